Background: an optimization exercise with open tools, aiming at small area, a short achievable clock period and few clock cycles. Do not read the settings as production practice. In this exercise RTL edits were held to simulation tests only and were not proved equivalent to the original. Order is by start time. A run may have started before the one above it ended, and the first run may already hold edits. The series may have gaps, and a smaller design here may also do less where the tests do not look. Power is estimated from default activity; no workload was simulated.

==> design/flow/design.v <==
package tpu_pkg;
    localparam int ARRAY_DIM = 4;
    localparam int DATA_W = 8;
    localparam int ACC_W  = 32;
    localparam int OPND_WORD_W = ARRAY_DIM * DATA_W;
    localparam int C_WORD_W = ARRAY_DIM * ACC_W;
    localparam int INDEX_W = 16;
    localparam int DIM_W = 8;
    localparam int FLUSH_CYCLES = 7;
    localparam logic [1:0] SEQ_IDLE  = 2'd0;
    localparam logic [1:0] SEQ_FEED  = 2'd1;
    localparam logic [1:0] SEQ_FLUSH = 2'd2;
    localparam logic [1:0] SEQ_WRITE = 2'd3;
endpackage
`timescale 1ns/1ps
import tpu_pkg::*;
module tile_sequencer
(
    input  logic               clk,
    input  logic               rst_n,
    input  logic               start_valid,
    input  logic [DIM_W-1:0]   k_dim,
    input  logic [DIM_W-1:0]   m_dim,
    input  logic [DIM_W-1:0]   n_dim,
    output logic               start_ready,
    output logic [INDEX_W-1:0] a_index,
    output logic [INDEX_W-1:0] b_index,
    output logic               feed,
    output logic               acc_clear,
    output logic [1:0]         col_sel,
    output logic               col_write
);
    logic [1:0]         state;
    logic [DIM_W-1:0]   k_lat;
    logic [DIM_W-1:0]   m_lat;
    logic [DIM_W-3:0]   m_last;
    logic [DIM_W-3:0]   n_last;
    logic [DIM_W-3:0]   mt_cnt;
    logic [DIM_W-3:0]   nt_cnt;
    logic [DIM_W-1:0]   k_cnt;
    logic [DIM_W-1:0]   flush_cnt;
    logic [1:0]         col_cnt;
    logic [INDEX_W-1:0] b_base;
    logic [DIM_W-1:0]   m_dim_m1;
    logic [DIM_W-1:0]   n_dim_m1;
    logic               accept;
    logic               last_k;
    logic               last_flush;
    logic               last_mt;
    logic               last_nt;
    assign accept     = start_valid && start_ready;
    assign m_dim_m1   = m_dim - 1'b1;
    assign n_dim_m1   = n_dim - 1'b1;
    assign last_k     = k_cnt == k_lat - 1'b1;
    assign last_flush = flush_cnt == DIM_W'(FLUSH_CYCLES - 1);
    assign last_mt    = mt_cnt == m_last;
    assign last_nt    = nt_cnt == n_last;
    always_ff @(posedge clk or negedge rst_n) begin
        if (!rst_n) begin
            state     <= SEQ_IDLE;
            k_lat     <= '0;
            m_lat     <= '0;
            m_last    <= '0;
            n_last    <= '0;
            mt_cnt    <= '0;
            nt_cnt    <= '0;
            k_cnt     <= '0;
            flush_cnt <= '0;
            col_cnt   <= '0;
            a_index   <= '0;
            b_index   <= '0;
            b_base    <= '0;
        end else begin
            case (state)
                SEQ_IDLE: begin
                    if (accept) begin
                        k_lat   <= k_dim;
                        m_lat   <= m_dim;
                        m_last  <= m_dim_m1[DIM_W-1:2];
                        n_last  <= n_dim_m1[DIM_W-1:2];
                        mt_cnt  <= '0;
                        nt_cnt  <= '0;
                        k_cnt   <= '0;
                        b_base  <= '0;
                        state   <= SEQ_FEED;
                    end
                end
                SEQ_FEED: begin
                    a_index <= a_index + 1'b1;
                    b_index <= b_index + 1'b1;
                    if (last_k) begin
                        k_cnt <= '0;
                        state <= SEQ_FLUSH;
                    end else begin
                        k_cnt <= k_cnt + 1'b1;
                    end
                end
                SEQ_FLUSH: begin
                    if (last_flush) begin
                        flush_cnt <= '0;
                        state     <= SEQ_WRITE;
                    end else begin
                        flush_cnt <= flush_cnt + 1'b1;
                    end
                end
                SEQ_WRITE: begin
                    col_cnt <= col_cnt + 1'b1;
                    if (col_cnt == 2'd3) begin
                        if (!last_mt) begin
                            mt_cnt  <= mt_cnt + 1'b1;
                            b_index <= b_base;
                            state   <= SEQ_FEED;
                        end else if (!last_nt) begin
                            mt_cnt  <= '0;
                            nt_cnt  <= nt_cnt + 1'b1;
                            a_index <= '0;
                            b_base  <= b_index;
                            state   <= SEQ_FEED;
                        end else begin
                            a_index <= '0;
                            b_index <= '0;
                            state   <= SEQ_IDLE;
                        end
                    end
                end
                default: begin
                    state <= SEQ_IDLE;
                end
            endcase
        end
    end
    assign start_ready = state == SEQ_IDLE;
    assign feed        = state == SEQ_FEED;
    assign acc_clear   = feed && k_cnt == '0;
    assign col_sel     = col_cnt;
    assign col_write   = state == SEQ_WRITE && {mt_cnt, col_cnt} < m_lat;
endmodule
`timescale 1ns/1ps
import tpu_pkg::*;
module operand_skew
(
    input  logic                   clk,
    input  logic                   rst_n,
    input  logic                   feed,
    input  logic [OPND_WORD_W-1:0] a_data,
    input  logic [OPND_WORD_W-1:0] b_data,
    output logic [OPND_WORD_W-1:0] top_lanes,
    output logic [OPND_WORD_W-1:0] left_lanes
);
    for (genvar l = 0; l < ARRAY_DIM; l++) begin : g_lane
        logic [DATA_W-1:0] a_dly [l+1];
        logic [DATA_W-1:0] b_dly [l+1];
        logic [DATA_W-1:0] a_lane;
        logic [DATA_W-1:0] b_lane;
        assign a_lane = feed ? a_data[OPND_WORD_W-1-l*DATA_W -: DATA_W] : '0;
        assign b_lane = feed ? b_data[OPND_WORD_W-1-l*DATA_W -: DATA_W] : '0;
        always_ff @(posedge clk or negedge rst_n) begin
            if (!rst_n) begin
                for (int i = 0; i <= l; i++) begin
                    a_dly[i] <= '0;
                    b_dly[i] <= '0;
                end
            end else begin
                a_dly[0] <= a_lane;
                b_dly[0] <= b_lane;
                for (int i = 1; i <= l; i++) begin
                    a_dly[i] <= a_dly[i-1];
                    b_dly[i] <= b_dly[i-1];
                end
            end
        end
        assign top_lanes[OPND_WORD_W-1-l*DATA_W -: DATA_W]  = a_dly[l];
        assign left_lanes[OPND_WORD_W-1-l*DATA_W -: DATA_W] = b_dly[l];
    end
endmodule
`timescale 1ns/1ps
import tpu_pkg::*;
module mac_pe
(
    input  logic              clk,
    input  logic              rst_n,
    input  logic              clear,
    input  logic [DATA_W-1:0] a_in,
    input  logic [DATA_W-1:0] b_in,
    output logic [DATA_W-1:0] a_out,
    output logic [DATA_W-1:0] b_out,
    output logic [ACC_W-1:0]  acc
);
    logic [2*DATA_W-1:0] product;
    logic [ACC_W-1:0]    acc_base;
    assign product  = a_in * b_in;
    assign acc_base = clear ? '0 : acc;
    always_ff @(posedge clk or negedge rst_n) begin
        if (!rst_n) begin
            a_out <= '0;
            b_out <= '0;
            acc   <= '0;
        end else begin
            a_out <= a_in;
            b_out <= b_in;
            acc   <= acc_base + {{(ACC_W-2*DATA_W){1'b0}}, product};
        end
    end
endmodule
`timescale 1ns/1ps
import tpu_pkg::*;
module result_drain
(
    input  logic                                 clk,
    input  logic                                 rst_n,
    input  logic                                 start_accept,
    input  logic [ARRAY_DIM*ARRAY_DIM*ACC_W-1:0] acc_flat,
    input  logic [1:0]                           col_sel,
    input  logic                                 col_write,
    output logic                                 c_wr_en,
    output logic [INDEX_W-1:0]                   c_index,
    output logic [C_WORD_W-1:0]                  c_data
);
    logic [C_WORD_W-1:0] col_word;
    always_comb begin
        for (int r = 0; r < ARRAY_DIM; r++) begin
            col_word[C_WORD_W-1-r*ACC_W -: ACC_W] =
                acc_flat[(r*ARRAY_DIM + int'(col_sel))*ACC_W +: ACC_W];
        end
    end
    always_ff @(posedge clk or negedge rst_n) begin
        if (!rst_n) begin
            c_wr_en <= 1'b0;
        end else begin
            c_wr_en <= col_write;
        end
    end
    always_ff @(posedge clk) begin
        if (col_write) begin
            c_data <= col_word;
        end
    end
    always_ff @(posedge clk or negedge rst_n) begin
        if (!rst_n) begin
            c_index <= '0;
        end else if (start_accept) begin
            c_index <= '0;
        end else if (c_wr_en) begin
            c_index <= c_index + 1'b1;
        end
    end
endmodule
`timescale 1ns/1ps
import tpu_pkg::*;
module systolic_tpu
(
    input  logic                   clk,
    input  logic                   rst_n,
    input  logic                   start_valid,
    output logic                   start_ready,
    input  logic [DIM_W-1:0]       k_dim,
    input  logic [DIM_W-1:0]       m_dim,
    input  logic [DIM_W-1:0]       n_dim,
    output logic [INDEX_W-1:0]     a_index,
    input  logic [OPND_WORD_W-1:0] a_data,
    output logic [INDEX_W-1:0]     b_index,
    input  logic [OPND_WORD_W-1:0] b_data,
    output logic                   c_wr_en,
    output logic [INDEX_W-1:0]     c_index,
    output logic [C_WORD_W-1:0]    c_data
);
    logic                                 feed;
    logic                                 acc_clear;
    logic [1:0]                           col_sel;
    logic                                 col_write;
    logic                                 start_accept;
    logic [OPND_WORD_W-1:0]               top_lanes;
    logic [OPND_WORD_W-1:0]               left_lanes;
    logic [ARRAY_DIM*ARRAY_DIM*ACC_W-1:0] acc_flat;
    logic [DATA_W-1:0]                    a_link [ARRAY_DIM+1][ARRAY_DIM];
    logic [DATA_W-1:0]                    b_link [ARRAY_DIM][ARRAY_DIM+1];
    assign start_accept = start_valid && start_ready;
    tile_sequencer tile_sequencer_i (
        .clk         (clk),
        .rst_n       (rst_n),
        .start_valid (start_valid),
        .k_dim       (k_dim),
        .m_dim       (m_dim),
        .n_dim       (n_dim),
        .start_ready (start_ready),
        .a_index     (a_index),
        .b_index     (b_index),
        .feed        (feed),
        .acc_clear   (acc_clear),
        .col_sel     (col_sel),
        .col_write   (col_write)
    );
    operand_skew operand_skew_i (
        .clk        (clk),
        .rst_n      (rst_n),
        .feed       (feed),
        .a_data     (a_data),
        .b_data     (b_data),
        .top_lanes  (top_lanes),
        .left_lanes (left_lanes)
    );
    for (genvar i = 0; i < ARRAY_DIM; i++) begin : g_edge
        assign a_link[0][i] = top_lanes[OPND_WORD_W-1-i*DATA_W -: DATA_W];
        assign b_link[i][0] = left_lanes[OPND_WORD_W-1-i*DATA_W -: DATA_W];
    end
    for (genvar r = 0; r < ARRAY_DIM; r++) begin : g_row
        for (genvar c = 0; c < ARRAY_DIM; c++) begin : g_col
            mac_pe mac_pe_i (
                .clk   (clk),
                .rst_n (rst_n),
                .clear (acc_clear),
                .a_in  (a_link[r][c]),
                .b_in  (b_link[r][c]),
                .a_out (a_link[r+1][c]),
                .b_out (b_link[r][c+1]),
                .acc   (acc_flat[(r*ARRAY_DIM+c)*ACC_W +: ACC_W])
            );
        end
    end
    result_drain result_drain_i (
        .clk          (clk),
        .rst_n        (rst_n),
        .start_accept (start_accept),
        .acc_flat     (acc_flat),
        .col_sel      (col_sel),
        .col_write    (col_write),
        .c_wr_en      (c_wr_en),
        .c_index      (c_index),
        .c_data       (c_data)
    );
endmodule
==> design/flow/run.sh <==
#!/bin/bash
# synth_recipe.tcl (not shown) runs the flow's synth.tcl, then flattens the netlist and writes it again
# the make line also repeats each setting of config.mk as NAME=value (left out here)
make -C /OpenROAD-flow-scripts/flow DESIGN_CONFIG=/design/flow/config.mk WORK_HOME=/design/flow/orfs CLKGATE_MAP_FILE= SYNTH_SCRIPT=/design/flow/synth_recipe.tcl finish
==> design/flow/config.mk <==
export PLATFORM = sky130hd
export DESIGN_NAME = systolic_tpu
export DESIGN_NICKNAME = systolic_tpu
export VERILOG_FILES = /design/flow/design.v
export SDC_FILE = /design/flow/constraint.sdc
export NUM_CORES = 4
export LEC_CHECK = 0
export CAP_MARGIN = 20
export CORE_MARGIN = 2
export CORE_UTILIZATION = 40
export SLEW_MARGIN = 20
==> design/flow/constraint.sdc <==
create_clock -name core_clock -period 7.0 [get_ports {clk}]
set_input_delay 1.4000 -clock core_clock [delete_from_list [all_inputs] [get_ports {clk}]]
set_output_delay 1.4000 -clock core_clock [all_outputs]
set_load 0.01 [all_outputs]
==> impl_results.md, run 1 <==
* Slew margin rel. at 28.2%
* # setup viols final at 0
* Worst VDD drop at about 0.26 mV
* Post_cts resized at 0
* Row count at 169
* Post-synthesis sequential area ratio at between 30% and 40%
* Worst hold path type: flop to flop
* Fin crit period at between 6000 and 7000 ps
* Hold_buf cts at 0
* Clock latency (worst-skew pair) at 810 ps
* H-tree Lvls at 4
* DRT Wirelength at around 230 mm
* DP Area at between 90,000 and 100,000 um2
* Worst-Margin Slew at between 1000 and 1500 ps
* Width of the chip at between 400 and 500 um
* Count of final hold-check violations at 0
* Ys flop type: dfrtp_1
* Final ANT Viol Nets at 0
* Slowest stage delay, CP at ~550 ps
* Worst-path cell chain: inv_1 -> ha_1 -> nor4bb_2 -> buf_4 -> nand2_4 -> buf_12 -> buf_4 -> nand2_1 -> fa_1 -> inv_1 -> fa_1 -> fa_1 -> inv_1 -> fa_1 -> inv_1 -> ha_1 -> a2111oi_0 -> o21ai_0 -> and4_1 -> o21ai_0 -> a211oi_1 -> mux2i_1
* Core ar. at 211,000 um2
* Post-place setup slack at between 300 and 400 ps
* Commonest non-fill, non-tap cells in the layout: 1,343 x inv_1, 987 x dfrtp_1, 879 x and2_1
* Mapped Cells at 8,217
* 1st-pass router iterations at 6
* Ys async rst share at between 80 and 90%
* Number of I/O pins at approximately 270
* Number of flops mapped to enable cells by yosys at around 130
* Final #Nets at about 10,000
* Worst setup SP type: flop
* GRT Util Overall at approximately 21%
* First-pass GRT wire length at approximately 360 mm
* CP Class: flop to flop
* Yosys warnings at 17
* Setup bufs post-CTS at 0
* DRC viols at 0
* CTS tree: built
* Status: complete, no violations
* Via density at 5.21
* Critical path required time at approximately 7700 ps
* GP Congestion at between 0.9 and 1
* Die ar. at 216,000 um2
* IO Port Bufs at between 200 and 300
* Synthesized cell area at 84,900 um2
* Global route overflow at 0
* CTS root buf: clkbuf_16
* Fin worst setup slack at ~390 ps
* Share of cells above drive strength 1 at between 5 and 6%
* Most common cell after layout, fill and taps aside: inv_1
* Fmax achieved at around 150 MHz
* Final period util at around 94%
* Seq cells post-synth at approximately 1,100
* RSZ-0062 raised after global routing: no
* Final Max Tran Viols at 0
* DIE HEIGHT at around 460 um
* Number of antenna violations at the first check in global routing at 19
* Setup TNS Final at 0 ps
* Total power per unit cell area at around 470 nW/um2
* Crit end category: flop
* Dpl cells at between 10,000 and 15,000
* Worst hold slack at 340 ps
* CP Data Arrival Time at around 7300 ps
* Worst-path fanout max at 25
* Post-route cell area at slightly below 100,000 um2
* DR vias at 59,771
* Number of max-cap violations at 0
* Largest net degree at the start of global routing at 158
* Num CTS Buffers at 142
* Initial DRC Count at 3,812
* Avg Inst Size Synth at between 10 and 15 um2
* Netlist cell types at 87
* Clock sinks at 1,117
* Clock skew at ~33 ps
* Clock-pin slew on the worst setup and hold paths at around 50 ps
* Area Growth Syn to Fin at 13.2%
* Vias in the first global route at ~64,000
* Slowest-stage cell, CP: fa_1
* Drt wl/cell at 19.6 um
* Clock tree buffer depth at 3
* Fin cells at about 11,000
* P_leak at around 46 nW
* DP HPWL at approximately 170 mm
* Initial core utilization at 40.1%
worst max-delay path, delay by kind of cell (launching register included):
family / cells / cell delay [ps]
and+or+nand+nor: 4 / 1000
muxes: 1 / 140
adders and majority gates: 6 / 2430
DFF: 1 / 440
AOI/OAI and AO/OA: 4 / 1420
buffers and inverters: 7 / 950
final timing paths:
path | slack (ps) | cells after the start | from | end
worst min register to register | 340 | 0 | operand_skew_i.g_lane[3].b_dly[1][0] | operand_skew_i.g_lane[3].b_dly[2][0]
worst max-delay path | 390 | 22 | tile_sequencer_i.k_cnt[0] | g_row[2].g_col[0].mac_pe_i.acc[26]
worst max register to register | 390 | 22 | tile_sequencer_i.k_cnt[0] | g_row[2].g_col[0].mac_pe_i.acc[26]
min in group asynchronous | 610 | 1 | rst_n | g_row[2].g_col[1].mac_pe_i.acc[6]
worst min-delay path | 340 | 0 | operand_skew_i.g_lane[3].b_dly[1][0] | operand_skew_i.g_lane[3].b_dly[2][0]
max in group asynchronous | 4820 | 3 | rst_n | tile_sequencer_i.a_index[10]
report_power, final:
part | switching (mW) | leakage [nW] | total, mW | internal [mW]
clock network | 3.14 | 2.39 | 7.67 | 4.54
registers | 1.43 | 13.1 | 9.66 | 8.23
logic | 15.5 | 30.4 | 27.5 | 12.0
total | 20.0 | 45.9 | 44.8 | 24.8
flip-flops by register name, indices dropped and copies added (netlist names):
name                         count
g_row.g_col.mac_pe_i.a_out      96
g_row.g_col.mac_pe_i.acc       512
g_row.g_col.mac_pe_i.b_out      96
operand_skew_i.g_lane.a_dly     80
operand_skew_i.g_lane.b_dly     80
result_drain_i.c_data          128
result_drain_i.c_index          16
result_drain_i.c_wr_en           1
tile_sequencer_i.a_index        16
tile_sequencer_i.b_base         16
tile_sequencer_i.b_index        16
tile_sequencer_i.col_cnt         2
tile_sequencer_i.flush_cnt       8
tile_sequencer_i.k_cnt           8
tile_sequencer_i.k_lat           8
tile_sequencer_i.m_last          6
tile_sequencer_i.m_lat           8
tile_sequencer_i.mt_cnt          6
tile_sequencer_i.n_last          6
tile_sequencer_i.nt_cnt          6
tile_sequencer_i.state           2
per-layer routing:
metal / wire [um] / vias up / GRT usage [%] / share of wire [%]
met1: 100000 / 30638 / 29.1 / 44
met5: 39 / - / 0 / 0.017
met3: 11900 / 343 / 3.46 / 5.3
met4: 7290 / 6 / 6.75 / 3.2
li1: - / 27416 / - / -
met2: 106000 / 1368 / 35.0 / 47
cell type report:
| class | instances | area [um2] |
|---|---|---|
| Inverter | 1343 | 5040 |
| Multi-Input combinational cell | 5603 | 50700 |
| Timing Repair Buffer | 324 | 3250 |
| Fill cell | 19800 | 115000 |
| Clock buffer | 193 | 4150 |
| Clock inverter | 68 | 744 |
| Antenna cell | 7 | 17.5 |
| Sequential cell | 1117 | 28600 |
| Tap cell | 2821 | 3530 |
cells in the mapped netlist, drive strengths merged, types with 22 or more instances:
master,n,area [um2]
a211oi,42,315
a21o,102,767
a21oi,287,1440
a22o,22,193
a31oi,45,282
and2,882,5520
and3,67,424
buf,36,151
clkbuf,118,443
dfrtp,989,24700
edfxtp,128,3840
fa,800,16000
ha,678,8480
inv,1343,5040
mux2i,46,460
mux4,128,2880
nand2,863,3240
nand2b,53,332
nand3,119,596
nand4,70,438
nor2,265,995
nor2b,45,282
nor3,71,355
nor4,26,169
o211ai,29,218
o21a,44,330
o21ai,228,1140
o21bai,26,195
o31ai,28,215
or3,72,452
or4,24,180
xnor2,223,1950
xor2,96,841
per-stage QoR:
stage / utilization, % / power, mW
global placement: 43.1 / 36.3
floorplan: - / 30.5
global route: 45.4 / 49.6
finish: 45.4 / 44.8
CTS: 45.4 / 45.1
detailed placement: 43.1 / 37.1
cell families (layout without fill, tap and decap cells):
group	count (synthesis)	count (layout)	synth area share [%]
multiplexers	180	180	4.02
AND/OR/NAND/NOR	2631	2631	16.0
flip-flops	1117	1117	33.7
AO/OA/AOI/OAI	995	995	7.52
other	0	7	0
buffers and inverters	1497	1928	6.64
adder cells (fa/ha/maj)	1478	1478	28.9
XOR/XNOR	319	319	3.29
Testbench counts, summed over its fixed seeds: cycles 53,325.
==> run 2: changes to the inputs <==
==> design/flow/design.v (replaced) <==
package tpu_pkg;
    localparam int ARRAY_DIM = 4;
    localparam int DATA_W = 8;
    localparam int ACC_W  = 32;
    localparam int SUM_W  = 24;
    localparam int OPND_WORD_W = ARRAY_DIM * DATA_W;
    localparam int C_WORD_W = ARRAY_DIM * ACC_W;
    localparam int INDEX_W = 16;
    localparam int IDX_W = 14;
    localparam int DIM_W = 8;
    localparam logic [1:0] PH_READ  = 2'd0;
    localparam logic [1:0] PH_GAP   = 2'd1;
    localparam logic [1:0] PH_DRAIN = 2'd2;
endpackage
`timescale 1ns/1ps
import tpu_pkg::*;
module tile_sequencer
(
    input  logic               clk,
    input  logic               rst_n,
    input  logic               start_valid,
    input  logic [DIM_W-1:0]   k_dim,
    input  logic [DIM_W-1:0]   m_dim,
    input  logic [DIM_W-1:0]   n_dim,
    output logic               start_ready,
    output logic [INDEX_W-1:0] a_index,
    output logic [INDEX_W-1:0] b_index,
    output logic               rd,
    output logic               first_k,
    output logic               tile_done,
    output logic [1:0]         tile_cols_m1
);
    logic               busy;
    logic [1:0]         phase;
    logic [DIM_W-1:0]   k_m1;
    logic [DIM_W-3:0]   m_last;
    logic [DIM_W-3:0]   n_last;
    logic [1:0]         v_last;
    logic [DIM_W-3:0]   mt_cnt;
    logic [DIM_W-3:0]   nt_cnt;
    logic [DIM_W-1:0]   k_cnt;
    logic [1:0]         cnt;
    logic [IDX_W-1:0]   a_idx;
    logic [IDX_W-1:0]   b_idx;
    logic [IDX_W-1:0]   b_base;
    logic [DIM_W-1:0]   m_dim_m1;
    logic [DIM_W-1:0]   n_dim_m1;
    logic [DIM_W-1:0]   k_m1_e;
    logic [DIM_W-3:0]   m_last_e;
    logic [DIM_W-3:0]   n_last_e;
    logic [1:0]         v_last_e;
    logic               last_k;
    logic               last_mt;
    logic               last_nt;
    assign m_dim_m1 = m_dim - 1'b1;
    assign n_dim_m1 = n_dim - 1'b1;
    assign k_m1_e   = busy ? k_m1   : k_dim - 1'b1;
    assign m_last_e = busy ? m_last : m_dim_m1[DIM_W-1:2];
    assign n_last_e = busy ? n_last : n_dim_m1[DIM_W-1:2];
    assign v_last_e = busy ? v_last : m_dim_m1[1:0];
    assign rd       = busy ? phase == PH_READ : start_valid;
    assign last_k   = k_cnt == k_m1_e;
    assign last_mt  = mt_cnt == m_last_e;
    assign last_nt  = nt_cnt == n_last_e;
    assign first_k      = k_cnt == '0;
    assign tile_done    = rd && last_k;
    assign tile_cols_m1 = last_mt ? v_last_e : 2'd3;
    always_ff @(posedge clk or negedge rst_n) begin
        if (!rst_n) begin
            busy   <= 1'b0;
            phase  <= PH_READ;
            k_m1   <= '0;
            m_last <= '0;
            n_last <= '0;
            v_last <= '0;
            mt_cnt <= '0;
            nt_cnt <= '0;
            k_cnt  <= '0;
            cnt    <= '0;
            a_idx  <= '0;
            b_idx  <= '0;
            b_base <= '0;
        end else begin
            if (!busy && start_valid) begin
                busy   <= 1'b1;
                k_m1   <= k_m1_e;
                m_last <= m_last_e;
                n_last <= n_last_e;
                v_last <= v_last_e;
            end
            if (rd) begin
                if (!last_k) begin
                    k_cnt <= k_cnt + 1'b1;
                    a_idx <= a_idx + 1'b1;
                    b_idx <= b_idx + 1'b1;
                end else begin
                    k_cnt <= '0;
                    cnt   <= tile_cols_m1;
                    if (!last_mt) begin
                        mt_cnt <= mt_cnt + 1'b1;
                        a_idx  <= a_idx + 1'b1;
                        b_idx  <= b_base;
                        phase  <= tile_cols_m1 == 2'd0 ? PH_READ : PH_GAP;
                    end else if (!last_nt) begin
                        mt_cnt <= '0;
                        nt_cnt <= nt_cnt + 1'b1;
                        a_idx  <= '0;
                        b_idx  <= b_idx + 1'b1;
                        b_base <= b_idx + 1'b1;
                        phase  <= tile_cols_m1 == 2'd0 ? PH_READ : PH_GAP;
                    end else begin
                        mt_cnt <= '0;
                        nt_cnt <= '0;
                        a_idx  <= '0;
                        b_idx  <= '0;
                        b_base <= '0;
                        phase  <= PH_DRAIN;
                    end
                end
            end else if (busy) begin
                cnt <= cnt - 1'b1;
                if (phase == PH_GAP && cnt == 2'd1) begin
                    phase <= PH_READ;
                end
                if (phase == PH_DRAIN && cnt == 2'd0) begin
                    phase <= PH_READ;
                    busy  <= 1'b0;
                end
            end
        end
    end
    assign start_ready = !busy;
    assign a_index     = {{(INDEX_W-IDX_W){1'b0}}, a_idx};
    assign b_index     = {{(INDEX_W-IDX_W){1'b0}}, b_idx};
endmodule
`timescale 1ns/1ps
import tpu_pkg::*;
module operand_skew
(
    input  logic                   clk,
    input  logic                   rd,
    input  logic                   first_k,
    input  logic [OPND_WORD_W-1:0] a_data,
    input  logic [OPND_WORD_W-1:0] b_data,
    output logic [OPND_WORD_W-1:0] a_q,
    output logic [OPND_WORD_W-1:0] b_q,
    output logic                   clear
);
    always_ff @(posedge clk) begin
        a_q   <= rd ? a_data : '0;
        b_q   <= b_data;
        clear <= rd && first_k;
    end
endmodule
`timescale 1ns/1ps
import tpu_pkg::*;
module mac_pe
(
    input  logic              clk,
    input  logic              clear,
    input  logic [DATA_W-1:0] a_in,
    input  logic [DATA_W-1:0] b_in,
    output logic [SUM_W-1:0]  acc
);
    always_ff @(posedge clk) begin
        acc <= (acc & {SUM_W{!clear}}) + SUM_W'(a_in * b_in);
    end
endmodule
`timescale 1ns/1ps
import tpu_pkg::*;
module result_drain
(
    input  logic                                 clk,
    input  logic                                 rst_n,
    input  logic                                 start_accept,
    input  logic                                 tile_done,
    input  logic [1:0]                           tile_cols_m1,
    input  logic [ARRAY_DIM*ARRAY_DIM*SUM_W-1:0] acc_flat,
    output logic                                 c_wr_en,
    output logic [INDEX_W-1:0]                   c_index,
    output logic [C_WORD_W-1:0]                  c_data
);
    logic             wpend;
    logic [1:0]       wn_m1;
    logic [1:0]       wcol;
    logic [1:0]       wrem;
    logic [IDX_W-1:0] c_idx;
    always_ff @(posedge clk or negedge rst_n) begin
        if (!rst_n) begin
            wpend   <= 1'b0;
            wn_m1   <= '0;
            c_wr_en <= 1'b0;
            wcol    <= '0;
            wrem    <= '0;
        end else begin
            wpend <= tile_done;
            wn_m1 <= tile_cols_m1;
            if (wpend) begin
                c_wr_en <= 1'b1;
                wcol    <= '0;
                wrem    <= wn_m1;
            end else if (c_wr_en && wrem != '0) begin
                wcol <= wcol + 1'b1;
                wrem <= wrem - 1'b1;
            end else begin
                c_wr_en <= 1'b0;
            end
        end
    end
    always_ff @(posedge clk or negedge rst_n) begin
        if (!rst_n) begin
            c_idx <= '0;
        end else if (start_accept) begin
            c_idx <= '0;
        end else if (c_wr_en) begin
            c_idx <= c_idx + 1'b1;
        end
    end
    assign c_index = {{(INDEX_W-IDX_W){1'b0}}, c_idx};
    always_comb begin
        for (int r = 0; r < ARRAY_DIM; r++) begin
            c_data[C_WORD_W-1-r*ACC_W -: ACC_W] = {{(ACC_W-SUM_W){1'b0}},
                acc_flat[(r*ARRAY_DIM + int'(wcol))*SUM_W +: SUM_W]};
        end
    end
endmodule
`timescale 1ns/1ps
import tpu_pkg::*;
module systolic_tpu
(
    input  logic                   clk,
    input  logic                   rst_n,
    input  logic                   start_valid,
    output logic                   start_ready,
    input  logic [DIM_W-1:0]       k_dim,
    input  logic [DIM_W-1:0]       m_dim,
    input  logic [DIM_W-1:0]       n_dim,
    output logic [INDEX_W-1:0]     a_index,
    input  logic [OPND_WORD_W-1:0] a_data,
    output logic [INDEX_W-1:0]     b_index,
    input  logic [OPND_WORD_W-1:0] b_data,
    output logic                   c_wr_en,
    output logic [INDEX_W-1:0]     c_index,
    output logic [C_WORD_W-1:0]    c_data
);
    logic                                 rd;
    logic                                 first_k;
    logic                                 tile_done;
    logic [1:0]                           tile_cols_m1;
    logic                                 clear;
    logic [OPND_WORD_W-1:0]               a_q;
    logic [OPND_WORD_W-1:0]               b_q;
    logic [ARRAY_DIM*ARRAY_DIM*SUM_W-1:0] acc_flat;
    tile_sequencer tile_sequencer_i (
        .clk          (clk),
        .rst_n        (rst_n),
        .start_valid  (start_valid),
        .k_dim        (k_dim),
        .m_dim        (m_dim),
        .n_dim        (n_dim),
        .start_ready  (start_ready),
        .a_index      (a_index),
        .b_index      (b_index),
        .rd           (rd),
        .first_k      (first_k),
        .tile_done    (tile_done),
        .tile_cols_m1 (tile_cols_m1)
    );
    operand_skew operand_skew_i (
        .clk     (clk),
        .rd      (rd),
        .first_k (first_k),
        .a_data  (a_data),
        .b_data  (b_data),
        .a_q     (a_q),
        .b_q     (b_q),
        .clear   (clear)
    );
    for (genvar r = 0; r < ARRAY_DIM; r++) begin : g_row
        for (genvar c = 0; c < ARRAY_DIM; c++) begin : g_col
            mac_pe mac_pe_i (
                .clk   (clk),
                .clear (clear),
                .a_in  (a_q[OPND_WORD_W-1-c*DATA_W -: DATA_W]),
                .b_in  (b_q[OPND_WORD_W-1-r*DATA_W -: DATA_W]),
                .acc   (acc_flat[(r*ARRAY_DIM+c)*SUM_W +: SUM_W])
            );
        end
    end
    result_drain result_drain_i (
        .clk          (clk),
        .rst_n        (rst_n),
        .start_accept (start_valid && start_ready),
        .tile_done    (tile_done),
        .tile_cols_m1 (tile_cols_m1),
        .acc_flat     (acc_flat),
        .c_wr_en      (c_wr_en),
        .c_index      (c_index),
        .c_data       (c_data)
    );
endmodule
==> run 2 against run 1 <==
Via count down 2.9%. Non-clock buffer count up 77. Final cell count down 7.2%. Clock-buffer cell count down 96. Utilization down 0.68 points. Sequential share of layout area down 15 points. Worst setup slack better by 51 ps. Fmax up 0.77%. Critical path type unchanged. Critical endpoint is now g_row[0].g_col[2].mac_pe_i.acc[21]. Largest cell class unchanged.
==> impl_results.md, run 2 <==
* Status: complete, no violations
* Initial DRC Count at about 4,400
* Fmax achieved at between 150 and 200 MHz
* Area of the multi-input gates at 55,400 um2
* DR vias at 58,011
* Final Max Tran Viols at 0
* Number of I/O pins at approximately 270
* GP Congestion at between 0.9 and 1
* Clock tree buffer depth at 3
* DIE HEIGHT at between 400 and 500 um
* Worst-path fanout max at 20
* Netlist cell types at 92
* Final ANT Viol Nets at 0
* Worst hold slack at between 400 and 500 ps
* Row count at ~160
* Post-synth top area cell: fa_1
* CP Data Arrival Time at 7110 ps
* Slowest stage delay, CP at about 990 ps
* Width of the chip at 428 um
* DRC viols at 0
* Register area at approximately 12,000 um2
* Top-area cell type share of the netlist area at 16.5%
* Count of final hold-check violations at 0
* Via density at between 5 and 6
* Ys flop type: dfxtp_1
* Post-synthesis sequential area ratio at 16.3%
* Synth top area cells: fa_1 16%, ha_1 15%, dfxtp_1 12%, and2_1 8.0%, mux4_2 5.1%
* Worst setup SP type: flop
* Core ar. at 179,000 um2
* Largest net degree at the start of global routing at 171
* Final #Nets at roughly 9,800
* Yosys warnings at 4
* Slowest-stage cell, CP: dfxtp_1
* IO Port Bufs at 230
* Clock-pin slew on the worst setup and hold paths at approximately 60 ps
* Regs by FF count: g_row.g_col.mac_pe_i.acc: 384 flops, operand_skew_i.a_q: 32 flops, operand_skew_i.b_q: 32 flops
* GRT Util Overall at between 20% and 30%
* Synthesized cell area at 72,000 um2
* Most common cell in the synthesized netlist: and2_1
* Ys async rst share at between 10% and 20%
* Vias in the first global route at about 58,000
* Num CTS Buffers at between 70 and 80
* Slew margin rel. at 25.7%
* Setup TNS Final at 0 ps
* 1st-pass router iterations at 6
* DRT Wirelength at 223 mm
* Worst-Margin Slew at between 1000 and 1500 ps
* RSZ-0062 raised after global routing: no
* Initial core utilization at around two fifths
* Most common cell after layout, fill and taps aside: and2_1
* Max reg flops at around 380
* Area Growth Syn to Fin at 11.0%
* Clock latency (worst-skew pair) at a little over 700 ps
* Worst hold path type: flop to flop
* Final period util at 93.8%
* Largest delay contributor family on the critical path: adder cells
* # setup viols final at 0
* First-pass GRT wire length at roughly 340 mm
* Share of cells above drive strength 1 at approximately 7%
* Clock sinks at 560
* Crit end category: flop
* Number of fill cells at ~17,000
* Avg Inst Size Synth at ~8.9 um2
* CTS tree: built
* Number of flops mapped to enable cells by yosys at 0
* Top reg by flops: g_row.g_col.mac_pe_i.acc
* Clock skew at around 41 ps
* H-tree Lvls at 3
* Number of max-cap violations at 0
* Synth cell count leaders: 922 x and2_1, 866 x inv_1, 847 x ha_1, 592 x fa_1, 490 x nand2_1
* Mapped Cells at just over 8,000
* Seq cells post-synth at 560
* Critical path required time at between 7000 and 8000 ps
* CTS root buf: clkbuf_16
* Global route overflow at 0
* Drt wl/cell at 20.9 um
* Setup bufs post-CTS at 0
* Fin crit period at ~6600 ps
* Worst-path cell chain: buf_4 -> and2_1 -> fa_1 -> ha_1 -> inv_1 -> fa_1 -> fa_1 -> inv_1 -> ha_1 -> nor2b_1 -> o211ai_1 -> nand2_1 -> a21oi_1 -> xnor2_1 -> ha_1 -> nand4_1 -> o21ai_0 -> a41o_1 -> nand2_1 -> or3_1 -> mux2i_1
* CP Class: flop to flop
* Die ar. at 183,000 um2
* Worst path bufs/invs at 3
* Number of antenna violations at the first check in global routing at 26
* Commonest non-fill, non-tap cells in the layout: 922 x and2_1, 866 x inv_1, 844 x ha_1
* DP HPWL at 178 mm
==> run 2: cell count changes in the layout (fill, tap and decap cells not counted), sizes merged, moves of 86 or more <==
| cell | delta |
|---|---|
| a21oi | +148 |
| buf | +115 |
| clkbuf | -96 |
| dfrtp | -878 |
| dfxtp | +449 |
| edfxtp | -128 |
| fa | -208 |
| ha | +169 |
| inv | -489 |
| nand2 | -373 |
| nor2 | +127 |
| nor2b | +358 |
| xnor2 | +168 |
| xor2 | +86 |
==> run 2: stage by stage <==
step                setup slack, ps  util [%]  std cells  cell area (um2)
floorplan                      1310         -       8168            72100
global placement                530      43.2      10507            77200
detailed placement              450      43.2      10507            77200
CTS                             407      44.7      10644            79900
global route                   13.4      44.7      10646            79900
finish                          437      44.8      10652            79900
==> run 2: final timing paths <==
path	end	depth (start not counted)	slack, ps	startpoint
max in group asynchronous	tile_sequencer_i.mt_cnt[2]	3	5190	rst_n
min in group asynchronous	tile_sequencer_i.a_idx[9]	1	610	rst_n
hold reg to reg	result_drain_i.wrem[0]	2	460	result_drain_i.wn_m1[0]
setup / recovery	g_row[0].g_col[2].mac_pe_i.acc[21]	21	440	operand_skew_i.a_q[11]
setup reg to reg	g_row[0].g_col[2].mac_pe_i.acc[21]	21	440	operand_skew_i.a_q[11]
hold / removal	result_drain_i.wrem[0]	2	460	result_drain_i.wn_m1[0]
==> run 2: cell families after synthesis <==
group                      share of synthesized area, %
AOI/OAI and AO/OA                                  11.2
buffers and inverters                              6.92
and+or+nand+nor                                    20.1
DFF                                                16.3
xor gates and xnor gates                           7.00
other                                           0.00521
muxes                                              7.29
adders and majority gates                          31.2
==> run 2: worst reg2reg max path, delay by kind of cell, from the launching register on <==
family / cells / cell delay (ps)
adders and majority gates: 6 / 2300
and+or+nand+nor: 6 / 1060
DFF: 1 / 990
AOI/OAI and AO/OA: 4 / 950
xor gates and xnor gates: 1 / 580
buffers and inverters: 3 / 400
muxes: 1 / 130
==> run 2: final cells by class <==
class / count / share of cell area, %
clock buffer: 97 / 2.64
timing repair buffer: 401 / 4.74
antenna: 7 / 0.0219
clock inverter: 40 / 0.728
multi-input combinational: 6323 / 69.4
tap: 2355 / 3.69
inverter: 869 / 4.08
sequential: 560 / 14.7
==> run 2: layer usage <==
layer	track usage, %	share of wire, %
met2	38.9	46
met4	11.5	5.5
met3	3.50	5.9
met5	0	0.035
met1	31.5	43
==> run 2: repair_timing <==
item                       CTS  global route
setup endpoints to repair    0            12
hold buffers                 0             0
gates resized for setup      0             5
Testbench counts for the RTL of run 2, summed over its fixed seeds: cycles 43,447.
Power of run 2 is not shown: default switching activity piles up to over one toggle a cycle in this logic, so the estimate is an artifact.
==> run 3: changes to the inputs <==
--- a/design/flow/design.v
+++ b/design/flow/design.v
@@ -3,6 +3,7 @@
     localparam int DATA_W = 8;
     localparam int ACC_W  = 32;
     localparam int SUM_W  = 24;
+    localparam int NCY    = 5;
     localparam int OPND_WORD_W = ARRAY_DIM * DATA_W;
     localparam int C_WORD_W = ARRAY_DIM * ACC_W;
     localparam int INDEX_W = 16;
@@ -11,6 +12,7 @@
     localparam logic [1:0] PH_READ  = 2'd0;
     localparam logic [1:0] PH_GAP   = 2'd1;
     localparam logic [1:0] PH_DRAIN = 2'd2;
+    localparam logic [1:0] PH_FIN   = 2'd3;
 endpackage
 `timescale 1ns/1ps
 import tpu_pkg::*;
@@ -123,6 +125,9 @@
                     phase <= PH_READ;
                 end
                 if (phase == PH_DRAIN && cnt == 2'd0) begin
+                    phase <= PH_FIN;
+                end
+                if (phase == PH_FIN) begin
                     phase <= PH_READ;
                     busy  <= 1'b0;
                 end
@@ -160,12 +165,288 @@
     input  logic              clear,
     input  logic [DATA_W-1:0] a_in,
     input  logic [DATA_W-1:0] b_in,
-    output logic [SUM_W-1:0]  acc
+    output logic [SUM_W-1:0]  s,
+    output logic [NCY-1:0]   cy
 );
+    logic [64-1:0]   pp;
+    logic [SUM_W-1:0] sg;
+    logic [NCY-1:0]   cg;
+    logic [SUM_W-1:0] s_d;
+    logic [NCY-1:0]   cy_d;
+    logic s1;
+    logic c2;
+    logic s3;
+    logic c4;
+    logic s5;
+    logic c6;
+    logic s7;
+    logic c8;
+    logic s9;
+    logic c10;
+    logic s11;
+    logic c12;
+    logic s13;
+    logic c14;
+    logic s15;
+    logic c16;
+    logic s17;
+    logic c18;
+    logic s19;
+    logic c20;
+    logic s21;
+    logic c22;
+    logic s23;
+    logic c24;
+    logic s25;
+    logic c26;
+    logic s27;
+    logic c28;
+    logic s29;
+    logic c30;
+    logic s31;
+    logic c32;
+    logic s33;
+    logic c34;
+    logic s35;
+    logic c36;
+    logic s37;
+    logic c38;
+    logic s39;
+    logic c40;
+    logic s41;
+    logic c42;
+    logic s43;
+    logic c44;
+    logic s45;
+    logic c46;
+    logic s47;
+    logic c48;
+    logic s49;
+    logic c50;
+    logic s51;
+    logic c52;
+    logic s53;
+    logic c54;
+    logic s55;
+    logic c56;
+    logic s57;
+    logic c58;
+    logic s59;
+    logic c60;
+    logic s61;
+    logic c62;
+    logic s63;
+    logic c64;
+    logic s65;
+    logic c66;
+    logic s67;
+    logic c68;
+    logic s69;
+    logic c70;
+    logic s71;
+    logic c72;
+    logic s73;
+    logic c74;
+    logic s75;
+    logic c76;
+    logic s77;
+    logic c78;
+    logic s79;
+    logic c80;
+    logic s81;
+    logic c82;
+    logic s83;
+    logic c84;
+    logic s85;
+    logic c86;
+    logic s87;
+    logic c88;
+    logic s89;
+    logic c90;
+    logic s91;
+    logic c92;
+    logic s93;
+    logic c94;
+    logic s95;
+    logic c96;
+    logic s97;
+    logic c98;
+    logic s99;
+    logic c100;
+    logic s101;
+    logic c102;
+    logic s103;
+    logic c104;
+    logic s105;
+    logic c106;
+    logic s107;
+    logic c108;
+    logic s109;
+    logic c110;
+    logic s111;
+    logic c112;
+    logic s113;
+    logic c114;
+    logic s115;
+    logic c116;
+    logic s117;
+    logic c118;
+    logic s119;
+    logic c120;
+    logic s121;
+    logic c122;
+    logic s123;
+    logic c124;
+    for (genvar i = 0; i < DATA_W; i++) begin : g_pp
+        for (genvar k = 0; k < DATA_W; k++) begin : g_k
+            assign pp[i*DATA_W+k] = a_in[i] & b_in[k];
+        end
+    end
+    assign sg = s & {SUM_W{!clear}};
+    assign cg = cy & {5{!clear}};
+    assign s1 = pp[4] ^ pp[11];
+    assign c2 = pp[4] & pp[11];
+    assign s3 = pp[5] ^ pp[12] ^ pp[19];
+    assign c4 = (pp[5] & pp[12]) | (pp[5] & pp[19]) | (pp[12] & pp[19]);
+    assign s5 = pp[6] ^ pp[13] ^ pp[20];
+    assign c6 = (pp[6] & pp[13]) | (pp[6] & pp[20]) | (pp[13] & pp[20]);
+    assign s7 = pp[27] ^ pp[34];
+    assign c8 = pp[27] & pp[34];
+    assign s9 = pp[7] ^ pp[14] ^ pp[21];
+    assign c10 = (pp[7] & pp[14]) | (pp[7] & pp[21]) | (pp[14] & pp[21]);
+    assign s11 = pp[28] ^ pp[35] ^ pp[42];
+    assign c12 = (pp[28] & pp[35]) | (pp[28] & pp[42]) | (pp[35] & pp[42]);
+    assign s13 = pp[49] ^ pp[56];
+    assign c14 = pp[49] & pp[56];
+    assign s15 = pp[15] ^ pp[22] ^ pp[29];
+    assign c16 = (pp[15] & pp[22]) | (pp[15] & pp[29]) | (pp[22] & pp[29]);
+    assign s17 = pp[36] ^ pp[43] ^ pp[50];
+    assign c18 = (pp[36] & pp[43]) | (pp[36] & pp[50]) | (pp[43] & pp[50]);
+    assign s19 = pp[57] ^ sg[8] ^ cg[1];
+    assign c20 = (pp[57] & sg[8]) | (pp[57] & cg[1]) | (sg[8] & cg[1]);
+    assign s21 = pp[23] ^ pp[30] ^ pp[37];
+    assign c22 = (pp[23] & pp[30]) | (pp[23] & pp[37]) | (pp[30] & pp[37]);
+    assign s23 = pp[44] ^ pp[51] ^ pp[58];
+    assign c24 = (pp[44] & pp[51]) | (pp[44] & pp[58]) | (pp[51] & pp[58]);
+    assign s25 = pp[31] ^ pp[38] ^ pp[45];
+    assign c26 = (pp[31] & pp[38]) | (pp[31] & pp[45]) | (pp[38] & pp[45]);
+    assign s27 = pp[3] ^ pp[10];
+    assign c28 = pp[3] & pp[10];
+    assign s29 = pp[18] ^ pp[25] ^ pp[32];
+    assign c30 = (pp[18] & pp[25]) | (pp[18] & pp[32]) | (pp[25] & pp[32]);
+    assign s31 = sg[4] ^ cg[0];
+    assign c32 = sg[4] & cg[0];
+    assign s33 = pp[26] ^ pp[33] ^ pp[40];
+    assign c34 = (pp[26] & pp[33]) | (pp[26] & pp[40]) | (pp[33] & pp[40]);
+    assign s35 = sg[5] ^ s3 ^ c2;
+    assign c36 = (sg[5] & s3) | (sg[5] & c2) | (s3 & c2);
+    assign s37 = pp[41] ^ pp[48] ^ sg[6];
+    assign c38 = (pp[41] & pp[48]) | (pp[41] & sg[6]) | (pp[48] & sg[6]);
+    assign s39 = s5 ^ s7 ^ c4;
+    assign c40 = (s5 & s7) | (s5 & c4) | (s7 & c4);
+    assign s41 = sg[7] ^ s9 ^ s11;
+    assign c42 = (sg[7] & s9) | (sg[7] & s11) | (s9 & s11);
+    assign s43 = s13 ^ c6 ^ c8;
+    assign c44 = (s13 & c6) | (s13 & c8) | (c6 & c8);
+    assign s45 = s15 ^ s17 ^ s19;
+    assign c46 = (s15 & s17) | (s15 & s19) | (s17 & s19);
+    assign s47 = c10 ^ c12 ^ c14;
+    assign c48 = (c10 & c12) | (c10 & c14) | (c12 & c14);
+    assign s49 = sg[9] ^ s21 ^ s23;
+    assign c50 = (sg[9] & s21) | (sg[9] & s23) | (s21 & s23);
+    assign s51 = c16 ^ c18 ^ c20;
+    assign c52 = (c16 & c18) | (c16 & c20) | (c18 & c20);
+    assign s53 = pp[52] ^ pp[59] ^ sg[10];
+    assign c54 = (pp[52] & pp[59]) | (pp[52] & sg[10]) | (pp[59] & sg[10]);
+    assign s55 = s25 ^ c22 ^ c24;
+    assign c56 = (s25 & c22) | (s25 & c24) | (c22 & c24);
+    assign s57 = pp[39] ^ pp[46] ^ pp[53];
+    assign c58 = (pp[39] & pp[46]) | (pp[39] & pp[53]) | (pp[46] & pp[53]);
+    assign s59 = pp[60] ^ sg[11] ^ c26;
+    assign c60 = (pp[60] & sg[11]) | (pp[60] & c26) | (sg[11] & c26);
+    assign s61 = pp[47] ^ pp[54] ^ pp[61];
+    assign c62 = (pp[47] & pp[54]) | (pp[47] & pp[61]) | (pp[54] & pp[61]);
+    assign s63 = sg[12] ^ cg[2];
+    assign c64 = sg[12] & cg[2];
+    assign s65 = pp[55] ^ pp[62];
+    assign c66 = pp[55] & pp[62];
+    assign s67 = pp[2] ^ pp[9];
+    assign c68 = pp[2] & pp[9];
+    assign s69 = pp[17] ^ pp[24] ^ sg[3];
+    assign c70 = (pp[17] & pp[24]) | (pp[17] & sg[3]) | (pp[24] & sg[3]);
+    assign s71 = s1 ^ s29 ^ s31;
+    assign c72 = (s1 & s29) | (s1 & s31) | (s29 & s31);
+    assign s73 = s33 ^ s35 ^ c30;
+    assign c74 = (s33 & s35) | (s33 & c30) | (s35 & c30);
+    assign s75 = s37 ^ s39 ^ c34;
+    assign c76 = (s37 & s39) | (s37 & c34) | (s39 & c34);
+    assign s77 = s41 ^ s43 ^ c38;
+    assign c78 = (s41 & s43) | (s41 & c38) | (s43 & c38);
+    assign s79 = s45 ^ s47 ^ c42;
+    assign c80 = (s45 & s47) | (s45 & c42) | (s47 & c42);
+    assign s81 = s49 ^ s51 ^ c46;
+    assign c82 = (s49 & s51) | (s49 & c46) | (s51 & c46);
+    assign s83 = s53 ^ s55 ^ c50;
+    assign c84 = (s53 & s55) | (s53 & c50) | (s55 & c50);
+    assign s85 = s57 ^ s59 ^ c54;
+    assign c86 = (s57 & s59) | (s57 & c54) | (s59 & c54);
+    assign s87 = s61 ^ s63 ^ c58;
+    assign c88 = (s61 & s63) | (s61 & c58) | (s63 & c58);
+    assign s89 = sg[13] ^ s65 ^ c62;
+    assign c90 = (sg[13] & s65) | (sg[13] & c62) | (s65 & c62);
+    assign s91 = pp[63] ^ sg[14];
+    assign c92 = pp[63] & sg[14];
+    assign s93 = pp[1] ^ pp[8];
+    assign c94 = pp[1] & pp[8];
+    assign s95 = pp[16] ^ sg[2] ^ s67;
+    assign c96 = (pp[16] & sg[2]) | (pp[16] & s67) | (sg[2] & s67);
+    assign s97 = s27 ^ s69 ^ c68;
+    assign c98 = (s27 & s69) | (s27 & c68) | (s69 & c68);
+    assign s99 = c28 ^ s71 ^ c70;
+    assign c100 = (c28 & s71) | (c28 & c70) | (s71 & c70);
+    assign s101 = c32 ^ s73 ^ c72;
+    assign c102 = (c32 & s73) | (c32 & c72) | (s73 & c72);
+    assign s103 = c36 ^ s75 ^ c74;
+    assign c104 = (c36 & s75) | (c36 & c74) | (s75 & c74);
+    assign s105 = c40 ^ s77 ^ c76;
+    assign c106 = (c40 & s77) | (c40 & c76) | (s77 & c76);
+    assign s107 = c44 ^ s79 ^ c78;
+    assign c108 = (c44 & s79) | (c44 & c78) | (s79 & c78);
+    assign s109 = c48 ^ s81 ^ c80;
+    assign c110 = (c48 & s81) | (c48 & c80) | (s81 & c80);
+    assign s111 = c52 ^ s83 ^ c82;
+    assign c112 = (c52 & s83) | (c52 & c82) | (s83 & c82);
+    assign s113 = c56 ^ s85 ^ c84;
+    assign c114 = (c56 & s85) | (c56 & c84) | (s85 & c84);
+    assign s115 = c60 ^ s87 ^ c86;
+    assign c116 = (c60 & s87) | (c60 & c86) | (s87 & c86);
+    assign s117 = c64 ^ s89 ^ c88;
+    assign c118 = (c64 & s89) | (c64 & c88) | (s89 & c88);
+    assign s119 = c66 ^ s91 ^ c90;
+    assign c120 = (c66 & s91) | (c66 & c90) | (s91 & c90);
+    assign s121 = sg[15] ^ c92;
+    assign c122 = sg[15] & c92;
+    assign s123 = sg[16] ^ cg[3];
+    assign c124 = sg[16] & cg[3];
+    assign {cy_d[0], s_d[3:0]} = 5'({s97, s95, sg[1], pp[0]}) + 5'({c96, c94, s93, sg[0]});
+    assign {cy_d[1], s_d[7:4]} = 5'({s105, s103, s101, s99}) + 5'({c104, c102, c100, c98});
+    assign {cy_d[2], s_d[11:8]} = 5'({s113, s111, s109, s107}) + 5'({c112, c110, c108, c106});
+    assign {cy_d[3], s_d[15:12]} = 5'({s121, s119, s117, s115}) + 5'({c120, c118, c116, c114});
+    assign {cy_d[4], s_d[19:16]} = 5'({sg[19], sg[18], sg[17], s123}) + 5'({1'b0, 1'b0, c124, c122});
+    assign s_d[23:20] = {sg[23], sg[22], sg[21], sg[20]} + {1'b0, 1'b0, 1'b0, cg[4]};
     always_ff @(posedge clk) begin
-        acc <= (acc & {SUM_W{!clear}}) + SUM_W'(a_in * b_in);
+        s  <= s_d;
+        cy <= cy_d;
     end
 endmodule
+module sum_resolve
+(
+    input  logic [SUM_W-1:0] s,
+    input  logic [NCY-1:0]   cy,
+    output logic [SUM_W-1:0] sum
+);
+    assign sum = s + ((SUM_W'(cy[0]) << 4) | (SUM_W'(cy[1]) << 8) | (SUM_W'(cy[2]) << 12) | (SUM_W'(cy[3]) << 16) | (SUM_W'(cy[4]) << 20));
+endmodule
 `timescale 1ns/1ps
 import tpu_pkg::*;
 module result_drain
@@ -175,38 +456,65 @@
     input  logic                                 start_accept,
     input  logic                                 tile_done,
     input  logic [1:0]                           tile_cols_m1,
-    input  logic [ARRAY_DIM*ARRAY_DIM*SUM_W-1:0] acc_flat,
+    input  logic [ARRAY_DIM*ARRAY_DIM*SUM_W-1:0] s_flat,
+    input  logic [ARRAY_DIM*ARRAY_DIM*NCY-1:0]   cy_flat,
     output logic                                 c_wr_en,
     output logic [INDEX_W-1:0]                   c_index,
     output logic [C_WORD_W-1:0]                  c_data
 );
     logic             wpend;
     logic [1:0]       wn_m1;
+    logic             take;
     logic [1:0]       wcol;
     logic [1:0]       wrem;
     logic [IDX_W-1:0] c_idx;
+    logic [SUM_W-1:0] c_sum [ARRAY_DIM];
     always_ff @(posedge clk or negedge rst_n) begin
         if (!rst_n) begin
             wpend   <= 1'b0;
             wn_m1   <= '0;
-            c_wr_en <= 1'b0;
+            take    <= 1'b0;
             wcol    <= '0;
             wrem    <= '0;
+            c_wr_en <= 1'b0;
         end else begin
-            wpend <= tile_done;
-            wn_m1 <= tile_cols_m1;
+            wpend   <= tile_done;
+            wn_m1   <= tile_cols_m1;
+            c_wr_en <= take;
             if (wpend) begin
-                c_wr_en <= 1'b1;
-                wcol    <= '0;
-                wrem    <= wn_m1;
-            end else if (c_wr_en && wrem != '0) begin
+                take <= 1'b1;
+                wcol <= '0;
+                wrem <= wn_m1;
+            end else if (take && wrem != '0) begin
                 wcol <= wcol + 1'b1;
                 wrem <= wrem - 1'b1;
             end else begin
-                c_wr_en <= 1'b0;
+                take <= 1'b0;
             end
         end
     end
+    for (genvar r = 0; r < ARRAY_DIM; r++) begin : g_lane
+        logic [SUM_W-1:0] s_sel;
+        logic [NCY-1:0]   cy_sel;
+        logic [SUM_W-1:0] sum;
+        always_comb begin
+            case (wcol)
+                2'd0:    begin s_sel = s_flat[(r*ARRAY_DIM+0)*SUM_W +: SUM_W]; cy_sel = cy_flat[(r*ARRAY_DIM+0)*NCY +: NCY]; end
+                2'd1:    begin s_sel = s_flat[(r*ARRAY_DIM+1)*SUM_W +: SUM_W]; cy_sel = cy_flat[(r*ARRAY_DIM+1)*NCY +: NCY]; end
+                2'd2:    begin s_sel = s_flat[(r*ARRAY_DIM+2)*SUM_W +: SUM_W]; cy_sel = cy_flat[(r*ARRAY_DIM+2)*NCY +: NCY]; end
+                default: begin s_sel = s_flat[(r*ARRAY_DIM+3)*SUM_W +: SUM_W]; cy_sel = cy_flat[(r*ARRAY_DIM+3)*NCY +: NCY]; end
+            endcase
+        end
+        sum_resolve sum_resolve_i (
+            .s   (s_sel),
+            .cy  (cy_sel),
+            .sum (sum)
+        );
+        always_ff @(posedge clk) begin
+            c_sum[r] <= sum;
+        end
+        assign c_data[C_WORD_W-1-r*ACC_W -: ACC_W] = {{(ACC_W-SUM_W){1'b0}}, c_sum[r]};
+    end
     always_ff @(posedge clk or negedge rst_n) begin
         if (!rst_n) begin
             c_idx <= '0;
@@ -217,12 +525,6 @@
         end
     end
     assign c_index = {{(INDEX_W-IDX_W){1'b0}}, c_idx};
-    always_comb begin
-        for (int r = 0; r < ARRAY_DIM; r++) begin
-            c_data[C_WORD_W-1-r*ACC_W -: ACC_W] = {{(ACC_W-SUM_W){1'b0}},
-                acc_flat[(r*ARRAY_DIM + int'(wcol))*SUM_W +: SUM_W]};
-        end
-    end
 endmodule
 `timescale 1ns/1ps
 import tpu_pkg::*;
@@ -250,7 +552,8 @@
     logic                                 clear;
     logic [OPND_WORD_W-1:0]               a_q;
     logic [OPND_WORD_W-1:0]               b_q;
-    logic [ARRAY_DIM*ARRAY_DIM*SUM_W-1:0] acc_flat;
+    logic [ARRAY_DIM*ARRAY_DIM*SUM_W-1:0] s_flat;
+    logic [ARRAY_DIM*ARRAY_DIM*NCY-1:0]   cy_flat;
     tile_sequencer tile_sequencer_i (
         .clk          (clk),
         .rst_n        (rst_n),
@@ -283,7 +586,8 @@
                 .clear (clear),
                 .a_in  (a_q[OPND_WORD_W-1-c*DATA_W -: DATA_W]),
                 .b_in  (b_q[OPND_WORD_W-1-r*DATA_W -: DATA_W]),
-                .acc   (acc_flat[(r*ARRAY_DIM+c)*SUM_W +: SUM_W])
+                .s     (s_flat[(r*ARRAY_DIM+c)*SUM_W +: SUM_W]),
+                .cy    (cy_flat[(r*ARRAY_DIM+c)*NCY +: NCY])
             );
         end
     end
@@ -293,7 +597,8 @@
         .start_accept (start_valid && start_ready),
         .tile_done    (tile_done),
         .tile_cols_m1 (tile_cols_m1),
-        .acc_flat     (acc_flat),
+        .s_flat       (s_flat),
+        .cy_flat      (cy_flat),
         .c_wr_en      (c_wr_en),
         .c_index      (c_index),
         .c_data       (c_data)
--- a/design/flow/config.mk
+++ b/design/flow/config.mk
@@ -8,4 +8,5 @@
 export CAP_MARGIN = 20
 export CORE_MARGIN = 2
 export CORE_UTILIZATION = 40
+export SETUP_SLACK_MARGIN = 2.5
 export SLEW_MARGIN = 20
==> run 3 against run 2 <==
Final cell count decreased by 17%. Fmax up 50%. Design area is 10% lower. Worst hold slack lost 62 ps. Clock skew is 7.8 ps higher. Worst setup slack gained 2200 ps. Sequential cell count up 177. Critical path type is now input port to flop.
==> impl_results.md, run 3 <==
* Status: complete, no violations
* Width of the chip at between 400 and 500 um
* DIE HEIGHT at between 400 and 500 um
* Worst-Margin Slew at roughly 920 ps
* Final ANT Viol Nets at 0
* Worst path bufs/invs at 2
* Worst-path cell chain: clkdlybuf4s50_1 -> or4_4 -> o31a_1 -> o31ai_2 -> xnor2_1 -> or3_4 -> or2_1 -> buf_4 -> or4_4 -> o211ai_2
* RSZ-0062 raised after global routing: yes
* Row count at about 150
* Vias in the first global route at ~50,000
* CP Data Arrival Time at between 5000 and 6000 ps
* Yosys warnings at 5
* Hold_sp: result_drain_i.take
* First-pass GRT wire length at roughly 270 mm
* Count of final hold-check violations at 0
* 1st-pass router iterations at 8
* Largest delay contributor family on the critical path: simple AND/OR/NAND/NOR gates
* Synth cell count leaders: 929 x inv_1, 880 x fa_1, 625 x dfxtp_1, 614 x nand2_1, 581 x and2_1
* Critical Path Source: m_dim[0]
* Global route overflow at 0
* Number of I/O pins at between 200 and 300
* Clock tree buffer depth at 3
* Crit end category: flop
* Share of cells above drive strength 1 at between 4 and 5%
* Post-place setup slack at 1730 ps
* DR vias at 45,384
* Number of fill cells at around 15,000
* Synthesized cell area at ~64,000 um2
* Number of flops mapped to enable cells by yosys at 0
* Netlist cell types at between 70 and 80
* Final Max Tran Viols at 0
* Worst path most repeated cell: or4_4
* Most common cell in the synthesized netlist: inv_1
* Largest net degree at the start of global routing at 195
* Worst hold path type: flop to flop
* Hold_buf cts at 0
* Critical path required time at around 7700 ps
* DRT Wirelength at 171 mm
* Clock latency (worst-skew pair) at about 740 ps
* Final period util at 62.7%
* Most common cell after layout, fill and taps aside: inv_1
* Commonest non-fill, non-tap cells in the layout: 929 x inv_1, 880 x fa_1, 614 x nand2_1
* GRT Util Overall at 21.4%
* Worst setup SP type: input port
* Mapped Cells at roughly 6,700
* H-tree Lvls at 3
* Fin worst setup slack at ~2600 ps
* # setup viols final at 0
* CTS root buf: clkbuf_16
* Die ar. at between 150,000 and 200,000 um2
* Via density at between 5 and 6
* Max reg flops at 384
* Core ar. at around 160,000 um2
* Top reg by flops: g_row.g_col.mac_pe_i.s
* Slew margin rel. at between 30% and 40%
* Initial core utilization at 40.2%
* Post-synthesis sequential area ratio at between 20% and 30%
* IO Port Bufs at 230
* Slowest-stage cell, CP: or4_4
* Num CTS Buffers at between 90 and 100
* Avg Inst Size Synth at ~9.6 um2
* Post-synth top area cell: fa_1
* Number of antenna violations at the first check in global routing at 13
* Critical R2R Launch: operand_skew_i.b_q[29]
* Setup TNS Final at 0 ps
* Final Core Density at roughly 45%
* Clock sinks at roughly 740
* Slowest stage delay, CP at 610 ps
* Synth top area cells: fa_1 27%, dfxtp_1 19%, ha_1 11%, and2_1 5.7%, inv_1 5.4%
* DP HPWL at 118 mm
* Drt wl/cell at 19.2 um
* Initial DRC Count at about 2,600
* DRC viols at 0
* Worst hold slack at 396 ps
* Seq cells post-synth at between 700 and 800
* Fmax achieved at 228 MHz
* Final #Nets at about 8,000
* Clock skew at between 40 and 50 ps
* Worst-path fanout max at 21
* Fin crit period at 4390 ps
* CTS tree: built
* Ys flop type: dfxtp_1
* Regs by FF count: g_row.g_col.mac_pe_i.s: 384 flops, result_drain_i.c_sum: 96 flops, g_row.g_col.mac_pe_i.cy: 80 flops
* Clock-pin slew on the worst setup and hold paths at around 60 ps
* Number of max-cap violations at 0
* CP Class: input port to flop
* GP Congestion at between 0.8 and 0.9
* Ys async rst share at between 10% and 20%
* Top-area cell type share of the netlist area at a little over a quarter
* Area Growth Syn to Fin at 11.9%
run 3: cell types whose count changed after synthesis, sizes merged, moves of 107 or more:
| cell | before | now |
|---|---|---|
| a21oi | 435 | 203 |
| a222oi | 1 | 114 |
| and2 | 923 | 581 |
| dfxtp | 449 | 625 |
| fa | 592 | 880 |
| ha | 847 | 552 |
| mux4 | 163 | 0 |
| nand2 | 490 | 614 |
| nand2b | 27 | 134 |
| nor2 | 392 | 197 |
| o21ai | 248 | 113 |
| xnor2 | 391 | 239 |
run 3: area by class of cell:
class,count,area (um2),share of cell area [%]
Multi-Input combinational cell,4640,44100,61.3
Sequential cell,737,15400,21.4
Inverter,931,3500,4.87
Timing Repair Buffer,317,3130,4.35
Clock buffer,134,2740,3.81
Tap cell,2086,2610,3.63
Clock inverter,44,520,0.724
Antenna cell,2,5.00,0.00696
run 3: cells by family (layout without fill, tap and decap cells):
kind of cell	Yosys count	after routing	synth area share [%]
AOI/OAI and AO/OA	695	695	7.46
xor gates and xnor gates	342	342	4.68
adders and majority gates	1432	1432	38.2
buffers and inverters	1323	1426	7.97
DFF	737	737	23.8
muxes	42	42	0.658
other	1	40	0.00583
and+or+nand+nor	2091	2091	17.2
run 3: layer usage:
layer / global-route usage, % / vias to the layer above / routed length, um
met5: 0 / - / 0
met4: 7.34 / 0 / 5670
met3: 2.83 / 301 / 8350
met2: 38.2 / 1063 / 85600
met1: 26.4 / 23031 / 71000
li1: - / 20989 / -
run 3: path summary, 6_finish.rpt:
check                                              endpoint  slack (ps)  cells after the start
setup / recovery                 tile_sequencer_i.nt_cnt[4]        2610                     10
hold / removal                       result_drain_i.c_wr_en         400                      0
setup reg to reg           g_row[0].g_col[0].mac_pe_i.cy[2]        2670                     11
hold reg to reg                      result_drain_i.c_wr_en         400                      0
max in group asynchronous         tile_sequencer_i.a_idx[4]        4980                      2
min in group asynchronous         tile_sequencer_i.b_idx[5]         800                      1
run 3: repair_timing:
| item | 4_1_cts | 5_1_grt |
|---|---|---|
| resized for setup | 7 | 25 |
| pin swaps | 1 | 0 |
| endpoints found under the setup margin | 33 | 60 |
| cloned | 0 | 1 |
| setup buffers | 3 | 1 |
run 3: stage by stage:
step | cell area (um2) | std cells
final | 71900 | 8891
after global routing | 71900 | 8890
after CTS | 71800 | 8887
after detailed placement | 68500 | 8706
after global placement | 68500 | 8706
after floorplan | 64400 | 6700
Testbench counts for the RTL of run 3, summed over its fixed seeds: cycles 43,639.
Power of run 3 is not shown: the default activity estimate is doubtful for this run.
==> run 4: changes to the inputs <==
--- a/design/flow/config.mk
+++ b/design/flow/config.mk
@@ -5,8 +5,9 @@
 export SDC_FILE = /design/flow/constraint.sdc
 export NUM_CORES = 4
 export LEC_CHECK = 0
+export ABC_CLOCK_PERIOD_IN_PS = 3500
 export CAP_MARGIN = 20
 export CORE_MARGIN = 2
 export CORE_UTILIZATION = 40
-export SETUP_SLACK_MARGIN = 2.5
+export SETUP_SLACK_MARGIN = 3.5
 export SLEW_MARGIN = 20
==> run 4 against run 3 <==
Non-clock buffer count up 473. Fmax up 13%. Clock skew down 3.7 ps. Critical path depth rose by 1. Sequential cell count unchanged. Synthesized cell count unchanged. Critical path type is now flop to flop.
==> impl_results.md, run 4 <==
* Status: complete, no violations
* Mapped Cells at about 6,700
* Clock-pin slew on the worst setup and hold paths at approximately 60 ps
* CTS tree: built
* Final ANT Viol Nets at 0
* DRT Wirelength at ~220 mm
* Number of antenna violations at the first check in global routing at 21
* Via density at 5.32
* Worst Setup EP: g_row[0].g_col[0].mac_pe_i.cy[2]
* Regs by FF count: g_row.g_col.mac_pe_i.s: 384 flops, result_drain_i.c_sum: 96 flops, g_row.g_col.mac_pe_i.cy: 80 flops
* Row count at roughly 150
* Critical Path Source: operand_skew_i.clear
* Seq cells post-synth at 737
* Num CTS Buffers at 96
* Worst hold path type: flop to flop
* Ys async rst share at 15.2%
* # setup viols final at 0
* DP Area at a little under 70,000 um2
* Synth cell count leaders: 929 x inv_1, 880 x fa_1, 625 x dfxtp_1, 614 x nand2_1, 581 x and2_1
* Avg Inst Size Synth at just under 10 um2
* Commonest non-fill, non-tap cells in the layout: 792 x inv_1, 720 x fa_1, 563 x dfxtp_1
* DP HPWL at around 120 mm
* Slew margin rel. at 32.2%
* H-tree Lvls at 3
* Final #Nets at around 8,700
* Largest net degree at the start of global routing at between 70 and 80
* Critical R2R Launch: operand_skew_i.clear
* First-pass GRT wire length at 325 mm
* Worst setup SP type: flop
* DR vias at approximately 50,000
* Critical path required time at ~7600 ps
* Crit end category: flop
* Share of cells above drive strength 1 at roughly a fifth
* Top reg by flops: g_row.g_col.mac_pe_i.s
* DRC viols at 0
* RR Endpoint: g_row[0].g_col[0].mac_pe_i.cy[2]
* Ys flop type: dfxtp_1
* Clock tree buffer depth at 3
* Worst-Margin Slew at about 1000 ps
* Worst-path fanout max at 7
* Synthesized cell area at 64,300 um2
* Post-route cell area at just over 80,000 um2
* Clock skew at roughly 45 ps
* GRT Util Overall at about a quarter
* CP Data Arrival Time at between 4000 and 5000 ps
* Global route overflow at 0
* Clock sinks at 737
* 1st-pass router iterations at 8
* Post-synth top area cell: fa_1
* DIE HEIGHT at about 400 um
* CP Class: flop to flop
* Vias in the first global route at 51,917
* IO Port Bufs at 230
* Width of the chip at just over 400 um
* Top-area cell type share of the netlist area at between 20 and 30%
* Area Growth Syn to Fin at 28.6%
* Most common cell after layout, fill and taps aside: inv_1
* Count of final hold-check violations at 0
* Number of max-cap violations at 0
* Number of flops mapped to enable cells by yosys at 0
* Die ar. at 164,000 um2
* Drt wl/cell at between 20 and 25 um
* Final period util at a little under three fifths
* Setup TNS Final at 0 ps
* Number of I/O pins at ~270
* Yosys warnings at 5
* Initial DRC Count at around 4,000
* Netlist cell types at 73
* RSZ-0062 raised after global routing: yes
* Synth top area cells: fa_1 27%, dfxtp_1 19%, ha_1 11%, and2_1 5.7%, inv_1 5.4%
* Initial core utilization at between 40% and 50%
* Most common cell in the synthesized netlist: inv_1
* Post-synthesis sequential area ratio at a little under a quarter
* Core ar. at 160,000 um2
* GP Congestion at between 0.8 and 0.9
* Fin crit period at a little under 4000 ps
* Worst reg2reg path depth at 11
* R2R Setup Slk at approximately 3100 ps
* Max reg flops at approximately 380
* CTS root buf: clkbuf_16
* Clock latency (worst-skew pair) at approximately 740 ps
* Final Max Tran Viols at 0
* Fmax achieved at between 200 and 300 MHz
==> run 4: worst min path at each step <==
| stage | endpoint | slack (ps) | cells after the start | start |
|---|---|---|---|---|
| detailed placement | result_drain_i.c_wr_en | 400 | 0 | result_drain_i.take |
| global route | result_drain_i.c_wr_en | 410 | 0 | result_drain_i.take |
| floorplan | result_drain_i.c_wr_en | 370 | 0 | result_drain_i.take |
| finish | result_drain_i.c_wr_en | 400 | 0 | result_drain_i.take |
| CTS | result_drain_i.c_wr_en | 410 | 0 | result_drain_i.take |
| global placement | result_drain_i.c_wr_en | 400 | 0 | result_drain_i.take |
==> run 4: cell families after synthesis <==
family,Yosys count,synth area share (%)
AND/OR/NAND/NOR,2091,17.2
adder cells (fa/ha/maj),1432,38.2
buffers and inverters,1323,7.97
flip-flops,737,23.8
AO/OA/AOI/OAI,695,7.46
XOR/XNOR,342,4.68
multiplexers,42,0.658
other,1,0.00583
==> run 4: area by class of cell <==
cell class | count | area [um2]
timing repair buffer | 790 | 10900
tap | 2086 | 2610
sequential | 737 | 15500
fill | 14140 | 77400
inverter | 931 | 3520
antenna | 10 | 25.0
multi-input combinational | 4643 | 46700
clock inverter | 41 | 566
clock buffer | 137 | 2720
==> run 4: routing by layer <==
layer	share of wire (%)	GRT usage, %	up-vias	routed length (um)
met4	6.6	13.4	10	14700
met1	39	33.3	25308	86500
met5	0.029	0	-	64
li1	-	-	22023	-
met3	9.3	6.23	566	20600
met2	45	42.5	1998	101000
==> run 4: what timing repair did <==
action,4_1_cts,5_1_grt
resized for setup,729,394
hold buffers,0,0
setup endpoints to repair,377,254
cloned,69,23
pin swaps,389,353
setup buffers,250,146
==> run 4: critical path, stage by stage (launching register included) <==
cell and delay, ps:
dfxtp_4 390, buf_12 190, buf_16 190, nor2b_4 60
fa_1 550, fa_1 450, fa_2 560, fa_1 440
ha_2 210, fa_2 360, a21o_1 200, a21o_1 180
==> run 4: metrics by stage <==
step / hold WS (ps) / worst slack [ps] / std cells / utilization (%)
after floorplan: 368 / 3120 / 6700 / -
after global placement: 404 / 2080 / 8699 / 43.1
after detailed placement: 396 / 1950 / 8699 / 43.1
after CTS: 408 / 3200 / 9196 / 49.7
after global routing: 415 / 3050 / 9366 / 51.6
final: 398 / 3120 / 9375 / 51.6
Power of run 4 is not shown: the default activity estimate is doubtful for this run.
==> run 5: changes to the inputs <==
--- a/design/flow/design.v
+++ b/design/flow/design.v
@@ -54,6 +54,7 @@
     logic               last_k;
     logic               last_mt;
     logic               last_nt;
+    logic [1:0]         gap;
     assign m_dim_m1 = m_dim - 1'b1;
     assign n_dim_m1 = n_dim - 1'b1;
     assign k_m1_e   = busy ? k_m1   : k_dim - 1'b1;
@@ -67,6 +68,8 @@
     assign first_k      = k_cnt == '0;
     assign tile_done    = rd && last_k;
     assign tile_cols_m1 = last_mt ? v_last_e : 2'd3;
+    assign gap = k_m1_e[DIM_W-1:2] == '0 && tile_cols_m1 > k_m1_e[1:0] ?
+                 tile_cols_m1 - k_m1_e[1:0] : 2'd0;
     always_ff @(posedge clk or negedge rst_n) begin
         if (!rst_n) begin
             busy   <= 1'b0;
@@ -97,25 +100,26 @@
                     b_idx <= b_idx + 1'b1;
                 end else begin
                     k_cnt <= '0;
-                    cnt   <= tile_cols_m1;
+                    cnt   <= gap;
                     if (!last_mt) begin
                         mt_cnt <= mt_cnt + 1'b1;
                         a_idx  <= a_idx + 1'b1;
                         b_idx  <= b_base;
-                        phase  <= tile_cols_m1 == 2'd0 ? PH_READ : PH_GAP;
+                        phase  <= gap == 2'd0 ? PH_READ : PH_GAP;
                     end else if (!last_nt) begin
                         mt_cnt <= '0;
                         nt_cnt <= nt_cnt + 1'b1;
                         a_idx  <= '0;
                         b_idx  <= b_idx + 1'b1;
                         b_base <= b_idx + 1'b1;
-                        phase  <= tile_cols_m1 == 2'd0 ? PH_READ : PH_GAP;
+                        phase  <= gap == 2'd0 ? PH_READ : PH_GAP;
                     end else begin
                         mt_cnt <= '0;
                         nt_cnt <= '0;
                         a_idx  <= '0;
                         b_idx  <= '0;
                         b_base <= '0;
+                        cnt    <= tile_cols_m1;
                         phase  <= PH_DRAIN;
                     end
                 end
@@ -142,19 +146,36 @@
 import tpu_pkg::*;
 module operand_skew
 (
-    input  logic                   clk,
-    input  logic                   rd,
-    input  logic                   first_k,
-    input  logic [OPND_WORD_W-1:0] a_data,
-    input  logic [OPND_WORD_W-1:0] b_data,
-    output logic [OPND_WORD_W-1:0] a_q,
-    output logic [OPND_WORD_W-1:0] b_q,
-    output logic                   clear
+    input  logic                                 clk,
+    input  logic                                 rd,
+    input  logic                                 first_k,
+    input  logic [OPND_WORD_W-1:0]               a_data,
+    input  logic [OPND_WORD_W-1:0]               b_data,
+    output logic [OPND_WORD_W-1:0]               a_col,
+    output logic [ARRAY_DIM*OPND_WORD_W-1:0]     b_col,
+    output logic [ARRAY_DIM-1:0]                 clr_col
 );
+    logic [OPND_WORD_W-1:0] b_dly [ARRAY_DIM];
+    logic                   clr_dly [ARRAY_DIM];
     always_ff @(posedge clk) begin
-        a_q   <= rd ? a_data : '0;
-        b_q   <= b_data;
-        clear <= rd && first_k;
+        b_dly[0]   <= b_data;
+        clr_dly[0] <= rd && first_k;
+        for (int c = 1; c < ARRAY_DIM; c++) begin
+            b_dly[c]   <= b_dly[c-1];
+            clr_dly[c] <= clr_dly[c-1];
+        end
+    end
+    for (genvar c = 0; c < ARRAY_DIM; c++) begin : g_col
+        logic [DATA_W-1:0] a_dly [c+1];
+        always_ff @(posedge clk) begin
+            a_dly[0] <= rd ? a_data[OPND_WORD_W-1-c*DATA_W -: DATA_W] : '0;
+            for (int i = 1; i <= c; i++) begin
+                a_dly[i] <= a_dly[i-1];
+            end
+        end
+        assign a_col[OPND_WORD_W-1-c*DATA_W -: DATA_W]        = a_dly[c];
+        assign b_col[c*OPND_WORD_W +: OPND_WORD_W]            = b_dly[c];
+        assign clr_col[c]                                     = clr_dly[c];
     end
 endmodule
 `timescale 1ns/1ps
@@ -549,9 +570,9 @@
     logic                                 first_k;
     logic                                 tile_done;
     logic [1:0]                           tile_cols_m1;
-    logic                                 clear;
-    logic [OPND_WORD_W-1:0]               a_q;
-    logic [OPND_WORD_W-1:0]               b_q;
+    logic [ARRAY_DIM-1:0]                 clr_col;
+    logic [OPND_WORD_W-1:0]               a_col;
+    logic [ARRAY_DIM*OPND_WORD_W-1:0]     b_col;
     logic [ARRAY_DIM*ARRAY_DIM*SUM_W-1:0] s_flat;
     logic [ARRAY_DIM*ARRAY_DIM*NCY-1:0]   cy_flat;
     tile_sequencer tile_sequencer_i (
@@ -575,17 +596,17 @@
         .first_k (first_k),
         .a_data  (a_data),
         .b_data  (b_data),
-        .a_q     (a_q),
-        .b_q     (b_q),
-        .clear   (clear)
+        .a_col   (a_col),
+        .b_col   (b_col),
+        .clr_col (clr_col)
     );
     for (genvar r = 0; r < ARRAY_DIM; r++) begin : g_row
         for (genvar c = 0; c < ARRAY_DIM; c++) begin : g_col
             mac_pe mac_pe_i (
                 .clk   (clk),
-                .clear (clear),
-                .a_in  (a_q[OPND_WORD_W-1-c*DATA_W -: DATA_W]),
-                .b_in  (b_q[OPND_WORD_W-1-r*DATA_W -: DATA_W]),
+                .clear (clr_col[c]),
+                .a_in  (a_col[OPND_WORD_W-1-c*DATA_W -: DATA_W]),
+                .b_in  (b_col[c*OPND_WORD_W + OPND_WORD_W-1-r*DATA_W -: DATA_W]),
                 .s     (s_flat[(r*ARRAY_DIM+c)*SUM_W +: SUM_W]),
                 .cy    (cy_flat[(r*ARRAY_DIM+c)*NCY +: NCY])
             );
==> run 5 against run 4 <==
Sequential share of layout area increased by 2.3 points. Critical path depth up 12. Die area grew 6.7%. Worst hold slack got worse by 82 ps. Synthesized area is 6.8% higher. Critical endpoint is now result_drain_i.wn_m1[0]. Clock-buffer cell count rose by 4. Utilization decreased by 0.47 points. Clock skew grew 13 ps. Via count up 4.2%. Sequential cell count is 147 higher.
==> impl_results.md, run 5 <==
* Avg Inst Size Synth at between 9 and 10 um2
* Final Max Tran Viols at 0
* Status: complete, no violations
* Synth cell count leaders: 1,118 x inv_1, 881 x fa_1, 821 x and2_1, 772 x dfxtp_1, 554 x ha_1
* 1st-pass router iterations at 7
* CP Data Arrival Time at 4550 ps
* Worst-path fanout max at 6
* Number of max-cap violations at 0
* Number of flops mapped to enable cells by yosys at 0
* Width of the chip at ~420 um
* Clock-pin slew on the worst setup and hold paths at approximately 60 ps
* DIE HEIGHT at 418 um
* Ys async rst share at between 10% and 20%
* Worst reg2reg path depth at 13
* Fin crit period at 3890 ps
* Adder-Cell Fraction of Synth Area at between 30% and 40%
* Worst setup SP type: input port
* Number of antenna violations at the first check in global routing at 35
* Regs by FF count: g_row.g_col.mac_pe_i.s: 384 flops, operand_skew_i.b_dly: 128 flops, result_drain_i.c_sum: 96 flops
* Seq cells post-synth at 884
* Initial core utilization at 40.1%
* Hold_buf cts at 0
* Hold path cells at 0
* Fmax achieved at between 200 and 300 MHz
* CP Class: input port to flop
* Row count at about 150
* Initial DRC Count at about 4,500
* Clock tree buffer depth at 3
* Count of final hold-check violations at 0
* Most common cell in the synthesized netlist: inv_1
* Post-synthesis sequential area ratio at a little over a quarter
* CTS tree: built
* Via density at about 5.2
* Mapped Cells at roughly 7,000
* Number of I/O pins at roughly 270
* First-pass GRT wire length at ~340 mm
* Core ar. at approximately 170,000 um2
* Compound-Gate Fraction of Synth Area at about 7.0%
* Main combinational cell family by area after synthesis: adder cells
* GP Congestion at ~0.86
* Area Growth Syn to Fin at 27.5%
* Setup TNS Final at 0 ps
* Simple-Gate Fraction of Synth Area at about 18%
* Commonest non-fill, non-tap cells in the layout: 963 x inv_1, 738 x fa_1, 704 x and2_1
* Crit end category: flop
* Final period util at 55.5%
* DRC viols at 0
* Critical path required time at approximately 7700 ps
* GRT Util Overall at 26.2%
* H-tree Lvls at 3
* Largest net degree at the start of global routing at 96
* Post-synth top area cell: fa_1
* Top-area cell type share of the netlist area at around a quarter
* Vias in the first global route at about 54,000
* Top reg by flops: g_row.g_col.mac_pe_i.s
* RSZ-0062 raised after global routing: yes
* DP Area at 73,500 um2
* Slew margin rel. at about an eighth
* DP HPWL at around 140 mm
* Num CTS Buffers at 108
* Netlist cell types at 80
* Synth top area cells: fa_1 26%, dfxtp_1 23%, ha_1 10%, and2_1 7.5%, inv_1 6.1%
* Most common cell after layout, fill and taps aside: inv_1
* Multiplexer area fraction after synthesis at 0.341%
* Final #Nets at around 9,000
* Global route overflow at 0
* Ys flop type: dfxtp_1
* Clock sinks at roughly 900
* Final Core Density at 51.2%
* Worst-Margin Slew at roughly 1300 ps
* Clock latency (worst-skew pair) at 790 ps
* XOR/XNOR Fraction of Synth Area at about 4.6%
* Drt wl/cell at around 24 um
* IO Port Bufs at 230
* # setup viols final at 0
* Worst hold path type: flop to flop
* Yosys warnings at 11
* DR vias at 51,980
* CTS root buf: clkbuf_16
* Final ANT Viol Nets at 0
* Clock skew at between 50 and 60 ps
* Share of cells above drive strength 1 at between 20% and 30%
* Post-route cell area at 87,500 um2
* Number of fill cells at around 15,000
* Die ar. at around 170,000 um2
* DRT Wirelength at ~240 mm
* Synthesized cell area at 68,600 um2
* Max reg flops at about 380
-- run 5: final cells by class --
type	count	area, um2	area share [%]
Clock buffer	141	3060	3.50
Multi-Input combinational cell	4702	47800	54.7
Sequential cell	884	18500	21.1
Inverter	1119	4260	4.87
Timing Repair Buffer	808	10200	11.7
Antenna cell	17	42.5	0.0486
Tap cell	2233	2790	3.19
Clock inverter	59	807	0.922
-- run 5: worst paths after layout --
path                                                          start                                   to  slack (ps)
worst min-delay path            operand_skew_i.g_col[2].a_dly[1][2]  operand_skew_i.g_col[2].a_dly[2][2]         320
worst min register to register  operand_skew_i.g_col[2].a_dly[1][2]  operand_skew_i.g_col[2].a_dly[2][2]         320
worst max register to register  operand_skew_i.g_col[1].a_dly[1][5]     g_row[1].g_col[1].mac_pe_i.cy[2]        3130
min in group asynchronous                                     rst_n           tile_sequencer_i.m_last[1]         730
worst max-delay path                                       m_dim[3]              result_drain_i.wn_m1[0]        3110
max in group asynchronous                                     rst_n                tile_sequencer_i.busy        4990
-- run 5: cell families (layout without fill, tap and decap cells) --
logic type | Yosys count | after routing
and+or+nand+nor | 2140 | 2141
adders and majority gates | 1435 | 1435
buffers and inverters | 1415 | 2127
DFF | 884 | 884
AOI/OAI and AO/OA | 709 | 709
xor gates and xnor gates | 356 | 356
muxes | 23 | 23
other | 1 | 55
-- run 5: worst max-delay path, cell delays in order --
cell and delay (ps):
buf_12 100, buf_8 120, or4_4 420, a32o_2 250, a21oi_2 120, a41oi_2 140, or4_4 580, nor2_4 170
buf_4 140, buf_6 90, buf_6 80, buf_6 80, buf_6 80, buf_6 80, buf_6 80, buf_6 80
buf_6 80, buf_6 80, buf_6 90, buf_6 90, buf_6 90, buf_6 90, inv_4 30
-- run 5: per-stage QoR --
stage	hold slack (ps)	worst slack, ps	instances
3_3_place_gp	311	1770	9219
6_report	316	3110	9963
4_1_cts	319	3140	9792
2_1_floorplan	310	2530	7000
5_1_grt	320	3020	9952
3_5_place_dp	312	1690	9224
-- run 5: metal layers --
metal	track usage (%)	part of all wire (%)	wire length [um]	vias to the layer above
met5	0	0.041	97	-
met4	14.0	6.1	14400	14
met3	4.91	8.5	19900	583
met2	41.8	46	108000	2117
met1	33.8	40	93500	26194
li1	-	-	-	23072
-- run 5: what timing repair did --
item                                    4_1_cts  5_1_grt
cloned                                       35       15
gates resized for setup                     778      465
endpoints found under the setup margin      341      282
setup buffers                               333      136
pin swaps                                   481      389
Testbench counts for the RTL of run 5, summed over its fixed seeds: cycles 41,281.
Power of run 5 is not shown: the default activity estimate is doubtful for this run.
==> run 6: changes to the inputs <==
--- a/design/flow/design.v
+++ b/design/flow/design.v
@@ -33,6 +33,7 @@
     output logic [1:0]         tile_cols_m1
 );
     logic               busy;
+    logic               first;
     logic [1:0]         phase;
     logic [DIM_W-1:0]   k_m1;
     logic [DIM_W-3:0]   m_last;
@@ -47,37 +48,44 @@
     logic [IDX_W-1:0]   b_base;
     logic [DIM_W-1:0]   m_dim_m1;
     logic [DIM_W-1:0]   n_dim_m1;
-    logic [DIM_W-1:0]   k_m1_e;
-    logic [DIM_W-3:0]   m_last_e;
-    logic [DIM_W-3:0]   n_last_e;
-    logic [1:0]         v_last_e;
+    logic               accept;
+    logic               step;
+    logic               k1_first;
+    logic [IDX_W-1:0]   a_cur;
+    logic [IDX_W-1:0]   b_cur;
     logic               last_k;
     logic               last_mt;
     logic               last_nt;
     logic [1:0]         gap;
     assign m_dim_m1 = m_dim - 1'b1;
     assign n_dim_m1 = n_dim - 1'b1;
-    assign k_m1_e   = busy ? k_m1   : k_dim - 1'b1;
-    assign m_last_e = busy ? m_last : m_dim_m1[DIM_W-1:2];
-    assign n_last_e = busy ? n_last : n_dim_m1[DIM_W-1:2];
-    assign v_last_e = busy ? v_last : m_dim_m1[1:0];
-    assign rd       = busy ? phase == PH_READ : start_valid;
-    assign last_k   = k_cnt == k_m1_e;
-    assign last_mt  = mt_cnt == m_last_e;
-    assign last_nt  = nt_cnt == n_last_e;
-    assign first_k      = k_cnt == '0;
-    assign tile_done    = rd && last_k;
-    assign tile_cols_m1 = last_mt ? v_last_e : 2'd3;
-    assign gap = k_m1_e[DIM_W-1:2] == '0 && tile_cols_m1 > k_m1_e[1:0] ?
-                 tile_cols_m1 - k_m1_e[1:0] : 2'd0;
+    assign accept   = start_valid && !busy;
+    assign step     = busy && phase == PH_READ;
+    assign k1_first = first && k_m1 == '0;
+    assign a_cur    = k1_first ? '0 : a_idx;
+    assign b_cur    = k1_first ? '0 : b_idx;
+    assign last_k   = k1_first || k_cnt == k_m1;
+    assign last_mt  = mt_cnt == m_last;
+    assign last_nt  = nt_cnt == n_last;
+    assign rd           = accept || (step && !k1_first);
+    assign first_k      = accept || k_cnt == '0;
+    assign tile_done    = step && last_k;
+    assign tile_cols_m1 = last_mt ? v_last : 2'd3;
+    assign gap = k_m1[DIM_W-1:2] == '0 && tile_cols_m1 > k_m1[1:0] ?
+                 tile_cols_m1 - k_m1[1:0] : 2'd0;
+    always_ff @(posedge clk) begin
+        if (accept) begin
+            k_m1   <= k_dim - 1'b1;
+            m_last <= m_dim_m1[DIM_W-1:2];
+            n_last <= n_dim_m1[DIM_W-1:2];
+            v_last <= m_dim_m1[1:0];
+        end
+    end
     always_ff @(posedge clk or negedge rst_n) begin
         if (!rst_n) begin
             busy   <= 1'b0;
+            first  <= 1'b0;
             phase  <= PH_READ;
-            k_m1   <= '0;
-            m_last <= '0;
-            n_last <= '0;
-            v_last <= '0;
             mt_cnt <= '0;
             nt_cnt <= '0;
             k_cnt  <= '0;
@@ -86,14 +94,14 @@
             b_idx  <= '0;
             b_base <= '0;
         end else begin
-            if (!busy && start_valid) begin
-                busy   <= 1'b1;
-                k_m1   <= k_m1_e;
-                m_last <= m_last_e;
-                n_last <= n_last_e;
-                v_last <= v_last_e;
-            end
-            if (rd) begin
+            first <= accept;
+            if (accept) begin
+                busy  <= 1'b1;
+                phase <= PH_READ;
+                k_cnt <= 8'd1;
+                a_idx <= 14'd1;
+                b_idx <= 14'd1;
+            end else if (step) begin
                 if (!last_k) begin
                     k_cnt <= k_cnt + 1'b1;
                     a_idx <= a_idx + 1'b1;
@@ -103,15 +111,15 @@
                     cnt   <= gap;
                     if (!last_mt) begin
                         mt_cnt <= mt_cnt + 1'b1;
-                        a_idx  <= a_idx + 1'b1;
+                        a_idx  <= a_cur + 1'b1;
                         b_idx  <= b_base;
                         phase  <= gap == 2'd0 ? PH_READ : PH_GAP;
                     end else if (!last_nt) begin
                         mt_cnt <= '0;
                         nt_cnt <= nt_cnt + 1'b1;
                         a_idx  <= '0;
-                        b_idx  <= b_idx + 1'b1;
-                        b_base <= b_idx + 1'b1;
+                        b_idx  <= b_cur + 1'b1;
+                        b_base <= b_cur + 1'b1;
                         phase  <= gap == 2'd0 ? PH_READ : PH_GAP;
                     end else begin
                         mt_cnt <= '0;
==> design/flow/config.mk (replaced) <==
export PLATFORM = sky130hd
export DESIGN_NAME = systolic_tpu
export DESIGN_NICKNAME = systolic_tpu
export VERILOG_FILES = /design/flow/design.v
export SDC_FILE = /design/flow/constraint.sdc
export NUM_CORES = 4
export LEC_CHECK = 0
export CAP_MARGIN = 20
export CORE_MARGIN = 2
export CORE_UTILIZATION = 40
export SETUP_SLACK_MARGIN = 3.0
export SLEW_MARGIN = 20
==> run 6 against run 5 <==
Still clean on timing, DRC and antenna. Non-clock buffer count decreased by 451. Global-route usage decreased by 3.9 points. Clock skew increased by 11 ps. Worst hold slack got worse by 7.7 ps. Design area decreased by 13%. Fmax decreased by 0.96%. Routed wire length decreased by 18%. Final cell count decreased by 8.0%. Synthesized area decreased by 2.6%. Critical path type is now flop to flop.
==> impl_results.md, run 6 <==
* Status: complete, no violations
* DIE HEIGHT at approximately 410 um
* Width of the chip at between 400 and 500 um
* DRC viols at 0
* Number of I/O pins at around 270
* Global route overflow at 0
* Top-area cell type share of the netlist area at roughly a quarter
* Synth cell count leaders: 928 x inv_1, 881 x fa_1, 772 x dfxtp_1, 604 x nand2_1, 562 x and2_1
* Final Max Tran Viols at 0
* Crit end category: flop
* Share of cells above drive strength 1 at slightly below 6%
* H-tree Lvls at 3
* Fin cells at 9,163
* Slew margin rel. at around 18%
* Fin crit period at 3920 ps
* Dpl cells at 8,903
* Netlist cell types at between 70 and 80
* Clock latency (worst-skew pair) at around 750 ps
* # setup viols final at 0
* Worst setup SP type: flop
* GP Congestion at 0.891
* IO Port Bufs at 230
* Worst-path fanout max at 26
* Regs by FF count: g_row.g_col.mac_pe_i.s: 384 flops, operand_skew_i.b_dly: 128 flops, result_drain_i.c_sum: 96 flops
* Count of final hold-check violations at 0
* Ys async rst share at approximately 10%
* Clock-pin slew on the worst setup and hold paths at about 60 ps
* CP Data Arrival Time at 4560 ps
* Worst hold path type: flop to flop
* GRT Util Overall at around 22%
* Die ar. at 170,000 um2
* Mapped Cells at approximately 6,700
* CP Class: flop to flop
* DR vias at 46,898
* Commonest non-fill, non-tap cells in the layout: 927 x inv_1, 877 x fa_1, 721 x dfxtp_1
* Seq cells post-synth at just under 900
* Post-synth top area cell: fa_1
* Max reg flops at 384
* Core ar. at between 150,000 and 200,000 um2
* Final ANT Viol Nets at 0
* CTS tree: built
* Yosys warnings at 11
* Clock tree buffer depth at 3
* Setup TNS Final at 0 ps
* Largest net degree at the start of global routing at around 100
* Ys flop type: dfxtp_1
* Clock sinks at 885
* Drt wl/cell at between 20 and 25 um
* Initial core utilization at 40.4%
* Number of antenna violations at the first check in global routing at 6
* Fmax achieved at 255 MHz
* Initial DRC Count at ~3,700
* Final #Nets at 8,411
* RSZ-0062 raised after global routing: yes
* DP HPWL at between 100 and 150 mm
* Critical path required time at around 7600 ps
* Area Growth Syn to Fin at 14.3%
* Synth top area cells: fa_1 26%, dfxtp_1 23%, ha_1 10%, and2_1 5.3%, inv_1 5.2%
* Num CTS Buffers at 105
* Number of flops mapped to enable cells by yosys at 22
* Number of max-cap violations at 0
* Vias in the first global route at roughly 49,000
* DRT Wirelength at approximately 190 mm
* First-pass GRT wire length at 291 mm
* Top reg by flops: g_row.g_col.mac_pe_i.s
* Via density at 5.12
* Clock skew at around 70 ps
* 1st-pass router iterations at 12
* Most common cell after layout, fill and taps aside: inv_1
* Final period util at 56.1%
* Most common cell in the synthesized netlist: inv_1
* Avg Inst Size Synth at about 10 um2
* CTS root buf: clkbuf_16
* Post-synthesis sequential area ratio at about 28%
* Worst-Margin Slew at 1230 ps
* Row count at 149
* Synthesized cell area at between 60,000 and 70,000 um2
run 6: cell count changes after synthesis, sizes merged, moves of 15 or more:
cell	before	now
a21oi	196	167
and2	822	562
clkbuf	214	186
dfrtp	112	91
edfxtp	0	22
inv	1118	929
mux2i	20	38
nand2	355	604
nand2b	119	137
nor2b	451	399
xnor2	240	225
run 6: what timing repair did:
action	CTS	global route
gates cloned	0	13
hold buffers	0	0
setup buffers	15	26
gates resized for setup	62	117
endpoints found under the setup margin	127	85
pin swaps	6	11
run 6: layer usage:
metal,part of all wire [%],GRT usage (%)
met5,0.015,0
met4,2.7,5.62
met3,9.1,5.50
met2,43,33.3
met1,45,32.2
run 6: worst max-delay path, stage by stage, from the launching register on:
cell and delay [ps]:
dfrtp_2 430, inv_1 120, ha_4 290, buf_16 220, a222oi_1 830, a21oi_1 160
ha_1 400, inv_1 100, or3_1 390, o221ai_4 200, a41oi_2 210, o21ai_2 210
nand2_1 90, xnor2_1 120
run 6: metrics by stage:
stage | worst slack (ps) | cell area [um2] | utilization (%) | hold WS [ps]
after floorplan | 2980 | 67000 | - | 310
final | 3080 | 76400 | 46.2 | 308
after detailed placement | 2430 | 71300 | 43.1 | 312
after global placement | 2570 | 71300 | 43.1 | 310
after CTS | 2990 | 75400 | 45.6 | 303
after global routing | 2970 | 76400 | 46.2 | 308
run 6: final timing paths:
path                                                     start                                  end  slack (ps)  cells after the start
max                                     result_drain_i.wcol[1]          result_drain_i.c_sum[2][23]        3080                     13
min                        operand_skew_i.g_col[3].a_dly[0][4]  operand_skew_i.g_col[3].a_dly[1][4]         310                      0
max reg2reg                             result_drain_i.wcol[1]          result_drain_i.c_sum[2][23]        3080                     13
min reg2reg                operand_skew_i.g_col[3].a_dly[0][4]  operand_skew_i.g_col[3].a_dly[1][4]         310                      0
max in group asynchronous                                rst_n               result_drain_i.wcol[0]        5180                      2
min in group asynchronous                                rst_n           tile_sequencer_i.mt_cnt[4]         650                      1
run 6: kinds of logic (layout without fill, tap and decap cells):
kind of cell / Yosys count / count (layout) / share of synthesized area [%]
and+or+nand+nor: 2094 / 2094 / 16.6
buffers and inverters: 1207 / 1482 / 7.13
AOI/OAI and AO/OA: 655 / 655 / 6.91
other: 1 / 41 / 0.00561
xor gates and xnor gates: 340 / 340 / 4.46
adders and majority gates: 1437 / 1437 / 36.8
DFF: 885 / 885 / 27.5
muxes: 40 / 40 / 0.603
run 6: final cells by class:
class	instances	area [um2]
diodes	3	7.51
clock buffers	136	2890
clock inverters	59	719
fillers	15485	89000
inverters	930	3500
multi-input cells	4604	43900
flip-flops and latches	885	18500
well taps	2189	2740
repair buffers	357	4110
Testbench counts for the RTL of run 6, summed over its fixed seeds: cycles 41,281.
Power of run 6 is not shown: default switching activity piles up to over one toggle a cycle in this logic, so the estimate is an artifact.
==> run 7: changes to the inputs <==
--- a/design/flow/design.v
+++ b/design/flow/design.v
@@ -3,7 +3,7 @@
     localparam int DATA_W = 8;
     localparam int ACC_W  = 32;
     localparam int SUM_W  = 24;
-    localparam int NCY    = 5;
+    localparam int NCY    = 11;
     localparam int OPND_WORD_W = ARRAY_DIM * DATA_W;
     localparam int C_WORD_W = ARRAY_DIM * ACC_W;
     localparam int INDEX_W = 16;
@@ -160,6 +160,7 @@
     input  logic [OPND_WORD_W-1:0]               a_data,
     input  logic [OPND_WORD_W-1:0]               b_data,
     output logic [OPND_WORD_W-1:0]               a_col,
+    output logic [ARRAY_DIM*(DATA_W+2)-1:0]      a3_col,
     output logic [ARRAY_DIM*OPND_WORD_W-1:0]     b_col,
     output logic [ARRAY_DIM-1:0]                 clr_col
 );
@@ -175,12 +176,26 @@
     end
     for (genvar c = 0; c < ARRAY_DIM; c++) begin : g_col
         logic [DATA_W-1:0] a_dly [c+1];
+        logic [DATA_W-1:0] a_in;
+        logic [DATA_W+1:0] a3_in;
+        logic [DATA_W+1:0] a3_q;
         always_ff @(posedge clk) begin
             a_dly[0] <= rd ? a_data[OPND_WORD_W-1-c*DATA_W -: DATA_W] : '0;
             for (int i = 1; i <= c; i++) begin
                 a_dly[i] <= a_dly[i-1];
             end
         end
+        if (c == 0) begin : g_in
+            assign a_in  = a_data[OPND_WORD_W-1 -: DATA_W];
+            assign a3_in = rd ? {2'b00, a_in} + {1'b0, a_in, 1'b0} : '0;
+        end else begin : g_dly
+            assign a_in  = a_dly[c-1];
+            assign a3_in = {2'b00, a_in} + {1'b0, a_in, 1'b0};
+        end
+        always_ff @(posedge clk) begin
+            a3_q <= a3_in;
+        end
+        assign a3_col[c*(DATA_W+2) +: DATA_W+2]               = a3_q;
         assign a_col[OPND_WORD_W-1-c*DATA_W -: DATA_W]        = a_dly[c];
         assign b_col[c*OPND_WORD_W +: OPND_WORD_W]            = b_dly[c];
         assign clr_col[c]                                     = clr_dly[c];
@@ -193,11 +208,12 @@
     input  logic              clk,
     input  logic              clear,
     input  logic [DATA_W-1:0] a_in,
+    input  logic [DATA_W+1:0] a3_in,
     input  logic [DATA_W-1:0] b_in,
     output logic [SUM_W-1:0]  s,
     output logic [NCY-1:0]   cy
 );
-    logic [64-1:0]   pp;
+    logic [39:0]      pp;
     logic [SUM_W-1:0] sg;
     logic [NCY-1:0]   cg;
     logic [SUM_W-1:0] s_d;
@@ -286,183 +302,115 @@
     logic c82;
     logic s83;
     logic c84;
-    logic s85;
-    logic c86;
-    logic s87;
-    logic c88;
-    logic s89;
-    logic c90;
-    logic s91;
-    logic c92;
-    logic s93;
-    logic c94;
-    logic s95;
-    logic c96;
-    logic s97;
-    logic c98;
-    logic s99;
-    logic c100;
-    logic s101;
-    logic c102;
-    logic s103;
-    logic c104;
-    logic s105;
-    logic c106;
-    logic s107;
-    logic c108;
-    logic s109;
-    logic c110;
-    logic s111;
-    logic c112;
-    logic s113;
-    logic c114;
-    logic s115;
-    logic c116;
-    logic s117;
-    logic c118;
-    logic s119;
-    logic c120;
-    logic s121;
-    logic c122;
-    logic s123;
-    logic c124;
-    for (genvar i = 0; i < DATA_W; i++) begin : g_pp
-        for (genvar k = 0; k < DATA_W; k++) begin : g_k
-            assign pp[i*DATA_W+k] = a_in[i] & b_in[k];
-        end
+    logic [DATA_W+1:0] a1;
+    logic [DATA_W+1:0] a2;
+    assign a1 = {2'b00, a_in};
+    assign a2 = {1'b0, a_in, 1'b0};
+    for (genvar j = 0; j < 4; j++) begin : g_pp
+        logic d1, d2, d3;
+        assign d1 = b_in[2*j+1:2*j] == 2'd1;
+        assign d2 = b_in[2*j+1:2*j] == 2'd2;
+        assign d3 = b_in[2*j+1:2*j] == 2'd3;
+        assign pp[j*10 +: 10] = ({10{d1}} & a1) | ({10{d2}} & a2) | ({10{d3}} & a3_in);
     end
     assign sg = s & {SUM_W{!clear}};
-    assign cg = cy & {5{!clear}};
-    assign s1 = pp[4] ^ pp[11];
-    assign c2 = pp[4] & pp[11];
-    assign s3 = pp[5] ^ pp[12] ^ pp[19];
-    assign c4 = (pp[5] & pp[12]) | (pp[5] & pp[19]) | (pp[12] & pp[19]);
-    assign s5 = pp[6] ^ pp[13] ^ pp[20];
-    assign c6 = (pp[6] & pp[13]) | (pp[6] & pp[20]) | (pp[13] & pp[20]);
-    assign s7 = pp[27] ^ pp[34];
-    assign c8 = pp[27] & pp[34];
-    assign s9 = pp[7] ^ pp[14] ^ pp[21];
-    assign c10 = (pp[7] & pp[14]) | (pp[7] & pp[21]) | (pp[14] & pp[21]);
-    assign s11 = pp[28] ^ pp[35] ^ pp[42];
-    assign c12 = (pp[28] & pp[35]) | (pp[28] & pp[42]) | (pp[35] & pp[42]);
-    assign s13 = pp[49] ^ pp[56];
-    assign c14 = pp[49] & pp[56];
-    assign s15 = pp[15] ^ pp[22] ^ pp[29];
-    assign c16 = (pp[15] & pp[22]) | (pp[15] & pp[29]) | (pp[22] & pp[29]);
-    assign s17 = pp[36] ^ pp[43] ^ pp[50];
-    assign c18 = (pp[36] & pp[43]) | (pp[36] & pp[50]) | (pp[43] & pp[50]);
-    assign s19 = pp[57] ^ sg[8] ^ cg[1];
-    assign c20 = (pp[57] & sg[8]) | (pp[57] & cg[1]) | (sg[8] & cg[1]);
-    assign s21 = pp[23] ^ pp[30] ^ pp[37];
-    assign c22 = (pp[23] & pp[30]) | (pp[23] & pp[37]) | (pp[30] & pp[37]);
-    assign s23 = pp[44] ^ pp[51] ^ pp[58];
-    assign c24 = (pp[44] & pp[51]) | (pp[44] & pp[58]) | (pp[51] & pp[58]);
-    assign s25 = pp[31] ^ pp[38] ^ pp[45];
-    assign c26 = (pp[31] & pp[38]) | (pp[31] & pp[45]) | (pp[38] & pp[45]);
-    assign s27 = pp[3] ^ pp[10];
-    assign c28 = pp[3] & pp[10];
-    assign s29 = pp[18] ^ pp[25] ^ pp[32];
-    assign c30 = (pp[18] & pp[25]) | (pp[18] & pp[32]) | (pp[25] & pp[32]);
-    assign s31 = sg[4] ^ cg[0];
-    assign c32 = sg[4] & cg[0];
-    assign s33 = pp[26] ^ pp[33] ^ pp[40];
-    assign c34 = (pp[26] & pp[33]) | (pp[26] & pp[40]) | (pp[33] & pp[40]);
-    assign s35 = sg[5] ^ s3 ^ c2;
-    assign c36 = (sg[5] & s3) | (sg[5] & c2) | (s3 & c2);
-    assign s37 = pp[41] ^ pp[48] ^ sg[6];
-    assign c38 = (pp[41] & pp[48]) | (pp[41] & sg[6]) | (pp[48] & sg[6]);
-    assign s39 = s5 ^ s7 ^ c4;
-    assign c40 = (s5 & s7) | (s5 & c4) | (s7 & c4);
-    assign s41 = sg[7] ^ s9 ^ s11;
-    assign c42 = (sg[7] & s9) | (sg[7] & s11) | (s9 & s11);
-    assign s43 = s13 ^ c6 ^ c8;
-    assign c44 = (s13 & c6) | (s13 & c8) | (c6 & c8);
-    assign s45 = s15 ^ s17 ^ s19;
-    assign c46 = (s15 & s17) | (s15 & s19) | (s17 & s19);
-    assign s47 = c10 ^ c12 ^ c14;
-    assign c48 = (c10 & c12) | (c10 & c14) | (c12 & c14);
-    assign s49 = sg[9] ^ s21 ^ s23;
-    assign c50 = (sg[9] & s21) | (sg[9] & s23) | (s21 & s23);
-    assign s51 = c16 ^ c18 ^ c20;
-    assign c52 = (c16 & c18) | (c16 & c20) | (c18 & c20);
-    assign s53 = pp[52] ^ pp[59] ^ sg[10];
-    assign c54 = (pp[52] & pp[59]) | (pp[52] & sg[10]) | (pp[59] & sg[10]);
-    assign s55 = s25 ^ c22 ^ c24;
-    assign c56 = (s25 & c22) | (s25 & c24) | (c22 & c24);
-    assign s57 = pp[39] ^ pp[46] ^ pp[53];
-    assign c58 = (pp[39] & pp[46]) | (pp[39] & pp[53]) | (pp[46] & pp[53]);
-    assign s59 = pp[60] ^ sg[11] ^ c26;
-    assign c60 = (pp[60] & sg[11]) | (pp[60] & c26) | (sg[11] & c26);
-    assign s61 = pp[47] ^ pp[54] ^ pp[61];
-    assign c62 = (pp[47] & pp[54]) | (pp[47] & pp[61]) | (pp[54] & pp[61]);
-    assign s63 = sg[12] ^ cg[2];
-    assign c64 = sg[12] & cg[2];
-    assign s65 = pp[55] ^ pp[62];
-    assign c66 = pp[55] & pp[62];
-    assign s67 = pp[2] ^ pp[9];
-    assign c68 = pp[2] & pp[9];
-    assign s69 = pp[17] ^ pp[24] ^ sg[3];
-    assign c70 = (pp[17] & pp[24]) | (pp[17] & sg[3]) | (pp[24] & sg[3]);
-    assign s71 = s1 ^ s29 ^ s31;
-    assign c72 = (s1 & s29) | (s1 & s31) | (s29 & s31);
-    assign s73 = s33 ^ s35 ^ c30;
-    assign c74 = (s33 & s35) | (s33 & c30) | (s35 & c30);
-    assign s75 = s37 ^ s39 ^ c34;
-    assign c76 = (s37 & s39) | (s37 & c34) | (s39 & c34);
-    assign s77 = s41 ^ s43 ^ c38;
-    assign c78 = (s41 & s43) | (s41 & c38) | (s43 & c38);
-    assign s79 = s45 ^ s47 ^ c42;
-    assign c80 = (s45 & s47) | (s45 & c42) | (s47 & c42);
-    assign s81 = s49 ^ s51 ^ c46;
-    assign c82 = (s49 & s51) | (s49 & c46) | (s51 & c46);
-    assign s83 = s53 ^ s55 ^ c50;
-    assign c84 = (s53 & s55) | (s53 & c50) | (s55 & c50);
-    assign s85 = s57 ^ s59 ^ c54;
-    assign c86 = (s57 & s59) | (s57 & c54) | (s59 & c54);
-    assign s87 = s61 ^ s63 ^ c58;
-    assign c88 = (s61 & s63) | (s61 & c58) | (s63 & c58);
-    assign s89 = sg[13] ^ s65 ^ c62;
-    assign c90 = (sg[13] & s65) | (sg[13] & c62) | (s65 & c62);
-    assign s91 = pp[63] ^ sg[14];
-    assign c92 = pp[63] & sg[14];
-    assign s93 = pp[1] ^ pp[8];
-    assign c94 = pp[1] & pp[8];
-    assign s95 = pp[16] ^ sg[2] ^ s67;
-    assign c96 = (pp[16] & sg[2]) | (pp[16] & s67) | (sg[2] & s67);
-    assign s97 = s27 ^ s69 ^ c68;
-    assign c98 = (s27 & s69) | (s27 & c68) | (s69 & c68);
-    assign s99 = c28 ^ s71 ^ c70;
-    assign c100 = (c28 & s71) | (c28 & c70) | (s71 & c70);
-    assign s101 = c32 ^ s73 ^ c72;
-    assign c102 = (c32 & s73) | (c32 & c72) | (s73 & c72);
-    assign s103 = c36 ^ s75 ^ c74;
-    assign c104 = (c36 & s75) | (c36 & c74) | (s75 & c74);
-    assign s105 = c40 ^ s77 ^ c76;
-    assign c106 = (c40 & s77) | (c40 & c76) | (s77 & c76);
-    assign s107 = c44 ^ s79 ^ c78;
-    assign c108 = (c44 & s79) | (c44 & c78) | (s79 & c78);
-    assign s109 = c48 ^ s81 ^ c80;
-    assign c110 = (c48 & s81) | (c48 & c80) | (s81 & c80);
-    assign s111 = c52 ^ s83 ^ c82;
-    assign c112 = (c52 & s83) | (c52 & c82) | (s83 & c82);
-    assign s113 = c56 ^ s85 ^ c84;
-    assign c114 = (c56 & s85) | (c56 & c84) | (s85 & c84);
-    assign s115 = c60 ^ s87 ^ c86;
-    assign c116 = (c60 & s87) | (c60 & c86) | (s87 & c86);
-    assign s117 = c64 ^ s89 ^ c88;
-    assign c118 = (c64 & s89) | (c64 & c88) | (s89 & c88);
-    assign s119 = c66 ^ s91 ^ c90;
-    assign c120 = (c66 & s91) | (c66 & c90) | (s91 & c90);
-    assign s121 = sg[15] ^ c92;
-    assign c122 = sg[15] & c92;
-    assign s123 = sg[16] ^ cg[3];
-    assign c124 = sg[16] & cg[3];
-    assign {cy_d[0], s_d[3:0]} = 5'({s97, s95, sg[1], pp[0]}) + 5'({c96, c94, s93, sg[0]});
-    assign {cy_d[1], s_d[7:4]} = 5'({s105, s103, s101, s99}) + 5'({c104, c102, c100, c98});
-    assign {cy_d[2], s_d[11:8]} = 5'({s113, s111, s109, s107}) + 5'({c112, c110, c108, c106});
-    assign {cy_d[3], s_d[15:12]} = 5'({s121, s119, s117, s115}) + 5'({c120, c118, c116, c114});
-    assign {cy_d[4], s_d[19:16]} = 5'({sg[19], sg[18], sg[17], s123}) + 5'({1'b0, 1'b0, c124, c122});
-    assign s_d[23:20] = {sg[23], sg[22], sg[21], sg[20]} + {1'b0, 1'b0, 1'b0, cg[4]};
+    assign cg = cy & {11{!clear}};
+    assign s1 = pp[4] ^ pp[12];
+    assign c2 = pp[4] & pp[12];
+    assign s3 = pp[5] ^ pp[13];
+    assign c4 = pp[5] & pp[13];
+    assign s5 = pp[6] ^ pp[14] ^ pp[22];
+    assign c6 = (pp[6] & pp[14]) | (pp[6] & pp[22]) | (pp[14] & pp[22]);
+    assign s7 = pp[30] ^ sg[6];
+    assign c8 = pp[30] & sg[6];
+    assign s9 = pp[7] ^ pp[15] ^ pp[23];
+    assign c10 = (pp[7] & pp[15]) | (pp[7] & pp[23]) | (pp[15] & pp[23]);
+    assign s11 = pp[31] ^ sg[7];
+    assign c12 = pp[31] & sg[7];
+    assign s13 = pp[8] ^ pp[16] ^ pp[24];
+    assign c14 = (pp[8] & pp[16]) | (pp[8] & pp[24]) | (pp[16] & pp[24]);
+    assign s15 = pp[32] ^ sg[8] ^ cg[3];
+    assign c16 = (pp[32] & sg[8]) | (pp[32] & cg[3]) | (sg[8] & cg[3]);
+    assign s17 = pp[9] ^ pp[17] ^ pp[25];
+    assign c18 = (pp[9] & pp[17]) | (pp[9] & pp[25]) | (pp[17] & pp[25]);
+    assign s19 = pp[33] ^ sg[9];
+    assign c20 = pp[33] & sg[9];
+    assign s21 = pp[18] ^ pp[26] ^ pp[34];
+    assign c22 = (pp[18] & pp[26]) | (pp[18] & pp[34]) | (pp[26] & pp[34]);
+    assign s23 = sg[10] ^ cg[4];
+    assign c24 = sg[10] & cg[4];
+    assign s25 = pp[19] ^ pp[27] ^ pp[35];
+    assign c26 = (pp[19] & pp[27]) | (pp[19] & pp[35]) | (pp[27] & pp[35]);
+    assign s27 = pp[28] ^ pp[36];
+    assign c28 = pp[28] & pp[36];
+    assign s29 = pp[2] ^ pp[10];
+    assign c30 = pp[2] & pp[10];
+    assign s31 = pp[3] ^ pp[11];
+    assign c32 = pp[3] & pp[11];
+    assign s33 = pp[20] ^ sg[4] ^ cg[1];
+    assign c34 = (pp[20] & sg[4]) | (pp[20] & cg[1]) | (sg[4] & cg[1]);
+    assign s35 = pp[21] ^ sg[5] ^ s3;
+    assign c36 = (pp[21] & sg[5]) | (pp[21] & s3) | (sg[5] & s3);
+    assign s37 = cg[2] ^ s5 ^ s7;
+    assign c38 = (cg[2] & s5) | (cg[2] & s7) | (s5 & s7);
+    assign s39 = s9 ^ s11 ^ c6;
+    assign c40 = (s9 & s11) | (s9 & c6) | (s11 & c6);
+    assign s41 = s13 ^ s15 ^ c10;
+    assign c42 = (s13 & s15) | (s13 & c10) | (s15 & c10);
+    assign s43 = s17 ^ s19 ^ c14;
+    assign c44 = (s17 & s19) | (s17 & c14) | (s19 & c14);
+    assign s45 = s21 ^ s23 ^ c18;
+    assign c46 = (s21 & s23) | (s21 & c18) | (s23 & c18);
+    assign s47 = sg[11] ^ s25 ^ c22;
+    assign c48 = (sg[11] & s25) | (sg[11] & c22) | (s25 & c22);
+    assign s49 = sg[12] ^ cg[5] ^ s27;
+    assign c50 = (sg[12] & cg[5]) | (sg[12] & s27) | (cg[5] & s27);
+    assign s51 = pp[29] ^ pp[37] ^ sg[13];
+    assign c52 = (pp[29] & pp[37]) | (pp[29] & sg[13]) | (pp[37] & sg[13]);
+    assign s53 = pp[38] ^ sg[14];
+    assign c54 = pp[38] & sg[14];
+    assign s55 = sg[2] ^ cg[0];
+    assign c56 = sg[2] & cg[0];
+    assign s57 = sg[3] ^ s31 ^ c30;
+    assign c58 = (sg[3] & s31) | (sg[3] & c30) | (s31 & c30);
+    assign s59 = s1 ^ s33 ^ c32;
+    assign c60 = (s1 & s33) | (s1 & c32) | (s33 & c32);
+    assign s61 = c2 ^ s35 ^ c34;
+    assign c62 = (c2 & s35) | (c2 & c34) | (s35 & c34);
+    assign s63 = c4 ^ s37 ^ c36;
+    assign c64 = (c4 & s37) | (c4 & c36) | (s37 & c36);
+    assign s65 = c8 ^ s39 ^ c38;
+    assign c66 = (c8 & s39) | (c8 & c38) | (s39 & c38);
+    assign s67 = c12 ^ s41 ^ c40;
+    assign c68 = (c12 & s41) | (c12 & c40) | (s41 & c40);
+    assign s69 = c16 ^ s43 ^ c42;
+    assign c70 = (c16 & s43) | (c16 & c42) | (s43 & c42);
+    assign s71 = c20 ^ s45 ^ c44;
+    assign c72 = (c20 & s45) | (c20 & c44) | (s45 & c44);
+    assign s73 = c24 ^ s47 ^ c46;
+    assign c74 = (c24 & s47) | (c24 & c46) | (s47 & c46);
+    assign s75 = c26 ^ s49 ^ c48;
+    assign c76 = (c26 & s49) | (c26 & c48) | (s49 & c48);
+    assign s77 = c28 ^ s51 ^ c50;
+    assign c78 = (c28 & s51) | (c28 & c50) | (s51 & c50);
+    assign s79 = cg[6] ^ s53 ^ c52;
+    assign c80 = (cg[6] & s53) | (cg[6] & c52) | (s53 & c52);
+    assign s81 = pp[39] ^ sg[15] ^ c54;
+    assign c82 = (pp[39] & sg[15]) | (pp[39] & c54) | (sg[15] & c54);
+    assign s83 = sg[16] ^ cg[7];
+    assign c84 = sg[16] & cg[7];
+    assign {cy_d[0], s_d[1:0]} = 3'({pp[1], pp[0]}) + 3'({sg[1], sg[0]});
+    assign {cy_d[1], s_d[3:2]} = 3'({s57, s29}) + 3'({c56, s55});
+    assign {cy_d[2], s_d[5:4]} = 3'({s61, s59}) + 3'({c60, c58});
+    assign {cy_d[3], s_d[7:6]} = 3'({s65, s63}) + 3'({c64, c62});
+    assign {cy_d[4], s_d[9:8]} = 3'({s69, s67}) + 3'({c68, c66});
+    assign {cy_d[5], s_d[11:10]} = 3'({s73, s71}) + 3'({c72, c70});
+    assign {cy_d[6], s_d[13:12]} = 3'({s77, s75}) + 3'({c76, c74});
+    assign {cy_d[7], s_d[15:14]} = 3'({s81, s79}) + 3'({c80, c78});
+    assign {cy_d[8], s_d[17:16]} = 3'({sg[17], s83}) + 3'({c84, c82});
+    assign {cy_d[9], s_d[19:18]} = 3'({sg[19], sg[18]}) + 3'({1'b0, cg[8]});
+    assign {cy_d[10], s_d[21:20]} = 3'({sg[21], sg[20]}) + 3'({1'b0, cg[9]});
+    assign s_d[23:22] = {sg[23], sg[22]} + {1'b0, cg[10]};
     always_ff @(posedge clk) begin
         s  <= s_d;
         cy <= cy_d;
@@ -474,7 +422,7 @@
     input  logic [NCY-1:0]   cy,
     output logic [SUM_W-1:0] sum
 );
-    assign sum = s + ((SUM_W'(cy[0]) << 4) | (SUM_W'(cy[1]) << 8) | (SUM_W'(cy[2]) << 12) | (SUM_W'(cy[3]) << 16) | (SUM_W'(cy[4]) << 20));
+    assign sum = s + ((SUM_W'(cy[0]) << 2) | (SUM_W'(cy[1]) << 4) | (SUM_W'(cy[2]) << 6) | (SUM_W'(cy[3]) << 8) | (SUM_W'(cy[4]) << 10) | (SUM_W'(cy[5]) << 12) | (SUM_W'(cy[6]) << 14) | (SUM_W'(cy[7]) << 16) | (SUM_W'(cy[8]) << 18) | (SUM_W'(cy[9]) << 20) | (SUM_W'(cy[10]) << 22));
 endmodule
 `timescale 1ns/1ps
 import tpu_pkg::*;
@@ -580,6 +528,7 @@
     logic [1:0]                           tile_cols_m1;
     logic [ARRAY_DIM-1:0]                 clr_col;
     logic [OPND_WORD_W-1:0]               a_col;
+    logic [ARRAY_DIM*(DATA_W+2)-1:0]      a3_col;
     logic [ARRAY_DIM*OPND_WORD_W-1:0]     b_col;
     logic [ARRAY_DIM*ARRAY_DIM*SUM_W-1:0] s_flat;
     logic [ARRAY_DIM*ARRAY_DIM*NCY-1:0]   cy_flat;
@@ -605,6 +554,7 @@
         .a_data  (a_data),
         .b_data  (b_data),
         .a_col   (a_col),
+        .a3_col  (a3_col),
         .b_col   (b_col),
         .clr_col (clr_col)
     );
@@ -614,6 +564,7 @@
                 .clk   (clk),
                 .clear (clr_col[c]),
                 .a_in  (a_col[OPND_WORD_W-1-c*DATA_W -: DATA_W]),
+                .a3_in (a3_col[c*(DATA_W+2) +: DATA_W+2]),
                 .b_in  (b_col[c*OPND_WORD_W + OPND_WORD_W-1-r*DATA_W -: DATA_W]),
                 .s     (s_flat[(r*ARRAY_DIM+c)*SUM_W +: SUM_W]),
                 .cy    (cy_flat[(r*ARRAY_DIM+c)*NCY +: NCY])
--- a/design/flow/config.mk
+++ b/design/flow/config.mk
@@ -8,5 +8,5 @@
 export CAP_MARGIN = 20
 export CORE_MARGIN = 2
 export CORE_UTILIZATION = 40
-export SETUP_SLACK_MARGIN = 3.0
+export SETUP_SLACK_MARGIN = 2.5
 export SLEW_MARGIN = 20
==> run 7 against run 6 <==
Still clean on timing, DRC and antenna. Sequential share of layout area grew 3.3 points. Clock skew shrank 9.2 ps. Die area grew 2.1%.
==> impl_results.md, run 7 <==
* Die ar. at 174,000 um2
* Slowest-stage cell, CP: buf_4
* Commonest non-fill, non-tap cells in the layout: 869 x dfxtp_1, 866 x inv_1, 629 x fa_1
* GRT Util Overall at between 20% and 30%
* DIE HEIGHT at 417 um
* Count of final hold-check violations at 0
* Drt wl/cell at 24.1 um
* Post-synthesis sequential area ratio at approximately 31%
* Status: complete, no violations
* CP Class: flop to flop
* DRT Wirelength at approximately 210 mm
* Hold_buf cts at 0
* CTS root buf: clkbuf_16
* Top-area cell type share of the netlist area at between 20% and 30%
* Worst-path fanout max at 47
* Critical R2R Launch: result_drain_i.wcol[1]
* Initial core utilization at 40.3%
* Number of I/O pins at 269
* Max reg flops at roughly 380
* Synth cell count leaders: 904 x dfxtp_1, 866 x inv_1, 629 x fa_1, 539 x nor2b_1, 520 x ha_1
* Avg Inst Size Synth at a little over 10 um2
* First-pass GRT wire length at ~320 mm
* Synthesized cell area at slightly below 70,000 um2
* Worst-path cell chain: inv_1 -> ha_4 -> buf_4 -> a222oi_1 -> mux2i_1 -> ha_1 -> a31oi_1 -> a21boi_2 -> o21bai_2 -> and3_1 -> or3_1
* Global route overflow at 0
* Number of flops mapped to enable cells by yosys at 22
* Fmax achieved at around 230 MHz
* GP Congestion at 0.919
* RR Endpoint: result_drain_i.c_sum[0][23]
* Width of the chip at ~420 um
* Via density at roughly 5.5
* Final period util at between 60 and 70%
* Slowest stage delay, CP at roughly 620 ps
* Slew margin rel. at ~29%
* Fin worst setup slack at approximately 2700 ps
* Row count at 151
* Worst setup SP type: flop
* Netlist cell types at 78
* Tot Pwr at between 30 and 40 mW
* Crit end category: flop
* Worst hold path type: flop to flop
* Most common cell in the synthesized netlist: dfxtp_1
* Most common cell after layout, fill and taps aside: dfxtp_1
* Initial DRC Count at between 4,000 and 5,000
* Clock-pin slew on the worst setup and hold paths at around 60 ps
* DRC viols at 0
* Worst reg2reg path depth at 11
* Vias in the first global route at approximately 50,000
* Synth top area cells: dfxtp_1 27%, fa_1 18%, ha_1 9.5%, mux2_2 7.8%, nor2b_1 4.9%
* Top reg by flops: g_row.g_col.mac_pe_i.s
* Clock skew at around 60 ps
* Post-route cell area at about 76,000 um2
* Total power per unit cell area at roughly 480 nW/um2
* Critical Path Source: result_drain_i.wcol[1]
* Dpl cells at 8,666
* Worst hold slack at approximately 320 ps
* Number of antenna violations at the first check in global routing at 21
* Final Max Tran Viols at 0
* Fin cells at around 8,900
* Fin crit period at 4310 ps
* H-tree Lvls at 3
* Worst-Margin Slew at approximately 1100 ps
* Regs by FF count: g_row.g_col.mac_pe_i.s: 384 flops, g_row.g_col.mac_pe_i.cy: 176 flops, operand_skew_i.b_dly: 128 flops
* # setup viols final at 0
* P_leak at around 36 nW
* IO Port Bufs at 230
* Worst Setup EP: result_drain_i.c_sum[0][23]
* Area Growth Syn to Fin at 12.1%
* Clock sinks at around 1,000
* Largest net degree at the start of global routing at approximately 150
* Number of max-cap violations at 0
* Share of cells above drive strength 1 at approximately an eighth
* Final Core Density at 45.1%
* DP Area at between 70,000 and 80,000 um2
* Final ANT Viol Nets at 0
* Final #Nets at slightly below 8,000
* Clock latency (worst-skew pair) at 800 ps
* Core ar. at approximately 170,000 um2
* Worst VDD drop at roughly 0.26 mV
* 1st-pass router iterations at 11
* RSZ-0062 raised after global routing: no
* Ys flop type: dfxtp_1
* DR vias at just under 50,000
* Post-synth top area cell: dfxtp_1
* CP Data Arrival Time at about 5000 ps
* Critical path required time at 7670 ps
* Ys async rst share at between 8 and 9%
* Seq cells post-synth at 1,017
* Setup TNS Final at 0 ps
* R2R Setup Slk at approximately 2700 ps
* CTS tree: built
* DP HPWL at 153 mm
* Clock tree buffer depth at 3
* Post-place setup slack at between 2000 and 2500 ps
* Num CTS Buffers at 119
* Mapped Cells at approximately 6,600
* Yosys warnings at 11
==> run 7: changes by cell type in the layout (fill, tap and decap cells not counted), sizes merged, moves of 113 or more <==
cell	previous run	this run
and2	562	65
mux2	2	475
nor2b	399	539
a22o	4	262
nand2	604	188
fa	881	629
xnor2	225	112
a22oi	4	196
dfxtp	772	904
==> run 7: power breakdown <==
part	total (mW)	leakage, nW	switching [mW]	internal [mW]
clock	6.83	2.09	2.78	4.05
combinational	19.7	24.8	11.1	8.60
sequential	10.3	8.93	2.31	8.03
==> run 7: routing by layer <==
| metal | global-route usage [%] | routed length [um] | vias to the layer above |
|---|---|---|---|
| met2 | 39.0 | 97000 | 1940 |
| met4 | 11.3 | 11200 | 6 |
| met1 | 32.4 | 90200 | 24642 |
| li1 | - | - | 21986 |
| met5 | 0 | 38 | - |
| met3 | 4.40 | 16100 | 451 |
==> run 7: worst min path at each step <==
stage / from / endpoint / slack, ps / cells past startpoint
3_3_place_gp: operand_skew_i.g_col[2].a_dly[0][4] / operand_skew_i.g_col[2].a_dly[1][4] / 320 / 0
5_1_grt: operand_skew_i.g_col[3].a_dly[0][1] / operand_skew_i.g_col[3].a_dly[1][1] / 330 / 0
6_report: operand_skew_i.g_col[3].a_dly[0][1] / operand_skew_i.g_col[3].a_dly[1][1] / 320 / 0
3_5_place_dp: operand_skew_i.g_col[3].a_dly[1][0] / operand_skew_i.g_col[3].a_dly[2][0] / 310 / 0
2_1_floorplan: operand_skew_i.g_col[2].a_dly[0][0] / operand_skew_i.g_col[2].a_dly[1][0] / 310 / 0
4_1_cts: operand_skew_i.g_col[3].a_dly[1][0] / operand_skew_i.g_col[3].a_dly[2][0] / 330 / 0
==> run 7: timing repair <==
item,in CTS,in global routing
setup endpoints to repair,16,17
hold endpoints to repair,0,0
setup buffers,3,2
resized for setup,3,9
pin swaps,1,1
==> run 7: layout make-up <==
cell class                      count  area [um2]
Multi-Input combinational cell   4263       42000
Fill cell                       15822       93000
Antenna cell                       15        37.5
Clock buffer                      150        3290
Inverter                          868        3270
Clock inverter                     76        1020
Tap cell                         2218        2780
Timing Repair Buffer              305        3000
Sequential cell                  1017       21100
==> run 7: kinds of logic after synthesis <==
group                    share of synthesized area [%]
adder cells (fa/ha/maj)                           28.0
other                                          0.00550
XOR/XNOR                                          2.36
multiplexers                                      8.99
flip-flops                                        30.8
AO/OA/AOI/OAI                                     11.1
AND/OR/NAND/NOR                                   10.8
buffers and inverters                             7.95
==> run 7: critical path, delay by kind of cell (launching register included) <==
kind | cells | cell delay, ps
AO/OA/AOI/OAI | 4 | 1310
adder cells (fa/ha/maj) | 2 | 820
AND/OR/NAND/NOR | 2 | 520
buffers and inverters | 2 | 810
flip-flops | 1 | 440
multiplexers | 1 | 220
Testbench counts for the RTL of run 7, summed over its fixed seeds: cycles 41,281.
==> run 8: changes to the inputs <==
--- a/design/flow/design.v
+++ b/design/flow/design.v
@@ -422,7 +422,55 @@
     input  logic [NCY-1:0]   cy,
     output logic [SUM_W-1:0] sum
 );
-    assign sum = s + ((SUM_W'(cy[0]) << 2) | (SUM_W'(cy[1]) << 4) | (SUM_W'(cy[2]) << 6) | (SUM_W'(cy[3]) << 8) | (SUM_W'(cy[4]) << 10) | (SUM_W'(cy[5]) << 12) | (SUM_W'(cy[6]) << 14) | (SUM_W'(cy[7]) << 16) | (SUM_W'(cy[8]) << 18) | (SUM_W'(cy[9]) << 20) | (SUM_W'(cy[10]) << 22));
+    logic [NCY:0] cin;
+    logic [NCY-1:0] g;
+    logic [NCY-1:0] p;
+    assign sum[1:0] = s[1:0];
+    assign cin[0] = 1'b0;
+    assign g[0] = &s[3:2] & cy[0];
+    assign p[0] = (&s[3:2] & !cy[0]) | (s[3:2] == 2'd2 & cy[0]);
+    assign cin[1] = g[0] | (p[0] & cin[0]);
+    assign sum[3:2] = s[3:2] + 2'(cy[0]) + 2'(cin[0]);
+    assign g[1] = &s[5:4] & cy[1];
+    assign p[1] = (&s[5:4] & !cy[1]) | (s[5:4] == 2'd2 & cy[1]);
+    assign cin[2] = g[1] | (p[1] & cin[1]);
+    assign sum[5:4] = s[5:4] + 2'(cy[1]) + 2'(cin[1]);
+    assign g[2] = &s[7:6] & cy[2];
+    assign p[2] = (&s[7:6] & !cy[2]) | (s[7:6] == 2'd2 & cy[2]);
+    assign cin[3] = g[2] | (p[2] & cin[2]);
+    assign sum[7:6] = s[7:6] + 2'(cy[2]) + 2'(cin[2]);
+    assign g[3] = &s[9:8] & cy[3];
+    assign p[3] = (&s[9:8] & !cy[3]) | (s[9:8] == 2'd2 & cy[3]);
+    assign cin[4] = g[3] | (p[3] & cin[3]);
+    assign sum[9:8] = s[9:8] + 2'(cy[3]) + 2'(cin[3]);
+    assign g[4] = &s[11:10] & cy[4];
+    assign p[4] = (&s[11:10] & !cy[4]) | (s[11:10] == 2'd2 & cy[4]);
+    assign cin[5] = g[4] | (p[4] & cin[4]);
+    assign sum[11:10] = s[11:10] + 2'(cy[4]) + 2'(cin[4]);
+    assign g[5] = &s[13:12] & cy[5];
+    assign p[5] = (&s[13:12] & !cy[5]) | (s[13:12] == 2'd2 & cy[5]);
+    assign cin[6] = g[5] | (p[5] & cin[5]);
+    assign sum[13:12] = s[13:12] + 2'(cy[5]) + 2'(cin[5]);
+    assign g[6] = &s[15:14] & cy[6];
+    assign p[6] = (&s[15:14] & !cy[6]) | (s[15:14] == 2'd2 & cy[6]);
+    assign cin[7] = g[6] | (p[6] & cin[6]);
+    assign sum[15:14] = s[15:14] + 2'(cy[6]) + 2'(cin[6]);
+    assign g[7] = &s[17:16] & cy[7];
+    assign p[7] = (&s[17:16] & !cy[7]) | (s[17:16] == 2'd2 & cy[7]);
+    assign cin[8] = g[7] | (p[7] & cin[7]);
+    assign sum[17:16] = s[17:16] + 2'(cy[7]) + 2'(cin[7]);
+    assign g[8] = &s[19:18] & cy[8];
+    assign p[8] = (&s[19:18] & !cy[8]) | (s[19:18] == 2'd2 & cy[8]);
+    assign cin[9] = g[8] | (p[8] & cin[8]);
+    assign sum[19:18] = s[19:18] + 2'(cy[8]) + 2'(cin[8]);
+    assign g[9] = &s[21:20] & cy[9];
+    assign p[9] = (&s[21:20] & !cy[9]) | (s[21:20] == 2'd2 & cy[9]);
+    assign cin[10] = g[9] | (p[9] & cin[9]);
+    assign sum[21:20] = s[21:20] + 2'(cy[9]) + 2'(cin[9]);
+    assign g[10] = &s[23:22] & cy[10];
+    assign p[10] = (&s[23:22] & !cy[10]) | (s[23:22] == 2'd2 & cy[10]);
+    assign cin[11] = g[10] | (p[10] & cin[10]);
+    assign sum[23:22] = s[23:22] + 2'(cy[10]) + 2'(cin[10]);
 endmodule
 `timescale 1ns/1ps
 import tpu_pkg::*;
@@ -442,7 +490,7 @@
     logic             wpend;
     logic [1:0]       wn_m1;
     logic             take;
-    logic [1:0]       wcol;
+    logic [3:0]       wsel;
     logic [1:0]       wrem;
     logic [IDX_W-1:0] c_idx;
     logic [SUM_W-1:0] c_sum [ARRAY_DIM];
@@ -451,7 +499,7 @@
             wpend   <= 1'b0;
             wn_m1   <= '0;
             take    <= 1'b0;
-            wcol    <= '0;
+            wsel    <= '0;
             wrem    <= '0;
             c_wr_en <= 1'b0;
         end else begin
@@ -460,10 +508,10 @@
             c_wr_en <= take;
             if (wpend) begin
                 take <= 1'b1;
-                wcol <= '0;
+                wsel <= 4'b0001;
                 wrem <= wn_m1;
             end else if (take && wrem != '0) begin
-                wcol <= wcol + 1'b1;
+                wsel <= {wsel[2:0], 1'b0};
                 wrem <= wrem - 1'b1;
             end else begin
                 take <= 1'b0;
@@ -475,12 +523,12 @@
         logic [NCY-1:0]   cy_sel;
         logic [SUM_W-1:0] sum;
         always_comb begin
-            case (wcol)
-                2'd0:    begin s_sel = s_flat[(r*ARRAY_DIM+0)*SUM_W +: SUM_W]; cy_sel = cy_flat[(r*ARRAY_DIM+0)*NCY +: NCY]; end
-                2'd1:    begin s_sel = s_flat[(r*ARRAY_DIM+1)*SUM_W +: SUM_W]; cy_sel = cy_flat[(r*ARRAY_DIM+1)*NCY +: NCY]; end
-                2'd2:    begin s_sel = s_flat[(r*ARRAY_DIM+2)*SUM_W +: SUM_W]; cy_sel = cy_flat[(r*ARRAY_DIM+2)*NCY +: NCY]; end
-                default: begin s_sel = s_flat[(r*ARRAY_DIM+3)*SUM_W +: SUM_W]; cy_sel = cy_flat[(r*ARRAY_DIM+3)*NCY +: NCY]; end
-            endcase
+            s_sel  = '0;
+            cy_sel = '0;
+            for (int c = 0; c < ARRAY_DIM; c++) begin
+                s_sel  = s_sel  | ({SUM_W{wsel[c]}} & s_flat[(r*ARRAY_DIM+c)*SUM_W +: SUM_W]);
+                cy_sel = cy_sel | ({NCY{wsel[c]}}   & cy_flat[(r*ARRAY_DIM+c)*NCY +: NCY]);
+            end
         end
         sum_resolve sum_resolve_i (
             .s   (s_sel),
--- a/design/flow/config.mk
+++ b/design/flow/config.mk
@@ -5,8 +5,9 @@
 export SDC_FILE = /design/flow/constraint.sdc
 export NUM_CORES = 4
 export LEC_CHECK = 0
+export ABC_AREA = 1
 export CAP_MARGIN = 20
 export CORE_MARGIN = 2
 export CORE_UTILIZATION = 40
-export SETUP_SLACK_MARGIN = 2.5
+export SETUP_SLACK_MARGIN = 3.0
 export SLEW_MARGIN = 20
==> run 8 against run 7 <==
Synthesized cell count increased by 8.7%. Clock power increased by 1%. Design area decreased by 5.0%. Sequential cell count increased by 2. Final cell count increased by 6.9%. First-iteration DRC count increased by 19%. Sequential power decreased by 18%. Utilization increased by 0.66 points. Clock-buffer cell count decreased by 4. Critical path type unchanged. Still clean. Combinational power decreased by 44%. Die area decreased by 6.0%. Global-route usage increased by 1.8 points.
==> impl_results.md, run 8 <==
* Hold_sp: operand_skew_i.g_col[3].a_dly[1][3]
* Synth cell count leaders: 1,488 x inv_1, 1,128 x nand2_1, 904 x dfxtp_1, 738 x nor2_1, 669 x fa_1
* Synth top area cells: dfxtp_1 28%, fa_1 21%, ha_1 9.2%, inv_1 8.7%, nand2_1 6.6%
* Commonest non-fill, non-tap cells in the layout: 1,477 x inv_1, 1,128 x nand2_1, 885 x dfxtp_1
* Slew margin rel. at roughly a fifth
* DIE HEIGHT at just over 400 um
* Clock-pin slew on the worst setup and hold paths at ~60 ps
* Number of max-cap violations at 0
* Post-synthesis sequential area ratio at 32.9%
* Regs by FF count: g_row.g_col.mac_pe_i.s: 384 flops, g_row.g_col.mac_pe_i.cy: 176 flops, operand_skew_i.b_dly: 128 flops
* Status: complete, no violations
* Ys flop type: dfxtp_1
* RR Endpoint: g_row[3].g_col[1].mac_pe_i.s[11]
* 1st-pass router iterations at 6
* Final period util at between 50% and 60%
* Worst setup SP type: flop
* Area Growth Syn to Fin at 13.3%
* Post-place setup slack at approximately 2700 ps
* IO Port Bufs at 230
* Number of I/O pins at 269
* CTS root buf: clkbuf_16
* Worst VDD drop at 0.227 mV
* Row count at around 150
* Num CTS Buffers at 115
* DRT Wirelength at 215 mm
* Top-area cell type share of the netlist area at approximately 28%
* First-pass GRT wire length at 323 mm
* Area of the multi-input gates at around 36,000 um2
* Setup TNS Final at 0 ps
* Number of antenna violations at the first check in global routing at 12
* # setup viols final at 0
* DRC viols at 0
* Worst path bufs/invs at 3
* Synthesized cell area at roughly 64,000 um2
* RSZ-0062 raised after global routing: no
* Core ar. at 159,000 um2
* H-tree Lvls at 3
* Crit end category: flop
* Width of the chip at a little over 400 um
* Count of final hold-check violations at 0
* Die ar. at between 150,000 and 200,000 um2
* Largest net degree at the start of global routing at 80
* P_leak at roughly 35 nW
* Clock latency (worst-skew pair) at 780 ps
* Number of flops mapped to enable cells by yosys at 22
* Ys async rst share at under 10%
* Register area at about 21,000 um2
* Worst-Margin Slew at around 1200 ps
* DP HPWL at ~160 mm
* Total power per unit cell area at about 360 nW/um2
* Fin worst setup slack at between 3000 and 4000 ps
* Worst-path fanout max at 17
* Number of fill cells at ~15,000
* Slowest-stage cell, CP: inv_1
* Hold path cells at 0
* Global route overflow at 0
* Slowest stage delay, CP at about 670 ps
* GP Congestion at 0.952
* Most common cell after layout, fill and taps aside: inv_1
* Drt wl/cell at approximately 23 um
* Post-synth top area cell: dfxtp_1
* Initial DRC Count at approximately 5,000
* Clock skew at around 79 ps
* Yosys warnings at 11
* Final #Nets at 8,574
* Largest delay contributor family on the critical path: adder cells
* Critical R2R Launch: operand_skew_i.g_col[1].a_dly[1][4]
* CP Class: flop to flop
* Worst path most repeated cell: fa_1
* Most common cell in the synthesized netlist: inv_1
* GRT Util Overall at around a quarter
* CP Data Arrival Time at 4530 ps
* Max reg flops at between 300 and 400
* R2R Setup Slk at a little over 3000 ps
* Mapped Cells at 7,209
* Worst reg2reg path depth at 9
* Fin crit period at around 4000 ps
* Netlist cell types at 60
* Worst hold path type: flop to flop
* Worst-path cell chain: inv_1 -> o221ai_1 -> fa_1 -> inv_1 -> fa_1 -> inv_1 -> fa_1 -> ha_1 -> fa_1
* Initial core utilization at between 40 and 50%
* Fmax achieved at 254 MHz
* Top reg by flops: g_row.g_col.mac_pe_i.s
* Clock tree buffer depth at 3
* Via density at 5.34
* Avg Inst Size Synth at 8.90 um2
* DR vias at roughly 50,000
* CTS tree: built
* Clock sinks at between 1,000 and 1,500
* Vias in the first global route at approximately 50,000
* Hold_buf cts at 0
* Final Max Tran Viols at 0
* Share of cells above drive strength 1 at about 4.7%
* Hold Path End: operand_skew_i.g_col[3].a_dly[2][3]
* Critical path required time at between 7000 and 8000 ps
* Seq cells post-synth at 1,019
* Final ANT Viol Nets at 0
-- run 8: cell types whose count changed after synthesis, sizes merged, moves of 134 or more --
cell and change:
nor2b -539, a222oi -134, mux2 -471, a22oi -194, nor2 +543, nand2b -163
nand2 +943, inv +633, clkbuf -244, a22o -243, o221ai +352, o22ai +263
-- run 8: metrics by stage --
stage          std cells  util [%]  instance area (um2)  hold WS [ps]  power [mW]
2_1_floorplan       7246         -                64300           310        16.0
3_3_place_gp        9281      42.8                68000           314        18.9
3_5_place_dp        9281      42.8                68000           312        19.4
4_1_cts             9510      45.7                72500           326        26.5
5_1_grt             9526      45.8                72700           329        28.9
6_report            9528      45.8                72700           324        26.3
-- run 8: where the power goes --
group / internal, mW / switching, mW / total [mW]
Sequential: 7.55 / 0.886 / 8.44
Combinational: 4.47 / 6.52 / 11.0
Clock: 4.14 / 2.77 / 6.91
-- run 8: worst max path at each step --
| stage | start | endpoint | slack (ps) | cells after the start |
|---|---|---|---|---|
| floorplan | operand_skew_i.clr_dly[0] | g_row[0].g_col[0].mac_pe_i.s[9] | 3520 | 11 |
| global placement | result_drain_i.wsel[3] | result_drain_i.c_sum[1][23] | 2680 | 17 |
| detailed placement | result_drain_i.wsel[3] | result_drain_i.c_sum[1][23] | 2670 | 17 |
| CTS | result_drain_i.wsel[2] | result_drain_i.c_sum[1][23] | 2890 | 17 |
| global route | result_drain_i.wsel[2] | result_drain_i.c_sum[1][23] | 3010 | 17 |
| finish | operand_skew_i.g_col[1].a_dly[1][4] | g_row[3].g_col[1].mac_pe_i.s[11] | 3060 | 9 |
-- run 8: per-layer routing --
layer,vias to the layer above,wire length [um],share of wire [%],GRT usage [%]
li1,23123,-,-,-
met1,24970,95600,44,37.7
met2,2334,91600,43,38.9
met3,405,21500,10,6.39
met4,4,6340,2.9,8.43
met5,-,23,0.011,0
-- run 8: worst reg2reg max path: stages, from the launching register on --
cell and delay (ps):
dfxtp_2 470, inv_1 680, o221ai_1 300, fa_1 550
inv_1 60, fa_1 530, inv_1 50, fa_1 460
ha_1 230, fa_1 430
-- run 8: what timing repair did --
| item | CTS | global route |
|---|---|---|
| setup endpoints to repair | 112 | 51 |
| setup buffers | 10 | 6 |
| gates resized for setup | 19 | 21 |
| gates cloned | 0 | 0 |
-- run 8: cell families after synthesis --
logic type	share of synthesized area (%)
and+or+nand+nor	12.8
other	0.00585
adders and majority gates	30.1
DFF	32.9
muxes	0.0702
AOI/OAI and AO/OA	11.2
xor gates and xnor gates	1.82
buffers and inverters	11.1
-- run 8: final cells by class --
type	instances	area share, %
well taps	2072	3.57
clock inverters	73	1.64
clock buffers	146	4.38
multi-input cells	4416	49.6
inverters	1503	7.83
flip-flops and latches	1019	29.1
repair buffers	287	3.86
diodes	12	0.0413
Testbench counts for the RTL of run 8, summed over its fixed seeds: cycles 41,281.
==> run 9: changes to the inputs <==
--- a/design/flow/design.v
+++ b/design/flow/design.v
@@ -3,7 +3,7 @@
     localparam int DATA_W = 8;
     localparam int ACC_W  = 32;
     localparam int SUM_W  = 24;
-    localparam int NCY    = 11;
+    localparam int NCY    = 8;
     localparam int OPND_WORD_W = ARRAY_DIM * DATA_W;
     localparam int C_WORD_W = ARRAY_DIM * ACC_W;
     localparam int INDEX_W = 16;
@@ -314,7 +314,7 @@
         assign pp[j*10 +: 10] = ({10{d1}} & a1) | ({10{d2}} & a2) | ({10{d3}} & a3_in);
     end
     assign sg = s & {SUM_W{!clear}};
-    assign cg = cy & {11{!clear}};
+    assign cg = cy & {8{!clear}};
     assign s1 = pp[4] ^ pp[12];
     assign c2 = pp[4] & pp[12];
     assign s3 = pp[5] ^ pp[13];
@@ -407,10 +407,7 @@
     assign {cy_d[5], s_d[11:10]} = 3'({s73, s71}) + 3'({c72, c70});
     assign {cy_d[6], s_d[13:12]} = 3'({s77, s75}) + 3'({c76, c74});
     assign {cy_d[7], s_d[15:14]} = 3'({s81, s79}) + 3'({c80, c78});
-    assign {cy_d[8], s_d[17:16]} = 3'({sg[17], s83}) + 3'({c84, c82});
-    assign {cy_d[9], s_d[19:18]} = 3'({sg[19], sg[18]}) + 3'({1'b0, cg[8]});
-    assign {cy_d[10], s_d[21:20]} = 3'({sg[21], sg[20]}) + 3'({1'b0, cg[9]});
-    assign s_d[23:22] = {sg[23], sg[22]} + {1'b0, cg[10]};
+    assign s_d[23:16] = {sg[23], sg[22], sg[21], sg[20], sg[19], sg[18], sg[17], s83} + {1'b0, 1'b0, 1'b0, 1'b0, 1'b0, 1'b0, c84, c82};
     always_ff @(posedge clk) begin
         s  <= s_d;
         cy <= cy_d;
@@ -455,22 +452,10 @@
     assign p[6] = (&s[15:14] & !cy[6]) | (s[15:14] == 2'd2 & cy[6]);
     assign cin[7] = g[6] | (p[6] & cin[6]);
     assign sum[15:14] = s[15:14] + 2'(cy[6]) + 2'(cin[6]);
-    assign g[7] = &s[17:16] & cy[7];
-    assign p[7] = (&s[17:16] & !cy[7]) | (s[17:16] == 2'd2 & cy[7]);
+    assign g[7] = &s[23:16] & cy[7];
+    assign p[7] = (&s[23:16] & !cy[7]) | (s[23:16] == 8'd254 & cy[7]);
     assign cin[8] = g[7] | (p[7] & cin[7]);
-    assign sum[17:16] = s[17:16] + 2'(cy[7]) + 2'(cin[7]);
-    assign g[8] = &s[19:18] & cy[8];
-    assign p[8] = (&s[19:18] & !cy[8]) | (s[19:18] == 2'd2 & cy[8]);
-    assign cin[9] = g[8] | (p[8] & cin[8]);
-    assign sum[19:18] = s[19:18] + 2'(cy[8]) + 2'(cin[8]);
-    assign g[9] = &s[21:20] & cy[9];
-    assign p[9] = (&s[21:20] & !cy[9]) | (s[21:20] == 2'd2 & cy[9]);
-    assign cin[10] = g[9] | (p[9] & cin[9]);
-    assign sum[21:20] = s[21:20] + 2'(cy[9]) + 2'(cin[9]);
-    assign g[10] = &s[23:22] & cy[10];
-    assign p[10] = (&s[23:22] & !cy[10]) | (s[23:22] == 2'd2 & cy[10]);
-    assign cin[11] = g[10] | (p[10] & cin[10]);
-    assign sum[23:22] = s[23:22] + 2'(cy[10]) + 2'(cin[10]);
+    assign sum[23:16] = s[23:16] + 8'(cy[7]) + 8'(cin[7]);
 endmodule
 `timescale 1ns/1ps
 import tpu_pkg::*;
--- a/design/flow/config.mk
+++ b/design/flow/config.mk
@@ -8,6 +8,6 @@
 export ABC_AREA = 1
 export CAP_MARGIN = 20
 export CORE_MARGIN = 2
-export CORE_UTILIZATION = 40
-export SETUP_SLACK_MARGIN = 3.0
+export CORE_UTILIZATION = 55
+export SETUP_SLACK_MARGIN = 3.5
 export SLEW_MARGIN = 20
==> run 9 against run 8 <==
Still clean. Utilization rose by 18 points. Routed wire length rose by 2.5%. Clock skew fell by 52 ps. Synthesized cell count rose by 1.9%. Clock power fell by 12%. Worst hold slack got worse by 2.4 ps. Non-clock buffer count rose by 162. Fmax rose by 12%. Critical endpoint is now result_drain_i.c_sum[2][22].
==> impl_results.md, run 9 <==
* Number of antenna violations at the first check in global routing at 11
* Final period util at about half
* Register area at between 20,000 and 25,000 um2
* DRT Wirelength at around 220 mm
* Multiplexer area fraction after synthesis at 0%
* Slew margin rel. at between 30% and 40%
* # setup viols final at 0
* Max reg flops at around 380
* Seq pwr share at 27.4%
* Number of flops mapped to enable cells by yosys at 22
* Worst-Margin Slew at between 1000 and 1500 ps
* Final #Nets at 8,809
* Num CTS Buffers at 107
* Most common cell after layout, fill and taps aside: inv_1
* Total power per unit cell area at approximately 460 nW/um2
* N_diodes at 0
* DIE HEIGHT at ~340 um
* CP Data Arrival Time at approximately 4100 ps
* Avg Inst Size Synth at 8.61 um2
* Area Growth Syn to Fin at 15.7%
* Proportion of power drawn by combinational gates at about 54%
* CP Class: flop to flop
* DP HPWL at about 160 mm
* Post-synthesis sequential area ratio at between 30% and 40%
* IO Port Bufs at 230
* Worst-path fanout max at between 40 and 50
* Global route overflow at 0
* Width of the chip at roughly 340 um
* Final Core Density at around 64%
* Area of the multi-input gates at about 37,000 um2
* Initial core utilization at between 50% and 60%
* Status: complete, no violations
* First-pass GRT wire length at 327 mm
* Clock skew at between 20 and 30 ps
* Netlist cell types at 60
* Crit end category: flop
* Row count at roughly 120
* Initial DRC Count at 6,292
* Number of fill cells at just under 10,000
* Simple-Gate Fraction of Synth Area at between 15 and 20%
* Core ar. at 114,000 um2
* RSZ-0062 raised after global routing: yes
* Clock-pin slew on the worst setup and hold paths at about 60 ps
* 1st-pass router iterations at 7
* P_int at 18.5 mW
* Synth top area cells: dfxtp_1 27%, fa_1 21%, inv_1 8.7%, nand2_1 8.3%, ha_1 8.1%
* Commonest non-fill, non-tap cells in the layout: 1,403 x inv_1, 1,336 x nand2_1, 774 x dfxtp_1
* Top-area cell type share of the netlist area at 27.1%
* Adder-Cell Fraction of Synth Area at 28.9%
* Share of cells above drive strength 1 at slightly below 10%
* CTS root buf: clkbuf_16
* Tot Pwr at between 30 and 40 mW
* Number of I/O pins at between 200 and 300
* GRT Util Overall at about 37%
* DR vias at 53,345
* Ys flop type: dfxtp_1
* Worst hold path type: flop to flop
* Post-synth top area cell: dfxtp_1
* Worst setup SP type: flop
* Critical path required time at 7590 ps
* Hold_buf cts at 0
* Final ANT Viol Nets at 0
* Clock sinks at 971
* Vias in the first global route at 51,777
* Mapped Cells at around 7,300
* XOR/XNOR Fraction of Synth Area at under 10%
* Sw power at 15.1 mW
* Setup TNS Final at 0 ps
* Regs by FF count: g_row.g_col.mac_pe_i.s: 384 flops, g_row.g_col.mac_pe_i.cy: 128 flops, operand_skew_i.b_dly: 128 flops
* Largest net degree at the start of global routing at 82
* CTS tree: built
* Drt wl/cell at roughly 24 um
* Fmax achieved at around 280 MHz
* Clock latency (worst-skew pair) at about 720 ps
* GP Congestion at 1.00
* Sw Ratio at approximately 45%
* Ys async rst share at about a tenth
* Yosys warnings at 11
* Final Max Tran Viols at 0
* Number of max-cap violations at 0
* Top reg by flops: g_row.g_col.mac_pe_i.s
* DRC viols at 0
* Clk pwr share at approximately 18%
* H-tree Lvls at 3
* Synth cell count leaders: 1,466 x inv_1, 1,397 x nand2_1, 856 x dfxtp_1, 685 x nor2_1, 657 x fa_1
* Fin crit period at roughly 3500 ps
* Via density at approximately 5.8
* Most common cell in the synthesized netlist: inv_1
* Main combinational cell family by area after synthesis: adder cells
* Compound-Gate Fraction of Synth Area at between 10% and 20%
* Worst VDD drop at 0.264 mV
* Seq cells post-synth at 971
* Die ar. at about 120,000 um2
* Count of final hold-check violations at 0
* P_leak at about 35 nW
* Synthesized cell area at around 63,000 um2
* Clock tree buffer depth at 3
run 9: final cells by class:
class                           count  share of cell area (%)
Timing Repair Buffer              449                    6.22
Clock inverter                     60                   0.952
Multi-Input combinational cell   4636                    50.3
Sequential cell                   971                    27.7
Inverter                         1484                    7.99
Clock buffer                      142                    4.23
Tap cell                         1512                    2.59
run 9: metrics by stage:
step | cells | hold WS [ps] | instance area [um2] | setup slack (ps)
floorplan | 7385 | 310 | 63400 | 3500
detailed placement | 8864 | 312 | 66500 | 2650
finish | 9254 | 322 | 73200 | 3480
global route | 9254 | 330 | 73200 | 3330
global placement | 8864 | 310 | 66500 | 2700
CTS | 9181 | 317 | 71900 | 3470
run 9: final timing paths:
kind	from	to	slack (ps)	cells after the start
setup / recovery	result_drain_i.wsel[0]	result_drain_i.c_sum[2][22]	3480	15
hold / removal	operand_skew_i.g_col[2].a_dly[0][4]	operand_skew_i.g_col[2].a_dly[1][4]	320	0
setup reg to reg	result_drain_i.wsel[0]	result_drain_i.c_sum[2][22]	3480	15
hold reg to reg	operand_skew_i.g_col[2].a_dly[0][4]	operand_skew_i.g_col[2].a_dly[1][4]	320	0
max in group asynchronous	rst_n	result_drain_i.c_idx[3]	5180	2
min in group asynchronous	rst_n	tile_sequencer_i.b_base[13]	670	1
run 9: cell families (layout without fill, tap and decap cells):
logic type / count (synthesis) / in the layout
AOI/OAI and AO/OA: 967 / 967
xor gates and xnor gates: 187 / 187
adders and majority gates: 1069 / 1069
buffers and inverters: 1778 / 2135
DFF: 971 / 971
other: 1 / 38
and+or+nand+nor: 2375 / 2375
run 9: power groups by stage:
stage	registers [mW]	clock network, mW	logic (mW)
finish	9.20	6.10	18.2
global route	9.29	6.36	20.9
CTS	9.29	6.15	17.5
detailed placement	9.29	0	16.8
global placement	9.29	0	16.2
floorplan	8.32	0	12.1
run 9: timing repair:
action / CTS / global route
setup endpoints to repair: 322 / 137
cloned: 2 / 1
setup buffers: 113 / 72
pin swaps: 0 / 2
resized for setup: 183 / 199
run 9: critical path: stages (launching register included):
cell and delay, ps:
dfrtp_4 520, inv_2 170, buf_12 290, o22ai_1 260
or2_2 400, nand3_1 80, nand2_1 60, nand3_1 150
nand3_1 110, nand3_1 80, nand2_1 140, fa_1 490
ha_1 260, nand2_1 100, nor3_1 70, xor2_1 170
run 9: metal layers:
| layer | up-vias | part of all wire [%] | global-route usage, % | routed length [um] |
|---|---|---|---|---|
| met5 | - | 0.018 | 0 | 40 |
| met4 | 8 | 4.8 | 13.7 | 10500 |
| met3 | 625 | 11 | 7.93 | 24800 |
| met2 | 3114 | 44 | 57.7 | 96600 |
| met1 | 25731 | 40 | 51.4 | 88500 |
| li1 | 23867 | - | - | - |
Testbench counts for the RTL of run 9, summed over its fixed seeds: cycles 41,281.
==> run 10: changes to the inputs <==
--- a/design/flow/config.mk
+++ b/design/flow/config.mk
@@ -9,5 +9,5 @@
 export CAP_MARGIN = 20
 export CORE_MARGIN = 2
 export CORE_UTILIZATION = 55
-export SETUP_SLACK_MARGIN = 3.5
+export SETUP_SLACK_MARGIN = 4.0
 export SLEW_MARGIN = 20
==> run 10 against run 9 <==
Routed wire length rose by 8.2%. Die area did not move. Non-clock buffer count is 324 higher.
==> impl_results.md, run 10 <==
* Status: complete, no violations
* Initial DRC Count at between 6,000 and 7,000
* Avg Inst Size Synth at around 8.6 um2
* Most common cell after layout, fill and taps aside: inv_1
* Fin cells at 9,594
* DR vias at 56,045
* Hold path cells at 0
* Via density at slightly below 6
* 1st-pass router iterations at 9
* Tot Pwr at between 30 and 40 mW
* Synthesized cell area at 63,300 um2
* Final #Nets at 9,144
* H-tree Lvls at 3
* P_leak at 38.5 nW
* Clock tree buffer depth at 3
* Final period util at a little under half
* Ys flop type: dfxtp_1
* DP Area at approximately 68,000 um2
* Vias in the first global route at about 54,000
* DIE HEIGHT at roughly 340 um
* Hold Path End: operand_skew_i.g_col[3].a_dly[2][2]
* Yosys warnings at 11
* Clock sinks at between 900 and 1,000
* Die ar. at around 120,000 um2
* GP Congestion at roughly 0.97
* IO Port Bufs at 230
* Netlist cell types at 60
* Synth top area cells: dfxtp_1 27%, fa_1 21%, inv_1 8.7%, nand2_1 8.3%, ha_1 8.1%
* Num CTS Buffers at 109
* Ys async rst share at around a tenth
* Seq cells post-synth at about 970
* Critical R2R Launch: operand_skew_i.g_col[2].a_dly[2][6]
* CTS root buf: clkbuf_16
* Crit end category: flop
* Post-synthesis sequential area ratio at between 30% and 40%
* Final ANT Viol Nets at 0
* Count of final hold-check violations at 0
* CTS tree: built
* Regs by FF count: g_row.g_col.mac_pe_i.s: 384 flops, g_row.g_col.mac_pe_i.cy: 128 flops, operand_skew_i.b_dly: 128 flops
* Worst-path fanout max at 8
* Global route overflow at 0
* Clk pwr share at ~16%
* Number of I/O pins at 269
* First-pass GRT wire length at 344 mm
* Row count at ~120
* Hold_sp: operand_skew_i.g_col[3].a_dly[1][2]
* DRC viols at 0
* Width of the chip at about 340 um
* RR Endpoint: g_row[3].g_col[2].mac_pe_i.s[11]
* Critical path required time at ~7700 ps
* Clock-pin slew on the worst setup and hold paths at around 70 ps
* Fmax achieved at 302 MHz
* Final Core Density at between 70 and 80%
* DRT Wirelength at between 200 and 250 mm
* Final Max Tran Viols at 0
* Post-synth top area cell: dfxtp_1
* Top reg by flops: g_row.g_col.mac_pe_i.s
* Clock skew at about 45 ps
* Number of flops mapped to enable cells by yosys at 22
* Total power per unit cell area at between 400 and 500 nW/um2
* Slew margin rel. at 48.2%
* CP Class: flop to flop
* Worst VDD drop at about 0.32 mV
* Worst reg2reg path depth at 12
* Worst-Margin Slew at about 780 ps
* Area Growth Syn to Fin at 29.8%
* Setup TNS Final at 0 ps
* GRT Util Overall at 39.2%
* Sw power at ~17 mW
* Largest net degree at the start of global routing at between 50 and 60
* Worst setup SP type: flop
* Share of cells above drive strength 1 at between 20% and 30%
* Clock latency (worst-skew pair) at about 730 ps
* R2R Setup Slk at 3690 ps
* DP HPWL at 164 mm
* Synth cell count leaders: 1,466 x inv_1, 1,397 x nand2_1, 856 x dfxtp_1, 685 x nor2_1, 657 x fa_1
* # setup viols final at 0
* Drt wl/cell at between 20 and 25 um
* Mapped Cells at about 7,300
* Commonest non-fill, non-tap cells in the layout: 1,300 x inv_1, 1,164 x nand2_1, 680 x dfxtp_1
* CP Data Arrival Time at approximately 4000 ps
* Seq pwr share at between 20 and 25%
* RSZ-0062 raised after global routing: yes
* P_int at 20.2 mW
* Fin crit period at 3310 ps
* Dpl cells at between 8,000 and 9,000
* Top-area cell type share of the netlist area at a little over a quarter
* Sw Ratio at between 40% and 50%
* Number of antenna violations at the first check in global routing at 11
* Most common cell in the synthesized netlist: inv_1
* Core ar. at 114,000 um2
* Max reg flops at between 300 and 400
* Worst hold path type: flop to flop
* Number of max-cap violations at 0
* Initial core utilization at a little under three fifths
* Proportion of power drawn by combinational gates at 58.8%
* Post-route cell area at around 82,000 um2
## run 10: cell counts after synthesis
No cell type changed its count.
## run 10: power groups by stage
stage	clock [mW]	sequential, mW	combinational (mW)
final	6.02	9.20	21.7
after global routing	6.27	9.29	24.3
after detailed placement	0	9.27	17.2
after floorplan	0	8.35	13.0
after CTS	6.06	9.10	20.2
after global placement	0	9.27	16.7
## run 10: worst max path at each step
stage / cells after the start / endpoint / slack [ps] / startpoint
after global routing: 11 / g_row[3].g_col[3].mac_pe_i.s[9] / 3660 / operand_skew_i.g_col[3].a3_q[8]
after global placement: 8 / tile_sequencer_i.b_idx[12] / 2710 / start_valid
after CTS: 11 / g_row[2].g_col[2].mac_pe_i.s[9] / 3770 / operand_skew_i.g_col[2].a_dly[2][5]
final: 12 / g_row[3].g_col[2].mac_pe_i.s[11] / 3690 / operand_skew_i.g_col[2].a_dly[2][6]
after floorplan: 11 / g_row[0].g_col[3].mac_pe_i.s[9] / 3960 / operand_skew_i.g_col[3].a_dly[3][6]
after detailed placement: 8 / tile_sequencer_i.b_idx[6] / 2710 / start_valid
## run 10: kinds of logic (layout without fill, tap and decap cells)
kind of cell               count (synthesis)  after routing  share of synthesized area, %
other                                      1             41                       0.00593
buffers and inverters                   1778           2472                          11.0
and+or+nand+nor                         2375           2375                          15.1
DFF                                      971            971                          31.8
xor gates and xnor gates                 187            187                          2.59
adders and majority gates               1069           1069                          28.9
AOI/OAI and AO/OA                        967            967                          10.6
## run 10: area by class of cell
type / instances / area (um2)
antenna: 3 / 7.51
clock buffer: 158 / 3190
clock inverter: 48 / 543
fill: 8589 / 32000
inverter: 1484 / 6210
multi-input combinational: 4636 / 41200
sequential: 971 / 20700
tap: 1512 / 1890
timing repair buffer: 773 / 8330
timing repair inverter: 9 / 103
## run 10: timing repair
item	in CTS	in global routing
gates cloned	21	12
hold buffers	0	0
setup buffers	356	127
endpoints found under the setup margin	527	211
hold endpoints to repair	0	0
pin swaps	216	269
gates resized for setup	1161	486
## run 10: routing by layer
metal,global-route usage (%),vias to the layer above,part of all wire [%],wire [um]
li1,-,24597,-,-
met4,17.8,8,6.5,15400
met2,58.0,3401,42,101000
met3,9.86,916,11,27400
met5,0,-,0.026,63
met1,54.3,27123,40,95100
## run 10: stage by stage
| step | setup slack [ps] | hold slack (ps) |
|---|---|---|
| finish | 3690 | 325 |
| global route | 3660 | 332 |
| CTS | 3770 | 325 |
| detailed placement | 2710 | 312 |
| global placement | 2710 | 311 |
| floorplan | 3960 | 310 |
## run 10: worst max-delay path, stage by stage (launching register included)
cell and delay (ps):
dfxtp_2 330, buf_12 130, buf_12 150, buf_12 160, nand2_4 80, o221ai_2 100
fa_2 540, inv_1 60, fa_1 480, inv_1 50, fa_1 460, ha_2 210
fa_2 510
==> run 11: changes to the inputs <==
--- a/design/flow/design.v
+++ b/design/flow/design.v
@@ -423,38 +423,74 @@
     logic [NCY-1:0] g;
     logic [NCY-1:0] p;
     assign sum[1:0] = s[1:0];
-    assign cin[0] = 1'b0;
     assign g[0] = &s[3:2] & cy[0];
     assign p[0] = (&s[3:2] & !cy[0]) | (s[3:2] == 2'd2 & cy[0]);
-    assign cin[1] = g[0] | (p[0] & cin[0]);
-    assign sum[3:2] = s[3:2] + 2'(cy[0]) + 2'(cin[0]);
     assign g[1] = &s[5:4] & cy[1];
     assign p[1] = (&s[5:4] & !cy[1]) | (s[5:4] == 2'd2 & cy[1]);
-    assign cin[2] = g[1] | (p[1] & cin[1]);
-    assign sum[5:4] = s[5:4] + 2'(cy[1]) + 2'(cin[1]);
     assign g[2] = &s[7:6] & cy[2];
     assign p[2] = (&s[7:6] & !cy[2]) | (s[7:6] == 2'd2 & cy[2]);
-    assign cin[3] = g[2] | (p[2] & cin[2]);
-    assign sum[7:6] = s[7:6] + 2'(cy[2]) + 2'(cin[2]);
     assign g[3] = &s[9:8] & cy[3];
     assign p[3] = (&s[9:8] & !cy[3]) | (s[9:8] == 2'd2 & cy[3]);
-    assign cin[4] = g[3] | (p[3] & cin[3]);
-    assign sum[9:8] = s[9:8] + 2'(cy[3]) + 2'(cin[3]);
     assign g[4] = &s[11:10] & cy[4];
     assign p[4] = (&s[11:10] & !cy[4]) | (s[11:10] == 2'd2 & cy[4]);
-    assign cin[5] = g[4] | (p[4] & cin[4]);
-    assign sum[11:10] = s[11:10] + 2'(cy[4]) + 2'(cin[4]);
     assign g[5] = &s[13:12] & cy[5];
     assign p[5] = (&s[13:12] & !cy[5]) | (s[13:12] == 2'd2 & cy[5]);
-    assign cin[6] = g[5] | (p[5] & cin[5]);
-    assign sum[13:12] = s[13:12] + 2'(cy[5]) + 2'(cin[5]);
     assign g[6] = &s[15:14] & cy[6];
     assign p[6] = (&s[15:14] & !cy[6]) | (s[15:14] == 2'd2 & cy[6]);
-    assign cin[7] = g[6] | (p[6] & cin[6]);
-    assign sum[15:14] = s[15:14] + 2'(cy[6]) + 2'(cin[6]);
     assign g[7] = &s[23:16] & cy[7];
     assign p[7] = (&s[23:16] & !cy[7]) | (s[23:16] == 8'd254 & cy[7]);
-    assign cin[8] = g[7] | (p[7] & cin[7]);
+    logic gk0_1, pk0_1;
+    assign gk0_1 = g[1] | (p[1] & g[0]);
+    assign pk0_1 = p[1] & p[0];
+    logic gk0_3, pk0_3;
+    assign gk0_3 = g[3] | (p[3] & g[2]);
+    assign pk0_3 = p[3] & p[2];
+    logic gk0_5, pk0_5;
+    assign gk0_5 = g[5] | (p[5] & g[4]);
+    assign pk0_5 = p[5] & p[4];
+    logic gk0_7, pk0_7;
+    assign gk0_7 = g[7] | (p[7] & g[6]);
+    assign pk0_7 = p[7] & p[6];
+    logic gk1_2, pk1_2;
+    assign gk1_2 = g[2] | (p[2] & gk0_1);
+    assign pk1_2 = p[2] & pk0_1;
+    logic gk1_3, pk1_3;
+    assign gk1_3 = gk0_3 | (pk0_3 & gk0_1);
+    assign pk1_3 = pk0_3 & pk0_1;
+    logic gk1_6, pk1_6;
+    assign gk1_6 = g[6] | (p[6] & gk0_5);
+    assign pk1_6 = p[6] & pk0_5;
+    logic gk1_7, pk1_7;
+    assign gk1_7 = gk0_7 | (pk0_7 & gk0_5);
+    assign pk1_7 = pk0_7 & pk0_5;
+    logic gk2_4, pk2_4;
+    assign gk2_4 = g[4] | (p[4] & gk1_3);
+    assign pk2_4 = p[4] & pk1_3;
+    logic gk2_5, pk2_5;
+    assign gk2_5 = gk0_5 | (pk0_5 & gk1_3);
+    assign pk2_5 = pk0_5 & pk1_3;
+    logic gk2_6, pk2_6;
+    assign gk2_6 = gk1_6 | (pk1_6 & gk1_3);
+    assign pk2_6 = pk1_6 & pk1_3;
+    logic gk2_7, pk2_7;
+    assign gk2_7 = gk1_7 | (pk1_7 & gk1_3);
+    assign pk2_7 = pk1_7 & pk1_3;
+    assign cin[0] = 1'b0;
+    assign cin[1] = g[0];
+    assign cin[2] = gk0_1;
+    assign cin[3] = gk1_2;
+    assign cin[4] = gk1_3;
+    assign cin[5] = gk2_4;
+    assign cin[6] = gk2_5;
+    assign cin[7] = gk2_6;
+    assign cin[8] = gk2_7;
+    assign sum[3:2] = s[3:2] + 2'(cy[0]) + 2'(cin[0]);
+    assign sum[5:4] = s[5:4] + 2'(cy[1]) + 2'(cin[1]);
+    assign sum[7:6] = s[7:6] + 2'(cy[2]) + 2'(cin[2]);
+    assign sum[9:8] = s[9:8] + 2'(cy[3]) + 2'(cin[3]);
+    assign sum[11:10] = s[11:10] + 2'(cy[4]) + 2'(cin[4]);
+    assign sum[13:12] = s[13:12] + 2'(cy[5]) + 2'(cin[5]);
+    assign sum[15:14] = s[15:14] + 2'(cy[6]) + 2'(cin[6]);
     assign sum[23:16] = s[23:16] + 8'(cy[7]) + 8'(cin[7]);
 endmodule
 `timescale 1ns/1ps
--- a/design/flow/config.mk
+++ b/design/flow/config.mk
@@ -9,5 +9,6 @@
 export CAP_MARGIN = 20
 export CORE_MARGIN = 2
 export CORE_UTILIZATION = 55
-export SETUP_SLACK_MARGIN = 4.0
+export CTS_BUF_LIST = sky130_fd_sc_hd__clkbuf_4 sky130_fd_sc_hd__clkbuf_8
+export SETUP_SLACK_MARGIN = 3.5
 export SLEW_MARGIN = 20
==> run 11 against run 10 <==
Clock power decreased by 4.0%. Final cell count increased by 0.95%. Global-route usage decreased by 1.6 points. Sequential power increased by 4.1%. First-iteration DRC count decreased by 2.1%. Die area increased by 1.7%. Highest routed layer unchanged.
==> impl_results.md, run 11 <==
* Critical path required time at ~8000 ps
* Width of the chip at ~350 um
* Slew margin rel. at ~28%
* Worst-Margin Slew at roughly 1100 ps
* Register area at between 20,000 and 25,000 um2
* Adder-Cell Fraction of Synth Area at between 20 and 30%
* Avg Inst Size Synth at between 8 and 9 um2
* Total power per unit cell area at about 480 nW/um2
* Most common cell after layout, fill and taps aside: inv_1
* Sw Ratio at between 40% and 50%
* Top reg by flops: g_row.g_col.mac_pe_i.s
* Status: complete, no violations
* Mapped Cells at between 7,000 and 8,000
* Clock sinks at 971
* Post-synthesis sequential area ratio at a little under a third
* Proportion of power drawn by combinational gates at approximately 58%
* H-tree Lvls at 4
* Final #Nets at 9,179
* Clock skew at 48.4 ps
* P_int at slightly below 20 mW
* Share of cells above drive strength 1 at 13.9%
* Synth cell count leaders: 1,618 x inv_1, 1,347 x nand2_1, 856 x dfxtp_1, 685 x nor2_1, 648 x fa_1
* Ys async rst share at under 10%
* Crit end category: flop
* Simple-Gate Fraction of Synth Area at 14.7%
* Count of final hold-check violations at 0
* GP Congestion at 0.990
* Drt wl/cell at approximately 24 um
* P_leak at around 37 nW
* GRT Util Overall at a little under two fifths
* Largest net degree at the start of global routing at slightly above 70
* Number of flops mapped to enable cells by yosys at 22
* DIE HEIGHT at 346 um
* DRT Wirelength at between 200 and 250 mm
* CTS root buf: clkbuf_8
* Area Growth Syn to Fin at 17.0%
* Sw power at between 15 and 20 mW
* Most common cell in the synthesized netlist: inv_1
* CP Data Arrival Time at around 4300 ps
* Seq cells post-synth at 971
* Via density at 5.70
* Fin crit period at between 3000 and 4000 ps
* Hold_buf cts at 0
* 1st-pass router iterations at 7
* Row count at ~130
* Multiplexer area fraction after synthesis at 0%
* Number of fill cells at around 10,000
* Seq pwr share at a little over a quarter
* DRC viols at 0
* Final ANT Viol Nets at 0
* Compound-Gate Fraction of Synth Area at 11.2%
* Area of the multi-input gates at 37,500 um2
* CP Class: flop to flop
* Top-area cell type share of the netlist area at a little over a quarter
* Commonest non-fill, non-tap cells in the layout: 1,561 x inv_1, 1,246 x nand2_1, 730 x dfxtp_1
* Num CTS Buffers at ~170
* Initial core utilization at about 55%
* Ys flop type: dfxtp_1
* Worst-path fanout max at 6
* Final period util at roughly 50%
* Number of I/O pins at between 200 and 300
* DP HPWL at 170 mm
* Core ar. at roughly 120,000 um2
* XOR/XNOR Fraction of Synth Area at under 10%
* Setup TNS Final at 0 ps
* Main combinational cell family by area after synthesis: adder cells
* Fmax achieved at 286 MHz
* First-pass GRT wire length at 337 mm
* Yosys warnings at 11
* Die ar. at 120,000 um2
* Clock latency (worst-skew pair) at between 900 and 1000 ps
* Worst hold path type: flop to flop
* CTS tree: built
* Global route overflow at 0
* Regs by FF count: g_row.g_col.mac_pe_i.s: 384 flops, g_row.g_col.mac_pe_i.cy: 128 flops, operand_skew_i.b_dly: 128 flops
* Vias in the first global route at ~53,000
* Clock-pin slew on the worst setup and hold paths at 60 ps
* Final Max Tran Viols at 0
* IO Port Bufs at 230
* # setup viols final at 0
* Clk pwr share at between 10% and 20%
* Number of max-cap violations at 0
* Worst setup SP type: flop
* Synth top area cells: dfxtp_1 27%, fa_1 20%, inv_1 9.4%, ha_1 8.2%, nand2_1 7.9%
* Final Core Density at 64.9%
* Worst VDD drop at ~0.32 mV
* Post-synth top area cell: dfxtp_1
* RSZ-0062 raised after global routing: yes
* DR vias at about 55,000
* Initial DRC Count at 6,105
* Max reg flops at between 300 and 400
* Clock tree buffer depth at 3
* Number of antenna violations at the first check in global routing at 18
* Netlist cell types at 66
* Synthesized cell area at around 64,000 um2
-- run 11: cell types whose count changed in the layout (fill, tap and decap cells not counted), sizes merged, moves of 12 or more --
| cell | previous run | this run |
|---|---|---|
| clkbuf | 170 | 262 |
| clkinvlp | 42 | 58 |
| o22ai | 199 | 289 |
| buf | 528 | 290 |
| dlymetal6s2s | 13 | 0 |
| nand2 | 1400 | 1360 |
| a221oi | 23 | 39 |
| o221ai | 357 | 262 |
| inv | 1456 | 1609 |
| a21oi | 202 | 276 |
| nor2 | 694 | 706 |
| dlygate4sd2 | 92 | 0 |
| clkdlybuf4s50 | 124 | 229 |
-- run 11: kinds of logic (layout without fill, tap and decap cells) --
group	count (synthesis)	count (layout)
buffers and inverters	1952	2489
xor gates and xnor gates	179	179
AOI/OAI and AO/OA	1065	1065
adders and majority gates	1069	1069
DFF	971	971
and+or+nand+nor	2346	2346
other	1	42
-- run 11: critical path, cell delays in order, from the launching register on --
cell      delay (ps)
dfxtp_1          560
nand2_2          190
inv_1            180
a221oi_1         130
fa_1             590
inv_1             80
fa_1             530
fa_1             430
ha_1             230
fa_1             430
-- run 11: per-stage QoR --
step	cells	power (mW)	hold WS (ps)	instance area (um2)	setup WS (ps)
2_1_floorplan	7620	22.2	310	64500	3510
3_3_place_gp	9109	28.0	312	67400	2570
3_5_place_dp	9110	28.6	313	67400	2530
4_1_cts	9564	35.4	321	73200	3400
5_1_grt	9684	39.7	330	75300	3400
6_report	9685	36.3	299	75300	3500
-- run 11: layout make-up --
class	instances	share of cell area (%)
repair buffers	524	6.75
multi-input cells	4697	49.9
flip-flops and latches	971	27.1
diodes	4	0.0133
clock buffers	257	4.24
well taps	1524	2.53
clock inverters	49	0.718
repair inverters	1	0.0116
inverters	1658	8.71
-- run 11: metal layers --
layer | GRT usage, % | routed length [um] | vias up
met4 | 16.5 | 11700 | 12
met2 | 57.4 | 99300 | 3104
li1 | - | - | 24731
met5 | 0 | 81 | -
met3 | 9.00 | 24900 | 714
met1 | 51.0 | 92200 | 26664
-- run 11: final timing paths --
check	start	endpoint	slack, ps	cells after the start
hold reg to reg	operand_skew_i.g_col[2].a_dly[0][0]	operand_skew_i.g_col[2].a_dly[1][0]	300	0
max in group asynchronous	rst_n	result_drain_i.wsel[0]	5270	2
setup reg to reg	operand_skew_i.b_dly[2][21]	g_row[1].g_col[2].mac_pe_i.s[7]	3500	9
hold / removal	operand_skew_i.g_col[2].a_dly[0][0]	operand_skew_i.g_col[2].a_dly[1][0]	300	0
setup / recovery	operand_skew_i.b_dly[2][21]	g_row[1].g_col[2].mac_pe_i.s[7]	3500	9
min in group asynchronous	rst_n	tile_sequencer_i.mt_cnt[2]	390	1
-- run 11: power by group through the flow --
stage | Clock [mW] | Sequential [mW] | Combinational [mW]
final | 5.78 | 9.58 | 20.9
after global placement | 0 | 9.64 | 18.3
after CTS | 5.84 | 9.63 | 19.9
after global routing | 6.11 | 9.70 | 23.9
after detailed placement | 0 | 9.66 | 18.9
after floorplan | 0 | 8.64 | 13.5
-- run 11: timing repair --
item                       4_1_cts  5_1_grt
gates cloned                     1        4
pin swaps                        1       22
hold endpoints to repair         0        0
setup buffers                  147      113
resized for setup              267      331
setup endpoints to repair      346      122
Testbench counts for the RTL of run 11, summed over its fixed seeds: cycles 41,281.
==> run 12: changes to the inputs <==
==> design/flow/design.v: back to that of run 9 <==
--- a/design/flow/config.mk
+++ b/design/flow/config.mk
@@ -9,6 +9,6 @@
 export CAP_MARGIN = 20
 export CORE_MARGIN = 2
 export CORE_UTILIZATION = 55
-export CTS_BUF_LIST = sky130_fd_sc_hd__clkbuf_4 sky130_fd_sc_hd__clkbuf_8
-export SETUP_SLACK_MARGIN = 3.5
+export SETUP_SLACK_MARGIN = 3.7
 export SLEW_MARGIN = 20
+export TNS_END_PERCENT = 10
==> run 12 against run 11 <==
Still clean on timing, DRC and antenna. Design area fell by 0.42%. Non-clock buffer count decreased by 2. Register-to-register slack gained 120 ps. Sequential share of layout area up 0.072 points. Worst hold slack better by 27 ps. Combinational power shrank 9%. Die area down 1.7%. First-iteration DRC count rose by 0.98%. Clock power increased by 2%. Synthesized area down 1.7%. Largest cell class unchanged. Largest power group unchanged. Highest routed layer unchanged.
==> impl_results.md, run 12 <==
* Via density at 5.78
* Worst hold slack at about 330 ps
* Fmax achieved at about 300 MHz
* Share of cells above drive strength 1 at roughly an eighth
* Largest delay contributor family on the critical path: adder cells
* First-pass GRT wire length at 333 mm
* Final Max Tran Viols at 0
* Fin crit period at around 3400 ps
* Core ar. at 114,000 um2
* Vias in the first global route at 52,671
* Mapped Cells at 7,348
* Top reg by flops: g_row.g_col.mac_pe_i.s
* CTS tree: built
* Final period util at about half
* Initial DRC Count at between 6,000 and 7,000
* Status: complete, no violations
* Clock tree buffer depth at 3
* Crit end category: flop
* Worst path bufs/invs at 1
* Clock skew at around 31 ps
* Ys async rst share at 9.58%
* Clock sinks at 971
* Final ANT Viol Nets at 0
* Final #Nets at between 8,000 and 9,000
* Worst-path fanout max at 8
* Commonest non-fill, non-tap cells in the layout: 1,394 x inv_1, 1,285 x nand2_1, 732 x dfxtp_1
* Worst hold path type: flop to flop
* Regs by FF count: g_row.g_col.mac_pe_i.s: 384 flops, g_row.g_col.mac_pe_i.cy: 128 flops, operand_skew_i.b_dly: 128 flops
* Worst setup SP type: flop
* Synthesized cell area at 63,300 um2
* DP Area at between 60,000 and 70,000 um2
* Post-synth top area cell: dfxtp_1
* Largest net degree at the start of global routing at 80
* Max reg flops at 384
* Tot Pwr at roughly 34 mW
* Post-synthesis sequential area ratio at a little under a third
* Setup TNS Final at 0 ps
* 1st-pass router iterations at 9
* GP Congestion at a little under 1
* H-tree Lvls at 3
* Clock-pin slew on the worst setup and hold paths at 60 ps
* Clock latency (worst-skew pair) at about 740 ps
* Critical path required time at 7600 ps
* P_leak at between 30 and 40 nW
* Width of the chip at 343 um
* Num CTS Buffers at between 100 and 150
* Most common cell after layout, fill and taps aside: inv_1
* Top-area cell type share of the netlist area at between 20 and 30%
* IO Port Bufs at 230
* DIE HEIGHT at 343 um
* Number of fill cells at ~9,600
* Die ar. at between 100,000 and 150,000 um2
* Slowest stage delay, CP at 550 ps
* DR vias at around 54,000
* Ys flop type: dfxtp_1
* Worst-path cell chain: nand2_1 -> o22ai_1 -> a21oi_1 -> fa_1 -> fa_1 -> inv_1 -> fa_1 -> ha_1 -> fa_1
* Post-route cell area at about 75,000 um2
* Worst VDD drop at roughly 0.25 mV
* Most common cell in the synthesized netlist: inv_1
* Count of final hold-check violations at 0
* DP HPWL at 165 mm
* Netlist cell types at 60
* Drt wl/cell at 24.4 um
* CP Class: flop to flop
* Area Growth Syn to Fin at 18.5%
* Number of I/O pins at about 270
* Number of max-cap violations at 0
* Synth cell count leaders: 1,466 x inv_1, 1,397 x nand2_1, 856 x dfxtp_1, 685 x nor2_1, 657 x fa_1
* Number of flops mapped to enable cells by yosys at 22
* GRT Util Overall at a little under two fifths
* Initial core utilization at 55.4%
* CP Data Arrival Time at 3970 ps
* Slew margin rel. at between 10% and 20%
* # setup viols final at 0
* Worst path most repeated cell: fa_1
* Yosys warnings at 11
* CTS root buf: clkbuf_16
* Total power per unit cell area at between 400 and 500 nW/um2
* Avg Inst Size Synth at roughly 8.6 um2
* Row count at 124
* Synth top area cells: dfxtp_1 27%, fa_1 21%, inv_1 8.7%, nand2_1 8.3%, ha_1 8.1%
* Worst-Margin Slew at ~1300 ps
* DRT Wirelength at approximately 230 mm
* Number of antenna violations at the first check in global routing at 7
* RSZ-0062 raised after global routing: yes
* Slowest-stage cell, CP: fa_1
* Seq cells post-synth at 971
* DRC viols at 0
* Global route overflow at 0
==> run 12: changes by cell type after synthesis, sizes merged, moves of 7 or more <==
cell,previous run,this run
ha,421,412
a221oi,39,23
nand2,1360,1400
inv,1645,1478
clkinv,13,6
o22ai,289,199
fa,648,657
a21oi,276,202
o221ai,262,357
nor2,706,694
nor3,61,53
==> run 12: kinds of logic (layout without fill, tap and decap cells) <==
logic type	after synthesis	count (layout)	synth area share (%)
flops	971	971	31.8
simple gates	2375	2375	15.1
fa+ha+maj	1069	1069	28.9
other cells	1	40	0.00593
compound gates	967	967	10.6
xor+xnor	187	187	2.59
buf+inv	1778	2210	11.0
==> run 12: cell type report <==
type / count / area (um2) / area share (%)
well taps: 1512 / 1890 / 2.52
clock inverters: 58 / 643 / 0.858
inverters: 1484 / 5890 / 7.86
clock buffers: 144 / 3030 / 4.04
multi-input cells: 4636 / 37600 / 50.1
flip-flops and latches: 971 / 20400 / 27.2
diodes: 2 / 5.00 / 0.00668
repair inverters: 2 / 16.3 / 0.0217
repair buffers: 522 / 5530 / 7.37
==> run 12: repair_timing <==
item / in CTS / in global routing
pin swaps: 9 / 17
gates cloned: 3 / 11
setup buffers: 201 / 49
setup endpoints to repair: 386 / 169
hold buffers: 0 / 0
resized for setup: 409 / 283
==> run 12: stage by stage <==
stage	utilization, %	cells	setup WS [ps]
final	65.6	9331	3630
after global routing	65.6	9329	3510
after CTS	64.2	9269	3600
after detailed placement	58.2	8863	2580
after global placement	58.2	8863	2590
after floorplan	-	7385	3610
==> run 12: metal layers <==
metal / up-vias / track usage (%) / wire, um
li1: 24022 / - / -
met1: 25940 / 51.3 / 89500
met2: 3145 / 57.7 / 97600
met3: 782 / 10.3 / 26600
met4: 10 / 16.8 / 14200
met5: - / 0 / 59
==> run 12: power by group <==
part           internal [mW]  switching (mW)
Clock                   3.39            2.53
Sequential              7.61            1.56
Combinational           7.69            11.3
Total                   18.7            15.4
==> run 12: path summary, 6_finish.rpt <==
path                                                     start                                  end  slack [ps]  depth (start not counted)
hold reg to reg            operand_skew_i.g_col[3].a_dly[1][6]  operand_skew_i.g_col[3].a_dly[2][6]         330                          0
min in group asynchronous                                rst_n           tile_sequencer_i.nt_cnt[1]         730                          1
setup / recovery                   operand_skew_i.b_dly[3][21]      g_row[1].g_col[3].mac_pe_i.s[9]        3630                          9
max in group asynchronous                                rst_n               result_drain_i.wsel[0]        5140                          2
setup reg to reg                   operand_skew_i.b_dly[3][21]      g_row[1].g_col[3].mac_pe_i.s[9]        3630                          9
hold / removal             operand_skew_i.g_col[3].a_dly[1][6]  operand_skew_i.g_col[3].a_dly[2][6]         330                          0
Testbench counts for the RTL of run 12, summed over its fixed seeds: cycles 41,281.
==> run 13: changes to the inputs <==
--- a/design/flow/design.v
+++ b/design/flow/design.v
@@ -3,7 +3,7 @@
     localparam int DATA_W = 8;
     localparam int ACC_W  = 32;
     localparam int SUM_W  = 24;
-    localparam int NCY    = 8;
+    localparam int NCY    = 6;
     localparam int OPND_WORD_W = ARRAY_DIM * DATA_W;
     localparam int C_WORD_W = ARRAY_DIM * ACC_W;
     localparam int INDEX_W = 16;
@@ -296,12 +296,6 @@
     logic c76;
     logic s77;
     logic c78;
-    logic s79;
-    logic c80;
-    logic s81;
-    logic c82;
-    logic s83;
-    logic c84;
     logic [DATA_W+1:0] a1;
     logic [DATA_W+1:0] a2;
     assign a1 = {2'b00, a_in};
@@ -314,7 +308,7 @@
         assign pp[j*10 +: 10] = ({10{d1}} & a1) | ({10{d2}} & a2) | ({10{d3}} & a3_in);
     end
     assign sg = s & {SUM_W{!clear}};
-    assign cg = cy & {8{!clear}};
+    assign cg = cy & {6{!clear}};
     assign s1 = pp[4] ^ pp[12];
     assign c2 = pp[4] & pp[12];
     assign s3 = pp[5] ^ pp[13];
@@ -329,85 +323,77 @@
     assign c12 = pp[31] & sg[7];
     assign s13 = pp[8] ^ pp[16] ^ pp[24];
     assign c14 = (pp[8] & pp[16]) | (pp[8] & pp[24]) | (pp[16] & pp[24]);
-    assign s15 = pp[32] ^ sg[8] ^ cg[3];
-    assign c16 = (pp[32] & sg[8]) | (pp[32] & cg[3]) | (sg[8] & cg[3]);
+    assign s15 = pp[32] ^ sg[8] ^ cg[2];
+    assign c16 = (pp[32] & sg[8]) | (pp[32] & cg[2]) | (sg[8] & cg[2]);
     assign s17 = pp[9] ^ pp[17] ^ pp[25];
     assign c18 = (pp[9] & pp[17]) | (pp[9] & pp[25]) | (pp[17] & pp[25]);
     assign s19 = pp[33] ^ sg[9];
     assign c20 = pp[33] & sg[9];
     assign s21 = pp[18] ^ pp[26] ^ pp[34];
     assign c22 = (pp[18] & pp[26]) | (pp[18] & pp[34]) | (pp[26] & pp[34]);
-    assign s23 = sg[10] ^ cg[4];
-    assign c24 = sg[10] & cg[4];
+    assign s23 = sg[10] ^ cg[3];
+    assign c24 = sg[10] & cg[3];
     assign s25 = pp[19] ^ pp[27] ^ pp[35];
     assign c26 = (pp[19] & pp[27]) | (pp[19] & pp[35]) | (pp[27] & pp[35]);
     assign s27 = pp[28] ^ pp[36];
     assign c28 = pp[28] & pp[36];
-    assign s29 = pp[2] ^ pp[10];
-    assign c30 = pp[2] & pp[10];
-    assign s31 = pp[3] ^ pp[11];
-    assign c32 = pp[3] & pp[11];
-    assign s33 = pp[20] ^ sg[4] ^ cg[1];
-    assign c34 = (pp[20] & sg[4]) | (pp[20] & cg[1]) | (sg[4] & cg[1]);
-    assign s35 = pp[21] ^ sg[5] ^ s3;
-    assign c36 = (pp[21] & sg[5]) | (pp[21] & s3) | (sg[5] & s3);
-    assign s37 = cg[2] ^ s5 ^ s7;
-    assign c38 = (cg[2] & s5) | (cg[2] & s7) | (s5 & s7);
-    assign s39 = s9 ^ s11 ^ c6;
-    assign c40 = (s9 & s11) | (s9 & c6) | (s11 & c6);
-    assign s41 = s13 ^ s15 ^ c10;
-    assign c42 = (s13 & s15) | (s13 & c10) | (s15 & c10);
-    assign s43 = s17 ^ s19 ^ c14;
-    assign c44 = (s17 & s19) | (s17 & c14) | (s19 & c14);
-    assign s45 = s21 ^ s23 ^ c18;
-    assign c46 = (s21 & s23) | (s21 & c18) | (s23 & c18);
-    assign s47 = sg[11] ^ s25 ^ c22;
-    assign c48 = (sg[11] & s25) | (sg[11] & c22) | (s25 & c22);
-    assign s49 = sg[12] ^ cg[5] ^ s27;
-    assign c50 = (sg[12] & cg[5]) | (sg[12] & s27) | (cg[5] & s27);
-    assign s51 = pp[29] ^ pp[37] ^ sg[13];
-    assign c52 = (pp[29] & pp[37]) | (pp[29] & sg[13]) | (pp[37] & sg[13]);
-    assign s53 = pp[38] ^ sg[14];
-    assign c54 = pp[38] & sg[14];
-    assign s55 = sg[2] ^ cg[0];
-    assign c56 = sg[2] & cg[0];
-    assign s57 = sg[3] ^ s31 ^ c30;
-    assign c58 = (sg[3] & s31) | (sg[3] & c30) | (s31 & c30);
-    assign s59 = s1 ^ s33 ^ c32;
-    assign c60 = (s1 & s33) | (s1 & c32) | (s33 & c32);
-    assign s61 = c2 ^ s35 ^ c34;
-    assign c62 = (c2 & s35) | (c2 & c34) | (s35 & c34);
-    assign s63 = c4 ^ s37 ^ c36;
-    assign c64 = (c4 & s37) | (c4 & c36) | (s37 & c36);
-    assign s65 = c8 ^ s39 ^ c38;
-    assign c66 = (c8 & s39) | (c8 & c38) | (s39 & c38);
-    assign s67 = c12 ^ s41 ^ c40;
-    assign c68 = (c12 & s41) | (c12 & c40) | (s41 & c40);
-    assign s69 = c16 ^ s43 ^ c42;
-    assign c70 = (c16 & s43) | (c16 & c42) | (s43 & c42);
-    assign s71 = c20 ^ s45 ^ c44;
-    assign c72 = (c20 & s45) | (c20 & c44) | (s45 & c44);
-    assign s73 = c24 ^ s47 ^ c46;
-    assign c74 = (c24 & s47) | (c24 & c46) | (s47 & c46);
-    assign s75 = c26 ^ s49 ^ c48;
-    assign c76 = (c26 & s49) | (c26 & c48) | (s49 & c48);
-    assign s77 = c28 ^ s51 ^ c50;
-    assign c78 = (c28 & s51) | (c28 & c50) | (s51 & c50);
-    assign s79 = cg[6] ^ s53 ^ c52;
-    assign c80 = (cg[6] & s53) | (cg[6] & c52) | (s53 & c52);
-    assign s81 = pp[39] ^ sg[15] ^ c54;
-    assign c82 = (pp[39] & sg[15]) | (pp[39] & c54) | (sg[15] & c54);
-    assign s83 = sg[16] ^ cg[7];
-    assign c84 = sg[16] & cg[7];
-    assign {cy_d[0], s_d[1:0]} = 3'({pp[1], pp[0]}) + 3'({sg[1], sg[0]});
-    assign {cy_d[1], s_d[3:2]} = 3'({s57, s29}) + 3'({c56, s55});
-    assign {cy_d[2], s_d[5:4]} = 3'({s61, s59}) + 3'({c60, c58});
-    assign {cy_d[3], s_d[7:6]} = 3'({s65, s63}) + 3'({c64, c62});
-    assign {cy_d[4], s_d[9:8]} = 3'({s69, s67}) + 3'({c68, c66});
-    assign {cy_d[5], s_d[11:10]} = 3'({s73, s71}) + 3'({c72, c70});
-    assign {cy_d[6], s_d[13:12]} = 3'({s77, s75}) + 3'({c76, c74});
-    assign {cy_d[7], s_d[15:14]} = 3'({s81, s79}) + 3'({c80, c78});
-    assign s_d[23:16] = {sg[23], sg[22], sg[21], sg[20], sg[19], sg[18], sg[17], s83} + {1'b0, 1'b0, 1'b0, 1'b0, 1'b0, 1'b0, c84, c82};
+    assign s29 = pp[20] ^ sg[4];
+    assign c30 = pp[20] & sg[4];
+    assign s31 = pp[21] ^ sg[5] ^ s3;
+    assign c32 = (pp[21] & sg[5]) | (pp[21] & s3) | (sg[5] & s3);
+    assign s33 = cg[1] ^ s5 ^ s7;
+    assign c34 = (cg[1] & s5) | (cg[1] & s7) | (s5 & s7);
+    assign s35 = s9 ^ s11 ^ c6;
+    assign c36 = (s9 & s11) | (s9 & c6) | (s11 & c6);
+    assign s37 = s13 ^ s15 ^ c10;
+    assign c38 = (s13 & s15) | (s13 & c10) | (s15 & c10);
+    assign s39 = s17 ^ s19 ^ c14;
+    assign c40 = (s17 & s19) | (s17 & c14) | (s19 & c14);
+    assign s41 = s21 ^ s23 ^ c18;
+    assign c42 = (s21 & s23) | (s21 & c18) | (s23 & c18);
+    assign s43 = sg[11] ^ s25 ^ c22;
+    assign c44 = (sg[11] & s25) | (sg[11] & c22) | (s25 & c22);
+    assign s45 = sg[12] ^ cg[4] ^ s27;
+    assign c46 = (sg[12] & cg[4]) | (sg[12] & s27) | (cg[4] & s27);
+    assign s47 = pp[29] ^ pp[37] ^ sg[13];
+    assign c48 = (pp[29] & pp[37]) | (pp[29] & sg[13]) | (pp[37] & sg[13]);
+    assign s49 = pp[2] ^ pp[10];
+    assign c50 = pp[2] & pp[10];
+    assign s51 = pp[3] ^ pp[11] ^ sg[3];
+    assign c52 = (pp[3] & pp[11]) | (pp[3] & sg[3]) | (pp[11] & sg[3]);
+    assign s53 = cg[0] ^ s1 ^ s29;
+    assign c54 = (cg[0] & s1) | (cg[0] & s29) | (s1 & s29);
+    assign s55 = c2 ^ s31 ^ c30;
+    assign c56 = (c2 & s31) | (c2 & c30) | (s31 & c30);
+    assign s57 = c4 ^ s33 ^ c32;
+    assign c58 = (c4 & s33) | (c4 & c32) | (s33 & c32);
+    assign s59 = c8 ^ s35 ^ c34;
+    assign c60 = (c8 & s35) | (c8 & c34) | (s35 & c34);
+    assign s61 = c12 ^ s37 ^ c36;
+    assign c62 = (c12 & s37) | (c12 & c36) | (s37 & c36);
+    assign s63 = c16 ^ s39 ^ c38;
+    assign c64 = (c16 & s39) | (c16 & c38) | (s39 & c38);
+    assign s65 = c20 ^ s41 ^ c40;
+    assign c66 = (c20 & s41) | (c20 & c40) | (s41 & c40);
+    assign s67 = c24 ^ s43 ^ c42;
+    assign c68 = (c24 & s43) | (c24 & c42) | (s43 & c42);
+    assign s69 = c26 ^ s45 ^ c44;
+    assign c70 = (c26 & s45) | (c26 & c44) | (s45 & c44);
+    assign s71 = c28 ^ s47 ^ c46;
+    assign c72 = (c28 & s47) | (c28 & c46) | (s47 & c46);
+    assign s73 = pp[38] ^ sg[14] ^ c48;
+    assign c74 = (pp[38] & sg[14]) | (pp[38] & c48) | (sg[14] & c48);
+    assign s75 = pp[39] ^ sg[15];
+    assign c76 = pp[39] & sg[15];
+    assign s77 = sg[16] ^ cg[5];
+    assign c78 = sg[16] & cg[5];
+    assign {cy_d[0], s_d[3:0]} = 5'({s51, sg[2], pp[1], pp[0]}) + 5'({c50, s49, sg[1], sg[0]});
+    assign {cy_d[1], s_d[5:4]} = 3'({s55, s53}) + 3'({c54, c52});
+    assign {cy_d[2], s_d[7:6]} = 3'({s59, s57}) + 3'({c58, c56});
+    assign {cy_d[3], s_d[9:8]} = 3'({s63, s61}) + 3'({c62, c60});
+    assign {cy_d[4], s_d[11:10]} = 3'({s67, s65}) + 3'({c66, c64});
+    assign {cy_d[5], s_d[15:12]} = 5'({s75, s73, s71, s69}) + 5'({c74, c72, c70, c68});
+    assign s_d[23:16] = {sg[23], sg[22], sg[21], sg[20], sg[19], sg[18], sg[17], s77} + {1'b0, 1'b0, 1'b0, 1'b0, 1'b0, 1'b0, c78, c76};
     always_ff @(posedge clk) begin
         s  <= s_d;
         cy <= cy_d;
@@ -422,40 +408,32 @@
     logic [NCY:0] cin;
     logic [NCY-1:0] g;
     logic [NCY-1:0] p;
-    assign sum[1:0] = s[1:0];
+    assign sum[3:0] = s[3:0];
     assign cin[0] = 1'b0;
-    assign g[0] = &s[3:2] & cy[0];
-    assign p[0] = (&s[3:2] & !cy[0]) | (s[3:2] == 2'd2 & cy[0]);
+    assign g[0] = &s[5:4] & cy[0];
+    assign p[0] = (&s[5:4] & !cy[0]) | (s[5:4] == 2'd2 & cy[0]);
     assign cin[1] = g[0] | (p[0] & cin[0]);
-    assign sum[3:2] = s[3:2] + 2'(cy[0]) + 2'(cin[0]);
-    assign g[1] = &s[5:4] & cy[1];
-    assign p[1] = (&s[5:4] & !cy[1]) | (s[5:4] == 2'd2 & cy[1]);
+    assign sum[5:4] = s[5:4] + 2'(cy[0]) + 2'(cin[0]);
+    assign g[1] = &s[7:6] & cy[1];
+    assign p[1] = (&s[7:6] & !cy[1]) | (s[7:6] == 2'd2 & cy[1]);
     assign cin[2] = g[1] | (p[1] & cin[1]);
-    assign sum[5:4] = s[5:4] + 2'(cy[1]) + 2'(cin[1]);
-    assign g[2] = &s[7:6] & cy[2];
-    assign p[2] = (&s[7:6] & !cy[2]) | (s[7:6] == 2'd2 & cy[2]);
+    assign sum[7:6] = s[7:6] + 2'(cy[1]) + 2'(cin[1]);
+    assign g[2] = &s[9:8] & cy[2];
+    assign p[2] = (&s[9:8] & !cy[2]) | (s[9:8] == 2'd2 & cy[2]);
     assign cin[3] = g[2] | (p[2] & cin[2]);
-    assign sum[7:6] = s[7:6] + 2'(cy[2]) + 2'(cin[2]);
-    assign g[3] = &s[9:8] & cy[3];
-    assign p[3] = (&s[9:8] & !cy[3]) | (s[9:8] == 2'd2 & cy[3]);
+    assign sum[9:8] = s[9:8] + 2'(cy[2]) + 2'(cin[2]);
+    assign g[3] = &s[11:10] & cy[3];
+    assign p[3] = (&s[11:10] & !cy[3]) | (s[11:10] == 2'd2 & cy[3]);
     assign cin[4] = g[3] | (p[3] & cin[3]);
-    assign sum[9:8] = s[9:8] + 2'(cy[3]) + 2'(cin[3]);
-    assign g[4] = &s[11:10] & cy[4];
-    assign p[4] = (&s[11:10] & !cy[4]) | (s[11:10] == 2'd2 & cy[4]);
+    assign sum[11:10] = s[11:10] + 2'(cy[3]) + 2'(cin[3]);
+    assign g[4] = &s[15:12] & cy[4];
+    assign p[4] = (&s[15:12] & !cy[4]) | (s[15:12] == 4'd14 & cy[4]);
     assign cin[5] = g[4] | (p[4] & cin[4]);
-    assign sum[11:10] = s[11:10] + 2'(cy[4]) + 2'(cin[4]);
-    assign g[5] = &s[13:12] & cy[5];
-    assign p[5] = (&s[13:12] & !cy[5]) | (s[13:12] == 2'd2 & cy[5]);
+    assign sum[15:12] = s[15:12] + 4'(cy[4]) + 4'(cin[4]);
+    assign g[5] = &s[23:16] & cy[5];
+    assign p[5] = (&s[23:16] & !cy[5]) | (s[23:16] == 8'd254 & cy[5]);
     assign cin[6] = g[5] | (p[5] & cin[5]);
-    assign sum[13:12] = s[13:12] + 2'(cy[5]) + 2'(cin[5]);
-    assign g[6] = &s[15:14] & cy[6];
-    assign p[6] = (&s[15:14] & !cy[6]) | (s[15:14] == 2'd2 & cy[6]);
-    assign cin[7] = g[6] | (p[6] & cin[6]);
-    assign sum[15:14] = s[15:14] + 2'(cy[6]) + 2'(cin[6]);
-    assign g[7] = &s[23:16] & cy[7];
-    assign p[7] = (&s[23:16] & !cy[7]) | (s[23:16] == 8'd254 & cy[7]);
-    assign cin[8] = g[7] | (p[7] & cin[7]);
-    assign sum[23:16] = s[23:16] + 8'(cy[7]) + 8'(cin[7]);
+    assign sum[23:16] = s[23:16] + 8'(cy[5]) + 8'(cin[5]);
 endmodule
 `timescale 1ns/1ps
 import tpu_pkg::*;
--- a/design/flow/config.mk
+++ b/design/flow/config.mk
@@ -9,6 +9,5 @@
 export CAP_MARGIN = 20
 export CORE_MARGIN = 2
 export CORE_UTILIZATION = 55
-export SETUP_SLACK_MARGIN = 3.7
+export SETUP_SLACK_MARGIN = 3.5
 export SLEW_MARGIN = 20
-export TNS_END_PERCENT = 10
==> run 13 against run 12 <==
Still clean. Worst hold slack worse by 4.2 ps. Sequential power is 11% lower. Final cell count is 0.20% lower. Synthesized cell count hardly changed. Combinational power is 33% lower. Clock-buffer cell count stayed put. Non-clock buffer count is 10 lower. Critical path type unchanged. Largest power group unchanged.
==> impl_results.md, run 13 <==
* Status: complete, no violations
* Mapped Cells at 7,343
* Final Max Tran Viols at 0
* Ys flop type: dfxtp_1
* Num CTS Buffers at about 110
* DIE HEIGHT at between 300 and 400 um
* Commonest non-fill, non-tap cells in the layout: 1,375 x inv_1, 1,136 x nand2_1, 710 x dfxtp_1
* Max reg flops at 384
* Synth cell count leaders: 1,434 x inv_1, 1,227 x nand2_1, 824 x dfxtp_1, 658 x nor2_1, 585 x fa_1
* CP Class: flop to flop
* Number of max-cap violations at 0
* Width of the chip at around 340 um
* Die ar. at ~120,000 um2
* Most common cell in the synthesized netlist: inv_1
* GP Congestion at ~1
* Worst setup SP type: flop
* Global route overflow at 0
* DP HPWL at 164 mm
* Final period util at about half
* Setup TNS Final at 0 ps
* Share of cells above drive strength 1 at about an eighth
* Number of fill cells at 9,728
* Clock skew at 35.4 ps
* Register area at 19,700 um2
* Synthesized cell area at 62,900 um2
* Vias in the first global route at 52,588
* Fin worst setup slack at approximately 3500 ps
* Seq cells post-synth at ~940
* Largest net degree at the start of global routing at between 60 and 70
* Post-route cell area at approximately 74,000 um2
* Worst-Margin Slew at just over 1000 ps
* Drt wl/cell at between 20 and 25 um
* GRT Util Overall at between 30% and 40%
* Row count at around 120
* DR vias at around 54,000
* 1st-pass router iterations at 7
* H-tree Lvls at 3
* Crit end category: flop
* Worst-path fanout max at 7
* Final ANT Viol Nets at 0
* Worst hold slack at 322 ps
* Post-place setup slack at 2550 ps
* Tot Pwr at approximately 27 mW
* IO Port Bufs at 230
* Final #Nets at ~9,000
* Ys async rst share at under 10%
* Yosys warnings at 11
* Regs by FF count: g_row.g_col.mac_pe_i.s: 384 flops, operand_skew_i.b_dly: 128 flops
* RSZ-0062 raised after global routing: yes
* Post-synthesis sequential area ratio at between 30% and 40%
* Number of antenna violations at the first check in global routing at 7
* Top-area cell type share of the netlist area at 26.2%
* CTS root buf: clkbuf_16
* Clock sinks at around 940
* Critical path required time at ~7600 ps
* Slew margin rel. at between 30% and 40%
* DRT Wirelength at approximately 220 mm
* Total power per unit cell area at between 300 and 400 nW/um2
* Initial core utilization at ~55%
* Fin crit period at roughly 3500 ps
* Avg Inst Size Synth at between 8 and 9 um2
* DP Area at approximately 66,000 um2
* Initial DRC Count at between 5,000 and 6,000
* Worst VDD drop at between 0.2 and 0.3 mV
* Post-synth top area cell: dfxtp_1
* First-pass GRT wire length at 328 mm
* Count of final hold-check violations at 0
* Worst hold path type: flop to flop
* Via density at between 5 and 6
* Synth top area cells: dfxtp_1 26%, fa_1 19%, ha_1 9.2%, inv_1 8.6%, nand2_1 7.3%
* Clock latency (worst-skew pair) at ~730 ps
* CP Data Arrival Time at ~4100 ps
* Number of I/O pins at roughly 270
* Area Growth Syn to Fin at 17.2%
* Number of flops mapped to enable cells by yosys at 22
* Area of the multi-input gates at roughly 37,000 um2
* CTS tree: built
* Clock-pin slew on the worst setup and hold paths at 60 ps
* Netlist cell types at 60
* Fmax achieved at roughly 290 MHz
* Clock tree buffer depth at 3
* P_leak at approximately 35 nW
* # setup viols final at 0
* Core ar. at around 110,000 um2
* Top reg by flops: g_row.g_col.mac_pe_i.s
* DRC viols at 0
* Hold_buf cts at 0
* Most common cell after layout, fill and taps aside: inv_1
[run 13: cell types whose count changed in the layout (fill, tap and decap cells not counted), moves of 16 or more]
cell,change
o221ai_1,+16
inv_1,-19
nand2_1,-149
o21ai_0,+32
xor2_1,+68
nand3_1,+72
a21oi_1,+67
dfxtp_1,-22
ha_1,+54
fa_1,-66
o211ai_1,+18
buf_4,+16
[run 13: cell families (layout without fill, tap and decap cells)]
group	Yosys count	count (layout)	share of synthesized area (%)
AND/OR/NAND/NOR	2273	2274	14.9
flip-flops	939	939	31.0
buffers and inverters	1745	2162	11.0
other	1	40	0.00597
XOR/XNOR	263	263	3.66
adder cells (fa/ha/maj)	1049	1049	27.9
AO/OA/AOI/OAI	1073	1073	11.6
[run 13: final timing paths]
kind | start | endpoint | slack (ps) | cells past startpoint
max in group asynchronous | rst_n | result_drain_i.wsel[2] | 5090 | 2
worst min-delay path | operand_skew_i.g_col[3].a_dly[0][2] | operand_skew_i.g_col[3].a_dly[1][2] | 320 | 0
min in group asynchronous | rst_n | tile_sequencer_i.mt_cnt[5] | 630 | 1
worst max register to register | operand_skew_i.b_dly[2][16] | g_row[1].g_col[2].mac_pe_i.s[9] | 3510 | 10
worst min register to register | operand_skew_i.g_col[3].a_dly[0][2] | operand_skew_i.g_col[3].a_dly[1][2] | 320 | 0
worst max-delay path | operand_skew_i.b_dly[2][16] | g_row[1].g_col[2].mac_pe_i.s[9] | 3510 | 10
[run 13: per-layer routing]
layer | global-route usage (%) | up-vias | wire, um
li1 | - | 24270 | -
met1 | 48.3 | 25802 | 87000
met2 | 57.2 | 2900 | 97100
met3 | 10.8 | 627 | 25100
met4 | 20.0 | 6 | 13200
met5 | 0 | - | 38
[run 13: cell type report]
| class | count | area share, % |
|---|---|---|
| multi-input cells | 4697 | 50.8 |
| flip-flops and latches | 939 | 26.8 |
| inverters | 1447 | 7.76 |
| repair buffers | 512 | 6.95 |
| clock buffers | 144 | 4.14 |
| well taps | 1512 | 2.57 |
| clock inverters | 54 | 0.904 |
| repair inverters | 5 | 0.0408 |
| diodes | 2 | 0.00679 |
[run 13: power by group]
part	switching, mW	internal, mW
combinational	7.51	5.32
clock	2.49	3.47
sequential	1.12	7.02
[run 13: repair_timing]
item | CTS | global route
resized for setup | 255 | 280
pin swaps | 1 | 12
gates cloned | 5 | 3
setup endpoints to repair | 326 | 168
setup buffers | 143 | 98
[run 13: through the flow]
| stage | utilization [%] | std cells |
|---|---|---|
| 3_3_place_gp | 58.0 | 8863 |
| 2_1_floorplan | - | 7380 |
| 3_5_place_dp | 58.0 | 8863 |
| 4_1_cts | 63.1 | 9209 |
| 6_report | 64.7 | 9312 |
| 5_1_grt | 64.7 | 9310 |
[run 13: worst max-delay path, cell delays in order (launching register included)]
cell and delay (ps):
dfxtp_1 500, inv_1 180, nand2_2 240, o221ai_1 190, fa_1 570, inv_1 60
fa_1 540, inv_1 60, fa_1 410, ha_1 210, fa_1 420
Testbench counts for the RTL of run 13, summed over its fixed seeds: cycles 41,281.
==> run 14: changes to the inputs <==
--- a/design/flow/design.v
+++ b/design/flow/design.v
@@ -6,6 +6,8 @@
     localparam int NCY    = 6;
     localparam int OPND_WORD_W = ARRAY_DIM * DATA_W;
     localparam int C_WORD_W = ARRAY_DIM * ACC_W;
+    localparam int BSEL_W = 12;
+    localparam int BSEL_WORD_W = ARRAY_DIM * BSEL_W;
     localparam int INDEX_W = 16;
     localparam int IDX_W = 14;
     localparam int DIM_W = 8;
@@ -161,13 +163,24 @@
     input  logic [OPND_WORD_W-1:0]               b_data,
     output logic [OPND_WORD_W-1:0]               a_col,
     output logic [ARRAY_DIM*(DATA_W+2)-1:0]      a3_col,
-    output logic [ARRAY_DIM*OPND_WORD_W-1:0]     b_col,
+    output logic [ARRAY_DIM*BSEL_WORD_W-1:0]     bsel_col,
     output logic [ARRAY_DIM-1:0]                 clr_col
 );
-    logic [OPND_WORD_W-1:0] b_dly [ARRAY_DIM];
+    logic [BSEL_WORD_W-1:0] b_dly [ARRAY_DIM];
     logic                   clr_dly [ARRAY_DIM];
+    logic [BSEL_WORD_W-1:0] b_sel;
+    always_comb begin
+        for (int l = 0; l < ARRAY_DIM; l++) begin
+            for (int j = 0; j < 4; j++) begin
+                for (int m = 1; m <= 3; m++) begin
+                    b_sel[BSEL_WORD_W-BSEL_W*(l+1) + 3*j + m-1] =
+                        b_data[OPND_WORD_W-DATA_W*(l+1) + 2*j +: 2] == 2'(m);
+                end
+            end
+        end
+    end
     always_ff @(posedge clk) begin
-        b_dly[0]   <= b_data;
+        b_dly[0]   <= b_sel;
         clr_dly[0] <= rd && first_k;
         for (int c = 1; c < ARRAY_DIM; c++) begin
             b_dly[c]   <= b_dly[c-1];
@@ -197,7 +210,7 @@
         end
         assign a3_col[c*(DATA_W+2) +: DATA_W+2]               = a3_q;
         assign a_col[OPND_WORD_W-1-c*DATA_W -: DATA_W]        = a_dly[c];
-        assign b_col[c*OPND_WORD_W +: OPND_WORD_W]            = b_dly[c];
+        assign bsel_col[c*BSEL_WORD_W +: BSEL_WORD_W]         = b_dly[c];
         assign clr_col[c]                                     = clr_dly[c];
     end
 endmodule
@@ -209,7 +222,7 @@
     input  logic              clear,
     input  logic [DATA_W-1:0] a_in,
     input  logic [DATA_W+1:0] a3_in,
-    input  logic [DATA_W-1:0] b_in,
+    input  logic [BSEL_W-1:0] bsel_in,
     output logic [SUM_W-1:0]  s,
     output logic [NCY-1:0]   cy
 );
@@ -302,9 +315,9 @@
     assign a2 = {1'b0, a_in, 1'b0};
     for (genvar j = 0; j < 4; j++) begin : g_pp
         logic d1, d2, d3;
-        assign d1 = b_in[2*j+1:2*j] == 2'd1;
-        assign d2 = b_in[2*j+1:2*j] == 2'd2;
-        assign d3 = b_in[2*j+1:2*j] == 2'd3;
+        assign d1 = bsel_in[3*j];
+        assign d2 = bsel_in[3*j+1];
+        assign d3 = bsel_in[3*j+2];
         assign pp[j*10 +: 10] = ({10{d1}} & a1) | ({10{d2}} & a2) | ({10{d3}} & a3_in);
     end
     assign sg = s & {SUM_W{!clear}};
@@ -454,6 +467,7 @@
     logic [1:0]       wn_m1;
     logic             take;
     logic [3:0]       wsel;
+    logic [3:0]       wsel_n;
     logic [1:0]       wrem;
     logic [IDX_W-1:0] c_idx;
     logic [SUM_W-1:0] c_sum [ARRAY_DIM];
@@ -463,6 +477,7 @@
             wn_m1   <= '0;
             take    <= 1'b0;
             wsel    <= '0;
+            wsel_n  <= '1;
             wrem    <= '0;
             c_wr_en <= 1'b0;
         end else begin
@@ -472,9 +487,11 @@
             if (wpend) begin
                 take <= 1'b1;
                 wsel <= 4'b0001;
+                wsel_n <= 4'b1110;
                 wrem <= wn_m1;
             end else if (take && wrem != '0) begin
                 wsel <= {wsel[2:0], 1'b0};
+                wsel_n <= {wsel_n[2:0], 1'b1};
                 wrem <= wrem - 1'b1;
             end else begin
                 take <= 1'b0;
@@ -489,8 +506,10 @@
             s_sel  = '0;
             cy_sel = '0;
             for (int c = 0; c < ARRAY_DIM; c++) begin
-                s_sel  = s_sel  | ({SUM_W{wsel[c]}} & s_flat[(r*ARRAY_DIM+c)*SUM_W +: SUM_W]);
-                cy_sel = cy_sel | ({NCY{wsel[c]}}   & cy_flat[(r*ARRAY_DIM+c)*NCY +: NCY]);
+                logic sel;
+                sel    = r % 2 == 0 ? wsel[c] : !wsel_n[c];
+                s_sel  = s_sel  | ({SUM_W{sel}} & s_flat[(r*ARRAY_DIM+c)*SUM_W +: SUM_W]);
+                cy_sel = cy_sel | ({NCY{sel}}   & cy_flat[(r*ARRAY_DIM+c)*NCY +: NCY]);
             end
         end
         sum_resolve sum_resolve_i (
@@ -540,7 +559,7 @@
     logic [ARRAY_DIM-1:0]                 clr_col;
     logic [OPND_WORD_W-1:0]               a_col;
     logic [ARRAY_DIM*(DATA_W+2)-1:0]      a3_col;
-    logic [ARRAY_DIM*OPND_WORD_W-1:0]     b_col;
+    logic [ARRAY_DIM*BSEL_WORD_W-1:0]     bsel_col;
     logic [ARRAY_DIM*ARRAY_DIM*SUM_W-1:0] s_flat;
     logic [ARRAY_DIM*ARRAY_DIM*NCY-1:0]   cy_flat;
     tile_sequencer tile_sequencer_i (
@@ -566,7 +585,7 @@
         .b_data  (b_data),
         .a_col   (a_col),
         .a3_col  (a3_col),
-        .b_col   (b_col),
+        .bsel_col(bsel_col),
         .clr_col (clr_col)
     );
     for (genvar r = 0; r < ARRAY_DIM; r++) begin : g_row
@@ -576,7 +595,7 @@
                 .clear (clr_col[c]),
                 .a_in  (a_col[OPND_WORD_W-1-c*DATA_W -: DATA_W]),
                 .a3_in (a3_col[c*(DATA_W+2) +: DATA_W+2]),
-                .b_in  (b_col[c*OPND_WORD_W + OPND_WORD_W-1-r*DATA_W -: DATA_W]),
+                .bsel_in (bsel_col[c*BSEL_WORD_W + BSEL_WORD_W-1-r*BSEL_W -: BSEL_W]),
                 .s     (s_flat[(r*ARRAY_DIM+c)*SUM_W +: SUM_W]),
                 .cy    (cy_flat[(r*ARRAY_DIM+c)*NCY +: NCY])
             );
--- a/design/flow/config.mk
+++ b/design/flow/config.mk
@@ -9,5 +9,6 @@
 export CAP_MARGIN = 20
 export CORE_MARGIN = 2
 export CORE_UTILIZATION = 55
-export SETUP_SLACK_MARGIN = 3.5
+export SETUP_SLACK_MARGIN = 3.7
 export SLEW_MARGIN = 20
+export TNS_END_PERCENT = 10
==> run 14 against run 13 <==
Total power up 40%. Synthesized cell count up 11%. Largest power group unchanged. Sequential share of layout area up 1.4 points. Utilization down 1.6 points. Largest cell class unchanged. Still clean on timing, DRC and antenna. Worst hold slack better by 0.99 ps. Highest routed layer unchanged.
==> impl_results.md, run 14 <==
* Hold_buf cts at 0
* Seq cells post-synth at between 1,000 and 1,500
* Clock skew at roughly 36 ps
* P_leak at roughly 36 nW
* Status: complete, no violations
* DP Area at approximately 68,000 um2
* Synth cell count leaders: 1,886 x nand2_1, 1,357 x inv_1, 888 x dfxtp_1, 692 x nor2_1, 584 x fa_1
* Most common cell in the synthesized netlist: nand2_1
* Synth top area cells: dfxtp_1 27%, fa_1 18%, nand2_1 11%, ha_1 8.9%, inv_1 7.8%
* First-pass GRT wire length at ~330 mm
* Slew margin rel. at ~37%
* Final #Nets at 9,379
* Number of flops mapped to enable cells by yosys at 22
* H-tree Lvls at 3
* DRT Wirelength at 222 mm
* Initial core utilization at a little under three fifths
* Regs by FF count: g_row.g_col.mac_pe_i.s: 384 flops, operand_skew_i.b_dly: 192 flops
* Ys flop type: dfxtp_1
* Width of the chip at ~350 um
* Initial DRC Count at roughly 6,100
* DIE HEIGHT at about 350 um
* DP HPWL at ~160 mm
* Count of final hold-check violations at 0
* Worst hold path type: flop to flop
* Worst setup SP type: flop
* Top reg by flops: g_row.g_col.mac_pe_i.s
* Max reg flops at about 380
* Mapped Cells at 8,141
* CTS tree: built
* Register area at approximately 21,000 um2
* IO Port Bufs at between 200 and 250
* Post-synthesis sequential area ratio at between 30% and 40%
* Fin crit period at approximately 3300 ps
* Synthesized cell area at between 60,000 and 70,000 um2
* Core ar. at around 120,000 um2
* Sw Ratio at 46.2%
* GRT Util Overall at a little over a third
* Netlist cell types at 58
* Final ANT Viol Nets at 0
* Drt wl/cell at 22.4 um
* Clk pwr share at approximately 17%
* Worst-path fanout max at 9
* Row count at roughly 130
* Share of cells above drive strength 1 at between 7 and 8%
* 1st-pass router iterations at 10
* CP Data Arrival Time at around 4000 ps
* Ys async rst share at under 10%
* DRC viols at 0
* P_int at just over 20 mW
* RSZ-0062 raised after global routing: yes
* CP Class: flop to flop
* Top-area cell type share of the netlist area at 27.1%
* Fmax achieved at 301 MHz
* Avg Inst Size Synth at approximately 8 um2
* Final period util at 47.4%
* Yosys warnings at 11
* Via density at between 5 and 6
* Number of antenna violations at the first check in global routing at 11
* Sw power at between 15 and 20 mW
* Most common cell after layout, fill and taps aside: nand2_1
* # setup viols final at 0
* Post-route cell area at 74,500 um2
* Worst-Margin Slew at between 900 and 1000 ps
* Worst VDD drop at between 0.3 and 0.4 mV
* Clock tree buffer depth at 3
* DR vias at between 50,000 and 60,000
* Vias in the first global route at about 54,000
* Post-synth top area cell: dfxtp_1
* Number of I/O pins at roughly 270
* Number of fill cells at 10,402
* Clock-pin slew on the worst setup and hold paths at about 60 ps
* Commonest non-fill, non-tap cells in the layout: 1,879 x nand2_1, 1,336 x inv_1, 812 x dfxtp_1
* Area of the multi-input gates at between 30,000 and 40,000 um2
* Tot Pwr at about 38 mW
* Worst hold slack at 323 ps
* Final Core Density at a little over three fifths
* Number of max-cap violations at 0
* GP Congestion at 0.958
* Clock sinks at roughly 1,000
* Setup TNS Final at 0 ps
* Die ar. at 122,000 um2
* Proportion of power drawn by combinational gates at 57.3%
* Final Max Tran Viols at 0
* CTS root buf: clkbuf_16
* Clock latency (worst-skew pair) at just under 800 ps
* Critical path required time at between 7000 and 8000 ps
* Largest net degree at the start of global routing at 66
* Num CTS Buffers at around 110
* Seq pwr share at between 20 and 30%
* Total power per unit cell area at just over 500 nW/um2
* Area Growth Syn to Fin at 13.8%
* Global route overflow at 0
* Crit end category: flop
==> run 14: changes by cell type after synthesis, moves of 64 or more <==
cell	change
nand2_1	+659
inv_1	-77
dfxtp_1	+64
a22o_1	+78
nand3_1	+283
clkbuf_1	+148
o221ai_1	-358
o22ai_1	-93
==> run 14: timing repair <==
item / 4_1_cts / 5_1_grt
setup buffers: 49 / 40
pin swaps: 2 / 43
resized for setup: 107 / 231
gates cloned: 3 / 10
setup endpoints to repair: 229 / 150
==> run 14: metal layers <==
| layer | GRT usage [%] | part of all wire, % | vias up |
|---|---|---|---|
| met4 | 13.9 | 4.8 | 4 |
| met2 | 52.7 | 41 | 2940 |
| met5 | 0 | 0.010 | - |
| met1 | 51.5 | 42 | 26736 |
| met3 | 8.28 | 12 | 524 |
| li1 | - | - | 25276 |
==> run 14: stage by stage <==
stage	std cells	setup slack, ps
2_1_floorplan	8178	3600
3_3_place_gp	9559	3000
3_5_place_dp	9559	2900
4_1_cts	9821	3540
5_1_grt	9872	3590
6_report	9873	3680
==> run 14: layout make-up <==
class | count | area share (%)
clock inverters | 45 | 0.890
repair inverters | 1 | 0.0101
diodes | 2 | 0.00672
flip-flops and latches | 1007 | 28.2
repair buffers | 408 | 5.91
clock buffers | 165 | 4.43
inverters | 1367 | 7.04
multi-input cells | 5342 | 50.9
well taps | 1536 | 2.58
==> run 14: power by group through the flow <==
stage | Clock, mW | Sequential [mW] | Combinational (mW)
after detailed placement | 0 | 9.77 | 20.3
after floorplan | 0 | 8.75 | 14.5
final | 6.36 | 9.76 | 21.6
after CTS | 6.43 | 9.67 | 20.9
after global placement | 0 | 9.78 | 19.7
after global routing | 6.67 | 9.88 | 24.7
==> run 14: cells by family after synthesis <==
| kind of cell | Yosys count | synth area share (%) |
|---|---|---|
| flops | 1007 | 31.9 |
| compound gates | 771 | 7.07 |
| xor+xnor | 251 | 3.36 |
| simple gates | 3232 | 20.1 |
| fa+ha+maj | 1049 | 26.7 |
| mux | 1 | 0.0153 |
| other cells | 1 | 0.00573 |
| buf+inv | 1829 | 10.9 |
==> run 14: final timing paths <==
path / endpoint / slack [ps] / depth (start not counted) / start
worst max-delay path: g_row[3].g_col[1].mac_pe_i.s[11] / 3680 / 8 / operand_skew_i.b_dly[1][10]
worst min-delay path: operand_skew_i.g_col[3].a_dly[2][0] / 320 / 0 / operand_skew_i.g_col[3].a_dly[1][0]
worst max register to register: g_row[3].g_col[1].mac_pe_i.s[11] / 3680 / 8 / operand_skew_i.b_dly[1][10]
worst min register to register: operand_skew_i.g_col[3].a_dly[2][0] / 320 / 0 / operand_skew_i.g_col[3].a_dly[1][0]
max in group asynchronous: result_drain_i.wsel[2] / 4980 / 2 / rst_n
min in group asynchronous: tile_sequencer_i.a_idx[8] / 630 / 1 / rst_n
==> run 14: worst max-delay path, stage by stage (launching register included) <==
cell and delay (ps):
dfxtp_1 670, a22o_1 240, a21oi_1 60, fa_1 520, inv_1 60, fa_1 560
fa_1 430, ha_1 220, fa_1 420
Testbench counts for the RTL of run 14, summed over its fixed seeds: cycles 41,281.
==> run 15: changes to the inputs <==
==> design/flow/design.v: back to that of run 13 <==
--- a/design/flow/config.mk
+++ b/design/flow/config.mk
@@ -9,6 +9,6 @@
 export CAP_MARGIN = 20
 export CORE_MARGIN = 2
 export CORE_UTILIZATION = 55
-export SETUP_SLACK_MARGIN = 3.7
+export SETUP_SLACK_MARGIN = 4.0
 export SLEW_MARGIN = 20
-export TNS_END_PERCENT = 10
+export TNS_END_PERCENT = 5
==> run 15 against run 14 <==
Global-route usage rose by 2.4 points. Synthesized area decreased by 4.0%. Combinational power shrank 38%. Non-clock buffer count is 144 higher. Die area decreased by 4.0%. Total power down 27%. Utilization up 4.0 points. Critical path type unchanged. Critical endpoint is now g_row[1].g_col[1].mac_pe_i.s[9].
==> impl_results.md, run 15 <==
* Register area at 19,900 um2
* Worst hold slack at 317 ps
* Fin crit period at about 3400 ps
* DRC viols at 0
* # setup viols final at 0
* Setup TNS Final at 0 ps
* DP HPWL at 162 mm
* GP Congestion at roughly 1.0
* Final #Nets at between 8,000 and 9,000
* Worst-Margin Slew at around 900 ps
* Worst-path fanout max at 4
* Ys flop type: dfxtp_1
* Area Growth Syn to Fin at 21.6%
* 1st-pass router iterations at 7
* Yosys warnings at 11
* Number of fill cells at about 9,400
* Worst path most repeated cell: fa_1
* Tot Pwr at between 20 and 30 mW
* IO Port Bufs at 230
* Number of flops mapped to enable cells by yosys at 22
* Ys async rst share at between 9 and 10%
* DRT Wirelength at 226 mm
* Row count at around 120
* Largest delay contributor family on the critical path: adder cells
* CTS root buf: clkbuf_16
* Core ar. at ~110,000 um2
* Number of I/O pins at around 270
* Clock sinks at roughly 940
* Synth top area cells: dfxtp_1 26%, fa_1 19%, ha_1 9.2%, inv_1 8.6%, nand2_1 7.3%
* Number of max-cap violations at 0
* Fmax achieved at approximately 300 MHz
* GRT Util Overall at roughly two fifths
* Clock skew at approximately 30 ps
* P_leak at roughly 36 nW
* CP Data Arrival Time at 3970 ps
* Post-synth top area cell: dfxtp_1
* Via density at ~5.8
* Slowest-stage cell, CP: fa_1
* Dpl cells at ~8,900
* Clock tree buffer depth at 3
* Clock latency (worst-skew pair) at ~740 ps
* Num CTS Buffers at 106
* First-pass GRT wire length at 334 mm
* Critical path required time at approximately 7600 ps
* Die ar. at 117,000 um2
* Seq cells post-synth at approximately 940
* Width of the chip at 342 um
* Crit end category: flop
* Slew margin rel. at 38.7%
* Final Max Tran Viols at 0
* Count of final hold-check violations at 0
* RSZ-0062 raised after global routing: yes
* Initial DRC Count at ~6,000
* Most common cell after layout, fill and taps aside: inv_1
* Worst VDD drop at about 0.21 mV
* Top-area cell type share of the netlist area at a little over a quarter
* Final ANT Viol Nets at 0
* Final Core Density at between 60 and 70%
* CP Class: flop to flop
* Worst setup SP type: flop
* Most common cell in the synthesized netlist: inv_1
* Post-synthesis sequential area ratio at a little under a third
* H-tree Lvls at 3
* DIE HEIGHT at ~340 um
* Total power per unit cell area at ~360 nW/um2
* Worst-path cell chain: buf_4 -> clkinvlp_2 -> o22ai_1 -> a21oi_1 -> fa_1 -> fa_1 -> inv_1 -> fa_1 -> ha_1 -> fa_1
* Commonest non-fill, non-tap cells in the layout: 1,326 x inv_1, 1,072 x nand2_1, 676 x dfxtp_1
* Slowest stage delay, CP at ~550 ps
* Vias in the first global route at about 53,000
* Mapped Cells at ~7,300
* Netlist cell types at 60
* Fin cells at roughly 9,400
* Regs by FF count: g_row.g_col.mac_pe_i.s: 384 flops, operand_skew_i.b_dly: 128 flops
* Avg Inst Size Synth at ~8.6 um2
* Status: complete, no violations
* Number of antenna violations at the first check in global routing at 10
* Global route overflow at 0
* Largest net degree at the start of global routing at 66
* Worst hold path type: flop to flop
* Drt wl/cell at roughly 24 um
* DR vias at roughly 54,000
* Synthesized cell area at roughly 63,000 um2
* CTS tree: built
* Area of the multi-input gates at 39,100 um2
* Final period util at 47.9%
* Max reg flops at approximately 380
* Initial core utilization at approximately 55%
* Worst path bufs/invs at 3
* Clock-pin slew on the worst setup and hold paths at 60 ps
* Synth cell count leaders: 1,434 x inv_1, 1,227 x nand2_1, 824 x dfxtp_1, 658 x nor2_1, 585 x fa_1
* Share of cells above drive strength 1 at between 10% and 20%
* Top reg by flops: g_row.g_col.mac_pe_i.s
-- run 15: cell families (layout without fill, tap and decap cells) --
group                      Yosys count  in the layout  share of synthesized area (%)
AOI/OAI and AO/OA                 1073           1073                           11.6
xor gates and xnor gates           263            263                           3.66
adders and majority gates         1049           1049                           27.9
buffers and inverters             1745           2204                           11.0
DFF                                939            939                           31.0
other                                1             39                        0.00597
and+or+nand+nor                   2273           2274                           14.9
-- run 15: final cells by class --
| class | count | share of cell area [%] |
|---|---|---|
| multi-input combinational | 4697 | 51.1 |
| sequential | 939 | 26.0 |
| inverter | 1447 | 7.65 |
| timing repair buffer | 552 | 7.64 |
| clock buffer | 147 | 3.99 |
| tap | 1512 | 2.47 |
| clock inverter | 51 | 0.985 |
| timing repair inverter | 7 | 0.0785 |
| antenna | 1 | 0.00327 |
-- run 15: final timing paths --
check	from	end	slack [ps]	cells past startpoint
max	operand_skew_i.g_col[1].a3_q[6]	g_row[1].g_col[1].mac_pe_i.s[9]	3650	10
min	operand_skew_i.g_col[3].a_dly[1][5]	operand_skew_i.g_col[3].a_dly[2][5]	320	0
max in group asynchronous	rst_n	result_drain_i.wsel[2]	5110	2
max reg2reg	operand_skew_i.g_col[1].a3_q[6]	g_row[1].g_col[1].mac_pe_i.s[9]	3650	10
min in group asynchronous	rst_n	tile_sequencer_i.mt_cnt[5]	610	1
min reg2reg	operand_skew_i.g_col[3].a_dly[1][5]	operand_skew_i.g_col[3].a_dly[2][5]	320	0
-- run 15: power breakdown --
| group | internal [mW] | switching (mW) | leakage (nW) |
|---|---|---|---|
| Sequential | 7.02 | 1.13 | 8.32 |
| Clock | 3.59 | 2.47 | 1.86 |
| Combinational | 5.53 | 7.75 | 26.2 |
-- run 15: per-stage QoR --
step                cell area [um2]  setup WS [ps]
finish                        76500           3650
global route                  76500           3580
CTS                           74800           3710
detailed placement            66900           2250
global placement              66900           2250
floorplan                     64600           3920
-- run 15: timing repair --
item,4_1_cts,5_1_grt
resized for setup,627,285
hold buffers,0,0
gates cloned,15,5
setup endpoints to repair,493,376
pin swaps,70,74
setup buffers,193,68
-- run 15: layer usage --
metal	part of all wire, %	vias up	GRT usage (%)
li1	-	24375	-
met1	39	26027	49.8
met2	43	3123	57.4
met3	12	769	10.6
met4	7.3	4	22.2
met5	0.015	-	0
Testbench counts for the RTL of run 15, summed over its fixed seeds: cycles 41,281.
==> run 16: changes to the inputs <==
==> design/flow/design.v: back to that of run 14 <==
==> run 16 against run 15 <==
Sequential power rose by 21%. Critical endpoint is now g_row[0].g_col[1].mac_pe_i.s[14]. Highest routed layer unchanged. Combinational power rose by 66%. Fmax rose by 3.3%.
==> impl_results.md, run 16 <==
* Hold_buf cts at 0
* Fmax achieved at slightly above 300 MHz
* CP Data Arrival Time at a little under 4000 ps
* Clock latency (worst-skew pair) at 740 ps
* Area Growth Syn to Fin at 14.8%
* Clock-pin slew on the worst setup and hold paths at about 60 ps
* Post-synth top area cell: dfxtp_1
* Vias in the first global route at approximately 53,000
* Dpl cells at roughly 9,600
* DR vias at about 55,000
* Num CTS Buffers at between 100 and 150
* CP Class: flop to flop
* Most common cell after layout, fill and taps aside: nand2_1
* Max reg flops at about 380
* Seq pwr share at between 20 and 30%
* Number of flops mapped to enable cells by yosys at 22
* Yosys warnings at 11
* Slew margin rel. at around two fifths
* Width of the chip at approximately 350 um
* Number of I/O pins at between 200 and 300
* Core ar. at about 120,000 um2
* CTS tree: built
* Number of fill cells at about 10,000
* Clk pwr share at 16.1%
* Initial core utilization at between 50% and 60%
* Clock skew at 24.0 ps
* Crit end category: flop
* Tot Pwr at 38.1 mW
* Ys async rst share at under 10%
* Largest net degree at the start of global routing at around 70
* 1st-pass router iterations at 7
* GRT Util Overall at around 36%
* Setup TNS Final at 0 ps
* Worst hold slack at 309 ps
* Worst-Margin Slew at between 900 and 1000 ps
* DP HPWL at between 150 and 200 mm
* P_leak at ~37 nW
* Commonest non-fill, non-tap cells in the layout: 1,861 x nand2_1, 1,320 x inv_1, 786 x dfxtp_1
* Die ar. at ~120,000 um2
* Drt wl/cell at around 22 um
* DRT Wirelength at 220 mm
* Mapped Cells at 8,141
* Most common cell in the synthesized netlist: nand2_1
* Regs by FF count: g_row.g_col.mac_pe_i.s: 384 flops, operand_skew_i.b_dly: 192 flops
* DIE HEIGHT at between 300 and 400 um
* # setup viols final at 0
* Final #Nets at 9,385
* RSZ-0062 raised after global routing: yes
* Worst hold path type: flop to flop
* Met1 Use GR at around 52%
* Status: complete, no violations
* M3 GR Usage at ~9%
* Initial DRC Count at around 6,000
* P_int at 20.5 mW
* R2R Setup Slk at ~3800 ps
* Clock tree buffer depth at 3
* Final Max Tran Viols at 0
* Worst VDD drop at 0.356 mV
* Worst-path cell chain: buf_12 -> clkinvlp_4 -> buf_12 -> o22ai_1 -> inv_1 -> fa_1 -> inv_1 -> fa_1 -> fa_1 -> ha_2 -> fa_2 -> xor2_1
* Share of cells above drive strength 1 at under 10%
* M2 GR Usage at 51.9%
* Final ANT Viol Nets at 0
* Worst path most repeated cell: fa_1
* Top reg by flops: g_row.g_col.mac_pe_i.s
* Synthesized cell area at about 65,000 um2
* Avg Inst Size Synth at 8.04 um2
* Synth cell count leaders: 1,886 x nand2_1, 1,357 x inv_1, 888 x dfxtp_1, 692 x nor2_1, 584 x fa_1
* Row count at roughly 130
* First-pass GRT wire length at 330 mm
* Number of antenna violations at the first check in global routing at 6
* Fin cells at slightly below 10,000
* Slowest stage delay, CP at between 400 and 500 ps
* Critical path required time at roughly 7600 ps
* Netlist cell types at between 50 and 60
* Number of max-cap violations at 0
* Count of final hold-check violations at 0
* Worst setup SP type: flop
* CTS root buf: clkbuf_16
* IO Port Bufs at 230
* Global route overflow at 0
* Total power per unit cell area at between 500 and 600 nW/um2
* Top-area cell type share of the netlist area at 27.1%
* Sw power at around 18 mW
* Worst-path fanout max at 12
* Fin crit period at around 3200 ps
* Post-synthesis sequential area ratio at between 30% and 40%
* Seq cells post-synth at between 1,000 and 1,500
* Slowest-stage cell, CP: fa_1
* Layer with the highest usage: met2
* Register area at about 21,000 um2
* Proportion of power drawn by combinational gates at approximately 58%
* DRC viols at 0
* GP Congestion at approximately 0.95
* Clock sinks at just over 1,000
* Synth top area cells: dfxtp_1 27%, fa_1 18%, nand2_1 11%, ha_1 8.9%, inv_1 7.8%
* Via density at between 5 and 6
* H-tree Lvls at 3
* Sw Ratio at 46.1%
* Ys flop type: dfxtp_1
* Area of the multi-input gates at between 30,000 and 40,000 um2
* Final period util at 46.4%
==> run 16: cell count changes after synthesis, moves of 64 or more <==
cell / before / now
nand3_1: 213 / 496
nand2_1: 1227 / 1886
o22ai_1: 207 / 114
dfxtp_1: 824 / 888
a22o_1: 22 / 100
o221ai_1: 359 / 1
inv_1: 1434 / 1357
clkbuf_1: 159 / 307
==> run 16: final timing paths <==
check	start	depth (start not counted)	end
max in group asynchronous	rst_n	2	result_drain_i.wsel[2]
min in group asynchronous	rst_n	1	tile_sequencer_i.a_idx[9]
hold reg to reg	operand_skew_i.g_col[2].a_dly[0][4]	0	operand_skew_i.g_col[2].a_dly[1][4]
setup / recovery	operand_skew_i.g_col[1].a_dly[1][7]	12	g_row[0].g_col[1].mac_pe_i.s[14]
hold / removal	operand_skew_i.g_col[2].a_dly[0][4]	0	operand_skew_i.g_col[2].a_dly[1][4]
setup reg to reg	operand_skew_i.g_col[1].a_dly[1][7]	12	g_row[0].g_col[1].mac_pe_i.s[14]
==> run 16: critical path: cells and delay by family, from the launching register on <==
| kind | cells | cell delay, ps |
|---|---|---|
| fa+ha+maj | 5 | 1940 |
| xor+xnor | 1 | 160 |
| flops | 1 | 370 |
| compound gates | 1 | 190 |
| buf+inv | 5 | 480 |
==> run 16: power groups by stage <==
stage	Sequential (mW)	Combinational [mW]	Clock (mW)
6_report	9.86	22.1	6.15
5_1_grt	9.98	25.2	6.46
4_1_cts	9.74	21.5	6.23
3_5_place_dp	9.83	20.3	0
3_3_place_gp	9.83	19.7	0
2_1_floorplan	8.76	14.8	0
==> run 16: layer usage <==
| metal | wire, um | vias up |
|---|---|---|
| met5 | 13 | - |
| met4 | 10500 | 2 |
| met3 | 26400 | 531 |
| met2 | 90800 | 2853 |
| met1 | 92500 | 26318 |
| li1 | - | 25293 |
==> run 16: cell type report <==
type                       count  area share [%]
clock buffer                 164            4.38
sequential                  1007            28.1
tap                         1536            2.56
timing repair inverter         1         0.00999
clock inverter                44           0.691
timing repair buffer         416            6.42
antenna                        2         0.00666
multi-input combinational   5342            50.9
inverter                    1367            7.00
==> run 16: kinds of logic after synthesis <==
logic type / after synthesis / synth area share (%)
flip-flops: 1007 / 31.9
buffers and inverters: 1829 / 10.9
XOR/XNOR: 251 / 3.36
adder cells (fa/ha/maj): 1049 / 26.7
AO/OA/AOI/OAI: 771 / 7.07
other: 1 / 0.00573
AND/OR/NAND/NOR: 3232 / 20.1
multiplexers: 1 / 0.0153
==> run 16: timing repair <==
action                                  in CTS  in global routing
gates resized for setup                    321                147
endpoints found under the setup margin     499                380
setup buffers                               71                 24
cloned                                      11                  7
pin swaps                                   58                 54
endpoints found under the hold margin        0                  0
==> run 16: per-stage QoR <==
stage	setup slack [ps]	instance area, um2	utilization, %
6_report	3750	75200	63.6
3_5_place_dp	2910	68600	58.1
3_3_place_gp	2730	68600	58.1
5_1_grt	3640	75200	63.6
4_1_cts	3780	74300	63.0
2_1_floorplan	3940	66300	-
Testbench counts for the RTL of run 16, summed over its fixed seeds: cycles 41,281.
==> run 17: changes to the inputs <==
--- a/design/flow/config.mk
+++ b/design/flow/config.mk
@@ -8,7 +8,7 @@
 export ABC_AREA = 1
 export CAP_MARGIN = 20
 export CORE_MARGIN = 2
-export CORE_UTILIZATION = 55
-export SETUP_SLACK_MARGIN = 4.0
+export CORE_UTILIZATION = 65
+export SETUP_SLACK_MARGIN = 3.7
 export SLEW_MARGIN = 20
-export TNS_END_PERCENT = 5
+export TNS_END_PERCENT = 10
==> run 17 against run 16 <==
Still clean on timing, DRC and antenna. Worst setup slack got worse by 150 ps. Sequential power fell by 0.5%. Worst hold slack improved by 5.2 ps. Total power fell by 2.0%.
==> impl_results.md, run 17 <==
* Most common cell after layout, fill and taps aside: nand2_1
* Global route overflow at 0
* Synth top area cells: dfxtp_1 27%, fa_1 18%, nand2_1 11%, ha_1 8.9%, inv_1 7.8%
* Core ar. at 100,000 um2
* Clock latency (worst-skew pair) at between 700 and 800 ps
* Top reg by flops: g_row.g_col.mac_pe_i.s
* Clock skew at ~33 ps
* Crit end category: flop
* 1st-pass router iterations at 7
* Die ar. at 103,000 um2
* Status: complete, no violations
* GRT Util Overall at ~41%
* DIE HEIGHT at 321 um
* Number of fill cells at approximately 7,800
* Most common cell in the synthesized netlist: nand2_1
* Clock-pin slew on the worst setup and hold paths at 60 ps
* Max reg flops at about 380
* Num CTS Buffers at 108
* Proportion of power drawn by combinational gates at between 50% and 60%
* Worst hold path type: flop to flop
* Number of flops mapped to enable cells by yosys at 22
* DRT Wirelength at between 200 and 250 mm
* Seq pwr share at between 20% and 30%
* Regs by FF count: g_row.g_col.mac_pe_i.s: 384 flops, operand_skew_i.b_dly: 192 flops
* Synthesized cell area at between 60,000 and 70,000 um2
* Ys async rst share at 9.63%
* P_leak at roughly 36 nW
* CP Class: flop to flop
* Seq cells post-synth at between 1,000 and 1,500
* Post-route cell area at roughly 73,000 um2
* Top-area cell type share of the netlist area at between 20 and 30%
* Fmax achieved at about 300 MHz
* Hold_buf cts at 0
* Initial DRC Count at 7,184
* Clk pwr share at between 10% and 20%
* Number of I/O pins at ~270
* CP Data Arrival Time at 4000 ps
* DRC viols at 0
* DR vias at between 50,000 and 60,000
* Post-synthesis sequential area ratio at a little under a third
* Clock tree buffer depth at 3
* Area Growth Syn to Fin at 11.7%
* Slew margin rel. at between 30% and 40%
* Largest net degree at the start of global routing at 68
* Final ANT Viol Nets at 0
* Avg Inst Size Synth at between 8 and 9 um2
* Clock sinks at ~1,000
* Setup TNS Final at 0 ps
* Post-synth top area cell: dfxtp_1
* Share of cells above drive strength 1 at 5.78%
* Worst setup SP type: flop
* Count of final hold-check violations at 0
* Critical path required time at 7600 ps
* Number of antenna violations at the first check in global routing at 13
* P_int at roughly 20 mW
* Netlist cell types at 58
* DP Area at 68,100 um2
* RSZ-0062 raised after global routing: yes
* # setup viols final at 0
* Commonest non-fill, non-tap cells in the layout: 1,883 x nand2_1, 1,336 x inv_1, 838 x dfxtp_1
* DP HPWL at between 150 and 200 mm
* GP Congestion at 0.970
* Final Core Density at roughly 73%
* IO Port Bufs at between 200 and 250
* Fin crit period at 3400 ps
* Drt wl/cell at 22.2 um
* Ys flop type: dfxtp_1
* Final Max Tran Viols at 0
* Width of the chip at around 320 um
* Tot Pwr at 37.4 mW
* Total power per unit cell area at about 510 nW/um2
* Vias in the first global route at roughly 55,000
* CTS root buf: clkbuf_16
* Synth cell count leaders: 1,886 x nand2_1, 1,357 x inv_1, 888 x dfxtp_1, 692 x nor2_1, 584 x fa_1
* Final period util at between 40% and 50%
* Sw power at 17.5 mW
* Via density at 5.84
* Worst VDD drop at about 0.46 mV
* Worst-path fanout max at 6
* Initial core utilization at about two thirds
* Number of max-cap violations at 0
* Sw Ratio at a little under half
* Final #Nets at between 9,000 and 10,000
* Register area at around 21,000 um2
* Area of the multi-input gates at about 38,000 um2
* H-tree Lvls at 3
* CTS tree: built
* Worst-Margin Slew at between 900 and 1000 ps
* Yosys warnings at 11
* First-pass GRT wire length at approximately 320 mm
* Row count at 116
* Mapped Cells at between 8,000 and 9,000
[run 17: cell counts after synthesis]
Identical to the previous run, type by type.
[run 17: logic make-up after synthesis]
family                     count (synthesis)  share of synthesized area (%)
other                                      1                        0.00573
adders and majority gates               1049                           26.7
buffers and inverters                   1829                           10.9
DFF                                     1007                           31.9
xor gates and xnor gates                 251                           3.36
AOI/OAI and AO/OA                        771                           7.07
and+or+nand+nor                         3232                           20.1
muxes                                      1                         0.0153
[run 17: critical path: stages, from the launching register on]
cell	delay, ps
dfxtp_4	370
buf_12	130
clkinvlp_4	170
buf_4	210
o21ai_1	120
inv_1	80
fa_1	500
inv_1	60
fa_2	530
fa_1	440
ha_2	200
fa_1	460
[run 17: worst paths after layout]
path	endpoint	cells past startpoint	slack (ps)	from
max in group asynchronous	result_drain_i.wsel[0]	2	5060	rst_n
min in group asynchronous	tile_sequencer_i.a_idx[12]	1	740	rst_n
setup / recovery	g_row[2].g_col[2].mac_pe_i.s[11]	11	3600	operand_skew_i.g_col[2].a_dly[2][7]
hold reg to reg	operand_skew_i.g_col[2].a_dly[1][3]	0	310	operand_skew_i.g_col[2].a_dly[0][3]
setup reg to reg	g_row[2].g_col[2].mac_pe_i.s[11]	11	3600	operand_skew_i.g_col[2].a_dly[2][7]
hold / removal	operand_skew_i.g_col[2].a_dly[1][3]	0	310	operand_skew_i.g_col[2].a_dly[0][3]
[run 17: metal layers]
metal	vias to the layer above	global-route usage, %	part of all wire, %	wire length [um]
li1	25142	-	-	-
met1	26529	56.3	39	82400
met2	3579	59.7	42	89200
met3	727	12.7	14	29800
met4	12	18.6	5.3	11400
met5	-	0	0.035	74
[run 17: final cells by class]
cell class,count,area share (%)
Timing Repair Buffer,355,5.06
Antenna cell,5,0.0171
Clock buffer,134,4.11
Clock inverter,70,1.08
Multi-Input combinational cell,5342,51.7
Timing Repair inverter,1,0.0103
Sequential cell,1007,28.7
Inverter,1367,7.15
Tap cell,1298,2.22
[run 17: power by group through the flow]
stage | sequential, mW | combinational (mW) | clock (mW)
finish | 9.81 | 21.4 | 6.11
global route | 9.91 | 24.2 | 6.35
CTS | 9.70 | 20.8 | 6.13
detailed placement | 9.83 | 20.2 | 0
global placement | 9.83 | 19.3 | 0
floorplan | 8.75 | 14.5 | 0
[run 17: timing repair]
action                     4_1_cts  5_1_grt
setup endpoints to repair      228      162
gates cloned                     2        3
pin swaps                        2       36
gates resized for setup         78      156
setup buffers                   32       21
[run 17: per-stage QoR]
| step | hold slack (ps) | setup slack, ps | instances |
|---|---|---|---|
| after floorplan | 310 | 3600 | 8178 |
| after global placement | 311 | 2980 | 9312 |
| after detailed placement | 312 | 2890 | 9312 |
| after CTS | 318 | 3520 | 9550 |
| after global routing | 328 | 3540 | 9576 |
| final | 315 | 3600 | 9579 |
==> run 18: changes to the inputs <==
--- a/design/flow/config.mk
+++ b/design/flow/config.mk
@@ -8,7 +8,7 @@
 export ABC_AREA = 1
 export CAP_MARGIN = 20
 export CORE_MARGIN = 2
-export CORE_UTILIZATION = 65
-export SETUP_SLACK_MARGIN = 3.7
+export CORE_UTILIZATION = 55
+export SETUP_SLACK_MARGIN = 4.3
 export SLEW_MARGIN = 20
-export TNS_END_PERCENT = 10
+export TNS_END_PERCENT = 3
==> run 18 against run 17 <==
Still clean on timing, DRC and antenna. Final cell count is 4.0% higher. Clock-buffer cell count is 23 higher. Worst setup slack better by 160 ps. Die area is 18% higher. Via count is 0.21% lower. Non-clock buffer count is 134 higher. Register-to-register slack better by 160 ps. Global-route usage is 4.2 points lower. Sequential cell count stayed put. Highest routed layer unchanged.
==> impl_results.md, run 18 <==
* Status: complete, no violations
* Number of I/O pins at 269
* Vias in the first global route at approximately 55,000
* Critical path required time at between 7000 and 8000 ps
* Critical Path Source: operand_skew_i.b_dly[2][46]
* Clock-pin slew on the worst setup and hold paths at roughly 60 ps
* Synth cell count leaders: 1,886 x nand2_1, 1,357 x inv_1, 888 x dfxtp_1, 692 x nor2_1, 584 x fa_1
* Seq cells post-synth at slightly above 1,000
* CTS tree: built
* Final period util at 46.3%
* Avg Inst Size Synth at about 8.0 um2
* Most common cell after layout, fill and taps aside: nand2_1
* Final ANT Viol Nets at 0
* Row count at 126
* CP Class: flop to flop
* Top reg by flops: g_row.g_col.mac_pe_i.s
* Top-area cell type share of the netlist area at 27.1%
* Post-synth top area cell: dfxtp_1
* Simple-Gate Fraction of Synth Area at between 20% and 30%
* Worst-path fanout max at 9
* Dpl cells at roughly 9,600
* Ys flop type: dfxtp_1
* Synthesized cell area at 65,500 um2
* Core ar. at between 100,000 and 150,000 um2
* 1st-pass router iterations at 6
* Ys async rst share at 9.63%
* Clock latency (worst-skew pair) at 750 ps
* Critical R2R Launch: operand_skew_i.b_dly[2][46]
* Slowest-stage cell, CP: dfxtp_1
* Num CTS Buffers at around 110
* Number of flops mapped to enable cells by yosys at 22
* Fin crit period at roughly 3200 ps
* Hold_sp: operand_skew_i.g_col[3].a_dly[0][6]
* Number of max-cap violations at 0
* Global route overflow at 0
* Share of cells above drive strength 1 at 10.6%
* Crit end category: flop
* Regs by FF count: g_row.g_col.mac_pe_i.s: 384 flops, operand_skew_i.b_dly: 192 flops
* Worst hold path type: flop to flop
* GRT Util Overall at between 30% and 40%
* DRT Wirelength at around 220 mm
* Slew margin rel. at between 20 and 30%
* CTS root buf: clkbuf_16
* Compound-Gate Fraction of Synth Area at 7.07%
* Adder-Cell Fraction of Synth Area at between 20% and 30%
* Main combinational cell family by area after synthesis: adder cells
* Width of the chip at between 300 and 400 um
* Slowest stage delay, CP at about 650 ps
* # setup viols final at 0
* Count of final hold-check violations at 0
* Worst hold slack at approximately 320 ps
* Max reg flops at around 380
* Drt wl/cell at between 20 and 25 um
* DIE HEIGHT at 349 um
* Area of the multi-input gates at 38,700 um2
* Final #Nets at 9,459
* Initial core utilization at approximately 55%
* Worst VDD drop at 0.346 mV
* Register area at 21,100 um2
* DP HPWL at ~160 mm
* Fin cells at roughly 10,000
* Initial DRC Count at ~5,900
* Largest net degree at the start of global routing at 62
* Worst-Margin Slew at between 1000 and 1500 ps
* XOR/XNOR Fraction of Synth Area at under 10%
* Die ar. at 122,000 um2
* Setup TNS Final at 0 ps
* Netlist cell types at 58
* GP Congestion at between 0.9 and 1
* DR vias at 55,873
* R2R Setup Slk at approximately 3800 ps
* Fmax achieved at between 300 and 400 MHz
* Worst path bufs/invs at 1
* Fin worst setup slack at 3760 ps
* H-tree Lvls at 3
* Clock sinks at a little over 1,000
* Final Core Density at 64.7%
* Via density at approximately 5.6
* Clock skew at roughly 26 ps
* First-pass GRT wire length at 336 mm
* Mapped Cells at ~8,000
* Number of fill cells at slightly above 10,000
* Number of antenna violations at the first check in global routing at 15
* DRC viols at 0
* Most common cell in the synthesized netlist: nand2_1
* P_leak at between 30 and 40 nW
* Clock tree buffer depth at 3
* Worst path most repeated cell: fa_1
* IO Port Bufs at 230
* Largest delay contributor family on the critical path: adder cells
* Total power per unit cell area at ~500 nW/um2
* Final Max Tran Viols at 0
* Area Growth Syn to Fin at 16.7%
* Multiplexer area fraction after synthesis at less than 1%
* Worst setup SP type: flop
* Synth top area cells: dfxtp_1 27%, fa_1 18%, nand2_1 11%, ha_1 8.9%, inv_1 7.8%
* RSZ-0062 raised after global routing: yes
* Post-place setup slack at between 2000 and 3000 ps
* Worst-path cell chain: a22o_1 -> a21oi_1 -> fa_1 -> inv_1 -> fa_1 -> fa_1 -> ha_1 -> fa_1
* Post-synthesis sequential area ratio at between 30% and 40%
* Commonest non-fill, non-tap cells in the layout: 1,843 x nand2_1, 1,310 x inv_1, 768 x dfxtp_1
* CP Data Arrival Time at between 3000 and 4000 ps
* Yosys warnings at 11
run 18: cell counts after synthesis:
Identical to the previous run, type by type.
run 18: final timing paths:
| path | end | depth (start not counted) |
|---|---|---|
| hold / removal | operand_skew_i.g_col[3].a_dly[1][6] | 0 |
| setup reg to reg | g_row[0].g_col[2].mac_pe_i.s[11] | 8 |
| setup / recovery | g_row[0].g_col[2].mac_pe_i.s[11] | 8 |
| max in group asynchronous | result_drain_i.wsel[3] | 2 |
| hold reg to reg | operand_skew_i.g_col[3].a_dly[1][6] | 0 |
| min in group asynchronous | tile_sequencer_i.a_idx[2] | 1 |
run 18: per-stage QoR:
stage                     cell area, um2  power [mW]
after floorplan                    66500        23.6
after global placement             68700        29.6
after detailed placement           68700        30.2
after CTS                          75300        38.0
after global routing               76400        42.4
final                              76400        38.8
run 18: kinds of logic (layout without fill, tap and decap cells):
| group | count (synthesis) | after routing |
|---|---|---|
| xor gates and xnor gates | 251 | 251 |
| DFF | 1007 | 1007 |
| muxes | 1 | 1 |
| and+or+nand+nor | 3232 | 3232 |
| buffers and inverters | 1829 | 2067 |
| AOI/OAI and AO/OA | 771 | 771 |
| adders and majority gates | 1049 | 1049 |
| other | 1 | 45 |
run 18: cell type report:
| cell class | instances | area share, % |
|---|---|---|
| multi-input cells | 5342 | 50.7 |
| flip-flops and latches | 1007 | 27.6 |
| repair buffers | 489 | 7.33 |
| inverters | 1367 | 6.91 |
| clock buffers | 157 | 4.27 |
| well taps | 1536 | 2.52 |
| clock inverters | 53 | 0.660 |
| diodes | 7 | 0.0229 |
| repair inverters | 1 | 0.00655 |
run 18: report_power, final:
part | leakage (nW) | total, mW | internal [mW] | switching, mW
registers | 8.89 | 9.80 | 7.98 | 1.82
logic | 26.4 | 23.0 | 9.44 | 13.5
clock network | 1.84 | 6.04 | 3.45 | 2.59
total | 37.1 | 38.8 | 20.9 | 18.0
run 18: timing repair:
item	in CTS	in global routing
pin swaps	106	84
endpoints found under the setup margin	610	569
setup buffers	125	40
hold buffers	0	0
gates resized for setup	370	235
cloned	20	1
run 18: routing by layer:
| layer | vias up | global-route usage (%) | wire [um] |
|---|---|---|---|
| met5 | - | 0 | 51 |
| met3 | 635 | 10.3 | 27200 |
| met4 | 8 | 15.6 | 11600 |
| li1 | 25464 | - | - |
| met1 | 26834 | 50.7 | 91200 |
| met2 | 2932 | 54.4 | 93700 |
run 18: worst reg2reg max path: stages, from the launching register on:
cell     delay, ps
dfxtp_1        650
a22o_1         230
a21oi_1         50
fa_1           490
inv_1           70
fa_1           570
fa_1           440
ha_1           220
fa_1           420
==> run 19: changes to the inputs <==
--- a/design/flow/config.mk
+++ b/design/flow/config.mk
@@ -8,7 +8,7 @@
 export ABC_AREA = 1
 export CAP_MARGIN = 20
 export CORE_MARGIN = 2
-export CORE_UTILIZATION = 55
-export SETUP_SLACK_MARGIN = 4.3
+export CORE_UTILIZATION = 65
+export SETUP_SLACK_MARGIN = 4.0
 export SLEW_MARGIN = 20
-export TNS_END_PERCENT = 3
+export TNS_END_PERCENT = 5
==> run 19 against run 18 <==
Sequential cell count did not move. Global-route usage up 4.4 points. Synthesized cell count unchanged. Worst setup slack got worse by 80 ps. First-iteration DRC count is 28% higher. Clock skew rose by 2.9 ps. Die area down 15%. Sequential share of layout area increased by 0.27 points. Worst hold slack worse by 7.8 ps. Largest power group unchanged.
==> impl_results.md, run 19 <==
* Status: complete, no violations
* Final Max Tran Viols at 0
* Share of cells above drive strength 1 at a little under a tenth
* Row count at 116
* Hold Path End: operand_skew_i.g_col[2].a_dly[1][3]
* Worst reg2reg path depth at 9
* Clock skew at around 29 ps
* Mapped Cells at ~8,000
* Number of max-cap violations at 0
* Compound-Gate Fraction of Synth Area at 7.07%
* Critical R2R Launch: operand_skew_i.g_col[2].a3_q[3]
* Max reg flops at ~380
* Critical Path Source: operand_skew_i.g_col[2].a3_q[3]
* Fin worst setup slack at 3680 ps
* Seq cells post-synth at between 1,000 and 1,500
* First-pass GRT wire length at 323 mm
* Top-area cell type share of the netlist area at a little over a quarter
* P_int at 21.1 mW
* Post-synth top area cell: dfxtp_1
* CTS tree: built
* Slew margin rel. at roughly two fifths
* Seq pwr share at roughly a quarter
* Adder-Cell Fraction of Synth Area at around a quarter
* DR vias at ~57,000
* Worst path most repeated cell: fa_1
* Width of the chip at about 320 um
* Largest net degree at the start of global routing at 59
* Tot Pwr at between 30 and 40 mW
* Die ar. at roughly 100,000 um2
* Initial DRC Count at roughly 7,500
* Fin crit period at ~3300 ps
* Worst hold path type: flop to flop
* CP Data Arrival Time at around 3900 ps
* Multiplexer area fraction after synthesis at less than 1%
* Worst-Margin Slew at a little over 900 ps
* Regs by FF count: g_row.g_col.mac_pe_i.s: 384 flops, operand_skew_i.b_dly: 192 flops
* Core ar. at around 100,000 um2
* # setup viols final at 0
* Hold path cells at 0
* Simple-Gate Fraction of Synth Area at about 20%
* Main combinational cell family by area after synthesis: adder cells
* DRC viols at 0
* Netlist cell types at 58
* H-tree Lvls at 3
* 1st-pass router iterations at 12
* Total power per unit cell area at ~520 nW/um2
* Proportion of power drawn by combinational gates at 58.2%
* GP Congestion at ~0.98
* Worst-path fanout max at 10
* Avg Inst Size Synth at just over 8 um2
* R2R Setup Slk at 3680 ps
* Drt wl/cell at approximately 23 um
* Vias in the first global route at around 56,000
* Slowest-stage cell, CP: fa_1
* Worst VDD drop at ~0.37 mV
* Commonest non-fill, non-tap cells in the layout: 1,864 x nand2_1, 1,315 x inv_1, 785 x dfxtp_1
* Final ANT Viol Nets at 0
* Count of final hold-check violations at 0
* Synthesized cell area at roughly 65,000 um2
* Yosys warnings at 11
* RSZ-0062 raised after global routing: yes
* Clock-pin slew on the worst setup and hold paths at 70 ps
* Final #Nets at approximately 9,400
* IO Port Bufs at 230
* Clock sinks at ~1,000
* Synth cell count leaders: 1,886 x nand2_1, 1,357 x inv_1, 888 x dfxtp_1, 692 x nor2_1, 584 x fa_1
* Synth top area cells: dfxtp_1 27%, fa_1 18%, nand2_1 11%, ha_1 8.9%, inv_1 7.8%
* Post-route cell area at roughly 76,000 um2
* DIE HEIGHT at roughly 320 um
* Critical path required time at roughly 7600 ps
* Number of antenna violations at the first check in global routing at 14
* Num CTS Buffers at 107
* Crit end category: flop
* Sw power at around 18 mW
* Hold_buf cts at 0
* CTS root buf: clkbuf_16
* CP Class: flop to flop
* Final period util at 47.5%
* RR Endpoint: g_row[1].g_col[2].mac_pe_i.s[9]
* P_leak at 36.9 nW
* Setup TNS Final at 0 ps
* Post-place setup slack at around 3000 ps
* DRT Wirelength at around 220 mm
* Number of I/O pins at 269
* Clock tree buffer depth at 3
* Initial core utilization at about two thirds
* XOR/XNOR Fraction of Synth Area at ~3.4%
* Most common cell in the synthesized netlist: nand2_1
* Fmax achieved at 301 MHz
* Number of flops mapped to enable cells by yosys at 22
* DP Area at 68,200 um2
* Ys async rst share at under 10%
* Via density at between 5 and 6
* GRT Util Overall at 41.2%
* Number of fill cells at between 7,000 and 8,000
* Worst-path cell chain: buf_4 -> a22o_1 -> a21oi_1 -> fa_1 -> fa_1 -> inv_1 -> fa_1 -> ha_2 -> fa_1
* Clk pwr share at between 10% and 20%
* Hold_sp: operand_skew_i.g_col[2].a_dly[0][3]
* Slowest stage delay, CP at ~560 ps
* Top reg by flops: g_row.g_col.mac_pe_i.s
* Area Growth Syn to Fin at 15.5%
* Global route overflow at 0
* Ys flop type: dfxtp_1
* Most common cell after layout, fill and taps aside: nand2_1
* DP HPWL at roughly 150 mm
* Worst setup SP type: flop
* Clock latency (worst-skew pair) at 730 ps
* Sw Ratio at a little under half
* Post-synthesis sequential area ratio at a little under a third
[run 19: area by class of cell]
| cell class | instances | area (um2) | share of cell area (%) |
|---|---|---|---|
| inverters | 1367 | 5250 | 6.95 |
| repair inverters | 1 | 7.51 | 0.00992 |
| clock inverters | 58 | 876 | 1.16 |
| diodes | 4 | 10.0 | 0.0132 |
| multi-input cells | 5342 | 38600 | 51.0 |
| well taps | 1298 | 1620 | 2.15 |
| repair buffers | 443 | 5170 | 6.84 |
| clock buffers | 141 | 3030 | 4.00 |
| flip-flops and latches | 1007 | 21100 | 27.9 |
[run 19: per-layer routing]
metal	vias to the layer above	part of all wire, %	track usage, %	wire length (um)
met5	-	0.042	0	92
met4	14	6.3	19.1	13800
met3	917	14	12.7	29600
met1	27045	38	56.0	83800
met2	3772	42	60.4	90600
li1	25335	-	-	-
[run 19: power by group through the flow]
stage / Clock (mW) / Combinational (mW) / Sequential [mW]
after global routing: 6.59 / 25.5 / 10.0
after detailed placement: 0 / 20.1 / 9.86
final: 6.34 / 22.8 / 9.98
after global placement: 0 / 19.1 / 9.85
after CTS: 6.37 / 21.5 / 9.77
after floorplan: 0 / 14.8 / 8.76
[run 19: worst max path at each step]
stage | endpoint | slack [ps]
floorplan | g_row[0].g_col[1].mac_pe_i.s[9] | 3940
global placement | g_row[2].g_col[0].mac_pe_i.s[7] | 3110
detailed placement | g_row[3].g_col[0].mac_pe_i.s[7] | 3040
CTS | g_row[3].g_col[1].mac_pe_i.s[9] | 3720
global route | g_row[2].g_col[0].mac_pe_i.s[13] | 3610
finish | g_row[1].g_col[2].mac_pe_i.s[9] | 3680
[run 19: metrics by stage]
step	hold slack [ps]	util [%]	instances
CTS	326	74.1	9601
detailed placement	312	68.2	9311
global placement	310	68.2	9311
global route	331	75.6	9659
floorplan	310	-	8178
finish	315	75.6	9661
[run 19: what timing repair did]
| item | in CTS | in global routing |
|---|---|---|
| pin swaps | 66 | 106 |
| setup buffers | 79 | 44 |
| endpoints found under the setup margin | 407 | 345 |
| gates cloned | 12 | 11 |
| gates resized for setup | 294 | 245 |
[run 19: cell families (layout without fill, tap and decap cells)]
family / Yosys count / in the layout
AOI/OAI and AO/OA: 771 / 771
xor gates and xnor gates: 251 / 251
adders and majority gates: 1049 / 1049
buffers and inverters: 1829 / 2010
DFF: 1007 / 1007
muxes: 1 / 1
other: 1 / 42
and+or+nand+nor: 3232 / 3232
[run 19: critical path: cells and delay by family (launching register included)]
family,cells,cell delay [ps]
AO/OA/AOI/OAI,2,210
adder cells (fa/ha/maj),5,2130
buffers and inverters,2,350
flip-flops,1,480

## afterwards: timing with drivers on the ports
Ports are ideal in the flow. The routed layouts listed here were re-timed in OpenROAD.
Step 1: set_driving_cell puts a clkbuf_16 on clk and a buf_2 on each other input, an assumption about the parent block.
Step 2 also shifts input and output timing later by t, the mid clock arrival at the registers, as if the neighbouring blocks saw the same clock.
Three values: no drivers, after step 1, after step 2; two values: the first two.
run	t, ns	setup slack, ns	worst setup path at the end	worst register clock-pin slew, ns	worst slew at a driven data input, ns
run 1	0.881	0.386 / 0.386 / 0.386	register to register	0.07 / 0.07	0.06
run 2	0.776	0.437 / 0.437 / 0.437	register to register	0.07 / 0.07	0.14
run 3	0.800	2.614 / 2.662 / 1.862	input to register	0.07 / 0.07	0.09
run 4	0.805	3.123 / 3.123 / 2.814	input to register	0.07 / 0.07	0.06
run 5	0.854	3.114 / 3.128 / 2.304	input to register	0.07 / 0.07	0.12
run 6	0.806	3.076 / 3.076 / 3.076	register to register	0.07 / 0.07	0.08
run 7	0.857	2.690 / 2.690 / 2.690	register to register	0.07 / 0.07	0.14
run 8	0.827	3.064 / 3.064 / 2.810	input to register	0.07 / 0.07	0.08
run 9	0.790	3.482 / 3.482 / 2.992	input to register	0.07 / 0.07	0.07
run 10	0.792	3.694 / 3.694 / 3.537	input to register	0.07 / 0.07	0.07
run 11	1.004	3.504 / 3.500 / 2.953	input to register	0.08 / 0.08	0.06
run 12	0.806	3.626 / 3.625 / 3.064	input to register	0.07 / 0.07	0.07
run 13	0.794	3.507 / 3.507 / 2.968	input to register	0.07 / 0.07	0.05
run 14	0.831	3.679 / 3.648 / 3.129	input to register	0.07 / 0.07	0.12
run 15	0.806	3.646 / 3.636 / 3.335	input to register	0.07 / 0.07	0.05
run 16	0.810	3.752 / 3.724 / 3.413	input to register	0.07 / 0.07	0.07
run 17	0.791	3.601 / 3.601 / 3.090	input to register	0.07 / 0.07	0.12
run 18	0.822	3.757 / 3.710 / 3.558	input to register	0.07 / 0.07	0.13
run 19	0.786	3.677 / 3.658 / 3.155	input to register	0.07 / 0.07	0.08
After both steps every run listed still meets setup and hold. The setup slack of run 5, which loses most, moves by +0.014 ns with the drivers and by -0.810 ns with both steps.
